This is an optimization exercise on Yosys and OpenROAD, whose aim is a short achievable clock period and few clock cycles, not a production implementation. Function was checked by simulation only, so behaviour that the tests miss may differ from the original. The runs stand in the order in which they began. Some may have run side by side, so a run need not build on the results above it, and the first need not be the original design. Some runs may be left out. An edit can pass the tests and still lose a function that they never use.

## config.mk

```make
export PLATFORM = sky130hd
export DESIGN_NAME = cache_controller
export DESIGN_NICKNAME = cache_controller
export VERILOG_FILES = /design/flow/design.v
export SDC_FILE = /design/flow/constraint.sdc
export NUM_CORES = 4
export LEC_CHECK = 0
export CAP_MARGIN = 20
export CORE_MARGIN = 2
export CORE_UTILIZATION = 40
export SLEW_MARGIN = 20
```

## constraint.sdc

```tcl
create_clock -name core_clock -period 5.5 [get_ports {clk}]
set_input_delay 1.1000 -clock core_clock [delete_from_list [all_inputs] [get_ports {clk}]]
set_output_delay 1.1000 -clock core_clock [all_outputs]
set_load 0.01 [all_outputs]
```

## design.v

```verilog
`default_nettype none
package cache_pkg;
	localparam int BYTE_OFF_W = $clog2(32 / 8);
	localparam int WORD_OFF_W = $clog2(4);
	localparam int BANK_W = $clog2(2);
	localparam int INDEX_W = $clog2(8);
	localparam int TAG_W = 32 - INDEX_W - BANK_W - WORD_OFF_W - BYTE_OFF_W;
	typedef logic [32-1:0] word_t;
	typedef logic [4*32-1:0] line_t;
	typedef struct packed {
		logic [TAG_W-1:0] tag;
		logic [INDEX_W-1:0] index;
		logic [BANK_W-1:0] bank;
		logic [WORD_OFF_W-1:0] word;
		logic [BYTE_OFF_W-1:0] byte_off;
	} addr_fields_t;
	typedef union packed {
		logic [32-1:0] flat;
		addr_fields_t f;
	} addr_u;
	typedef enum logic [1:0] {
		ROUTE_DIRECT = 2'd0,
		ROUTE_CTRL = 2'd1,
		ROUTE_EMPTY = 2'd2,
		ROUTE_CACHED = 2'd3
	} route_e;
endpackage
`default_nettype wire
`default_nettype none
`timescale 1ns/10ps
module req_dispatch (
	input logic clk,
	input logic reset,
	input logic procreq_val,
	input logic procreq_we,
	input logic procreq_domain,
	input cache_pkg::addr_u procreq_addr,
	input cache_pkg::word_t procreq_wdata,
	input logic done,
	output logic procreq_rdy,
	output logic [2-1:0] bank_val,
	output logic bank_we,
	output cache_pkg::addr_u bank_addr,
	output cache_pkg::word_t bank_wdata,
	output logic direct_val,
	output logic ctrl_val
);
	typedef enum logic [1:0] {
		S_IDLE,
		S_ISSUE,
		S_WAIT
	} state_e;
	state_e state;
	cache_pkg::route_e route;
	cache_pkg::route_e route_next;
	logic accept;
	logic req_we;
	cache_pkg::addr_u req_addr;
	cache_pkg::word_t req_wdata;
	logic [32-1:0] boundary;
	assign procreq_rdy = (state == S_IDLE);
	assign accept = procreq_val && procreq_rdy;
	always_comb begin
		if (procreq_addr.flat == 32'h0000_0000) begin
			route_next = cache_pkg::ROUTE_DIRECT;
		end else if (procreq_addr.flat == 32'h0000_0004) begin
			if (procreq_domain == 1'b1) begin
				route_next = cache_pkg::ROUTE_CTRL;
			end else begin
				route_next = cache_pkg::ROUTE_EMPTY;
			end
		end else if (procreq_addr.flat < boundary) begin
			route_next = cache_pkg::ROUTE_CACHED;
		end else begin
			route_next = cache_pkg::ROUTE_DIRECT;
		end
	end
	always_ff @(posedge clk) begin
		if (reset) begin
			state <= S_IDLE;
			boundary <= 32'h0000_c000;
		end else begin
			case (state)
				S_IDLE: begin
					if (accept) begin
						state <= S_ISSUE;
					end
				end
				S_ISSUE: begin
					state <= done ? S_IDLE : S_WAIT;
					if (route == cache_pkg::ROUTE_CTRL) begin
						boundary <= req_wdata;
					end
				end
				default: begin
					if (done) begin
						state <= S_IDLE;
					end
				end
			endcase
		end
	end
	always_ff @(posedge clk) begin
		if (accept) begin
			req_we <= procreq_we;
			req_addr <= procreq_addr;
			req_wdata <= procreq_wdata;
			route <= route_next;
		end
	end
	always_comb begin
		bank_val = '0;
		if (state == S_ISSUE && route == cache_pkg::ROUTE_CACHED) begin
			bank_val[req_addr.f.bank] = 1'b1;
		end
	end
	assign direct_val = (state == S_ISSUE) && (route == cache_pkg::ROUTE_DIRECT);
	assign ctrl_val = (state == S_ISSUE) && (route == cache_pkg::ROUTE_CTRL || route == cache_pkg::ROUTE_EMPTY);
	assign bank_we = req_we;
	assign bank_addr = req_addr;
	assign bank_wdata = req_wdata;
endmodule
`default_nettype wire
`default_nettype none
`timescale 1ns/10ps
module cache_bank (
	input logic clk,
	input logic reset,
	input logic bank_val,
	input logic bank_we,
	input cache_pkg::addr_u bank_addr,
	input cache_pkg::word_t bank_wdata,
	input logic refill_val,
	input cache_pkg::line_t refill_line,
	input logic mem_taken,
	input logic done,
	output logic bmem_val,
	output logic bmem_we,
	output cache_pkg::addr_u bmem_addr,
	output cache_pkg::word_t bmem_wdata,
	output logic bresp_val,
	output cache_pkg::word_t bresp_data
);
	typedef enum logic [1:0] {
		S_IDLE,
		S_MEM_REQ,
		S_MEM_WAIT,
		S_RESP
	} state_e;
	state_e state;
	logic [cache_pkg::TAG_W-1:0] tag_arr [8];
	cache_pkg::line_t data_arr [8];
	logic [8-1:0] valid_arr;
	cache_pkg::line_t line_rd;
	cache_pkg::word_t hit_word;
	logic hit;
	assign line_rd = data_arr[bank_addr.f.index];
	assign hit_word = line_rd[bank_addr.f.word*32 +: 32];
	assign hit = valid_arr[bank_addr.f.index] && (tag_arr[bank_addr.f.index] == bank_addr.f.tag);
	always_ff @(posedge clk) begin
		if (reset) begin
			state <= S_IDLE;
			valid_arr <= '0;
		end else begin
			case (state)
				S_IDLE: begin
					if (bank_val) begin
						state <= (!bank_we && hit) ? S_RESP : S_MEM_REQ;
					end
				end
				S_MEM_REQ: begin
					if (mem_taken) begin
						state <= S_MEM_WAIT;
					end
				end
				S_MEM_WAIT: begin
					if (refill_val) begin
						state <= S_RESP;
						if (!bank_we) begin
							valid_arr[bank_addr.f.index] <= 1'b1;
						end
					end
				end
				default: begin
					if (done) begin
						state <= S_IDLE;
					end
				end
			endcase
		end
	end
	always_ff @(posedge clk) begin
		if (state == S_IDLE && bank_val) begin
			bresp_data <= bank_we ? '0 : hit_word;
			if (bank_we && hit) begin
				data_arr[bank_addr.f.index][bank_addr.f.word*32 +: 32] <= bank_wdata;
			end
		end
		if (state == S_MEM_WAIT && refill_val && !bank_we) begin
			data_arr[bank_addr.f.index] <= refill_line;
			tag_arr[bank_addr.f.index] <= bank_addr.f.tag;
			bresp_data <= refill_line[bank_addr.f.word*32 +: 32];
		end
	end
	always_comb begin
		bmem_addr = bank_addr;
		if (!bank_we) begin
			bmem_addr.f.word = '0;
			bmem_addr.f.byte_off = '0;
		end
	end
	assign bmem_val = (state == S_MEM_REQ);
	assign bmem_we = bank_we;
	assign bmem_wdata = bank_wdata;
	assign bresp_val = (state == S_RESP);
endmodule
`default_nettype wire
`default_nettype none
`timescale 1ns/10ps
module resp_merge (
	input logic clk,
	input logic reset,
	input logic [2-1:0] bmem_val,
	input logic [2-1:0] bmem_we,
	input logic [2-1:0][32-1:0] bmem_addr,
	input cache_pkg::word_t [2-1:0] bmem_wdata,
	input logic [2-1:0] bresp_val,
	input cache_pkg::word_t [2-1:0] bresp_data,
	input logic direct_val,
	input logic bank_we,
	input cache_pkg::addr_u bank_addr,
	input cache_pkg::word_t bank_wdata,
	input logic ctrl_val,
	output logic memreq_val,
	output logic memreq_we,
	output cache_pkg::addr_u memreq_addr,
	output cache_pkg::word_t memreq_wdata,
	input logic memreq_rdy,
	input logic memresp_val,
	input cache_pkg::line_t memresp_line,
	output logic [2-1:0] mem_taken,
	output logic [2-1:0] refill_val,
	output cache_pkg::line_t refill_line,
	output logic procresp_val,
	output cache_pkg::word_t procresp_data,
	input logic procresp_rdy,
	output logic done
);
	logic dir_req;
	logic dir_resp;
	cache_pkg::word_t dir_data;
	logic ctrl_hold;
	logic outstanding;
	logic owner_direct;
	logic [cache_pkg::BANK_W-1:0] owner_bank;
	logic [cache_pkg::BANK_W-1:0] sel_bank;
	always_comb begin
		memreq_val = dir_req;
		memreq_we = bank_we;
		memreq_addr = bank_addr;
		if (!bank_we) begin
			memreq_addr.f.word = '0;
			memreq_addr.f.byte_off = '0;
		end
		memreq_wdata = bank_wdata;
		sel_bank = '0;
		for (int i = 0; i < 2; i++) begin
			if (bmem_val[i]) begin
				memreq_val = 1'b1;
				memreq_we = bmem_we[i];
				memreq_addr = bmem_addr[i];
				memreq_wdata = bmem_wdata[i];
				sel_bank = cache_pkg::BANK_W'(i);
			end
		end
	end
	assign mem_taken = bmem_val & {2{memreq_rdy}};
	always_comb begin
		for (int i = 0; i < 2; i++) begin
			refill_val[i] = memresp_val && outstanding && !owner_direct && (owner_bank == cache_pkg::BANK_W'(i));
		end
	end
	assign refill_line = memresp_line;
	always_ff @(posedge clk) begin
		if (reset) begin
			dir_req <= 1'b0;
			dir_resp <= 1'b0;
			ctrl_hold <= 1'b0;
			outstanding <= 1'b0;
			owner_direct <= 1'b0;
			owner_bank <= '0;
		end else begin
			dir_req <= direct_val || (dir_req && !memreq_rdy);
			if (memreq_val && memreq_rdy) begin
				outstanding <= 1'b1;
				owner_direct <= !(|bmem_val);
				owner_bank <= sel_bank;
			end else if (memresp_val) begin
				outstanding <= 1'b0;
			end
			if (memresp_val && outstanding && owner_direct) begin
				dir_resp <= 1'b1;
			end else if (done) begin
				dir_resp <= 1'b0;
			end
			ctrl_hold <= (ctrl_val || ctrl_hold) && !done;
		end
	end
	always_ff @(posedge clk) begin
		if (memresp_val && owner_direct) begin
			dir_data <= bank_we ? '0 : memresp_line[bank_addr.f.word*32 +: 32];
		end
	end
	always_comb begin
		procresp_data = dir_resp ? dir_data : '0;
		for (int i = 0; i < 2; i++) begin
			if (bresp_val[i]) begin
				procresp_data = bresp_data[i];
			end
		end
	end
	assign procresp_val = ctrl_val || ctrl_hold || dir_resp || (|bresp_val);
	assign done = procresp_val && procresp_rdy;
endmodule
`default_nettype wire
`default_nettype none
`timescale 1ns/10ps
module cache_controller (
	input logic clk,
	input logic reset,
	input logic procreq_val,
	input logic procreq_we,
	input logic procreq_domain,
	input cache_pkg::addr_u procreq_addr,
	input cache_pkg::word_t procreq_wdata,
	output logic procreq_rdy,
	output logic procresp_val,
	output cache_pkg::word_t procresp_data,
	input logic procresp_rdy,
	output logic memreq_val,
	output logic memreq_we,
	output cache_pkg::addr_u memreq_addr,
	output cache_pkg::word_t memreq_wdata,
	input logic memreq_rdy,
	input logic memresp_val,
	input cache_pkg::line_t memresp_line
);
	logic [2-1:0] bank_val;
	logic bank_we;
	cache_pkg::addr_u bank_addr;
	cache_pkg::word_t bank_wdata;
	logic direct_val;
	logic ctrl_val;
	logic done;
	logic [2-1:0] bmem_val;
	logic [2-1:0] bmem_we;
	logic [2-1:0][32-1:0] bmem_addr;
	cache_pkg::word_t [2-1:0] bmem_wdata;
	logic [2-1:0] bresp_val;
	cache_pkg::word_t [2-1:0] bresp_data;
	logic [2-1:0] refill_val;
	logic [2-1:0] mem_taken;
	cache_pkg::line_t refill_line;
	req_dispatch i_dispatch (
		.clk(clk),
		.reset(reset),
		.procreq_val(procreq_val),
		.procreq_we(procreq_we),
		.procreq_domain(procreq_domain),
		.procreq_addr(procreq_addr),
		.procreq_wdata(procreq_wdata),
		.done(done),
		.procreq_rdy(procreq_rdy),
		.bank_val(bank_val),
		.bank_we(bank_we),
		.bank_addr(bank_addr),
		.bank_wdata(bank_wdata),
		.direct_val(direct_val),
		.ctrl_val(ctrl_val)
	);
	for (genvar g = 0; g < 2; g++) begin : g_bank
		cache_bank i_bank (
			.clk(clk),
			.reset(reset),
			.bank_val(bank_val[g]),
			.bank_we(bank_we),
			.bank_addr(bank_addr),
			.bank_wdata(bank_wdata),
			.refill_val(refill_val[g]),
			.refill_line(refill_line),
			.mem_taken(mem_taken[g]),
			.done(done),
			.bmem_val(bmem_val[g]),
			.bmem_we(bmem_we[g]),
			.bmem_addr(bmem_addr[g]),
			.bmem_wdata(bmem_wdata[g]),
			.bresp_val(bresp_val[g]),
			.bresp_data(bresp_data[g])
		);
	end
	resp_merge i_merge (
		.clk(clk),
		.reset(reset),
		.bmem_val(bmem_val),
		.bmem_we(bmem_we),
		.bmem_addr(bmem_addr),
		.bmem_wdata(bmem_wdata),
		.bresp_val(bresp_val),
		.bresp_data(bresp_data),
		.direct_val(direct_val),
		.bank_we(bank_we),
		.bank_addr(bank_addr),
		.bank_wdata(bank_wdata),
		.ctrl_val(ctrl_val),
		.memreq_val(memreq_val),
		.memreq_we(memreq_we),
		.memreq_addr(memreq_addr),
		.memreq_wdata(memreq_wdata),
		.memreq_rdy(memreq_rdy),
		.memresp_val(memresp_val),
		.memresp_line(memresp_line),
		.mem_taken(mem_taken),
		.refill_val(refill_val),
		.refill_line(refill_line),
		.procresp_val(procresp_val),
		.procresp_data(procresp_data),
		.procresp_rdy(procresp_rdy),
		.done(done)
	);
endmodule
`default_nettype wire
```

## run.sh

```bash
#!/bin/bash
# synth_recipe.tcl (not shown) runs the flow's synth.tcl, then flattens the netlist and writes it again
# the make line also repeats each setting of config.mk as NAME=value (left out here)
make -C /OpenROAD-flow-scripts/flow DESIGN_CONFIG=/design/flow/config.mk WORK_HOME=/design/flow/orfs CLKGATE_MAP_FILE= SYNTH_SCRIPT=/design/flow/synth_recipe.tcl finish
```

==> results of run 1 <==
-- sequential cells by signal, indices dropped and copies added, names as in the netlist, named ones only --
signal                    count
g_bank.i_bank.data_arr     2048
g_bank.i_bank.tag_arr       384
g_bank.i_bank.bresp_data     64
i_dispatch.boundary          32
i_dispatch.req_addr          32
i_dispatch.req_wdata         32
i_merge.dir_data             32
g_bank.i_bank.valid_arr      16
g_bank.i_bank.state           4
i_dispatch.route              2
i_dispatch.state              2
i_dispatch.req_we             1
i_merge.ctrl_hold             1
i_merge.dir_req               1
i_merge.dir_resp              1
i_merge.outstanding           1
i_merge.owner_bank            1
i_merge.owner_direct          1
-- critical path, cell delays in order, from the launching register on --
cell and delay (ns):
dfxtp_4 0.80, buf_4 0.51, mux4_2 0.56, mux2i_1 0.17
xor2_1 0.16, o211ai_1 0.12, or4_4 0.58, nor4_4 0.57
buf_4 0.37, a21oi_4 0.21, nor2_4 0.21, buf_12 0.24
-- per-stage QoR --
step           utilization (%)  area, sq um  hold slack (ns)
3_3_place_gp              44.1       117000            0.443
5_1_grt                   47.7       127000            0.476
4_1_cts                   47.7       127000            0.457
6_report                  47.8       127000            0.456
3_5_place_dp              44.2       117000            0.449
2_1_floorplan                -       107000            0.436
-- layout by cell type, fill, tap and decap left out, types with 103 or more instances in the layout --
cell and n:
buf_4 305, nor2_1 103, clkdlybuf4s50_1 298, edfxtp_1 2595, mux4_2 607, mux2i_1 353
o22ai_1 128, o21ai_0 190, nor3_1 138, clkbuf_16 292, nand2_1 495
-- metal layers --
layer  routed length (um)  track usage (%)  vias to the layer above
li1                     -                -                    24200
met1               133000             34.3                    30900
met2               151000             36.6                     3233
met3                36300             5.96                      630
met4                23400             14.2                        6
met5                   37                0                        -
-- area by class of cell --
type	instances	area share (%)
multi-input combinational	2614	21.0
timing repair buffer	685	5.42
antenna	28	0.0553
clock inverter	175	1.46
sequential	2658	62.5
clock buffer	334	5.91
tap	3533	3.49
inverter	45	0.133
-- kinds of logic (layout without fill, tap and decap cells) --
family | after synthesis | after routing | synth area share (%)
AO/OA/AOI/OAI | 609 | 609 | 3.30
XOR/XNOR | 38 | 38 | 0.312
adder cells (fa/ha/maj) | 46 | 46 | 0.539
buffers and inverters | 418 | 1239 | 1.67
flip-flops | 2658 | 2658 | 74.1
multiplexers | 964 | 964 | 16.2
other | 0 | 28 | 0
AND/OR/NAND/NOR | 957 | 957 | 3.87
-- worst min path at each step --
stage                                                       to  slack, ns
floorplan           g_bank[0].i_bank.valid_arr[1]$_SDFFE_PP0P_       0.44
global placement          i_dispatch.boundary[16]$_SDFFE_PP0P_       0.44
detailed placement        i_dispatch.boundary[17]$_SDFFE_PP0P_       0.45
CTS                       i_dispatch.boundary[17]$_SDFFE_PP0P_       0.46
global route              i_dispatch.boundary[13]$_SDFFE_PP0P_       0.48
finish                    i_dispatch.boundary[13]$_SDFFE_PP0P_       0.46
==> out/qor.csv, run 1 <==
stage;metric;value;unit
status;status;finished clean;
clock_network;post-cts resize count;0;
synth;synthesis warning total;3;
sta;endpoints failing hold;0;
placement;placed insts;9532;
sta;setup violators final;0;
setup_path;worst-path maximum fanout;34;
layout;FF+latch area;79200;sq um
clock_network;CTS buffer count;285;
synth;syn_area_per_cell;18.8;sq um
worst_hold_path;HP Start;i_dispatch.boundary[13]$_SDFFE_PP0P_;
detailed_routing;WL/cell;34.1;um
global_route;largest net degree at the start of global routing;138;
sta;final clock skew;0.0598;ns
synth;Cells after Synth;5690;
clock_network;CTS Hold Buffers Added;0;
layout;Nets;6535;
clock_network;clock buffer depth;4;
floorplan;die footprint;271000;sq um
global_route;global-route wire length before repair;468;mm
global_route;number of global-route vias before repair;57000;
synth;Top FF cell, synth;edfxtp_1;
setup_path;Worst R2R End;g_bank[1].i_bank.data_arr[4][46]$_DFFE_PP_;
synth;synthesized net count;5936;
setup_path;Worst Setup Path Type;reg -> reg;
placement;RePlAce Congestion;1.02;
synth;top cells by area, synth;edfxtp_1 (73%), mux4_2 (13%), mux2i_1 (3.3%);
floorplan;num rows;189;
setup_path;Worst Setup EP;g_bank[1].i_bank.data_arr[4][46]$_DFFE_PP_;
placement;Final HPWL DP;236;mm
global_route;initial antenna violation count;25;
worst_hold_path;HP Class;reg -> reg;
setup_path;r2r setup slk;0.57;ns
sta;worst setup margin;0.565;ns
placement;IO buf count;299;
synth;Yosys top cell by area;edfxtp_1;
sta;slew of the pin with the lowest slew margin;1.34;ns
clock_network;clock sink count;2658;
global_route;GR Util All Layers;25.0;%
sta;setup TNS;0;ns
synth;Seq/Total Area, Yosys;74.1;%
floorplan;Die X-Extent;521;um
clock_network;CTS tree;built;
floorplan;IO Pins;300;
clock_network;Clk Latency, worst-skew pair;0.92;ns
setup_path;Worst Path Arrival;5.52;ns
detailed_routing;DRC Markers;0;
layout;FILL cells;22100;
job;Max-Cap Viols;0;
layout;non-filler cells, final;10100;
clock_network;clk slew on worst S/H paths;0.07;ns
setup_path;Critical Path RT;6.08;ns
global_route;gr ovfl total;0;
detailed_routing;DR vias/cell;5.86;
detailed_routing;1st-pass router iterations;8;
setup_path;CP Capture Type;flop;
floorplan;Die H;521;um
clock_network;post-CTS setup buffer count;0;
synth;top cells by instance count after synthesis;edfxtp_1 (2595), mux4_2 (607), nand2_1 (498), mux2i_1 (353), o21ai_0 (307);
sta;Final Cycle Share;89.7;%
detailed_routing;Via Count;59000;
floorplan;Starting Density;40.3;%
worst_hold_path;WHS Path Cells;2;
setup_path;Startpoint Class;flop;
sta;normalized max-slew margin;9.94;%
placement;Setup WS pre-CTS;0.522;ns
synth;Post-synth ARST share;0;%
layout;area grow syn2layout;18.6;%
synth;EDFF count, synth;2595;
synth;top cell type's share of synthesized area;72.9;%
synth;#FFs+latches synth;2658;
sta;unrepaired setup endpoints after global routing;no;
detailed_routing;DRT iter0 DRCs;8157;
synth;most common cell in the synthesized netlist;edfxtp_1;
layout;multi-input logic area;26600;sq um
layout;layout cell share with drive strength beyond 1;23.8;%
detailed_routing;Antenna Nets Post-Route;0;
synth;Cell Area, Synth;107000;sq um
setup_path;Worst Reg-to-Reg Cells;11;
detailed_routing;final wirelength;343;mm
sta;Final Slew Violations;0;
sta;Achievable Freq;0.203;GHz
clock_network;CTS Root Cell;clkbuf_16;
clock_network;H-tree levels;5;
sta;Period minus WS final;4.93;ns
floorplan;core area;265000;sq um
synth;post-synthesis cell type count;53;
Testbench counts, summed over its fixed seeds: cycles 242,546.
Power of run 1 is not shown: the default activity estimate is doubtful for this run.
==> inputs of run 2 (changes only) <==
==> design.v (replaced) <==
`default_nettype none
package cache_pkg;
	localparam int BYTE_OFF_W = $clog2(32 / 8);
	localparam int WORD_OFF_W = $clog2(4);
	localparam int BANK_W = $clog2(2);
	localparam int INDEX_W = $clog2(8);
	localparam int TAG_W = 32 - INDEX_W - BANK_W - WORD_OFF_W - BYTE_OFF_W;
	typedef logic [32-1:0] word_t;
	typedef logic [4*32-1:0] line_t;
	typedef struct packed {
		logic [TAG_W-1:0] tag;
		logic [INDEX_W-1:0] index;
		logic [BANK_W-1:0] bank;
		logic [WORD_OFF_W-1:0] word;
		logic [BYTE_OFF_W-1:0] byte_off;
	} addr_fields_t;
	typedef union packed {
		logic [32-1:0] flat;
		addr_fields_t f;
	} addr_u;
	typedef enum logic [1:0] {
		ROUTE_DIRECT = 2'd0,
		ROUTE_CTRL = 2'd1,
		ROUTE_EMPTY = 2'd2,
		ROUTE_CACHED = 2'd3
	} route_e;
endpackage
`default_nettype wire
`default_nettype none
`timescale 1ns/10ps
module cache_controller (
	input logic clk,
	input logic reset,
	input logic procreq_val,
	input logic procreq_we,
	input logic procreq_domain,
	input cache_pkg::addr_u procreq_addr,
	input cache_pkg::word_t procreq_wdata,
	output logic procreq_rdy,
	output logic procresp_val,
	output cache_pkg::word_t procresp_data,
	input logic procresp_rdy,
	output logic memreq_val,
	output logic memreq_we,
	output cache_pkg::addr_u memreq_addr,
	output cache_pkg::word_t memreq_wdata,
	input logic memreq_rdy,
	input logic memresp_val,
	input cache_pkg::line_t memresp_line
);
	localparam int NL = 2 * 8;   
	localparam int DQ = 8;    
	localparam int DM = 8;    
	localparam int DR = 4;    
	localparam int QW = $clog2(DQ);
	localparam int MW = $clog2(DM);
	logic rdy_q;
	logic s0_v, s0_we, s0_dom;
	logic [31:0] s0_addr, s0_wdata;
	logic s0_is0, s0_is4, s0_lt_b, s0_lt_w, s0_same, s0_vsel;
	logic [23:0] s0_tsel;
	logic [31:0] boundary;
	logic [NL-1:0] vld;
	logic [NL-1:0][23:0] tags;
	assign procreq_rdy = rdy_q;
	logic [NL-1:0] in_dec;
	logic [23:0] in_tsel;
	always_comb begin
		in_tsel = '0;
		for (int l = 0; l < NL; l++) begin
			in_dec[l] = (procreq_addr[7:4] == l);
			in_tsel = in_tsel | (tags[l] & {24{in_dec[l]}});
		end
	end
	always_ff @(posedge clk) begin
		s0_we <= procreq_we;
		s0_dom <= procreq_domain;
		s0_addr <= procreq_addr;
		s0_wdata <= procreq_wdata;
		s0_is0 <= (procreq_addr == 32'h0);
		s0_is4 <= (procreq_addr == 32'h4);
		s0_lt_b <= (procreq_addr < boundary);
		s0_lt_w <= (procreq_addr < s0_wdata);
		s0_same <= (procreq_addr[7:4] == s0_addr[7:4]);
		s0_tsel <= in_tsel;
		s0_vsel <= |(vld & in_dec);
	end
	logic s1_setb, s1_fill;
	logic [23:0] p_tag;
	logic lt, cached, tag_hit, hit;
	logic [3:0] s_idx;
	assign s_idx = s0_addr[7:4];
	assign lt = s1_setb ? s0_lt_w : s0_lt_b;
	assign cached = !s0_is0 && !s0_is4 && lt;
	assign tag_hit = (s1_fill && s0_same) ? (p_tag == s0_addr[31:8])
		: (s0_vsel && (s0_tsel == s0_addr[31:8]));
	assign hit = cached && tag_hit;
	logic op_uselb, op_fill, op_rdhit, op_wupd, op_mem;
	assign op_uselb = !s0_is4 && !s0_we && !hit;
	assign op_fill = !s0_is4 && !s0_we && cached && !tag_hit;
	assign op_rdhit = !s0_is4 && !s0_we && hit;
	assign op_wupd = !s0_is4 && s0_we && hit;
	assign op_mem = !s0_is4 && !(!s0_we && hit);
	always_ff @(posedge clk) begin
		if (reset) begin
			boundary <= 32'h0000_c000;
			vld <= '0;
			s1_setb <= 1'b0;
			s1_fill <= 1'b0;
		end else begin
			if (s0_v && s0_is4 && s0_dom) boundary <= s0_wdata;
			for (int l = 0; l < NL; l++) begin
				if (s0_v && op_fill && s_idx == l) vld[l] <= 1'b1;
			end
			s1_setb <= s0_v && s0_is4 && s0_dom;
			s1_fill <= s0_v && op_fill;
		end
	end
	always_ff @(posedge clk) begin
		for (int l = 0; l < NL; l++) begin
			if (s0_v && op_fill && s_idx == l) tags[l] <= s0_addr[31:8];
		end
		p_tag <= s0_addr[31:8];
	end
	logic s2_v, s2_mpush;
	logic s2_uselb, s2_fill, s2_rdhit, s2_wupd, s2_we;
	logic [31:0] s2_addr, s2_wdata;
	always_ff @(posedge clk) begin
		s2_uselb <= op_uselb;
		s2_fill <= op_fill;
		s2_rdhit <= op_rdhit;
		s2_wupd <= op_wupd;
		s2_we <= s0_we;
		s2_addr <= s0_addr;
		s2_wdata <= s0_wdata;
	end
	localparam int OW = 4 + 4 + 2 + 32;
	logic [DQ-1:0][OW-1:0] oq;
	logic [QW-1:0] oq_wp, oq_rp;
	logic [QW:0] oq_cnt;
	logic oq_pop;
	always_ff @(posedge clk) begin
		for (int i = 0; i < DQ; i++) begin
			if (s2_v && oq_wp == i) oq[i] <= {s2_uselb, s2_fill, s2_rdhit, s2_wupd, s2_addr[7:2], s2_wdata};
		end
	end
	localparam int MQW = 1 + 32 + 32;
	logic [DM-1:0][MQW-1:0] mq;
	logic [MW-1:0] mq_wp, mq_rp;
	logic [MW:0] mq_cnt;
	logic mq_pop;
	always_ff @(posedge clk) begin
		for (int i = 0; i < DM; i++) begin
			if (s2_mpush && mq_wp == i) mq[i] <= {s2_we, s2_we ? s2_addr : {s2_addr[31:4], 4'h0}, s2_wdata};
		end
	end
	logic mr_v, mr_we;
	logic [31:0] mr_addr, mr_wdata;
	logic rd_pend;            
	logic [1:0] lb_cnt;
	logic take;
	assign memreq_val = mr_v;
	assign memreq_we = mr_we;
	assign memreq_addr = mr_addr;
	assign memreq_wdata = mr_wdata;
	assign take = mr_v && memreq_rdy;
	logic [MQW-1:0] mq_head;
	always_comb begin
		mq_head = '0;
		for (int i = 0; i < DM; i++) begin
			mq_head = mq_head | (mq[i] & {MQW{mq_rp == i}});
		end
	end
	assign mq_pop = !mr_v && (mq_cnt != 0) && (mq_head[MQW-1] || ({1'b0, rd_pend} + lb_cnt <= 2'd1));
	always_ff @(posedge clk) begin
		if (reset) begin
			mr_v <= 1'b0;
			rd_pend <= 1'b0;
		end else begin
			if (take) begin
				mr_v <= 1'b0;
			end else if (mq_pop) begin
				mr_v <= 1'b1;
			end
			if (take) begin
				rd_pend <= !mr_we;
			end else if (memresp_val) begin
				rd_pend <= 1'b0;
			end
		end
	end
	always_ff @(posedge clk) begin
		if (mq_pop) {mr_we, mr_addr, mr_wdata} <= mq_head;
	end
	logic [1:0][127:0] lb;
	logic lb_wp, lb_rp;
	logic lb_push, lb_pop;
	logic [127:0] lb_head;
	assign lb_push = memresp_val && rd_pend;
	assign lb_head = lb_rp ? lb[1] : lb[0];
	always_ff @(posedge clk) begin
		if (lb_push && !lb_wp) lb[0] <= memresp_line;
		if (lb_push && lb_wp) lb[1] <= memresp_line;
	end
	logic b0_v, b0_uselb, b0_fill, b0_rdhit;
	logic [1:0] b0_word;
	logic [31:0] b0_wdata;
	logic [NL-1:0] b0_rsel;          
	logic [NL-1:0][3:0] b0_wmask;    
	logic b2_v, b2_rd;
	logic [1:0] b2_word;
	logic [127:0] b2_line;
	logic [2:0] rq_cnt;
	logic exec;
	assign exec = b0_v && (!b0_uselb || lb_cnt != 0) && ({1'b0, rq_cnt} + {3'b0, b2_v} < DR);
	assign lb_pop = exec && b0_uselb;
	assign oq_pop = (oq_cnt != 0) && (!b0_v || exec);
	logic oh_uselb, oh_fill, oh_rdhit, oh_wupd;
	logic [3:0] oh_idx;
	logic [1:0] oh_word;
	logic [31:0] oh_wdata;
	logic [OW-1:0] oq_head;
	always_comb begin
		oq_head = '0;
		for (int i = 0; i < DQ; i++) begin
			oq_head = oq_head | (oq[i] & {OW{oq_rp == i}});
		end
	end
	assign {oh_uselb, oh_fill, oh_rdhit, oh_wupd, oh_idx, oh_word, oh_wdata} = oq_head;
	always_ff @(posedge clk) begin
		if (reset) begin
			b0_v <= 1'b0;
		end else if (oq_pop) begin
			b0_v <= 1'b1;
		end else if (exec) begin
			b0_v <= 1'b0;
		end
	end
	always_ff @(posedge clk) begin
		if (oq_pop) begin
			b0_uselb <= oh_uselb;
			b0_fill <= oh_fill;
			b0_rdhit <= oh_rdhit;
			b0_word <= oh_word;
			b0_wdata <= oh_wdata;
			for (int l = 0; l < NL; l++) begin
				b0_rsel[l] <= (oh_idx == l);
				for (int w = 0; w < 4; w++) begin
					b0_wmask[l][w] <= (oh_idx == l) && (oh_fill || (oh_wupd && oh_word == w));
				end
			end
		end
	end
	logic [NL-1:0][127:0] data;
	for (genvar l = 0; l < NL; l++) begin : g_line
		for (genvar w = 0; w < 4; w++) begin : g_word
			always_ff @(posedge clk) begin
				if (exec && b0_wmask[l][w]) begin
					data[l][32*w +: 32] <= b0_fill ? lb_head[32*w +: 32] : b0_wdata;
				end
			end
		end
	end
	logic [127:0] rd_line;
	always_comb begin
		rd_line = '0;
		for (int l = 0; l < NL; l++) begin
			rd_line = rd_line | (data[l] & {128{b0_rsel[l]}});
		end
	end
	always_ff @(posedge clk) begin
		if (reset) begin
			b2_v <= 1'b0;
		end else begin
			b2_v <= exec;
		end
		b2_rd <= b0_uselb || b0_rdhit;
		b2_word <= b0_word;
		b2_line <= b0_uselb ? lb_head : rd_line;
	end
	logic [DR-1:0][31:0] rq;
	logic [31:0] b2_data;
	logic rv, rq_pop;
	logic [2:0] rq_cnt_nx;
	always_comb begin
		case (b2_word)
			2'd0: b2_data = b2_line[31:0];
			2'd1: b2_data = b2_line[63:32];
			2'd2: b2_data = b2_line[95:64];
			default: b2_data = b2_line[127:96];
		endcase
		if (!b2_rd) b2_data = 32'h0;
	end
	assign procresp_val = rv;
	assign procresp_data = rq[0];
	assign rq_pop = rv && procresp_rdy;
	assign rq_cnt_nx = rq_cnt + b2_v - rq_pop;
	always_ff @(posedge clk) begin
		for (int i = 0; i < DR; i++) begin
			if (b2_v && (rq_pop ? (rq_cnt == i + 1) : (rq_cnt == i))) begin
				rq[i] <= b2_data;
			end else if (rq_pop && i < DR - 1) begin
				rq[i] <= rq[i + 1];
			end
		end
	end
	always_ff @(posedge clk) begin
		if (reset) begin
			rdy_q <= 1'b1;
			s0_v <= 1'b0;
			s2_v <= 1'b0;
			s2_mpush <= 1'b0;
			oq_wp <= '0; oq_rp <= '0; oq_cnt <= '0;
			mq_wp <= '0; mq_rp <= '0; mq_cnt <= '0;
			lb_wp <= 1'b0; lb_rp <= 1'b0; lb_cnt <= '0;
			rq_cnt <= '0;
			rv <= 1'b0;
		end else begin
			s0_v <= procreq_val && rdy_q;
			s2_v <= s0_v;
			s2_mpush <= s0_v && op_mem;
			rdy_q <= ({1'b0, oq_cnt} + s0_v + s2_v + rdy_q + 1 <= DQ)
				&& ({1'b0, mq_cnt} + s0_v + s2_v + rdy_q + 1 <= DM);
			if (s2_v) oq_wp <= oq_wp + 1'b1;
			if (oq_pop) oq_rp <= oq_rp + 1'b1;
			oq_cnt <= oq_cnt + s2_v - oq_pop;
			if (s2_mpush) mq_wp <= mq_wp + 1'b1;
			if (mq_pop) mq_rp <= mq_rp + 1'b1;
			mq_cnt <= mq_cnt + s2_mpush - mq_pop;
			if (lb_push) lb_wp <= !lb_wp;
			if (lb_pop) lb_rp <= !lb_rp;
			lb_cnt <= lb_cnt + lb_push - lb_pop;
			rq_cnt <= rq_cnt_nx;
			rv <= (rq_cnt_nx != 0);
		end
	end
endmodule
`default_nettype wire
--- a/config.mk
+++ b/config.mk
@@ -5,7 +5,9 @@
 export SDC_FILE = /design/flow/constraint.sdc
 export NUM_CORES = 4
 export LEC_CHECK = 0
+export ABC_CLOCK_PERIOD_IN_PS = 2500
 export CAP_MARGIN = 20
 export CORE_MARGIN = 2
 export CORE_UTILIZATION = 40
+export SETUP_SLACK_MARGIN = 2.8
 export SLEW_MARGIN = 20
==> run 2 against run 1 <==
Against the previous run:
- non-clock buffer count rose by 68
- via count grew 51%
- sequential share of layout area grew 5.9 points
==> out/qor.csv, run 2 <==
stage;metric;value;unit;change
setup_path;Startpoint Class;flop;;
synth;Post-synth ARST share;0;%;unchanged
global_route;initial antenna violation count;61;;+140%
worst_hold_path;HP Start;s0_addr[0]$_DFF_P_;;
sta;Achievable Freq;0.348;GHz;+72%
sta;unrepaired setup endpoints after global routing;yes;;
sta;normalized max-slew margin;17.2;%;+7.3 points
sta;slew of the pin with the lowest slew margin;1.24;ns;-0.101 ns
clock_network;clk slew on worst S/H paths;0.06;ns;about the same
setup_path;worst-path maximum fanout;4;;-88%
layout;biggest regs;data (2048), mq (520), tags (384);;
synth;EDFF count, synth;3854;;+49%
detailed_routing;WL/cell;34.3;um;+0.53%
layout;cell area after layout;180000;sq um;+42%
clock_network;CTS tree;built;;
global_route;largest net degree at the start of global routing;122;;-12%
floorplan;Die X-Extent;623;um;+20%
layout;area grow syn2layout;17.8;%;
synth;Seq/Total Area, Yosys;80.6;%;+6.5 points
sta;Final Slew Violations;0;;unchanged
setup_path;RR Startpoint;mq_rp[1]$_SDFFE_PP0P_;;
synth;Top FF cell, synth;edfxtp_1;;
setup_path;Worst Setup Path Type;reg -> reg;;
synth;top cell type's share of synthesized area;75.6;%;+2.7 points
synth;Yosys top cell by area;edfxtp_1;;
layout;Nets;9459;;+45%
placement;placed cell areas;163000;sq um;+39%
placement;Final HPWL DP;280;mm;+19%
layout;most frequent cells in the layout;edfxtp_1 (3854), a22oi_1 (746), clkbuf_16 (426);;
synth;post-synthesis cell type count;77;;+45%
placement;RePlAce Congestion;0.876;;-14%
detailed_routing;DR vias/cell;6.10;;+4.0%
global_route;GR Util All Layers;24.9;%;-0.043 points
detailed_routing;DRT iter0 DRCs;12900;;+58%
setup_path;Critical Path RT;6.32;ns;+0.24 ns
clock_network;H-tree levels;5;;unchanged
sta;setup TNS;0;ns;unchanged
layout;Final Util;47.3;%;-0.49 points
detailed_routing;Via Count;89100;;+51%
synth;most common cell in the synthesized netlist;edfxtp_1;;
setup_path;Worst Path Arrival;3.69;ns;-1.83 ns
synth;Cells after Synth;8468;;+49%
status;status;finished clean;;
floorplan;core area;382000;sq um;+44%
global_route;gr ovfl total;0;;unchanged
floorplan;num rows;227;;+20%
clock_network;CTS Root Cell;clkbuf_16;;
floorplan;IO Pins;300;;unchanged
job;Max-Cap Viols;0;;unchanged
sta;Final Cycle Share;52.3;%;-37 points
clock_network;Clk Latency, worst-skew pair;1.00;ns;+0.08 ns
detailed_routing;1st-pass router iterations;9;;+1
worst_hold_path;HP Class;reg -> reg;;
sta;setup violators final;0;;unchanged
clock_network;clock buffer depth;4;;unchanged
setup_path;crit path launch;mq_rp[1]$_SDFFE_PP0P_;;
layout;Largest register FFs;2048;;unchanged
detailed_routing;Antenna Nets Post-Route;0;;unchanged
detailed_routing;DRC Markers;0;;unchanged
clock_network;clock sink count;4236;;+59%
detailed_routing;final wirelength;501;mm;+46%
synth;top cells by area, synth;edfxtp_1 (76%), dfxtp_1 (5.0%), a22oi_1 (3.7%);;
global_route;global-route wire length before repair;685;mm;+47%
synth;synthesized net count;8781;;+48%
sta;final clock skew;0.0861;ns;+0.0263 ns
floorplan;Die H;623;um;+20%
global_route;number of global-route vias before repair;86200;;+51%
synth;#FFs+latches synth;4236;;+59%
layout;layout cell share with drive strength beyond 1;18.4;%;-5.5 points
floorplan;Starting Density;40.1;%;-0.16 points
synth;Cell Area, Synth;153000;sq um;+43%
sta;Period minus WS final;2.88;ns;-2.06 ns
sta;endpoints failing hold;0;;unchanged
synth;synthesis warning total;2;;-1
layout;commonest non-fill, non-tap cell in the layout;edfxtp_1;;
layout;Largest Register;data;;
placement;IO buf count;299;;unchanged
clock_network;CTS buffer count;414;;+45%
floorplan;die footprint;388000;sq um;+43%
synth;top cells by instance count after synthesis;edfxtp_1 (3854), a22oi_1 (746), dfxtp_1 (382), clkbuf_1 (359), a21oi_1 (339);;
synth;syn_area_per_cell;18.1;sq um;-3.7%
setup_path;CP Capture Type;flop;;
run 2: cell types whose count changed after synthesis, moves of 229 or more:
cell      change
nand2_1     -344
dfxtp_1     +319
o21ai_0     -281
a22oi_1     +702
edfxtp_1   +1259
a21oi_1     +264
mux4_2      -575
a221oi_1    +229
run 2: through the flow:
| step | hold WS, ns | worst slack, ns | std cells |
|---|---|---|---|
| final | 0.331 | 2.62 | 14600 |
| after global routing | 0.344 | 2.49 | 14600 |
| after CTS | 0.334 | 2.60 | 14500 |
| after detailed placement | 0.319 | 1.55 | 13500 |
| after global placement | 0.314 | 1.62 | 13500 |
| after floorplan | 0.310 | 1.11 | 8468 |
run 2: timing repair:
action                                   CTS  global route
setup buffers                            143            32
gates cloned                              39             3
pin swaps                                 46            26
endpoints found under the setup margin  4556          1543
gates resized for setup                  711            90
hold buffers                               0             0
run 2: kinds of logic (layout without fill, tap and decap cells):
logic type	count (synthesis)	count (layout)	share of synthesized area (%)
multiplexers	363	363	2.72
AND/OR/NAND/NOR	1038	1072	3.49
XOR/XNOR	71	71	0.406
flip-flops	4236	4236	80.6
buffers and inverters	673	1673	1.82
other	0	70	0
AO/OA/AOI/OAI	1974	1976	10.0
adder cells (fa/ha/maj)	113	113	0.958
run 2: cell type report:
class	instances	area [sq um]
tap	5038	6300
clock inverter	218	2140
inverter	146	574
clock buffer	556	11600
sequential	4236	123000
fill	31800	201000
timing repair buffer	753	7420
multi-input combinational	3595	28700
antenna	70	175
run 2: worst max-delay path, stage by stage (launching register included):
cell	delay, ns
dfxtp_4	0.39
inv_4	0.05
ha_4	0.16
a222oi_1	0.37
mux2i_1	0.14
a221o_1	0.33
o21ai_4	0.17
clkinvlp_4	0.15
ha_4	0.22
inv_2	0.06
ha_4	0.12
inv_2	0.03
fa_2	0.51
nor2_1	0.04
run 2: final timing paths:
path | to | slack [ns] | depth (start not counted)
worst max register to register | mq_cnt[1]$_SDFF_PP0_ | 2.62 | 13
worst max-delay path | mq_cnt[1]$_SDFF_PP0_ | 2.62 | 13
worst min register to register | s2_addr[0]$_DFF_P_ | 0.33 | 0
worst min-delay path | s2_addr[0]$_DFF_P_ | 0.33 | 0
run 2: metal layers:
metal	vias to the layer above	track usage (%)	wire [um]
li1	36300	-	-
met2	5818	39.4	233000
met5	-	0	170
met4	26	12.9	28100
met3	984	5.56	55700
met1	45900	32.3	183000
Testbench counts for the RTL of run 2, summed over its fixed seeds: cycles 131,065.
Power of run 2 is not shown: the default activity estimate is doubtful for this run.
==> inputs of run 3 (changes only) <==
--- a/design.v
+++ b/design.v
@@ -55,21 +55,23 @@
 	localparam int QW = $clog2(DQ);
 	localparam int MW = $clog2(DM);
 	logic rdy_q;
+	logic s2_v, s2_mpush;
+	logic s2_uselb, s2_fill, s2_rdhit, s2_wupd, s2_we;
+	logic [31:0] s2_addr, s2_wdata;
 	logic s0_v, s0_we, s0_dom;
 	logic [31:0] s0_addr, s0_wdata;
-	logic s0_is0, s0_is4, s0_lt_b, s0_lt_w, s0_same, s0_vsel;
-	logic [23:0] s0_tsel;
+	logic s0_is0, s0_is4, s0_lt_b, s0_lt_w;
+	logic s0_same_y, s0_heq_y, s0_same_z, s0_heq_z;
+	logic [NL-1:0] s0_dec, s0_match;
 	logic [31:0] boundary;
 	logic [NL-1:0] vld;
 	logic [NL-1:0][23:0] tags;
 	assign procreq_rdy = rdy_q;
-	logic [NL-1:0] in_dec;
-	logic [23:0] in_tsel;
+	logic [NL-1:0] in_dec, in_match;
 	always_comb begin
-		in_tsel = '0;
 		for (int l = 0; l < NL; l++) begin
 			in_dec[l] = (procreq_addr[7:4] == l);
-			in_tsel = in_tsel | (tags[l] & {24{in_dec[l]}});
+			in_match[l] = vld[l] && (tags[l] == procreq_addr[31:8]);
 		end
 	end
 	always_ff @(posedge clk) begin
@@ -81,19 +83,22 @@
 		s0_is4 <= (procreq_addr == 32'h4);
 		s0_lt_b <= (procreq_addr < boundary);
 		s0_lt_w <= (procreq_addr < s0_wdata);
-		s0_same <= (procreq_addr[7:4] == s0_addr[7:4]);
-		s0_tsel <= in_tsel;
-		s0_vsel <= |(vld & in_dec);
+		s0_dec <= in_dec;
+		s0_match <= in_match;
+		s0_same_y <= (procreq_addr[7:4] == s0_addr[7:4]);
+		s0_heq_y <= (procreq_addr[31:8] == s0_addr[31:8]);
+		s0_same_z <= (procreq_addr[7:4] == s2_addr[7:4]);
+		s0_heq_z <= (procreq_addr[31:8] == s2_addr[31:8]);
 	end
-	logic s1_setb, s1_fill;
-	logic [23:0] p_tag;
+	logic s1_setb, s1_fill, s3_fill;
+	logic [NL-1:0] s2_tw;
 	logic lt, cached, tag_hit, hit;
 	logic [3:0] s_idx;
 	assign s_idx = s0_addr[7:4];
 	assign lt = s1_setb ? s0_lt_w : s0_lt_b;
 	assign cached = !s0_is0 && !s0_is4 && lt;
-	assign tag_hit = (s1_fill && s0_same) ? (p_tag == s0_addr[31:8])
-		: (s0_vsel && (s0_tsel == s0_addr[31:8]));
+	assign tag_hit = (s1_fill && s0_same_y) ? s0_heq_y
+		: (s3_fill && s0_same_z) ? s0_heq_z : |(s0_match & s0_dec);
 	assign hit = cached && tag_hit;
 	logic op_uselb, op_fill, op_rdhit, op_wupd, op_mem;
 	assign op_uselb = !s0_is4 && !s0_we && !hit;
@@ -107,24 +112,24 @@
 			vld <= '0;
 			s1_setb <= 1'b0;
 			s1_fill <= 1'b0;
+			s3_fill <= 1'b0;
+			s2_tw <= '0;
 		end else begin
 			if (s0_v && s0_is4 && s0_dom) boundary <= s0_wdata;
 			for (int l = 0; l < NL; l++) begin
-				if (s0_v && op_fill && s_idx == l) vld[l] <= 1'b1;
+				if (s2_tw[l]) vld[l] <= 1'b1;
 			end
 			s1_setb <= s0_v && s0_is4 && s0_dom;
 			s1_fill <= s0_v && op_fill;
+			s3_fill <= s1_fill;
+			s2_tw <= s0_dec & {NL{s0_v && op_fill}};
 		end
 	end
 	always_ff @(posedge clk) begin
 		for (int l = 0; l < NL; l++) begin
-			if (s0_v && op_fill && s_idx == l) tags[l] <= s0_addr[31:8];
+			if (s2_tw[l]) tags[l] <= s2_addr[31:8];
 		end
-		p_tag <= s0_addr[31:8];
 	end
-	logic s2_v, s2_mpush;
-	logic s2_uselb, s2_fill, s2_rdhit, s2_wupd, s2_we;
-	logic [31:0] s2_addr, s2_wdata;
 	always_ff @(posedge clk) begin
 		s2_uselb <= op_uselb;
 		s2_fill <= op_fill;
@@ -136,22 +141,22 @@
 	end
 	localparam int OW = 4 + 4 + 2 + 32;
 	logic [DQ-1:0][OW-1:0] oq;
-	logic [QW-1:0] oq_wp, oq_rp;
+	logic [DQ-1:0] oq_wp, oq_rp;    
 	logic [QW:0] oq_cnt;
 	logic oq_pop;
 	always_ff @(posedge clk) begin
 		for (int i = 0; i < DQ; i++) begin
-			if (s2_v && oq_wp == i) oq[i] <= {s2_uselb, s2_fill, s2_rdhit, s2_wupd, s2_addr[7:2], s2_wdata};
+			if (s2_v && oq_wp[i]) oq[i] <= {s2_uselb, s2_fill, s2_rdhit, s2_wupd, s2_addr[7:2], s2_wdata};
 		end
 	end
 	localparam int MQW = 1 + 32 + 32;
 	logic [DM-1:0][MQW-1:0] mq;
-	logic [MW-1:0] mq_wp, mq_rp;
+	logic [DM-1:0] mq_wp, mq_rp;    
 	logic [MW:0] mq_cnt;
 	logic mq_pop;
 	always_ff @(posedge clk) begin
 		for (int i = 0; i < DM; i++) begin
-			if (s2_mpush && mq_wp == i) mq[i] <= {s2_we, s2_we ? s2_addr : {s2_addr[31:4], 4'h0}, s2_wdata};
+			if (s2_mpush && mq_wp[i]) mq[i] <= {s2_we, s2_we ? s2_addr : {s2_addr[31:4], 4'h0}, s2_wdata};
 		end
 	end
 	logic mr_v, mr_we;
@@ -159,19 +164,25 @@
 	logic rd_pend;            
 	logic [1:0] lb_cnt;
 	logic take;
+	logic mo_we;
+	logic [31:0] mo_addr, mo_wdata;
 	assign memreq_val = mr_v;
-	assign memreq_we = mr_we;
-	assign memreq_addr = mr_addr;
-	assign memreq_wdata = mr_wdata;
+	assign memreq_we = mo_we;
+	assign memreq_addr = mo_addr;
+	assign memreq_wdata = mo_wdata;
 	assign take = mr_v && memreq_rdy;
 	logic [MQW-1:0] mq_head;
 	always_comb begin
 		mq_head = '0;
 		for (int i = 0; i < DM; i++) begin
-			mq_head = mq_head | (mq[i] & {MQW{mq_rp == i}});
+			mq_head = mq_head | (mq[i] & {MQW{mq_rp[i]}});
 		end
 	end
-	assign mq_pop = !mr_v && (mq_cnt != 0) && (mq_head[MQW-1] || ({1'b0, rd_pend} + lb_cnt <= 2'd1));
+	logic rd_ok, mq_ne, rd_pend_nx;
+	logic [MW:0] mq_cnt_nx;
+	assign mq_pop = !mr_v && mq_ne && (mq_head[MQW-1] || rd_ok);
+	assign mq_cnt_nx = mq_cnt + s2_mpush - mq_pop;
+	assign rd_pend_nx = take ? !mr_we : (memresp_val ? 1'b0 : rd_pend);
 	always_ff @(posedge clk) begin
 		if (reset) begin
 			mr_v <= 1'b0;
@@ -182,15 +193,12 @@
 			end else if (mq_pop) begin
 				mr_v <= 1'b1;
 			end
-			if (take) begin
-				rd_pend <= !mr_we;
-			end else if (memresp_val) begin
-				rd_pend <= 1'b0;
-			end
+			rd_pend <= rd_pend_nx;
 		end
 	end
 	always_ff @(posedge clk) begin
 		if (mq_pop) {mr_we, mr_addr, mr_wdata} <= mq_head;
+		{mo_we, mo_addr, mo_wdata} <= mq_pop ? mq_head : {mr_we, mr_addr, mr_wdata};
 	end
 	logic [1:0][127:0] lb;
 	logic lb_wp, lb_rp;
@@ -212,9 +220,14 @@
 	logic [127:0] b2_line;
 	logic [2:0] rq_cnt;
 	logic exec;
-	assign exec = b0_v && (!b0_uselb || lb_cnt != 0) && ({1'b0, rq_cnt} + {3'b0, b2_v} < DR);
+	logic lb_ne, oq_ne, rq_room;
+	logic [1:0] lb_cnt_nx;
+	logic [QW:0] oq_cnt_nx;
+	assign exec = b0_v && (!b0_uselb || lb_ne) && rq_room;
 	assign lb_pop = exec && b0_uselb;
-	assign oq_pop = (oq_cnt != 0) && (!b0_v || exec);
+	assign oq_pop = oq_ne && (!b0_v || exec);
+	assign lb_cnt_nx = lb_cnt + lb_push - lb_pop;
+	assign oq_cnt_nx = oq_cnt + s2_v - oq_pop;
 	logic oh_uselb, oh_fill, oh_rdhit, oh_wupd;
 	logic [3:0] oh_idx;
 	logic [1:0] oh_word;
@@ -223,7 +236,7 @@
 	always_comb begin
 		oq_head = '0;
 		for (int i = 0; i < DQ; i++) begin
-			oq_head = oq_head | (oq[i] & {OW{oq_rp == i}});
+			oq_head = oq_head | (oq[i] & {OW{oq_rp[i]}});
 		end
 	end
 	assign {oh_uselb, oh_fill, oh_rdhit, oh_wupd, oh_idx, oh_word, oh_wdata} = oq_head;
@@ -292,10 +305,16 @@
 		if (!b2_rd) b2_data = 32'h0;
 	end
 	assign procresp_val = rv;
-	assign procresp_data = rq[0];
+	logic [31:0] po_data;    
+	assign procresp_data = po_data;
 	assign rq_pop = rv && procresp_rdy;
 	assign rq_cnt_nx = rq_cnt + b2_v - rq_pop;
 	always_ff @(posedge clk) begin
+		if (rq_cnt == 0 || (rq_pop && rq_cnt == 1)) begin
+			po_data <= b2_data;
+		end else begin
+			po_data <= rq_pop ? rq[1] : rq[0];
+		end
 		for (int i = 0; i < DR; i++) begin
 			if (b2_v && (rq_pop ? (rq_cnt == i + 1) : (rq_cnt == i))) begin
 				rq[i] <= b2_data;
@@ -310,26 +329,32 @@
 			s0_v <= 1'b0;
 			s2_v <= 1'b0;
 			s2_mpush <= 1'b0;
-			oq_wp <= '0; oq_rp <= '0; oq_cnt <= '0;
-			mq_wp <= '0; mq_rp <= '0; mq_cnt <= '0;
+			oq_wp <= DQ'(1); oq_rp <= DQ'(1); oq_cnt <= '0;
+			mq_wp <= DM'(1); mq_rp <= DM'(1); mq_cnt <= '0;
 			lb_wp <= 1'b0; lb_rp <= 1'b0; lb_cnt <= '0;
 			rq_cnt <= '0;
 			rv <= 1'b0;
+			lb_ne <= 1'b0; rd_ok <= 1'b1; oq_ne <= 1'b0; mq_ne <= 1'b0; rq_room <= 1'b1;
 		end else begin
 			s0_v <= procreq_val && rdy_q;
 			s2_v <= s0_v;
 			s2_mpush <= s0_v && op_mem;
 			rdy_q <= ({1'b0, oq_cnt} + s0_v + s2_v + rdy_q + 1 <= DQ)
 				&& ({1'b0, mq_cnt} + s0_v + s2_v + rdy_q + 1 <= DM);
-			if (s2_v) oq_wp <= oq_wp + 1'b1;
-			if (oq_pop) oq_rp <= oq_rp + 1'b1;
-			oq_cnt <= oq_cnt + s2_v - oq_pop;
-			if (s2_mpush) mq_wp <= mq_wp + 1'b1;
-			if (mq_pop) mq_rp <= mq_rp + 1'b1;
-			mq_cnt <= mq_cnt + s2_mpush - mq_pop;
+			if (s2_v) oq_wp <= {oq_wp[DQ-2:0], oq_wp[DQ-1]};
+			if (oq_pop) oq_rp <= {oq_rp[DQ-2:0], oq_rp[DQ-1]};
+			oq_cnt <= oq_cnt_nx;
+			if (s2_mpush) mq_wp <= {mq_wp[DM-2:0], mq_wp[DM-1]};
+			if (mq_pop) mq_rp <= {mq_rp[DM-2:0], mq_rp[DM-1]};
+			mq_cnt <= mq_cnt_nx;
 			if (lb_push) lb_wp <= !lb_wp;
 			if (lb_pop) lb_rp <= !lb_rp;
-			lb_cnt <= lb_cnt + lb_push - lb_pop;
+			lb_cnt <= lb_cnt_nx;
+			lb_ne <= lb_push || (lb_cnt == 2'd2) || (lb_cnt == 2'd1 && !lb_pop);
+			rd_ok <= ({1'b0, rd_pend_nx} + lb_cnt_nx <= 2'd1);
+			oq_ne <= s2_v || (oq_cnt > 1) || (oq_cnt == 1 && !oq_pop);
+			mq_ne <= s2_mpush || (mq_cnt > 1) || (mq_cnt == 1 && !mq_pop);
+			rq_room <= ({1'b0, rq_cnt_nx} + {3'b0, exec} < DR);
 			rq_cnt <= rq_cnt_nx;
 			rv <= (rq_cnt_nx != 0);
 		end
==> run 3 against run 2 <==
Against the previous run:
- still clean
- first-iteration DRC count decreased by 8.0%
- clock skew is 0.047 ns higher
- core utilization is 0.53 points lower
- setup slack improved by 0.062 ns
- hold slack lost 0.0051 ns
- maximum frequency up 2.2%
- largest cell class unchanged
- highest routed layer unchanged
==> out/qor.csv, run 3 <==
stage;metric;value;unit;change
detailed_routing;Via Count;90400;;+1.5%
floorplan;Die H;632;um;+1.5%
setup_path;CP Capture Type;flop;;
sta;Period minus WS final;2.81;ns;-0.0621 ns
clock_network;clk slew on worst S/H paths;0.06;ns;about the same
setup_path;Startpoint Class;flop;;
detailed_routing;1st-pass router iterations;6;;-3
sta;Achievable Freq;0.355;GHz;+2.2%
job;Max-Cap Viols;0;;unchanged
setup_path;Critical Path RT;6.00;ns;-0.32 ns
layout;area grow syn2layout;16.3;%;
layout;Largest register FFs;2048;;unchanged
detailed_routing;DR vias/cell;5.88;;-3.6%
layout;layout cell share with drive strength beyond 1;13.7;%;-4.7 points
synth;synthesis warning total;2;;unchanged
clock_network;CTS tree;built;;
detailed_routing;final wirelength;496;mm;-0.83%
sta;setup violators final;0;;unchanged
layout;Nets;10000;;+5.9%
layout;most frequent cells in the layout;edfxtp_1 (3822), a22oi_1 (1075), dfxtp_1 (479);;
placement;RePlAce Congestion;0.844;;-3.6%
setup_path;crit path launch;b0_fill$_DFFE_PP_;;
detailed_routing;Antenna Nets Post-Route;0;;unchanged
synth;EDFF count, synth;3822;;-0.83%
global_route;GR Util All Layers;24.1;%;-0.87 points
layout;biggest regs;data (2048), mq (520), tags (384);;
clock_network;CTS Root Cell;clkbuf_16;;
sta;unrepaired setup endpoints after global routing;yes;;
worst_hold_path;HP Class;reg -> reg;;
setup_path;kind of cell adding the most delay to the critical path;buffers and inverters;;
sta;setup TNS;0;ns;unchanged
detailed_routing;DRT iter0 DRCs;11800;;-8.0%
layout;commonest non-fill, non-tap cell in the layout;edfxtp_1;;
floorplan;die footprint;400000;sq um;+3.1%
global_route;global-route wire length before repair;683;mm;-0.34%
setup_path;Worst Setup Path Type;reg -> reg;;
synth;Post-synth ARST share;0;%;unchanged
status;status;finished clean;;
setup_path;RR Startpoint;b0_fill$_DFFE_PP_;;
detailed_routing;DRC Markers;0;;unchanged
setup_path;worst-path maximum fanout;98;;+94
clock_network;clock sink count;4385;;+3.5%
setup_path;crit path buf inv count;2;;-2
sta;final clock skew;0.133;ns;+0.0470 ns
floorplan;Starting Density;40.2;%;+0.080 points
floorplan;IO Pins;300;;unchanged
synth;post-synthesis cell type count;55;;-29%
synth;synthesized net count;9496;;+8.1%
floorplan;num rows;230;;+1.3%
setup_path;Worst Path Arrival;3.32;ns;-0.37 ns
sta;Final Cycle Share;51.1;%;-1.1 points
synth;top cells by instance count after synthesis;edfxtp_1 (3822), a22oi_1 (1077), dfxtp_1 (563), nor2_1 (446), a21oi_1 (413);;
setup_path;Max stage delay on crit path;0.75;ns;+0.24 ns
sta;slew of the pin with the lowest slew margin;1.30;ns;+0.0555 ns
clock_network;CTS buffer count;433;;+4.6%
synth;top cells by area, synth;edfxtp_1 (73%), dfxtp_1 (7.1%), a22oi_1 (5.1%);;
global_route;largest net degree at the start of global routing;99;;-19%
synth;syn_area_per_cell;17.1;sq um;-5.2%
clock_network;Clk Latency, worst-skew pair;1.03;ns;+0.03 ns
floorplan;core area;393000;sq um;+2.9%
detailed_routing;WL/cell;32.3;um;-5.8%
sta;endpoints failing hold;0;;unchanged
global_route;gr ovfl total;0;;unchanged
setup_path;CP cell instances;buf_12 > buf_4 > a21oi_1;;
sta;normalized max-slew margin;13.6;%;-3.6 points
clock_network;H-tree levels;5;;unchanged
setup_path;Slowest cell on crit path;buf_4;;
worst_hold_path;HP Start;s0_addr[3]$_DFF_P_;;
synth;Yosys top cell by area;edfxtp_1;;
synth;top cell type's share of synthesized area;72.7;%;-2.9 points
placement;Final HPWL DP;279;mm;-0.27%
synth;Cells after Synth;9206;;+8.7%
global_route;number of global-route vias before repair;87800;;+1.9%
layout;Largest Register;data;;
floorplan;Die X-Extent;632;um;+1.5%
synth;most common cell in the synthesized netlist;edfxtp_1;;
synth;Seq/Total Area, Yosys;79.8;%;-0.74 points
clock_network;clock buffer depth;4;;unchanged
sta;Final Slew Violations;0;;unchanged
synth;Top FF cell, synth;edfxtp_1;;
placement;IO buf count;299;;unchanged
synth;#FFs+latches synth;4385;;+3.5%
synth;Cell Area, Synth;158000;sq um;+3.1%
global_route;initial antenna violation count;74;;+21%
-- run 3: path summary, 6_finish.rpt --
path / to / cells past startpoint / slack (ns)
setup / recovery: data[193]$_DFFE_PP_ / 3 / 2.69
hold / removal: s2_addr[3]$_DFF_P_ / 0 / 0.33
setup reg to reg: data[193]$_DFFE_PP_ / 3 / 2.69
hold reg to reg: s2_addr[3]$_DFF_P_ / 0 / 0.33
-- run 3: cell families (layout without fill, tap and decap cells) --
kind of cell	after synthesis	count (layout)	synth area share, %
flops	4385	4385	79.8
xor+xnor	452	452	2.51
other cells	0	56	0
compound gates	1936	1937	8.84
mux	258	258	1.94
fa+ha+maj	90	90	0.747
simple gates	1453	1456	4.54
buf+inv	632	1528	1.57
-- run 3: layout make-up --
| cell class | instances | area [sq um] |
|---|---|---|
| Antenna cell | 56 | 140 |
| Clock buffer | 573 | 11900 |
| Clock inverter | 241 | 2760 |
| Fill cell | 33000 | 209000 |
| Inverter | 120 | 482 |
| Multi-Input combinational cell | 4193 | 29900 |
| Sequential cell | 4385 | 126000 |
| Tap cell | 5220 | 6530 |
| Timing Repair Buffer | 592 | 5620 |
| Timing Repair inverter | 2 | 20.0 |
-- run 3: metrics by stage --
step / util [%] / worst slack [ns] / area [sq um] / hold slack (ns) / cells
finish: 46.7 / 2.69 / 184000 / 0.326 / 15400
CTS: 46.6 / 2.75 / 183000 / 0.330 / 15300
global route: 46.7 / 2.66 / 183000 / 0.330 / 15400
global placement: 42.8 / 1.54 / 168000 / 0.313 / 14500
detailed placement: 42.8 / 1.50 / 168000 / 0.313 / 14500
floorplan: - / 2.02 / 158000 / 0.310 / 9206
-- run 3: routing by layer --
layer  vias to the layer above  global-route usage (%)  share of wire (%)
li1                      37600                       -                  -
met1                     46500                    31.5                 38
met2                      5314                    38.8                 47
met3                       916                    4.59                9.9
met4                        16                    11.2                5.0
met5                         -                       0              0.023
-- run 3: worst register-to-register path: stages (launching register included) --
cell      delay (ns)
edfxtp_1        0.39
buf_12          0.59
buf_4           0.88
a21oi_1         0.52
-- run 3: what timing repair did --
item / 4_1_cts / 5_1_grt
hold buffers: 0 / 0
gates resized for setup: 403 / 39
setup buffers: 11 / 18
endpoints found under the setup margin: 2742 / 708
cloned: 3 / 4
pin swaps: 4 / 6
Testbench counts for the RTL of run 3, summed over its fixed seeds: cycles 131,065.
Power of run 3 is not shown: the default activity estimate is doubtful for this run.
==> inputs of run 4 (changes only) <==
--- a/config.mk
+++ b/config.mk
@@ -5,9 +5,9 @@
 export SDC_FILE = /design/flow/constraint.sdc
 export NUM_CORES = 4
 export LEC_CHECK = 0
-export ABC_CLOCK_PERIOD_IN_PS = 2500
+export ABC_CLOCK_PERIOD_IN_PS = 2300
 export CAP_MARGIN = 20
 export CORE_MARGIN = 2
 export CORE_UTILIZATION = 40
-export SETUP_SLACK_MARGIN = 2.8
+export SETUP_SLACK_MARGIN = 3.1
 export SLEW_MARGIN = 20
==> run 4 against run 3 <==
Against the previous run:
- non-clock buffer count is 42 higher
- sequential share of layout area is 0.64 points lower
- clock skew is 0.027 ns lower
- maximum frequency is 8.1% higher
- die area stayed put
- critical path type is now reg -> out
- cell area is 1.1% higher
- synthesized area stayed put
- highest routed layer unchanged
==> out/qor.csv, run 4 <==
stage;metric;value;unit;change
global_route;number of global-route vias before repair;88900;;+1.2%
layout;FF+latch area;126000;sq um;+0.13%
synth;Top FF cell, synth;edfxtp_1;;
layout;layout cell share with drive strength beyond 1;16.4;%;+2.7 points
synth;EDFF count, synth;3822;;unchanged
setup_path;CP cell instances;buf_6;;
synth;post-synthesis cell type count;55;;unchanged
setup_path;Worst Path Arrival;1.50;ns;-1.82 ns
synth;Post-synth ARST share;0;%;unchanged
sta;Final Cycle Share;47.3;%;-3.8 points
sta;Final Slew Violations;0;;unchanged
global_route;global-route wire length before repair;696;mm;+2.0%
detailed_routing;Antenna Nets Post-Route;0;;unchanged
detailed_routing;1st-pass router iterations;6;;unchanged
synth;Seq/Total Area, Yosys;79.8;%;unchanged
detailed_routing;DRC Markers;0;;unchanged
job;Max-Cap Viols;0;;unchanged
detailed_routing;met1 wire length;191;mm;+1.5%
global_route;gr ovfl total;0;;unchanged
sta;Achievable Freq;0.384;GHz;+8.1%
placement;IO buf count;299;;unchanged
sta;slew of the pin with the lowest slew margin;1.15;ns;-0.143 ns
sta;setup violators final;0;;unchanged
layout;biggest regs;data (2048), mq (520), tags (384);;
floorplan;Die H;632;um;unchanged
setup_path;Slowest cell on crit path;dfxtp_4;;
setup_path;kind of cell adding the most delay to the critical path;flip-flops;;
placement;placed insts;14500;;-0.028%
placement;Final HPWL DP;279;mm;about the same
synth;#FFs+latches synth;4385;;unchanged
sta;Period minus WS final;2.60;ns;-0.210 ns
floorplan;Die X-Extent;632;um;unchanged
clock_network;clk slew on worst S/H paths;0.06;ns;about the same
setup_path;CP Capture Type;primary output;;
sta;normalized max-slew margin;23.2;%;+9.6 points
layout;non-filler cells, final;15400;;+0.31%
synth;synthesized net count;9496;;unchanged
status;status;finished clean;;
layout;multi-input logic area;30800;sq um;+2.8%
setup_path;Worst Setup Path Type;reg -> out;;
synth;Yosys top cell by area;edfxtp_1;;
setup_path;Startpoint Class;flop;;
detailed_routing;final wirelength;508;mm;+2.4%
floorplan;num rows;230;;unchanged
layout;Largest Register;data;;
clock_network;CTS buffer count;434;;+0.23%
synth;top cell type's share of synthesized area;72.7;%;unchanged
synth;syn_area_per_cell;17.1;sq um;unchanged
floorplan;Starting Density;40.2;%;unchanged
synth;most common cell in the synthesized netlist;edfxtp_1;;
detailed_routing;Top Layer Used;met5;;
synth;top cells by instance count after synthesis;edfxtp_1 (3822), a22oi_1 (1077), dfxtp_1 (563), nor2_1 (446), a21oi_1 (413);;
detailed_routing;WL/cell;32.9;um;+2.0%
synth;synthesis warning total;2;;unchanged
synth;Cell Area, Synth;158000;sq um;unchanged
detailed_routing;routed length on met2;238;mm;+1.7%
clock_network;clock sink count;4385;;unchanged
detailed_routing;DR vias/cell;5.92;;+0.75%
detailed_routing;Via Count;91300;;+1.1%
worst_hold_path;HP Class;reg -> reg;;
synth;top cells by area, synth;edfxtp_1 (73%), dfxtp_1 (7.1%), a22oi_1 (5.1%);;
layout;commonest non-fill, non-tap cell in the layout;edfxtp_1;;
sta;final clock skew;0.106;ns;-0.0268 ns
clock_network;CTS Root Cell;clkbuf_16;;
placement;RePlAce Congestion;0.862;;+2.0%
synth;Cells after Synth;9206;;unchanged
clock_network;H-tree levels;5;;unchanged
setup_path;Max stage delay on crit path;0.41;ns;-0.34 ns
layout;Nets;10100;;+0.55%
layout;Largest register FFs;2048;;unchanged
setup_path;worst-path maximum fanout;1;;-99%
setup_path;crit path buf inv count;1;;-1
setup_path;r2r setup slk;3.04;ns;+0.35 ns
floorplan;IO Pins;300;;unchanged
global_route;GR Util All Layers;24.7;%;+0.64 points
setup_path;RR Startpoint;s2_mpush$_SDFF_PP0_;;
detailed_routing;DRT iter0 DRCs;12700;;+7.6%
layout;most frequent cells in the layout;edfxtp_1 (3822), a22oi_1 (1076), clkbuf_16 (451);;
sta;unrepaired setup endpoints after global routing;yes;;
detailed_routing;Routed met3 length;52.5;mm;+6.9%
clock_network;CTS tree;built;;
setup_path;Critical Path RT;4.40;ns;-1.60 ns
global_route;initial antenna violation count;71;;-4.1%
global_route;largest net degree at the start of global routing;101;;+2.0%
worst_hold_path;HP Start;s0_addr[1]$_DFF_P_;;
floorplan;core area;393000;sq um;unchanged
layout;FILL cells;32900;;-0.38%
sta;endpoints failing hold;0;;unchanged
sta;setup TNS;0;ns;unchanged
setup_path;crit path launch;mo_wdata[23]$_DFF_P_;;
clock_network;clock buffer depth;4;;unchanged
floorplan;die footprint;400000;sq um;unchanged
clock_network;Clk Latency, worst-skew pair;1.04;ns;about the same
layout;area grow syn2layout;17.5;%;
run 4: per-stage QoR:
stage	util (%)	setup slack [ns]	instance area (sq um)	hold WS [ns]
6_report	47.2	2.90	186000	0.326
5_1_grt	47.2	2.87	185000	0.335
4_1_cts	47.0	2.79	185000	0.327
3_5_place_dp	42.8	1.53	168000	0.312
3_3_place_gp	42.8	1.61	168000	0.312
2_1_floorplan	-	2.02	158000	0.310
run 4: what timing repair did:
action,4_1_cts,5_1_grt
cloned,17,5
setup buffers,65,9
resized for setup,872,135
hold buffers,0,0
setup endpoints to repair,4733,1771
pin swaps,18,11
run 4: cell type report:
type	count	share of cell area (%)
clock inverters	216	1.28
repair buffers	634	3.53
inverters	120	0.275
well taps	5220	3.52
diodes	45	0.0607
multi-input cells	4202	16.6
flip-flops and latches	4385	68.1
clock buffers	603	6.63
repair inverters	5	0.0250
run 4: cells by family (layout without fill, tap and decap cells):
kind of cell | after synthesis | count (layout) | synth area share (%)
flip-flops | 4385 | 4385 | 79.8
AO/OA/AOI/OAI | 1936 | 1941 | 8.84
AND/OR/NAND/NOR | 1453 | 1461 | 4.54
buffers and inverters | 632 | 1578 | 1.57
other | 0 | 45 | 0
XOR/XNOR | 452 | 452 | 2.51
multiplexers | 258 | 258 | 1.94
adder cells (fa/ha/maj) | 90 | 90 | 0.747
run 4: final timing paths:
check                                     endpoint  cells past startpoint
worst min-delay path            s2_addr[1]$_DFF_P_                      0
worst min register to register  s2_addr[1]$_DFF_P_                      0
worst max register to register   mq[393]$_DFFE_PP_                      2
worst max-delay path              memreq_wdata[23]                      1
run 4: routing by layer:
layer,vias up,global-route usage (%)
met4,18,12.4
li1,37800,-
met3,1015,4.61
met1,47000,32.5
met2,5478,39.3
met5,-,0
Power of run 4 is not shown: the default activity estimate is doubtful for this run.
==> inputs of run 5 (changes only) <==
--- a/design.v
+++ b/design.v
@@ -181,7 +181,7 @@
 	logic rd_ok, mq_ne, rd_pend_nx;
 	logic [MW:0] mq_cnt_nx;
 	assign mq_pop = !mr_v && mq_ne && (mq_head[MQW-1] || rd_ok);
-	assign mq_cnt_nx = mq_cnt + s2_mpush - mq_pop;
+	assign mq_cnt_nx = mq_pop ? (s2_mpush ? mq_cnt : mq_cnt - 1'b1) : (s2_mpush ? mq_cnt + 1'b1 : mq_cnt);
 	assign rd_pend_nx = take ? !mr_we : (memresp_val ? 1'b0 : rd_pend);
 	always_ff @(posedge clk) begin
 		if (reset) begin
@@ -226,8 +226,8 @@
 	assign exec = b0_v && (!b0_uselb || lb_ne) && rq_room;
 	assign lb_pop = exec && b0_uselb;
 	assign oq_pop = oq_ne && (!b0_v || exec);
-	assign lb_cnt_nx = lb_cnt + lb_push - lb_pop;
-	assign oq_cnt_nx = oq_cnt + s2_v - oq_pop;
+	assign lb_cnt_nx = lb_pop ? (lb_push ? lb_cnt : lb_cnt - 1'b1) : (lb_push ? lb_cnt + 1'b1 : lb_cnt);
+	assign oq_cnt_nx = oq_pop ? (s2_v ? oq_cnt : oq_cnt - 1'b1) : (s2_v ? oq_cnt + 1'b1 : oq_cnt);
 	logic oh_uselb, oh_fill, oh_rdhit, oh_wupd;
 	logic [3:0] oh_idx;
 	logic [1:0] oh_word;
@@ -306,21 +306,40 @@
 	end
 	assign procresp_val = rv;
 	logic [31:0] po_data;    
+	logic [DR-1:0] rq_wp, rq_rp, rq_rp1;    
+	logic [31:0] rq_h0, rq_h1;
 	assign procresp_data = po_data;
 	assign rq_pop = rv && procresp_rdy;
-	assign rq_cnt_nx = rq_cnt + b2_v - rq_pop;
-	always_ff @(posedge clk) begin
-		if (rq_cnt == 0 || (rq_pop && rq_cnt == 1)) begin
-			po_data <= b2_data;
-		end else begin
-			po_data <= rq_pop ? rq[1] : rq[0];
+	assign rq_cnt_nx = rq_pop ? (b2_v ? rq_cnt : rq_cnt - 1'b1) : (b2_v ? rq_cnt + 1'b1 : rq_cnt);
+	logic [2:0] rq_fill;
+	logic rq_room_nx;
+	assign rq_fill = rq_cnt + {2'b0, b2_v};
+	assign rq_room_nx = exec ? (rq_pop ? (rq_fill <= 3'(DR - 1)) : (rq_fill <= 3'(DR - 2)))
+		: (rq_pop ? (rq_fill <= 3'(DR)) : (rq_fill <= 3'(DR - 1)));
+	assign rq_rp1 = {rq_rp[DR-2:0], rq_rp[DR-1]};
+	always_comb begin
+		rq_h0 = '0;
+		rq_h1 = '0;
+		for (int i = 0; i < DR; i++) begin
+			rq_h0 = rq_h0 | (rq[i] & {32{rq_rp[i]}});
+			rq_h1 = rq_h1 | (rq[i] & {32{rq_rp1[i]}});
 		end
+		if (rq_cnt == 0) rq_h0 = b2_data;
+		if (rq_cnt <= 1) rq_h1 = b2_data;
+	end
+	always_ff @(posedge clk) begin
+		po_data <= rq_pop ? rq_h1 : rq_h0;
 		for (int i = 0; i < DR; i++) begin
-			if (b2_v && (rq_pop ? (rq_cnt == i + 1) : (rq_cnt == i))) begin
-				rq[i] <= b2_data;
-			end else if (rq_pop && i < DR - 1) begin
-				rq[i] <= rq[i + 1];
-			end
+			if (b2_v && rq_wp[i]) rq[i] <= b2_data;
+		end
+	end
+	always_ff @(posedge clk) begin
+		if (reset) begin
+			rq_wp <= DR'(1);
+			rq_rp <= DR'(1);
+		end else begin
+			if (b2_v) rq_wp <= {rq_wp[DR-2:0], rq_wp[DR-1]};
+			if (rq_pop) rq_rp <= rq_rp1;
 		end
 	end
 	always_ff @(posedge clk) begin
@@ -354,7 +373,7 @@
 			rd_ok <= ({1'b0, rd_pend_nx} + lb_cnt_nx <= 2'd1);
 			oq_ne <= s2_v || (oq_cnt > 1) || (oq_cnt == 1 && !oq_pop);
 			mq_ne <= s2_mpush || (mq_cnt > 1) || (mq_cnt == 1 && !mq_pop);
-			rq_room <= ({1'b0, rq_cnt_nx} + {3'b0, exec} < DR);
+			rq_room <= rq_room_nx;
 			rq_cnt <= rq_cnt_nx;
 			rv <= (rq_cnt_nx != 0);
 		end
==> run 5 against run 4 <==
Against the previous run:
- core utilization is 0.28 points lower
- global-route usage is 0.22 points higher
- routed wire length is 1.7% higher
==> out/qor.csv, run 5 <==
stage;metric;value;unit;change
floorplan;IO Pins;300;;unchanged
worst_hold_path;Hold Path End;s2_addr[18]$_DFF_P_;;
setup_path;r2r setup slk;2.93;ns;-0.11 ns
placement;Final HPWL DP;282;mm;+0.95%
setup_path;Worst Setup Path Type;reg -> out;;
setup_path;Worst Reg-to-Reg Cells;4;;+2
synth;EDFF count, synth;3854;;+0.84%
synth;top cell type's share of synthesized area;72.9;%;+0.25 points
sta;Final Slew Violations;0;;unchanged
synth;Cell Area, Synth;159000;sq um;+0.50%
floorplan;Starting Density;40.1;%;-0.063 points
clock_network;H-tree levels;5;;unchanged
sta;setup violators final;0;;unchanged
floorplan;die footprint;402000;sq um;+0.49%
floorplan;Die H;634;um;+0.25%
synth;post-synthesis cell type count;59;;+7.3%
detailed_routing;DRT iter0 DRCs;12200;;-3.9%
clock_network;CTS tree;built;;
synth;Seq/Total Area, Yosys;79.8;%;-0.092 points
setup_path;Max stage delay on crit path;0.42;ns;about the same
synth;XOR/XNOR Fraction of Synth Area;2.51;%;about the same
global_route;GR Util All Layers;24.9;%;+0.22 points
setup_path;crit path buf inv count;1;;unchanged
synth;synthesized net count;9540;;+0.46%
setup_path;Startpoint Class;flop;;
global_route;initial antenna violation count;62;;-13%
layout;area grow syn2layout;17.0;%;
layout;cell area after layout;186000;sq um;about the same
layout;layout cell share with drive strength beyond 1;15.5;%;-0.90 points
floorplan;core area;395000;sq um;+0.66%
synth;Post-synth ARST share;0;%;unchanged
synth;post-synthesis mux area share;1.33;%;-0.61 points
placement;placed cell areas;169000;sq um;+0.23%
worst_hold_path;WHS Path Cells;0;;unchanged
placement;Setup WS pre-CTS;1.77;ns;+0.246 ns
synth;largest family of logic cells by synthesized area;compound AO/OA/AOI/OAI gates;;
layout;non-filler cells, final;15500;;+0.47%
clock_network;clock sink count;4393;;+0.18%
sta;slew of the pin with the lowest slew margin;1.14;ns;-0.0123 ns
layout;FILL cells;33200;;+1.1%
worst_hold_path;HP Start;s0_addr[18]$_DFF_P_;;
synth;syn_area_per_cell;17.1;sq um;about the same
layout;Largest Register;data;;
layout;most frequent cells in the layout;edfxtp_1 (3854), a22oi_1 (1071), clkbuf_16 (436);;
setup_path;worst-path maximum fanout;1;;unchanged
layout;biggest regs;data (2048), mq (520), tags (384);;
synth;adder-cell area share of the yosys netlist;0.674;%;-0.073 points
clock_network;CTS buffer count;428;;-1.4%
detailed_routing;final wirelength;517;mm;+1.7%
global_route;gr ovfl total;0;;unchanged
clock_network;CTS Hold Buffers Added;0;;unchanged
sta;final clock skew;0.111;ns;+0.00422 ns
global_route;largest net degree at the start of global routing;129;;+28%
synth;top cells by area, synth;edfxtp_1 (73%), dfxtp_1 (6.8%), a22oi_1 (5.1%);;
clock_network;clock buffer depth;4;;unchanged
detailed_routing;Via Count;93100;;+1.9%
placement;RePlAce Congestion;0.848;;-1.6%
synth;Top FF cell, synth;edfxtp_1;;
layout;Nets;10100;;+0.48%
synth;simple-gate share of the synthesized area;4.59;%;+0.042 points
clock_network;CTS Root Cell;clkbuf_16;;
synth;synthesis warning total;1;;-1
floorplan;num rows;231;;+0.43%
setup_path;Critical Path RT;4.40;ns;about the same
setup_path;Slowest cell on crit path;dfxtp_4;;
status;status;finished clean;;
clock_network;clk slew on worst S/H paths;0.07;ns;about the same
worst_hold_path;HP Class;reg -> reg;;
sta;worst setup margin;2.85;ns;-0.0510 ns
synth;#FFs+latches synth;4393;;+0.18%
sta;Achievable Freq;0.377;GHz;-1.9%
synth;top cells by instance count after synthesis;edfxtp_1 (3854), a22oi_1 (1071), dfxtp_1 (539), nor2_1 (392), clkbuf_1 (357);;
global_route;number of global-route vias before repair;89500;;+0.69%
floorplan;Die X-Extent;634;um;+0.25%
sta;setup TNS;0;ns;unchanged
detailed_routing;1st-pass router iterations;8;;+2
sta;Final Cycle Share;48.3;%;+0.93 points
setup_path;Worst Path Arrival;1.55;ns;+0.05 ns
setup_path;CP Capture Type;primary output;;
placement;IO buf count;299;;unchanged
job;Max-Cap Viols;0;;unchanged
sta;Period minus WS final;2.65;ns;+0.0510 ns
synth;post-synthesis compound-gate area fraction;9.55;%;+0.71 points
global_route;global-route wire length before repair;705;mm;+1.3%
placement;placed insts;14500;;+0.20%
setup_path;RR Startpoint;b0_fill$_DFFE_PP_;;
setup_path;CP cell instances;buf_6;;
setup_path;Worst R2R End;data[1658]$_DFFE_PP_;;
synth;most common cell in the synthesized netlist;edfxtp_1;;
sta;unrepaired setup endpoints after global routing;yes;;
layout;Largest register FFs;2048;;unchanged
synth;Yosys top cell by area;edfxtp_1;;
setup_path;kind of cell adding the most delay to the critical path;flip-flops;;
sta;endpoints failing hold;0;;unchanged
detailed_routing;Antenna Nets Post-Route;0;;unchanged
detailed_routing;DRC Markers;0;;unchanged
layout;commonest non-fill, non-tap cell in the layout;edfxtp_1;;
detailed_routing;WL/cell;33.3;um;+1.2%
sta;normalized max-slew margin;23.9;%;+0.74 points
synth;Cells after Synth;9257;;+0.55%
detailed_routing;DR vias/cell;6.00;;+1.4%
clock_network;Clk Latency, worst-skew pair;1.01;ns;-0.03 ns
[run 5: cell count changes after synthesis, moves of 24 or more]
| cell | previous run | this run |
|---|---|---|
| a21oi_1 | 413 | 353 |
| a221oi_1 | 193 | 262 |
| a22o_1 | 191 | 258 |
| dfxtp_1 | 563 | 539 |
| edfxtp_1 | 3822 | 3854 |
| mux2_2 | 65 | 2 |
| mux2i_1 | 161 | 136 |
| nand2_1 | 142 | 183 |
| nor2_1 | 446 | 392 |
| o221ai_1 | 0 | 31 |
[run 5: cell type report]
class	count	area [sq um]	share of cell area, %
clock buffers	602	12000	6.45
multi-input cells	4231	30600	16.5
well taps	5242	6560	3.53
repair buffers	677	7000	3.77
clock inverters	202	2080	1.12
diodes	49	123	0.0660
inverters	106	417	0.224
flip-flops and latches	4393	127000	68.3
[run 5: kinds of logic after synthesis]
logic type	count (synthesis)
xor gates and xnor gates	454
adders and majority gates	83
AOI/OAI and AO/OA	2045
buffers and inverters	646
muxes	170
and+or+nand+nor	1466
DFF	4393
[run 5: how the worst max path moves through the flow]
stage	start	end	cells past startpoint
3_3_place_gp	procreq_addr[23]	s0_lt_w$_DFF_P_	8
6_report	mo_we$_DFF_P_	memreq_we	1
2_1_floorplan	memresp_val	lb[0]$_DFFE_PP_	2
4_1_cts	b0_fill$_DFFE_PP_	data[1498]$_DFFE_PP_	3
3_5_place_dp	procreq_addr[23]	s0_lt_w$_DFF_P_	8
5_1_grt	mo_we$_DFF_P_	memreq_we	1
[run 5: repair_timing]
item,4_1_cts,5_1_grt
resized for setup,897,116
pin swaps,46,15
setup buffers,90,42
cloned,13,5
setup endpoints to repair,4649,2329
[run 5: layer usage]
metal / track usage, % / part of all wire [%]
met1: 32.8 / 38
met2: 39.4 / 46
met3: 5.03 / 10
met5: 0 / 0.035
met4: 12.6 / 5.6
[run 5: metrics by stage]
| stage | hold WS (ns) | util, % |
|---|---|---|
| 3_3_place_gp | 0.325 | 42.6 |
| 2_1_floorplan | 0.310 | - |
| 5_1_grt | 0.344 | 46.9 |
| 3_5_place_dp | 0.334 | 42.6 |
| 4_1_cts | 0.343 | 46.7 |
| 6_report | 0.338 | 47.0 |
Testbench counts for the RTL of run 5, summed over its fixed seeds: cycles 131,065.
Power of run 5 is not shown: the default activity estimate is doubtful for this run.
==> inputs of run 6 (changes only) <==
==> config.mk (replaced) <==
export PLATFORM = sky130hd
export DESIGN_NAME = cache_controller
export DESIGN_NICKNAME = cache_controller
export VERILOG_FILES = /design/flow/design.v
export SDC_FILE = /design/flow/constraint.sdc
export NUM_CORES = 4
export LEC_CHECK = 0
export ABC_CLOCK_PERIOD_IN_PS = 2000
export CAP_MARGIN = 20
export CORE_MARGIN = 2
export CORE_UTILIZATION = 45
export SETUP_SLACK_MARGIN = 3.4
export SLEW_MARGIN = 20
==> run 6 against run 5 <==
Against the previous run:
- sequential share of layout area down 1.4 points
- via count up 2.9%
- clock-buffer cell count up 13
- setup slack better by 0.025 ns
- final cell count down 3.1%
- global-route usage up 4.4 points
- cell area up 2.0%
- synthesized cell count unchanged
- synthesized area unchanged
- register-to-register slack better by 0.21 ns
- routed wire length up 5.7%
==> out/qor.csv, run 6 <==
stage;metric;value;unit;change
sta;normalized max-slew margin;28.8;%;+4.9 points
setup_path;CP cell instances;buf_6;;
setup_path;Slowest cell on crit path;dfxtp_4;;
layout;layout cell share with drive strength beyond 1;18.2;%;+2.8 points
sta;unrepaired setup endpoints after global routing;yes;;
setup_path;worst-path maximum fanout;1;;unchanged
sta;Final Slew Violations;0;;unchanged
clock_network;CTS tree;built;;
detailed_routing;DR vias/cell;6.37;;+6.2%
clock_network;Clk Latency, worst-skew pair;0.99;ns;-0.02 ns
layout;Largest Register;data;;
status;status;finished clean;;
sta;Final Cycle Share;47.8;%;-0.45 points
layout;area grow syn2layout;19.4;%;
layout;Nets;10200;;+1.1%
setup_path;Worst Setup Path Type;reg -> out;;
placement;RePlAce Congestion;0.847;;about the same
synth;Cell Area, Synth;159000;sq um;unchanged
setup_path;Worst Reg-to-Reg Cells;12;;+8
detailed_routing;final wirelength;546;mm;+5.7%
synth;most common cell in the synthesized netlist;edfxtp_1;;
sta;Period minus WS final;2.63;ns;-0.0245 ns
clock_network;H-tree levels;5;;unchanged
synth;top cells by area, synth;edfxtp_1 (73%), dfxtp_1 (6.8%), a22oi_1 (5.1%);;
clock_network;CTS buffer count;432;;+0.93%
synth;Top FF cell, synth;edfxtp_1;;
setup_path;Startpoint Class;flop;;
worst_hold_path;HP Class;reg -> reg;;
synth;Yosys top cell by area;edfxtp_1;;
floorplan;Starting Density;45.1;%;+5.0 points
synth;top cells by instance count after synthesis;edfxtp_1 (3854), a22oi_1 (1071), dfxtp_1 (539), nor2_1 (392), clkbuf_1 (357);;
floorplan;IO Pins;300;;unchanged
worst_hold_path;HP Start;s0_addr[2]$_DFF_P_;;
placement;IO buf count;299;;unchanged
floorplan;Die X-Extent;598;um;-5.7%
layout;FILL cells;27300;;-18%
detailed_routing;DRC Markers;0;;unchanged
sta;final clock skew;0.0919;ns;-0.0187 ns
synth;synthesis warning total;1;;unchanged
synth;EDFF count, synth;3854;;unchanged
setup_path;crit path launch;mo_wdata[27]$_DFF_P_;;
synth;top cell type's share of synthesized area;72.9;%;unchanged
synth;syn_area_per_cell;17.1;sq um;unchanged
detailed_routing;WL/cell;36.4;um;+9.2%
sta;setup violators final;0;;unchanged
global_route;initial antenna violation count;63;;+1.6%
worst_hold_path;WHS Path Cells;0;;unchanged
global_route;gr ovfl total;0;;unchanged
setup_path;CP Capture Type;primary output;;
synth;Seq/Total Area, Yosys;79.8;%;unchanged
detailed_routing;1st-pass router iterations;6;;-2
synth;#FFs+latches synth;4393;;unchanged
layout;biggest regs;data (2048), mq (520), tags (384);;
global_route;GR Util All Layers;29.3;%;+4.4 points
layout;multi-input logic area;32700;sq um;+6.7%
sta;endpoints failing hold;0;;unchanged
sta;Achievable Freq;0.380;GHz;+0.93%
clock_network;CTS Root Cell;clkbuf_16;;
job;Max-Cap Viols;0;;unchanged
setup_path;Critical Path RT;4.40;ns;about the same
setup_path;kind of cell adding the most delay to the critical path;flip-flops;;
setup_path;Worst Path Arrival;1.53;ns;-0.02 ns
detailed_routing;Antenna Nets Post-Route;0;;unchanged
global_route;largest net degree at the start of global routing;90;;-30%
layout;most frequent cells in the layout;edfxtp_1 (3854), a22oi_1 (1068), clkbuf_16 (456);;
synth;synthesized net count;9540;;unchanged
placement;Final HPWL DP;288;mm;+2.2%
floorplan;die footprint;357000;sq um;-11%
setup_path;Max stage delay on crit path;0.42;ns;about the same
floorplan;core area;352000;sq um;-11%
clock_network;CTS Hold Buffers Added;0;;unchanged
sta;Hold WS;0.331;ns;-0.00680 ns
setup_path;RR Startpoint;rdy_q$_SDFF_PP1_;;
setup_path;crit path buf inv count;1;;unchanged
floorplan;num rows;218;;-5.6%
clock_network;clk slew on worst S/H paths;0.06;ns;about the same
floorplan;Die H;598;um;-5.7%
layout;Final Util;53.8;%;+6.9 points
setup_path;CP Depth;1;;unchanged
global_route;global-route wire length before repair;730;mm;+3.6%
sta;setup TNS;0;ns;unchanged
layout;commonest non-fill, non-tap cell in the layout;edfxtp_1;;
synth;Cells after Synth;9257;;unchanged
layout;Largest register FFs;2048;;unchanged
detailed_routing;Via Count;95700;;+2.9%
sta;slew of the pin with the lowest slew margin;1.07;ns;-0.0739 ns
synth;Post-synth ARST share;0;%;unchanged
global_route;number of global-route vias before repair;90300;;+0.92%
layout;FF+latch area;127000;sq um;about the same
clock_network;clock buffer depth;4;;unchanged
clock_network;clock sink count;4393;;unchanged
synth;post-synthesis cell type count;59;;unchanged
detailed_routing;DRT iter0 DRCs;15000;;+23%
[run 6: cell counts after synthesis]
No cell type changed its count.
[run 6: cell type report]
class / count / area share, %
Antenna cell: 66 / 0.0872
Clock buffer: 615 / 6.43
Clock inverter: 197 / 1.08
Inverter: 106 / 0.235
Multi-Input combinational cell: 4248 / 17.3
Sequential cell: 4393 / 67.0
Tap cell: 4620 / 3.05
Timing Repair Buffer: 769 / 4.88
Timing Repair inverter: 1 / 0.00462
[run 6: per-stage QoR]
stage	area [sq um]	setup WS (ns)	instances
after floorplan	159000	2.02	9257
after global placement	168000	1.91	13900
after detailed placement	168000	1.90	13900
after CTS	187000	2.80	14800
after global routing	189000	2.83	15000
final	189000	2.87	15000
[run 6: path summary, 6_finish.rpt]
kind                             end  slack, ns
setup / recovery    memreq_wdata[27]       2.87
hold / removal    s2_addr[2]$_DFF_P_       0.33
setup reg to reg    rdy_q$_SDFF_PP1_       3.14
hold reg to reg   s2_addr[2]$_DFF_P_       0.33
[run 6: worst reg2reg max path: cells and delay by family, from the launching register on]
kind	cells	cell delay, ns
fa+ha+maj	3	1.00
simple gates	3	0.31
flops	1	0.41
compound gates	2	0.24
buf+inv	4	0.28
[run 6: logic make-up after synthesis]
kind of cell | count (synthesis) | synth area share, %
AND/OR/NAND/NOR | 1466 | 4.59
multiplexers | 170 | 1.33
adder cells (fa/ha/maj) | 83 | 0.674
flip-flops | 4393 | 79.8
buffers and inverters | 646 | 1.61
AO/OA/AOI/OAI | 2045 | 9.55
XOR/XNOR | 454 | 2.51
[run 6: routing by layer]
layer	part of all wire (%)	track usage, %
met1	37	39.3
met2	45	44.9
met3	12	6.52
met4	6.1	15.2
met5	0.031	0
[run 6: timing repair]
action,CTS,global route
pin swaps,62,33
endpoints found under the hold margin,0,0
endpoints found under the setup margin,5298,2137
setup buffers,98,80
cloned,48,20
resized for setup,1266,279
Power of run 6 is not shown: the default activity estimate is doubtful for this run.
==> inputs of run 7 (changes only) <==
--- a/design.v
+++ b/design.v
@@ -55,6 +55,8 @@
 	localparam int QW = $clog2(DQ);
 	localparam int MW = $clog2(DM);
 	logic rdy_q;
+	logic [DQ-1:0] oq_wen;
+	logic [DM-1:0] mq_wen;    
 	logic s2_v, s2_mpush;
 	logic s2_uselb, s2_fill, s2_rdhit, s2_wupd, s2_we;
 	logic [31:0] s2_addr, s2_wdata;
@@ -146,7 +148,7 @@
 	logic oq_pop;
 	always_ff @(posedge clk) begin
 		for (int i = 0; i < DQ; i++) begin
-			if (s2_v && oq_wp[i]) oq[i] <= {s2_uselb, s2_fill, s2_rdhit, s2_wupd, s2_addr[7:2], s2_wdata};
+			if (oq_wen[i]) oq[i] <= {s2_uselb, s2_fill, s2_rdhit, s2_wupd, s2_addr[7:2], s2_wdata};
 		end
 	end
 	localparam int MQW = 1 + 32 + 32;
@@ -156,7 +158,7 @@
 	logic mq_pop;
 	always_ff @(posedge clk) begin
 		for (int i = 0; i < DM; i++) begin
-			if (s2_mpush && mq_wp[i]) mq[i] <= {s2_we, s2_we ? s2_addr : {s2_addr[31:4], 4'h0}, s2_wdata};
+			if (mq_wen[i]) mq[i] <= {s2_we, s2_we ? s2_addr : {s2_addr[31:4], 4'h0}, s2_wdata};
 		end
 	end
 	logic mr_v, mr_we;
@@ -205,10 +207,14 @@
 	logic lb_push, lb_pop;
 	logic [127:0] lb_head;
 	assign lb_push = memresp_val && rd_pend;
-	assign lb_head = lb_rp ? lb[1] : lb[0];
 	always_ff @(posedge clk) begin
 		if (lb_push && !lb_wp) lb[0] <= memresp_line;
 		if (lb_push && lb_wp) lb[1] <= memresp_line;
+		if (lb_pop) begin
+			lb_head <= (lb_cnt == 2'd2) ? (lb_rp ? lb[0] : lb[1]) : memresp_line;
+		end else if (lb_cnt == 2'd0) begin
+			lb_head <= memresp_line;
+		end
 	end
 	logic b0_v, b0_uselb, b0_fill, b0_rdhit;
 	logic [1:0] b0_word;
@@ -348,6 +354,8 @@
 			s0_v <= 1'b0;
 			s2_v <= 1'b0;
 			s2_mpush <= 1'b0;
+			oq_wen <= '0;
+			mq_wen <= '0;
 			oq_wp <= DQ'(1); oq_rp <= DQ'(1); oq_cnt <= '0;
 			mq_wp <= DM'(1); mq_rp <= DM'(1); mq_cnt <= '0;
 			lb_wp <= 1'b0; lb_rp <= 1'b0; lb_cnt <= '0;
@@ -358,6 +366,8 @@
 			s0_v <= procreq_val && rdy_q;
 			s2_v <= s0_v;
 			s2_mpush <= s0_v && op_mem;
+			oq_wen <= {DQ{s0_v}} & (s2_v ? {oq_wp[DQ-2:0], oq_wp[DQ-1]} : oq_wp);
+			mq_wen <= {DM{s0_v && op_mem}} & (s2_mpush ? {mq_wp[DM-2:0], mq_wp[DM-1]} : mq_wp);
 			rdy_q <= ({1'b0, oq_cnt} + s0_v + s2_v + rdy_q + 1 <= DQ)
 				&& ({1'b0, mq_cnt} + s0_v + s2_v + rdy_q + 1 <= DM);
 			if (s2_v) oq_wp <= {oq_wp[DQ-2:0], oq_wp[DQ-1]};
==> config.mk (replaced) <==
export PLATFORM = sky130hd
export DESIGN_NAME = cache_controller
export DESIGN_NICKNAME = cache_controller
export VERILOG_FILES = /design/flow/design.v
export SDC_FILE = /design/flow/constraint.sdc
export NUM_CORES = 4
export LEC_CHECK = 0
export ABC_CLOCK_PERIOD_IN_PS = 2300
export CAP_MARGIN = 20
export CORE_MARGIN = 2
export CORE_UTILIZATION = 40
export SETUP_SLACK_MARGIN = 3.1
export SLEW_MARGIN = 20
==> run 7 against run 6 <==
Against the previous run:
- still clean on timing, DRC and antenna
- critical path depth unchanged
- routed wire length grew 1.0%
- maximum frequency down 0.76%
- synthesized area grew 4.0%
- setup slack worse by 0.020 ns
- synthesized cell count increased by 6.1%
- global-route usage is 4.1 points lower
- sequential share of layout area up 0.71 points
==> out/qor.csv, run 7 <==
stage;metric;value;unit;change
synth;Cell Area, Synth;165000;sq um;+4.0%
synth;top cells by area, synth;edfxtp_1 (72%), dfxtp_1 (6.7%), a22oi_1 (4.3%);;
clock_network;clock buffer depth;4;;unchanged
detailed_routing;final wirelength;552;mm;+1.0%
synth;synthesis warning total;1;;unchanged
clock_network;CTS tree;built;;
sta;setup violators final;0;;unchanged
layout;area grow syn2layout;17.4;%;
clock_network;CTS buffer count;427;;-1.2%
setup_path;Critical Path RT;4.40;ns;about the same
sta;normalized max-slew margin;21.4;%;-7.4 points
detailed_routing;WL/cell;33.7;um;-7.5%
sta;slew of the pin with the lowest slew margin;1.18;ns;+0.113 ns
synth;Post-synth ARST share;0;%;unchanged
floorplan;Die X-Extent;646;um;+8.1%
global_route;number of global-route vias before repair;93200;;+3.2%
sta;setup TNS;0;ns;unchanged
floorplan;num rows;235;;+7.8%
setup_path;Worst Path Arrival;1.55;ns;+0.02 ns
clock_network;clk slew on worst S/H paths;0.07;ns;about the same
detailed_routing;DRT iter0 DRCs;14300;;-4.5%
clock_network;H-tree levels;5;;unchanged
detailed_routing;1st-pass router iterations;8;;+2
floorplan;Starting Density;40.2;%;-4.9 points
synth;Cells after Synth;9823;;+6.1%
synth;EDFF count, synth;3982;;+3.3%
synth;Seq/Total Area, Yosys;79.2;%;-0.56 points
synth;top cells by instance count after synthesis;edfxtp_1 (3982), a22oi_1 (944), dfxtp_1 (555), nor2_1 (487), nand2_1 (437);;
global_route;GR Util All Layers;25.2;%;-4.1 points
detailed_routing;Antenna Nets Post-Route;0;;unchanged
placement;IO buf count;299;;unchanged
layout;FILL cells;34100;;+25%
setup_path;CP cell instances;buf_6;;
detailed_routing;DRC Markers;0;;unchanged
detailed_routing;Via Count;99000;;+3.4%
sta;Final Slew Violations;0;;unchanged
synth;synthesized net count;10100;;+5.9%
global_route;met3 usage;5.37;%;-1.2 points
clock_network;CTS Root Cell;clkbuf_16;;
global_route;GR Util met1;33.3;%;-6.1 points
global_route;largest net degree at the start of global routing;98;;+8.9%
sta;endpoints failing hold;0;;unchanged
worst_hold_path;HP Class;reg -> reg;;
layout;commonest non-fill, non-tap cell in the layout;edfxtp_1;;
sta;unrepaired setup endpoints after global routing;yes;;
sta;Achievable Freq;0.377;GHz;-0.76%
synth;#FFs+latches synth;4537;;+3.3%
sta;final clock skew;0.0931;ns;+0.00123 ns
layout;layout cell share with drive strength beyond 1;15.8;%;-2.5 points
layout;Largest Register;data;;
floorplan;Die H;646;um;+8.1%
setup_path;kind of cell adding the most delay to the critical path;flip-flops;;
job;Max-Cap Viols;0;;unchanged
clock_network;Clk Latency, worst-skew pair;1.02;ns;+0.03 ns
setup_path;Startpoint Class;flop;;
layout;biggest regs;data (2048), mq (520), tags (384);;
setup_path;crit path buf inv count;1;;unchanged
detailed_routing;DR vias/cell;6.04;;-5.3%
synth;syn_area_per_cell;16.8;sq um;-2.0%
floorplan;core area;410000;sq um;+17%
status;status;finished clean;;
setup_path;Max stage delay on crit path;0.41;ns;about the same
clock_network;clock sink count;4537;;+3.3%
global_route;initial antenna violation count;60;;-4.8%
floorplan;IO Pins;300;;unchanged
global_route;global-route wire length before repair;742;mm;+1.6%
setup_path;Slowest cell on crit path;dfxtp_4;;
layout;Nets;10800;;+5.5%
setup_path;Worst Setup Path Type;reg -> out;;
layout;Largest register FFs;2048;;unchanged
floorplan;die footprint;418000;sq um;+17%
synth;top cell type's share of synthesized area;72.5;%;-0.49 points
global_route;gr busiest metal;met2;;
global_route;met2 Use GR;39.2;%;-5.7 points
setup_path;CP Capture Type;primary output;;
setup_path;worst-path maximum fanout;1;;unchanged
sta;Period minus WS final;2.65;ns;+0.0201 ns
layout;most frequent cells in the layout;edfxtp_1 (3982), a22oi_1 (943), nor2_1 (478);;
placement;Final HPWL DP;302;mm;+4.9%
placement;RePlAce Congestion;0.878;;+3.6%
global_route;gr ovfl total;0;;unchanged
synth;Top FF cell, synth;edfxtp_1;;
synth;post-synthesis cell type count;66;;+12%
synth;Yosys top cell by area;edfxtp_1;;
synth;most common cell in the synthesized netlist;edfxtp_1;;
sta;Final Cycle Share;48.2;%;+0.37 points
## run 7: metrics by stage
step           util [%]  worst slack [ns]  hold WS [ns]  cells  cell area (sq um)
2_1_floorplan         -              2.01         0.310   9823             165000
3_3_place_gp       42.7              1.86         0.344  15300             175000
3_5_place_dp       42.7              1.88         0.347  15300             175000
4_1_cts            46.8              2.79         0.356  16200             192000
5_1_grt            47.2              2.82         0.361  16400             194000
6_report           47.2              2.85         0.353  16400             194000
## run 7: repair_timing
item                                    in CTS  in global routing
hold buffers                                 0                  0
endpoints found under the setup margin    4572               1178
setup buffers                              116                 85
gates resized for setup                    865                114
gates cloned                                50                 20
pin swaps                                   62                 31
## run 7: layout make-up
| class | count | area [sq um] | area share [%] |
|---|---|---|---|
| flip-flops and latches | 4537 | 131000 | 67.7 |
| multi-input cells | 4570 | 32400 | 16.7 |
| clock buffers | 563 | 11800 | 6.08 |
| repair buffers | 783 | 8090 | 4.18 |
| well taps | 5451 | 6820 | 3.52 |
| clock inverters | 242 | 2640 | 1.36 |
| inverters | 191 | 758 | 0.391 |
| diodes | 54 | 135 | 0.0698 |
| repair inverters | 2 | 20.0 | 0.0103 |
## run 7: kinds of logic after synthesis
logic type	synth area share (%)
AND/OR/NAND/NOR	5.13
buffers and inverters	1.82
XOR/XNOR	2.36
flip-flops	79.2
multiplexers	1.67
adder cells (fa/ha/maj)	0.655
AO/OA/AOI/OAI	9.16
## run 7: path summary, 6_finish.rpt
kind / slack [ns] / end / start / cells after the start
max reg2reg: 2.95 / b2_line[39]$_DFF_P_ / b0_rsel[14]$_DFFE_PP_ / 7
max: 2.85 / procresp_data[29] / po_data[29]$_DFF_P_ / 1
min reg2reg: 0.35 / s2_addr[12]$_DFF_P_ / s0_addr[12]$_DFF_P_ / 0
min: 0.35 / s2_addr[12]$_DFF_P_ / s0_addr[12]$_DFF_P_ / 0
## run 7: layer usage
| metal | wire [um] | share of wire [%] |
|---|---|---|
| met5 | 253 | 0.046 |
| met4 | 33300 | 6.0 |
| met3 | 62000 | 11 |
| met2 | 252000 | 46 |
| met1 | 205000 | 37 |
Testbench counts for the RTL of run 7, summed over its fixed seeds: cycles 131,065.
Power of run 7 is not shown: the default activity estimate is doubtful for this run.
==> inputs of run 8 (changes only) <==
--- a/design.v
+++ b/design.v
@@ -68,7 +68,8 @@
 	logic [31:0] boundary;
 	logic [NL-1:0] vld;
 	logic [NL-1:0][23:0] tags;
-	assign procreq_rdy = rdy_q;
+	logic rdy_o;
+	assign procreq_rdy = rdy_o;
 	logic [NL-1:0] in_dec, in_match;
 	always_comb begin
 		for (int l = 0; l < NL; l++) begin
@@ -168,7 +169,8 @@
 	logic take;
 	logic mo_we;
 	logic [31:0] mo_addr, mo_wdata;
-	assign memreq_val = mr_v;
+	logic mo_v;
+	assign memreq_val = mo_v;
 	assign memreq_we = mo_we;
 	assign memreq_addr = mo_addr;
 	assign memreq_wdata = mo_wdata;
@@ -315,7 +317,7 @@
 	logic [DR-1:0] rq_wp, rq_rp, rq_rp1;    
 	logic [31:0] rq_h0, rq_h1;
 	assign procresp_data = po_data;
-	assign rq_pop = rv && procresp_rdy;
+	assign rq_pop = (rq_cnt != 3'd0) && procresp_rdy;
 	assign rq_cnt_nx = rq_pop ? (b2_v ? rq_cnt : rq_cnt - 1'b1) : (b2_v ? rq_cnt + 1'b1 : rq_cnt);
 	logic [2:0] rq_fill;
 	logic rq_room_nx;
@@ -388,5 +390,10 @@
 			rv <= (rq_cnt_nx != 0);
 		end
 	end
+	always_ff @(posedge clk) begin
+		rdy_o <= reset || ((({1'b0, oq_cnt} + s0_v + s2_v + rdy_q) < DQ)
+			&& (({1'b0, mq_cnt} + s0_v + s2_v + rdy_q) < DM));
+		mo_v <= !reset && (mq_pop || (mr_v && !memreq_rdy));
+	end
 endmodule
 `default_nettype wire
==> flow/run.sh (new file) <==
#!/bin/bash
# The standard layout, with one change after placement: each flip-flop that drives only an output
# port is moved, with the port's buffer, next to the port's pin (then legalized), so the
# clock-to-output path has no long wire. Each tool's output goes to a log file here.
set -euo pipefail
W=$(pwd)
R=$W/orfs/results/${FLOW_PLATFORM}/cache_controller/base
bash standard.sh place > std_place.log 2>&1
MV_IN=$R/3_place.odb MV_OUT=$R/3_place_moved.odb openroad -no_init -exit flow/move_out.tcl > move_out.log 2>&1
cp $R/3_place_moved.odb $R/3_place.odb
bash standard.sh finish > std_finish.log 2>&1
test -f out/final.def
==> flow/move_out.tcl (new file) <==
# Move each flip-flop that drives only an output port, and the port buffer, next to the port pin,
# then legalize. Reads and writes the ODB named by env MV_IN / MV_OUT.
read_db $::env(MV_IN)
set block [ord::get_db_block]
set core [$block getCoreArea]
set cx0 [$core xMin]; set cy0 [$core yMin]; set cx1 [$core xMax]; set cy1 [$core yMax]
set moved 0
foreach bt [$block getBTerms] {
  if {[$bt getIoType] != "OUTPUT"} continue
  set net [$bt getNet]
  set buf ""
  foreach it [$net getITerms] { if {[$it isOutputSignal]} { set buf [$it getInst] } }
  if {$buf == ""} continue
  set ff ""
  foreach it [$buf getITerms] {
    if {[$it isInputSignal]} {
      set n2 [$it getNet]
      if {$n2 == "NULL"} continue
      foreach it2 [$n2 getITerms] { if {[$it2 isOutputSignal]} { set ff [$it2 getInst] } }
    }
  }
  if {$ff == ""} continue
  # only flip-flops whose output drives nothing but the port buffer
  set qn ""
  foreach it [$ff getITerms] { if {[$it isOutputSignal]} { set qn [$it getNet] } }
  if {$qn == "" || [llength [$qn getITerms]] != 2} continue
  if {![string match "*dfxtp*" [[$ff getMaster] getName]] && ![string match "*dfrtp*" [[$ff getMaster] getName]]} continue
  set bb [$bt getBBox]
  set px [expr {([$bb xMin] + [$bb xMax]) / 2}]
  set py [expr {([$bb yMin] + [$bb yMax]) / 2}]
  # target point just inside the core
  set tx [expr {max($cx0 + 2000, min($cx1 - 12000, $px))}]
  set ty [expr {max($cy0 + 2000, min($cy1 - 6000, $py))}]
  $buf setLocation $tx $ty
  $ff setLocation $tx $ty
  incr moved
}
puts "moved $moved output flops"
detailed_placement
check_placement -verbose
write_db $::env(MV_OUT)
==> standard.sh (new file) <==
#!/bin/bash
# synth_recipe.tcl (not shown) runs the flow's synth.tcl, then flattens the netlist and writes it again
# the make line also repeats each setting of config.mk as NAME=value (left out here)
make -C /OpenROAD-flow-scripts/flow DESIGN_CONFIG=/design/flow/config.mk WORK_HOME=/design/flow/orfs CLKGATE_MAP_FILE= SYNTH_SCRIPT=/design/flow/synth_recipe.tcl "${@:-finish}"
removed: run.sh
==> run 8 against run 7 <==
Against the previous run:
- critical path type unchanged
- routed wire length fell by 5.0%
- first-iteration DRC count fell by 17%
- critical endpoint is now procresp_data[25]
- setup slack improved by 0.11 ns
- cell area fell by 1.1%
- via count fell by 2.9%
- sequential share of layout area rose by 0.72 points
- die area rose by 0.17%
==> out/qor.csv, run 8 <==
stage;metric;value;unit;change
clock_network;CTS Hold Buffers Added;0;;unchanged
layout;area grow syn2layout;15.8;%;
global_route;number of global-route vias before repair;92900;;-0.31%
global_route;met3 usage;4.12;%;-1.2 points
synth;Top FF cell, synth;edfxtp_1;;
synth;#FFs+latches synth;4539;;+0.044%
placement;RePlAce Congestion;0.851;;-3.1%
floorplan;die footprint;418000;sq um;+0.17%
global_route;initial antenna violation count;60;;unchanged
layout;Largest Register;data;;
detailed_routing;final wirelength;524;mm;-5.0%
sta;setup TNS;0;ns;unchanged
layout;Largest register FFs;2048;;unchanged
sta;setup violators final;0;;unchanged
floorplan;core area;412000;sq um;+0.50%
setup_path;Startpoint Class;flop;;
synth;top cells by instance count after synthesis;edfxtp_1 (3982), a22oi_1 (1021), dfxtp_1 (557), nor2_1 (501), nand2_1 (463);;
setup_path;worst-path maximum fanout;1;;unchanged
setup_path;kind of cell adding the most delay to the critical path;flip-flops;;
setup_path;CP Depth;1;;unchanged
layout;FILL cells;34900;;+2.4%
clock_network;CTS Root Cell;clkbuf_16;;
global_route;largest net degree at the start of global routing;91;;-7.1%
layout;commonest non-fill, non-tap cell in the layout;edfxtp_1;;
synth;Seq/Total Area, Yosys;79.1;%;-0.11 points
setup_path;crit path buf inv count;1;;unchanged
global_route;gr busiest metal;met2;;
clock_network;Clk Latency, worst-skew pair;1.01;ns;about the same
job;Max-Cap Viols;0;;unchanged
setup_path;Worst Reg-to-Reg Cells;6;;-1
clock_network;clock sink count;4539;;+0.044%
synth;top cells by area, synth;edfxtp_1 (72%), dfxtp_1 (6.7%), a22oi_1 (4.6%);;
worst_hold_path;HP Class;reg -> reg;;
synth;post-synthesis cell type count;62;;-6.1%
layout;Nets;10700;;-1.1%
synth;Cell Area, Synth;165000;sq um;+0.17%
clock_network;H-tree levels;5;;unchanged
sta;Period minus WS final;2.54;ns;-0.105 ns
synth;most common cell in the synthesized netlist;edfxtp_1;;
detailed_routing;Via Count;96100;;-2.9%
detailed_routing;Antenna Nets Post-Route;0;;unchanged
status;status;finished clean;;
sta;normalized max-slew margin;21.5;%;+0.068 points
detailed_routing;DRC Markers;0;;unchanged
floorplan;IO Pins;300;;unchanged
global_route;global-route wire length before repair;723;mm;-2.6%
layout;layout cell share with drive strength beyond 1;13.5;%;-2.3 points
clock_network;CTS buffer count;432;;+1.2%
clock_network;clock buffer depth;4;;unchanged
layout;most frequent cells in the layout;edfxtp_1 (3982), a22oi_1 (1021), nor2_1 (484);;
sta;Final Slew Violations;0;;unchanged
synth;EDFF count, synth;3982;;unchanged
sta;unrepaired setup endpoints after global routing;yes;;
synth;synthesized net count;10200;;+0.89%
global_route;GR Util All Layers;24.4;%;-0.77 points
sta;final clock skew;0.0835;ns;-0.00960 ns
detailed_routing;1st-pass router iterations;8;;unchanged
synth;top cell type's share of synthesized area;72.3;%;-0.12 points
worst_hold_path;WHS Path Cells;0;;unchanged
placement;IO buf count;299;;unchanged
floorplan;num rows;236;;+0.43%
detailed_routing;DRT iter0 DRCs;12000;;-17%
setup_path;Worst Setup Path Type;reg -> out;;
sta;Final Cycle Share;46.3;%;-1.9 points
placement;Final HPWL DP;293;mm;-3.1%
synth;Cells after Synth;9912;;+0.91%
clock_network;CTS tree;built;;
sta;Achievable Freq;0.393;GHz;+4.1%
synth;Yosys top cell by area;edfxtp_1;;
setup_path;Worst Path Arrival;1.44;ns;-0.11 ns
setup_path;Critical Path RT;4.40;ns;about the same
clock_network;clk slew on worst S/H paths;0.06;ns;about the same
layout;biggest regs;data (2048), mq (520), tags (384);;
sta;slew of the pin with the lowest slew margin;1.18;ns;-0.00263 ns
floorplan;Die H;647;um;about the same
detailed_routing;DR vias/cell;5.86;;-2.9%
sta;endpoints failing hold;0;;unchanged
synth;syn_area_per_cell;16.7;sq um;-0.73%
setup_path;Slowest cell on crit path;dfxtp_2;;
setup_path;CP cell instances;buf_6;;
synth;Post-synth ARST share;0;%;unchanged
detailed_routing;WL/cell;32.0;um;-5.1%
setup_path;Max stage delay on crit path;0.32;ns;-0.09 ns
global_route;met2 Use GR;39.4;%;+0.25 points
setup_path;CP Capture Type;primary output;;
floorplan;Die X-Extent;647;um;about the same
synth;synthesis warning total;1;;unchanged
floorplan;Starting Density;40.1;%;-0.13 points
global_route;GR Util met1;30.6;%;-2.7 points
global_route;gr ovfl total;0;;unchanged
[run 8: cell types whose count changed in the layout (fill, tap and decap cells not counted), moves of 30 or more]
cell / delta
a22o_1: -40
a22oi_1: +78
and2_4: -45
buf_2: +30
buf_4: -140
buf_6: -33
dfxtp_4: -46
diode_2: +91
inv_1: +44
nand2_1: +46
[run 8: logic make-up (layout without fill, tap and decap cells)]
family | after synthesis | in the layout | share of synthesized area [%]
XOR/XNOR | 453 | 453 | 2.40
AND/OR/NAND/NOR | 1782 | 1787 | 5.11
AO/OA/AOI/OAI | 2026 | 2026 | 9.17
buffers and inverters | 805 | 1665 | 1.96
multiplexers | 222 | 222 | 1.61
flip-flops | 4539 | 4539 | 79.1
adder cells (fa/ha/maj) | 85 | 85 | 0.662
other | 0 | 145 | 0
[run 8: final timing paths]
check	slack, ns	to	startpoint
max	2.96	procresp_data[25]	po_data[25]$_DFF_P_
max reg2reg	2.97	b2_line[60]$_DFF_P_	b0_rsel[1]$_DFFE_PP_
min	0.33	s2_addr[0]$_DFF_P_	s0_addr[0]$_DFF_P_
min reg2reg	0.33	s2_addr[0]$_DFF_P_	s0_addr[0]$_DFF_P_
[run 8: layer usage]
metal,vias to the layer above,wire length (um)
met5,-,148
met2,5269,249000
met1,49700,193000
met3,993,45800
li1,40200,-
met4,24,35700
[run 8: cell type report]
class	instances	area, sq um	share of cell area, %
Multi-Input combinational cell	4573	31900	16.6
Sequential cell	4539	131000	68.4
Clock buffer	597	12000	6.27
Timing Repair Buffer	618	6200	3.24
Tap cell	5474	6850	3.58
Clock inverter	218	2320	1.21
Antenna cell	145	363	0.190
Inverter	232	910	0.475
[run 8: what timing repair did]
action / CTS / global route
setup buffers: 44 / 11
endpoints found under the setup margin: 4217 / 634
pin swaps: 17 / 3
resized for setup: 680 / 97
gates cloned: 10 / 0
[run 8: metrics by stage]
step	utilization (%)	worst slack, ns	cells	hold slack (ns)	area [sq um]
final	46.4	2.96	16400	0.328	191000
after detailed placement	42.5	1.83	15400	0.313	175000
after global routing	46.4	2.92	16400	0.350	191000
after floorplan	-	2.01	9912	0.310	165000
after global placement	42.5	1.67	15400	0.312	175000
after CTS	46.3	2.88	16200	0.333	191000
Testbench counts for the RTL of run 8, summed over its fixed seeds: cycles 131,065.
Power of run 8 is not shown: the default activity estimate is doubtful for this run.
==> inputs of run 9 (changes only) <==
--- a/design.v
+++ b/design.v
@@ -62,7 +62,7 @@
 	logic [31:0] s2_addr, s2_wdata;
 	logic s0_v, s0_we, s0_dom;
 	logic [31:0] s0_addr, s0_wdata;
-	logic s0_is0, s0_is4, s0_lt_b, s0_lt_w;
+	logic s0_is0, s0_is4;
 	logic s0_same_y, s0_heq_y, s0_same_z, s0_heq_z;
 	logic [NL-1:0] s0_dec, s0_match;
 	logic [31:0] boundary;
@@ -84,8 +84,6 @@
 		s0_wdata <= procreq_wdata;
 		s0_is0 <= (procreq_addr == 32'h0);
 		s0_is4 <= (procreq_addr == 32'h4);
-		s0_lt_b <= (procreq_addr < boundary);
-		s0_lt_w <= (procreq_addr < s0_wdata);
 		s0_dec <= in_dec;
 		s0_match <= in_match;
 		s0_same_y <= (procreq_addr[7:4] == s0_addr[7:4]);
@@ -93,12 +91,12 @@
 		s0_same_z <= (procreq_addr[7:4] == s2_addr[7:4]);
 		s0_heq_z <= (procreq_addr[31:8] == s2_addr[31:8]);
 	end
-	logic s1_setb, s1_fill, s3_fill;
+	logic s1_fill, s3_fill;
 	logic [NL-1:0] s2_tw;
 	logic lt, cached, tag_hit, hit;
 	logic [3:0] s_idx;
 	assign s_idx = s0_addr[7:4];
-	assign lt = s1_setb ? s0_lt_w : s0_lt_b;
+	assign lt = (s0_addr < boundary);
 	assign cached = !s0_is0 && !s0_is4 && lt;
 	assign tag_hit = (s1_fill && s0_same_y) ? s0_heq_y
 		: (s3_fill && s0_same_z) ? s0_heq_z : |(s0_match & s0_dec);
@@ -113,7 +111,6 @@
 		if (reset) begin
 			boundary <= 32'h0000_c000;
 			vld <= '0;
-			s1_setb <= 1'b0;
 			s1_fill <= 1'b0;
 			s3_fill <= 1'b0;
 			s2_tw <= '0;
@@ -122,7 +119,6 @@
 			for (int l = 0; l < NL; l++) begin
 				if (s2_tw[l]) vld[l] <= 1'b1;
 			end
-			s1_setb <= s0_v && s0_is4 && s0_dom;
 			s1_fill <= s0_v && op_fill;
 			s3_fill <= s1_fill;
 			s2_tw <= s0_dec & {NL{s0_v && op_fill}};
@@ -221,11 +217,10 @@
 	logic b0_v, b0_uselb, b0_fill, b0_rdhit;
 	logic [1:0] b0_word;
 	logic [31:0] b0_wdata;
-	logic [NL-1:0] b0_rsel;          
+	logic [NL-1:0][3:0] b0_rsel;     
 	logic [NL-1:0][3:0] b0_wmask;    
-	logic b2_v, b2_rd;
-	logic [1:0] b2_word;
-	logic [127:0] b2_line;
+	logic b2_v;
+	logic [3:0][31:0] b2_part;
 	logic [2:0] rq_cnt;
 	logic exec;
 	logic lb_ne, oq_ne, rq_room;
@@ -265,7 +260,9 @@
 			b0_word <= oh_word;
 			b0_wdata <= oh_wdata;
 			for (int l = 0; l < NL; l++) begin
-				b0_rsel[l] <= (oh_idx == l);
+				for (int w = 0; w < 4; w++) begin
+					b0_rsel[l][w] <= (oh_idx == l) && (oh_word == w) && oh_rdhit;
+				end
 				for (int w = 0; w < 4; w++) begin
 					b0_wmask[l][w] <= (oh_idx == l) && (oh_fill || (oh_wupd && oh_word == w));
 				end
@@ -282,12 +279,24 @@
 			end
 		end
 	end
-	logic [127:0] rd_line;
+	logic [3:0][31:0] rd_part;
+	logic [31:0] lb_word;
 	always_comb begin
-		rd_line = '0;
-		for (int l = 0; l < NL; l++) begin
-			rd_line = rd_line | (data[l] & {128{b0_rsel[l]}});
+		for (int g = 0; g < 4; g++) begin
+			rd_part[g] = '0;
+			for (int l = 4 * g; l < 4 * g + 4; l++) begin
+				for (int w = 0; w < 4; w++) begin
+					rd_part[g] = rd_part[g] | (data[l][32*w +: 32] & {32{b0_rsel[l][w]}});
+				end
+			end
 		end
+		case (b0_word)
+			2'd0: lb_word = lb_head[31:0];
+			2'd1: lb_word = lb_head[63:32];
+			2'd2: lb_word = lb_head[95:64];
+			default: lb_word = lb_head[127:96];
+		endcase
+		if (!b0_uselb) lb_word = '0;
 	end
 	always_ff @(posedge clk) begin
 		if (reset) begin
@@ -295,22 +304,15 @@
 		end else begin
 			b2_v <= exec;
 		end
-		b2_rd <= b0_uselb || b0_rdhit;
-		b2_word <= b0_word;
-		b2_line <= b0_uselb ? lb_head : rd_line;
+		b2_part[0] <= rd_part[0] | lb_word;
+		for (int g = 1; g < 4; g++) b2_part[g] <= rd_part[g];
 	end
 	logic [DR-1:0][31:0] rq;
 	logic [31:0] b2_data;
 	logic rv, rq_pop;
 	logic [2:0] rq_cnt_nx;
 	always_comb begin
-		case (b2_word)
-			2'd0: b2_data = b2_line[31:0];
-			2'd1: b2_data = b2_line[63:32];
-			2'd2: b2_data = b2_line[95:64];
-			default: b2_data = b2_line[127:96];
-		endcase
-		if (!b2_rd) b2_data = 32'h0;
+		b2_data = b2_part[0] | b2_part[1] | b2_part[2] | b2_part[3];
 	end
 	assign procresp_val = rv;
 	logic [31:0] po_data;    
==> run 9 against run 8 <==
Against the previous run:
- cell area hardly changed
- synthesized area is 0.48% lower
- sequential share of layout area is 0.70 points higher
- clock-buffer cell count is 3 lower
- critical path depth is 3 higher
- core utilization is 0.28 points higher
- first-iteration DRC count is 25% higher
- synthesized cell count is 4.3% lower
- die area is 0.47% lower
- setup slack worse by 0.098 ns
- highest routed layer unchanged
==> out/qor.csv, run 9 <==
stage;metric;value;unit;change
placement;RePlAce Congestion;0.867;;+1.9%
floorplan;Starting Density;40.2;%;+0.066 points
floorplan;IO Pins;300;;unchanged
detailed_routing;Antenna Nets Post-Route;0;;unchanged
worst_hold_path;Hold Path End;s2_wdata[5]$_DFF_P_;;
setup_path;Critical Path RT;6.08;ns;+1.68 ns
setup_path;worst-path maximum fanout;32;;+31
layout;most frequent cells in the layout;edfxtp_1 (4029), a22oi_1 (692), nor2_1 (537);;
synth;syn_area_per_cell;17.4;sq um;+4.0%
sta;endpoints failing hold;0;;unchanged
setup_path;Worst R2R End;data[1605]$_DFFE_PP_;;
placement;IO buf count;299;;unchanged
global_route;global-route wire length before repair;759;mm;+4.9%
sta;Hold WS;0.366;ns;+0.0378 ns
detailed_routing;1st-pass router iterations;6;;-2
clock_network;clock sink count;4580;;+0.90%
synth;Top FF cell, synth;edfxtp_1;;
floorplan;core area;410000;sq um;-0.64%
setup_path;Worst Path Arrival;3.23;ns;+1.79 ns
worst_hold_path;HP Class;reg -> reg;;
setup_path;Worst Setup Path Type;reg -> reg;;
global_route;GR Util All Layers;25.9;%;+1.5 points
clock_network;CTS Root Cell;clkbuf_16;;
setup_path;RR Startpoint;b0_uselb$_DFFE_PP_;;
synth;most common cell in the synthesized netlist;edfxtp_1;;
floorplan;Die H;645;um;-0.24%
synth;top cells by area, synth;edfxtp_1 (74%), dfxtp_1 (6.7%), a22oi_1 (3.2%);;
detailed_routing;final wirelength;557;mm;+6.2%
detailed_routing;DR vias/cell;6.17;;+5.3%
synth;Cells after Synth;9482;;-4.3%
placement;placed cell areas;175000;sq um;-0.27%
job;Max-Cap Viols;0;;unchanged
global_route;initial antenna violation count;30;;-50%
sta;Period minus WS final;2.64;ns;+0.0976 ns
setup_path;CP Capture Type;flop;;
layout;commonest non-fill, non-tap cell in the layout;edfxtp_1;;
setup_path;Worst Reg-to-Reg Cells;4;;-2
setup_path;Startpoint Class;flop;;
setup_path;r2r setup slk;2.86;ns;-0.11 ns
synth;#FFs+latches synth;4580;;+0.90%
sta;Achievable Freq;0.379;GHz;-3.7%
layout;area grow syn2layout;16.3;%;
synth;Seq/Total Area, Yosys;80.2;%;+1.2 points
sta;normalized max-slew margin;20.1;%;-1.4 points
clock_network;clock buffer depth;4;;unchanged
layout;layout cell share with drive strength beyond 1;14.7;%;+1.2 points
sta;worst setup margin;2.86;ns;-0.0976 ns
clock_network;clk slew on worst S/H paths;0.06;ns;about the same
sta;Final Cycle Share;48.0;%;+1.8 points
global_route;gr ovfl total;0;;unchanged
placement;Final HPWL DP;310;mm;+6.0%
synth;synthesized net count;9736;;-4.5%
worst_hold_path;HP Start;s0_wdata[5]$_DFF_P_;;
layout;biggest regs;data (2048), mq (520), tags (384);;
synth;Cell Area, Synth;165000;sq um;-0.48%
sta;setup TNS;0;ns;unchanged
sta;final clock skew;0.120;ns;+0.0362 ns
floorplan;num rows;235;;-0.42%
global_route;largest net degree at the start of global routing;161;;+77%
layout;FILL cells;34100;;-2.3%
global_route;number of global-route vias before repair;95100;;+2.3%
sta;setup violators final;0;;unchanged
floorplan;Die X-Extent;645;um;-0.24%
sta;Final Slew Violations;0;;unchanged
sta;unrepaired setup endpoints after global routing;yes;;
sta;slew of the pin with the lowest slew margin;1.20;ns;+0.0226 ns
detailed_routing;DRC Markers;0;;unchanged
detailed_routing;DRT iter0 DRCs;15000;;+25%
placement;Setup WS pre-CTS;1.93;ns;+0.102 ns
status;status;finished clean;;
clock_network;H-tree levels;5;;unchanged
synth;synthesis warning total;1;;unchanged
layout;Nets;10300;;-3.7%
synth;post-synthesis cell type count;60;;-3.2%
clock_network;CTS tree;built;;
clock_network;Clk Latency, worst-skew pair;1.03;ns;+0.02 ns
detailed_routing;WL/cell;35.1;um;+9.7%
synth;EDFF count, synth;4029;;+1.2%
synth;Post-synth ARST share;0;%;unchanged
synth;Yosys top cell by area;edfxtp_1;;
layout;Largest register FFs;2048;;unchanged
worst_hold_path;WHS Path Cells;0;;unchanged
floorplan;die footprint;416000;sq um;-0.47%
synth;top cells by instance count after synthesis;edfxtp_1 (4029), a22oi_1 (692), nor2_1 (559), dfxtp_1 (551), a221oi_1 (449);;
layout;Largest Register;data;;
detailed_routing;Via Count;98000;;+2.0%
layout;cell area after layout;191000;sq um;about the same
clock_network;CTS buffer count;438;;+1.4%
synth;top cell type's share of synthesized area;73.5;%;+1.2 points
run 9: cell types whose count changed after synthesis, moves of 38 or more:
cell      before   now
buf_2        160    51
nor3_1       131    35
a221oi_1     285   449
nor4_1        84   124
edfxtp_1    3982  4029
nor2_1       501   559
nand3_1      136    37
buf_1        100    62
a22o_1       282   448
inv_1        230    84
a21oi_1      299   199
clkbuf_1     307   400
a22oi_1     1021   692
run 9: worst max-delay path by stage:
stage | to | slack, ns | start | cells after the start
5_1_grt | mq_wen[1]$_SDFF_PP0_ | 2.85 | boundary[13]$_SDFFE_PP0P_ | 11
3_5_place_dp | s0_match[2]$_DFF_P_ | 1.93 | procreq_addr[29] | 6
3_3_place_gp | s0_match[11]$_DFF_P_ | 1.93 | procreq_addr[18] | 6
4_1_cts | data[1873]$_DFFE_PP_ | 2.86 | b0_fill$_DFFE_PP_ | 3
6_report | data[1605]$_DFFE_PP_ | 2.86 | b0_uselb$_DFFE_PP_ | 4
2_1_floorplan | lb[0]$_DFFE_PP_ | 2.02 | memresp_val | 2
run 9: cell type report:
class	instances	area, sq um	area share, %
diodes	11	27.5	0.0144
clock buffers	594	12300	6.44
clock inverters	235	2420	1.26
inverters	85	362	0.189
multi-input cells	4326	31300	16.4
flip-flops and latches	4580	132000	69.1
well taps	5451	6820	3.56
repair buffers	598	5840	3.05
repair inverters	1	8.76	0.00458
run 9: cells by family (layout without fill, tap and decap cells):
kind of cell             Yosys count  in the layout  synth area share [%]
other                              0             11                     0
adder cells (fa/ha/maj)           54             54                 0.429
flip-flops                      4580           4580                  80.2
AND/OR/NAND/NOR                 1674           1701                  4.86
XOR/XNOR                         452            452                  2.41
buffers and inverters            605           1513                  1.46
multiplexers                     194            194                  1.42
AO/OA/AOI/OAI                   1923           1925                  9.18
run 9: through the flow:
stage | util [%] | cells
detailed placement | 42.7 | 15000
global route | 46.7 | 15900
CTS | 46.5 | 15800
global placement | 42.7 | 15000
floorplan | - | 9482
finish | 46.7 | 15900
run 9: worst max-delay path, cell delays in order, from the launching register on:
cell and delay [ns]:
edfxtp_1 0.43, clkinvlp_4 0.21, o211a_4 0.37, buf_4 0.35
and2_4 0.74
run 9: repair_timing:
item,in CTS,in global routing
resized for setup,648,185
endpoints found under the setup margin,2435,1502
pin swaps,33,41
gates cloned,34,3
setup buffers,18,24
hold buffers,0,0
run 9: per-layer routing:
| metal | track usage, % | routed length, um | vias up |
|---|---|---|---|
| met4 | 11.3 | 28200 | 16 |
| met3 | 6.58 | 69800 | 1292 |
| li1 | - | - | 39100 |
| met2 | 39.9 | 252000 | 7133 |
| met5 | 0 | 98 | - |
| met1 | 34.7 | 207000 | 50500 |
Testbench counts for the RTL of run 9, summed over its fixed seeds: cycles 131,065.
Power of run 9 is not shown: the default activity estimate is doubtful for this run.
==> inputs of run 10 (changes only) <==
--- a/config.mk
+++ b/config.mk
@@ -5,9 +5,9 @@
 export SDC_FILE = /design/flow/constraint.sdc
 export NUM_CORES = 4
 export LEC_CHECK = 0
-export ABC_CLOCK_PERIOD_IN_PS = 2300
+export ABC_CLOCK_PERIOD_IN_PS = 2200
 export CAP_MARGIN = 20
 export CORE_MARGIN = 2
 export CORE_UTILIZATION = 40
-export SETUP_SLACK_MARGIN = 3.1
+export SETUP_SLACK_MARGIN = 3.3
 export SLEW_MARGIN = 20
==> run 10 against run 9 <==
Against the previous run:
- routed wire length grew 0.33%
- sequential cell count did not move
- maximum frequency up 4.3%
- final cell count rose by 1.2%
==> out/qor.csv, run 10 <==
stage;metric;value;unit;change
sta;Final Slew Violations;0;;unchanged
layout;biggest regs;data (2048), mq (520), tags (384);;
sta;unrepaired setup endpoints after global routing;yes;;
layout;most frequent cells in the layout;edfxtp_1 (4029), a22oi_1 (692), nor2_1 (491);;
setup_path;Critical Path RT;4.40;ns;-1.68 ns
setup_path;Startpoint Class;flop;;
placement;placed cell areas;175000;sq um;about the same
sta;endpoints failing hold;0;;unchanged
layout;commonest non-fill, non-tap cell in the layout;edfxtp_1;;
setup_path;crit path buf inv count;1;;-1
setup_path;Worst Path Arrival;1.43;ns;-1.80 ns
sta;final clock skew;0.0678;ns;-0.0520 ns
floorplan;IO Pins;300;;unchanged
setup_path;CP cell instances;buf_6;;
layout;Largest Register;data;;
detailed_routing;WL/cell;34.7;um;-0.90%
synth;top cells by instance count after synthesis;edfxtp_1 (4029), a22oi_1 (692), nor2_1 (559), dfxtp_1 (551), a221oi_1 (449);;
sta;Final Cycle Share;46.1;%;-2.0 points
setup_path;Worst Setup Path Type;reg -> out;;
clock_network;clk slew on worst S/H paths;0.06;ns;about the same
layout;area grow syn2layout;17.8;%;
sta;Period minus WS final;2.53;ns;-0.108 ns
floorplan;Starting Density;40.2;%;unchanged
synth;Yosys top cell by area;edfxtp_1;;
clock_network;CTS tree;built;;
floorplan;Die X-Extent;645;um;unchanged
global_route;global-route wire length before repair;756;mm;-0.35%
layout;Nets;10500;;+1.9%
sta;slew of the pin with the lowest slew margin;1.23;ns;+0.0293 ns
synth;synthesis warning total;1;;unchanged
status;status;finished clean;;
placement;placed insts;15000;;+0.19%
setup_path;Max stage delay on crit path;0.35;ns;-0.39 ns
clock_network;CTS Hold Buffers Added;0;;unchanged
global_route;largest net degree at the start of global routing;129;;-20%
synth;synthesized net count;9736;;unchanged
detailed_routing;1st-pass router iterations;7;;+1
detailed_routing;Antenna Nets Post-Route;0;;unchanged
synth;Cells after Synth;9482;;unchanged
floorplan;Die H;645;um;unchanged
layout;FF+latch area;132000;sq um;about the same
synth;Post-synth ARST share;0;%;unchanged
sta;Achievable Freq;0.395;GHz;+4.3%
job;Max-Cap Viols;0;;unchanged
clock_network;clock buffer depth;4;;unchanged
synth;most common cell in the synthesized netlist;edfxtp_1;;
floorplan;core area;410000;sq um;unchanged
layout;multi-input logic area;31900;sq um;+1.8%
clock_network;Clk Latency, worst-skew pair;1.01;ns;-0.02 ns
layout;non-filler cells, final;16100;;+1.2%
synth;syn_area_per_cell;17.4;sq um;unchanged
detailed_routing;DRT iter0 DRCs;15900;;+6.0%
clock_network;CTS Root Cell;clkbuf_16;;
placement;Final HPWL DP;311;mm;about the same
synth;post-synthesis cell type count;60;;unchanged
floorplan;num rows;235;;unchanged
sta;setup violators final;0;;unchanged
layout;Largest register FFs;2048;;unchanged
layout;layout cell share with drive strength beyond 1;16.9;%;+2.2 points
synth;top cells by area, synth;edfxtp_1 (74%), dfxtp_1 (6.7%), a22oi_1 (3.2%);;
setup_path;kind of cell adding the most delay to the critical path;flip-flops;;
synth;EDFF count, synth;4029;;unchanged
layout;FILL cells;33900;;-0.60%
setup_path;CP Capture Type;primary output;;
setup_path;Slowest cell on crit path;dfxtp_2;;
sta;normalized max-slew margin;17.5;%;-2.6 points
synth;Cell Area, Synth;165000;sq um;unchanged
synth;#FFs+latches synth;4580;;unchanged
layout;cell area after layout;194000;sq um;+1.3%
clock_network;H-tree levels;5;;unchanged
global_route;number of global-route vias before repair;95000;;-0.029%
detailed_routing;DR vias/cell;6.15;;-0.37%
synth;Seq/Total Area, Yosys;80.2;%;unchanged
detailed_routing;DRC Markers;0;;unchanged
global_route;initial antenna violation count;30;;unchanged
placement;IO buf count;299;;unchanged
detailed_routing;final wirelength;559;mm;+0.33%
setup_path;worst-path maximum fanout;1;;-97%
clock_network;clock sink count;4580;;unchanged
sta;setup TNS;0;ns;unchanged
global_route;GR Util All Layers;25.7;%;-0.18 points
synth;top cell type's share of synthesized area;73.5;%;unchanged
synth;Top FF cell, synth;edfxtp_1;;
placement;RePlAce Congestion;0.861;;-0.70%
global_route;gr ovfl total;0;;unchanged
worst_hold_path;HP Class;reg -> reg;;
detailed_routing;Via Count;98900;;+0.86%
floorplan;die footprint;416000;sq um;unchanged
clock_network;CTS buffer count;437;;-0.23%
-- run 10: cell counts after synthesis --
Identical to the previous run, type by type.
-- run 10: cell families after synthesis --
group | after synthesis | share of synthesized area [%]
mux | 194 | 1.42
flops | 4580 | 80.2
xor+xnor | 452 | 2.41
fa+ha+maj | 54 | 0.429
simple gates | 1674 | 4.86
buf+inv | 605 | 1.46
compound gates | 1923 | 9.18
-- run 10: what timing repair did --
| item | CTS | global route |
|---|---|---|
| setup buffers | 136 | 40 |
| pin swaps | 73 | 18 |
| cloned | 51 | 23 |
| resized for setup | 848 | 229 |
| endpoints found under the setup margin | 4949 | 853 |
-- run 10: worst paths after layout --
path | slack [ns] | cells past startpoint | start | end
max | 2.97 | 1 | po_data[6]$_DFF_P_ | procresp_data[6]
max reg2reg | 3.02 | 4 | b0_uselb$_DFFE_PP_ | data[1955]$_DFFE_PP_
min reg2reg | 0.38 | 0 | s0_wdata[12]$_DFF_P_ | s2_wdata[12]$_DFF_P_
min | 0.38 | 0 | s0_wdata[12]$_DFF_P_ | s2_wdata[12]$_DFF_P_
-- run 10: layout make-up --
class,instances,share of cell area [%]
antenna,13,0.0168
timing repair inverter,2,0.0103
clock inverter,210,1.04
inverter,85,0.185
timing repair buffer,775,4.10
multi-input combinational,4346,16.5
tap,5451,3.52
sequential,4580,68.2
clock buffer,615,6.42
-- run 10: stage by stage --
step | setup slack, ns | hold slack [ns] | util (%)
after floorplan | 2.02 | 0.323 | -
after global placement | 1.73 | 0.372 | 42.7
after detailed placement | 1.84 | 0.380 | 42.7
after CTS | 2.91 | 0.379 | 47.0
after global routing | 2.94 | 0.374 | 47.3
final | 2.97 | 0.384 | 47.3
-- run 10: layer usage --
layer | GRT usage, % | vias to the layer above | wire length, um
met5 | 0 | - | 77
met4 | 10.4 | 12 | 27800
met3 | 6.45 | 1354 | 72000
met2 | 40.0 | 7219 | 253000
met1 | 34.5 | 50700 | 206000
li1 | - | 39600 | -
Power of run 10 is not shown: the default activity estimate is doubtful for this run.
==> inputs of run 11 (changes only) <==
--- a/config.mk
+++ b/config.mk
@@ -5,9 +5,9 @@
 export SDC_FILE = /design/flow/constraint.sdc
 export NUM_CORES = 4
 export LEC_CHECK = 0
-export ABC_CLOCK_PERIOD_IN_PS = 2200
+export ABC_CLOCK_PERIOD_IN_PS = 2000
 export CAP_MARGIN = 20
 export CORE_MARGIN = 2
 export CORE_UTILIZATION = 40
-export SETUP_SLACK_MARGIN = 3.3
+export SETUP_SLACK_MARGIN = 3.5
 export SLEW_MARGIN = 20
==> run 11 against run 10 <==
Against the previous run:
- sequential share of layout area shrank 1.3 points
- core utilization grew 0.91 points
- still clean
- routed wire length grew 2.9%
- sequential cell count is the same
- first-iteration DRC count shrank 1.2%
- maximum frequency shrank 1.8%
- synthesized cell count is the same
- final cell count grew 0.78%
==> out/qor.csv, run 11 <==
stage;metric;value;unit;change
status;status;finished clean;;
setup_path;Critical Path RT;6.36;ns;+1.96 ns
synth;Seq/Total Area, Yosys;80.2;%;unchanged
setup_path;Max stage delay on crit path;0.49;ns;+0.14 ns
global_route;gr ovfl total;0;;unchanged
synth;syn_area_per_cell;17.4;sq um;unchanged
clock_network;H-tree levels;5;;unchanged
clock_network;clock sink count;4580;;unchanged
layout;Largest register FFs;2048;;unchanged
synth;most common cell in the synthesized netlist;edfxtp_1;;
sta;Final Cycle Share;46.9;%;+0.83 points
clock_network;CTS Hold Buffers Added;0;;unchanged
layout;most frequent cells in the layout;edfxtp_1 (4029), a22oi_1 (687), clkbuf_16 (477);;
synth;post-synthesis cell type count;60;;unchanged
sta;final clock skew;0.0989;ns;+0.0311 ns
synth;#FFs+latches synth;4580;;unchanged
detailed_routing;DRT iter0 DRCs;15700;;-1.2%
synth;Post-synth ARST share;0;%;unchanged
sta;worst setup margin;2.92;ns;-0.0455 ns
setup_path;Worst Reg-to-Reg Cells;12;;+8
layout;Nets;10600;;+1.1%
worst_hold_path;HP Start;s0_wdata[2]$_DFF_P_;;
detailed_routing;Antenna Nets Post-Route;0;;unchanged
global_route;largest net degree at the start of global routing;129;;unchanged
setup_path;CP Capture Type;flop;;
setup_path;Worst Path Arrival;3.44;ns;+2.01 ns
setup_path;Worst Setup EP;s2_tw[13]$_SDFF_PP0_;;
detailed_routing;DRC Markers;0;;unchanged
setup_path;most used cell, CP;buf_6;;
sta;Final Slew Violations;0;;unchanged
floorplan;die footprint;416000;sq um;unchanged
layout;cell area after layout;198000;sq um;+1.9%
clock_network;clock buffer depth;4;;unchanged
global_route;global-route wire length before repair;766;mm;+1.3%
global_route;GR Util All Layers;26.2;%;+0.51 points
setup_path;crit path buf inv count;5;;+4
detailed_routing;1st-pass router iterations;8;;+1
floorplan;Die X-Extent;645;um;unchanged
sta;normalized max-slew margin;21.3;%;+3.8 points
layout;layout cell share with drive strength beyond 1;19.7;%;+2.8 points
global_route;initial antenna violation count;38;;+27%
setup_path;CP Depth;12;;+11
sta;Achievable Freq;0.388;GHz;-1.8%
synth;synthesized net count;9736;;unchanged
placement;RePlAce Congestion;0.861;;unchanged
placement;placed cell areas;175000;sq um;about the same
clock_network;CTS Root Cell;clkbuf_16;;
synth;EDFF count, synth;4029;;unchanged
setup_path;Worst R2R End;s2_tw[13]$_SDFF_PP0_;;
synth;top cells by area, synth;edfxtp_1 (74%), dfxtp_1 (6.7%), a22oi_1 (3.2%);;
layout;FILL cells;33500;;-1.1%
layout;Largest Register;data;;
detailed_routing;DR vias/cell;6.19;;+0.56%
placement;IO buf count;299;;unchanged
placement;Final HPWL DP;308;mm;-0.69%
layout;area grow syn2layout;20.1;%;
setup_path;Startpoint Class;flop;;
setup_path;CP cell instances;inv_4 > ha_4 > nand4_1 > nor3_2 > or4b_4 > a31oi_4 > buf_4 > buf_6 > nor4_4 > buf_6 > buf_12 > and2_4;;
synth;synthesis warning total;1;;unchanged
clock_network;clk slew on worst S/H paths;0.06;ns;about the same
detailed_routing;WL/cell;35.5;um;+2.1%
job;Max-Cap Viols;0;;unchanged
setup_path;RR Startpoint;boundary[14]$_SDFFE_PP1P_;;
setup_path;crit path launch;boundary[14]$_SDFFE_PP1P_;;
detailed_routing;final wirelength;575;mm;+2.9%
clock_network;Clk Latency, worst-skew pair;1.04;ns;+0.03 ns
layout;commonest non-fill, non-tap cell in the layout;edfxtp_1;;
sta;Period minus WS final;2.58;ns;+0.0455 ns
worst_hold_path;HP Class;reg -> reg;;
synth;Cells after Synth;9482;;unchanged
sta;setup violators final;0;;unchanged
sta;endpoints failing hold;0;;unchanged
setup_path;Slowest cell on crit path;or4b_4;;
floorplan;IO Pins;300;;unchanged
detailed_routing;Via Count;100000;;+1.4%
floorplan;core area;410000;sq um;unchanged
setup_path;kind of cell adding the most delay to the critical path;simple AND/OR/NAND/NOR gates;;
setup_path;worst-path maximum fanout;5;;+4
floorplan;num rows;235;;unchanged
floorplan;Die H;645;um;unchanged
sta;slew of the pin with the lowest slew margin;1.17;ns;-0.0569 ns
synth;Top FF cell, synth;edfxtp_1;;
synth;Yosys top cell by area;edfxtp_1;;
layout;biggest regs;data (2048), mq (520), tags (384);;
setup_path;r2r setup slk;2.92;ns;-0.10 ns
synth;top cell type's share of synthesized area;73.5;%;unchanged
sta;Hold WS;0.383;ns;-0.00130 ns
clock_network;CTS buffer count;435;;-0.46%
floorplan;Starting Density;40.2;%;unchanged
synth;top cells by instance count after synthesis;edfxtp_1 (4029), a22oi_1 (692), nor2_1 (559), dfxtp_1 (551), a221oi_1 (449);;
setup_path;Worst Setup Path Type;reg -> reg;;
sta;setup TNS;0;ns;unchanged
clock_network;CTS tree;built;;
synth;Cell Area, Synth;165000;sq um;unchanged
sta;unrepaired setup endpoints after global routing;yes;;
global_route;number of global-route vias before repair;95300;;+0.32%
placement;Setup WS pre-CTS;1.95;ns;+0.110 ns
run 11: metal layers:
layer | vias to the layer above | wire, um | global-route usage [%]
li1 | 39800 | - | -
met1 | 51500 | 211000 | 34.7
met2 | 7516 | 258000 | 40.0
met3 | 1306 | 76800 | 7.58
met4 | 22 | 29400 | 11.9
met5 | - | 135 | 0
run 11: per-stage QoR:
step | util [%] | cells
3_5_place_dp | 42.7 | 15000
4_1_cts | 47.3 | 16000
3_3_place_gp | 42.7 | 15000
2_1_floorplan | - | 9482
5_1_grt | 48.2 | 16200
6_report | 48.2 | 16200
run 11: cell type report:
type	instances	area, sq um	area share, %
Antenna cell	24	60.1	0.0304
Sequential cell	4580	132000	67.0
Inverter	85	375	0.190
Tap cell	5451	6820	3.45
Multi-Input combinational cell	4352	33300	16.8
Clock buffer	610	12300	6.21
Timing Repair inverter	4	47.5	0.0241
Timing Repair Buffer	886	10000	5.08
Clock inverter	211	2390	1.21
run 11: cells by family after synthesis:
logic type                 share of synthesized area (%)
muxes                                               1.42
and+or+nand+nor                                     4.86
xor gates and xnor gates                            2.41
adders and majority gates                          0.429
DFF                                                 80.2
AOI/OAI and AO/OA                                   9.18
buffers and inverters                               1.46
run 11: worst min path at each step:
stage	endpoint	slack, ns	cells past startpoint
2_1_floorplan	s2_addr[0]$_DFF_P_	0.32	0
3_3_place_gp	s2_wdata[2]$_DFF_P_	0.37	0
3_5_place_dp	s2_wdata[2]$_DFF_P_	0.38	0
4_1_cts	s2_wdata[2]$_DFF_P_	0.38	0
5_1_grt	s2_wdata[2]$_DFF_P_	0.38	0
6_report	s2_wdata[2]$_DFF_P_	0.38	0
run 11: repair_timing:
action,CTS,global route
gates resized for setup,1076,488
gates cloned,74,44
pin swaps,111,51
setup endpoints to repair,5200,2356
setup buffers,174,95
run 11: worst reg2reg max path, cell delays in order, from the launching register on:
cell,delay [ns]
dfxtp_2,0.34
inv_4,0.05
ha_4,0.26
nand4_1,0.14
nor3_2,0.16
or4b_4,0.49
a31oi_4,0.26
buf_4,0.16
buf_6,0.09
nor4_4,0.04
buf_6,0.20
buf_12,0.15
and2_4,0.14
Power of run 11 is not shown: the default activity estimate is doubtful for this run.
==> inputs of run 12 (changes only) <==
==> config.mk (replaced) <==
export PLATFORM = sky130hd
export DESIGN_NAME = cache_controller
export DESIGN_NICKNAME = cache_controller
export VERILOG_FILES = /design/flow/design.v
export SDC_FILE = /design/flow/constraint.sdc
export NUM_CORES = 4
export LEC_CHECK = 0
export ABC_CLOCK_PERIOD_IN_PS = 2200
export CAP_MARGIN = 20
export CORE_MARGIN = 2
export CORE_UTILIZATION = 45
export SETUP_SLACK_MARGIN = 3.3
export SLEW_MARGIN = 20
==> run 12 against run 11 <==
Against the previous run:
- synthesized area is the same
- via count shrank 2.1%
- core utilization grew 4.8 points
- critical path type unchanged
==> out/qor.csv, run 12 <==
stage;metric;value;unit;change
detailed_routing;DRT iter0 DRCs;15200;;-3.3%
setup_path;Slowest cell on crit path;or4b_4;;
setup_path;worst-path maximum fanout;5;;unchanged
sta;Final Cycle Share;46.8;%;-0.067 points
floorplan;Die X-Extent;609;um;-5.7%
synth;most common cell in the synthesized netlist;edfxtp_1;;
synth;Yosys top cell by area;edfxtp_1;;
setup_path;kind of cell adding the most delay to the critical path;simple AND/OR/NAND/NOR gates;;
synth;top cell type's share of synthesized area;73.5;%;unchanged
sta;setup TNS;0;ns;unchanged
detailed_routing;Via Count;98100;;-2.1%
setup_path;Max stage delay on crit path;0.49;ns;about the same
setup_path;Worst R2R End;mq_wen[5]$_SDFF_PP0_;;
layout;non-filler cells, final;15500;;-4.5%
synth;EDFF count, synth;4029;;unchanged
setup_path;Worst Path Arrival;3.43;ns;about the same
global_route;initial antenna violation count;24;;-37%
setup_path;RR Startpoint;s0_addr[12]$_DFF_P_;;
job;Max-Cap Viols;0;;unchanged
layout;most frequent cells in the layout;edfxtp_1 (4029), a22oi_1 (691), nor2_1 (536);;
status;status;finished clean;;
floorplan;Starting Density;45.1;%;+4.9 points
setup_path;most used cell, CP;buf_12;;
synth;top cells by area, synth;edfxtp_1 (74%), dfxtp_1 (6.7%), a22oi_1 (3.2%);;
synth;top cells by instance count after synthesis;edfxtp_1 (4029), a22oi_1 (692), nor2_1 (559), dfxtp_1 (551), a221oi_1 (449);;
synth;Top FF cell, synth;edfxtp_1;;
layout;Final Util;53.0;%;+4.8 points
synth;Seq/Total Area, Yosys;80.2;%;unchanged
synth;Cells after Synth;9482;;unchanged
layout;layout cell share with drive strength beyond 1;17.1;%;-2.6 points
detailed_routing;DRC Markers;0;;unchanged
global_route;gr ovfl total;0;;unchanged
layout;Largest register FFs;2048;;unchanged
layout;FILL cells;28700;;-15%
sta;worst setup margin;2.92;ns;+0.00367 ns
sta;Period minus WS final;2.58;ns;-0.00367 ns
setup_path;Worst Setup Path Type;reg -> reg;;
sta;normalized max-slew margin;13.5;%;-7.8 points
placement;placed insts;14400;;-3.9%
global_route;number of global-route vias before repair;94500;;-0.86%
detailed_routing;routed length on met2;252;mm;-2.2%
worst_hold_path;Hold Path End;s2_wdata[4]$_DFF_P_;;
detailed_routing;met1 wire length;205;mm;-2.6%
setup_path;CP cell instances;ha_4 > nand4_1 > nor3_2 > or4b_4 > a31oi_4 > buf_12 > nor4b_4 > buf_6 > buf_12 > nor4_2;;
sta;final clock skew;0.0920;ns;-0.00687 ns
clock_network;clock sink count;4580;;unchanged
floorplan;IO Pins;300;;unchanged
clock_network;Clk Latency, worst-skew pair;1.02;ns;-0.02 ns
clock_network;CTS tree;built;;
detailed_routing;final wirelength;551;mm;-4.2%
synth;post-synthesis cell type count;60;;unchanged
setup_path;Worst Reg-to-Reg Cells;10;;-2
detailed_routing;DR vias/cell;6.34;;+2.5%
floorplan;Die H;609;um;-5.7%
clock_network;clock buffer depth;4;;unchanged
sta;Achievable Freq;0.388;GHz;+0.14%
layout;Nets;10500;;-0.98%
sta;Final Slew Violations;0;;unchanged
floorplan;die footprint;370000;sq um;-11%
layout;commonest non-fill, non-tap cell in the layout;edfxtp_1;;
clock_network;clk slew on worst S/H paths;0.06;ns;about the same
synth;synthesis warning total;1;;unchanged
setup_path;crit path buf inv count;3;;-2
global_route;largest net degree at the start of global routing;129;;unchanged
sta;slew of the pin with the lowest slew margin;1.29;ns;+0.115 ns
layout;biggest regs;data (2048), mq (520), tags (384);;
floorplan;core area;365000;sq um;-11%
sta;endpoints failing hold;0;;unchanged
worst_hold_path;WHS Path Cells;0;;unchanged
detailed_routing;WL/cell;35.6;um;+0.37%
global_route;GR Util All Layers;28.8;%;+2.6 points
clock_network;CTS Hold Buffers Added;0;;unchanged
synth;Cell Area, Synth;165000;sq um;unchanged
detailed_routing;Top Layer Used;met5;;
sta;setup violators final;0;;unchanged
worst_hold_path;HP Class;reg -> reg;;
setup_path;CP Capture Type;flop;;
layout;Largest Register;data;;
placement;Setup WS pre-CTS;1.85;ns;-0.104 ns
placement;Final HPWL DP;318;mm;+3.2%
floorplan;num rows;222;;-5.5%
worst_hold_path;HP Start;s0_wdata[4]$_DFF_P_;;
detailed_routing;Antenna Nets Post-Route;0;;unchanged
clock_network;CTS buffer count;446;;+2.5%
synth;#FFs+latches synth;4580;;unchanged
global_route;global-route wire length before repair;753;mm;-1.6%
placement;IO buf count;299;;unchanged
synth;Post-synth ARST share;0;%;unchanged
layout;area grow syn2layout;17.4;%;
placement;RePlAce Congestion;0.874;;+1.5%
detailed_routing;1st-pass router iterations;9;;+1
detailed_routing;Routed met3 length;64.2;mm;-16%
setup_path;r2r setup slk;2.92;ns;about the same
synth;synthesized net count;9736;;unchanged
clock_network;H-tree levels;5;;unchanged
clock_network;CTS Root Cell;clkbuf_16;;
synth;syn_area_per_cell;17.4;sq um;unchanged
sta;unrepaired setup endpoints after global routing;yes;;
setup_path;Critical Path RT;6.35;ns;about the same
setup_path;Startpoint Class;flop;;
==> run 12: cell counts after synthesis <==
Identical to the previous run, type by type.
==> run 12: worst max-delay path by stage <==
stage,start,to,slack [ns],depth (start not counted)
final,s0_addr[12]$_DFF_P_,mq_wen[5]$_SDFF_PP0_,2.92,10
after global routing,boundary[13]$_SDFFE_PP0P_,mq_wen[5]$_SDFF_PP0_,2.87,11
after CTS,po_data[15]$_DFF_P_,procresp_data[15],2.90,1
after detailed placement,procreq_addr[27],s0_match[12]$_DFF_P_,1.85,6
after global placement,procreq_addr[27],s0_match[12]$_DFF_P_,1.86,6
after floorplan,memresp_val,lb[0]$_DFFE_PP_,2.02,2
==> run 12: layer usage <==
layer | vias up | GRT usage, %
li1 | 39500 | -
met1 | 50300 | 39.0
met2 | 6973 | 44.9
met3 | 1223 | 6.20
met4 | 10 | 13.0
met5 | - | 0
==> run 12: final cells by class <==
cell class / count / area (sq um) / area share [%]
diodes: 13 / 32.5 / 0.0168
clock buffers: 643 / 12900 / 6.70
clock inverters: 203 / 1990 / 1.03
inverters: 85 / 369 / 0.191
multi-input cells: 4326 / 31700 / 16.4
flip-flops and latches: 4580 / 132000 / 68.5
well taps: 4816 / 6030 / 3.12
repair buffers: 799 / 7830 / 4.05
repair inverters: 2 / 17.5 / 0.00907
==> run 12: kinds of logic (layout without fill, tap and decap cells) <==
group / Yosys count / after routing / synth area share, %
AOI/OAI and AO/OA: 1923 / 1927 / 9.18
xor gates and xnor gates: 452 / 452 / 2.41
adders and majority gates: 54 / 54 / 0.429
buffers and inverters: 605 / 1732 / 1.46
DFF: 4580 / 4580 / 80.2
muxes: 194 / 194 / 1.42
other: 0 / 13 / 0
and+or+nand+nor: 1674 / 1699 / 4.86
==> run 12: metrics by stage <==
stage | hold slack, ns | cell area, sq um
finish | 0.372 | 193000
global route | 0.373 | 193000
CTS | 0.372 | 192000
detailed placement | 0.360 | 174000
global placement | 0.349 | 174000
floorplan | 0.323 | 165000
==> run 12: repair_timing <==
item	CTS	global route
gates cloned	36	6
setup endpoints to repair	4573	774
setup buffers	117	64
pin swaps	69	23
gates resized for setup	880	194
Power of run 12 is not shown: the default activity estimate is doubtful for this run.

-- separate check: timing with driven ports --
How much do the figures lean on ideal ports? The routed layouts below were timed once more, with nothing changed but the port constraints.
Step 1 (the two cells are an assumption about what drives the block):
set clk [get_ports {clk}]
set_driving_cell -lib_cell sky130_fd_sc_hd__clkbuf_16 $clk
set_driving_cell -lib_cell sky130_fd_sc_hd__buf_2 [delete_from_list [all_inputs] $clk]
Step 2, shift: input delay + t, output delay - t, t = (earliest + latest rising clock arrival at the registers) / 2. This alone moves slack from input paths to output paths.
Three values: ideal ports, drivers, drivers and shift; two values: the first two.
| run | t (ns) | slack for setup (ns) | hold slack, ns | worst slew at a driven data input, ns | cell pins on the clock port's net |
|---|---|---|---|---|---|
| run 1 | 0.970 | 0.565 / 0.565 / 0.565 | 0.456 / 0.456 / 0.456 | 0.08 | 1 |
| run 2 | 1.079 | 2.625 / 2.605 / 1.789 | 0.331 / 0.331 / 0.331 | 0.30 | 1 |
| run 3 | 1.071 | 2.687 / 2.687 / 1.830 | 0.326 / 0.326 / 0.326 | 0.30 | 1 |
| run 4 | 1.102 | 2.897 / 2.776 / 2.107 | 0.326 / 0.326 / 0.326 | 0.31 | 1 |
| run 5 | 1.068 | 2.846 / 2.732 / 2.124 | 0.338 / 0.309 / 0.338 | 0.33 | 1 |
| run 6 | 1.051 | 2.871 / 2.762 / 2.395 | 0.331 / 0.331 / 0.331 | 0.20 | 1 |
| run 7 | 1.093 | 2.851 / 2.736 / 2.155 | 0.353 / 0.353 / 0.353 | 0.13 | 1 |
| run 8 | 1.079 | 2.956 / 2.839 / 2.087 | 0.328 / 0.328 / 0.328 | 0.24 | 1 |
| run 9 | 1.078 | 2.858 / 2.823 / 2.145 | 0.366 / 0.366 / 0.366 | 0.13 | 1 |
| run 10 | 1.085 | 2.966 / 2.857 / 2.308 | 0.384 / 0.384 / 0.384 | 0.10 | 1 |
| run 11 | 1.101 | 2.921 / 2.833 / 2.229 | 0.383 / 0.383 / 0.383 | 0.10 | 1 |
| run 12 | 1.084 | 2.924 / 2.839 / 2.293 | 0.372 / 0.372 / 0.372 | 0.09 | 1 |
After both steps every run listed still meets setup and hold. The setup slack of run 8, which loses most, moves by -0.117 ns with the drivers and by -0.869 ns with both steps.
